Source: an optimization exercise on an open RTL-to-GDS flow (aim: small area). Production flows keep margins and buffers that such runs may drop. At most, simulation tests tie the RTL to the original design; equivalence was not proved. Runs are listed by start time; runs that overlapped did not see each other's results, and the first one shown may already differ from the original design. Some runs may be left out. An edit can pass the tests and still lose a function that they never use. The RTL of runs 5, 7, 8, 10 to 12 and 16 was laid out without a check of its function. Power and IR drop assume default switching activity. The clock port is modelled as an ideal driver; clocking choices that lean on that would not hold on a real chip.

## flow/run.sh

```bash
#!/bin/bash
# synth_recipe.tcl (not shown) runs the flow's synth.tcl, then flattens the netlist and writes it again
# the make line also repeats each setting of config.mk as NAME=value (left out here)
make -C /OpenROAD-flow-scripts/flow DESIGN_CONFIG=/design/flow/config.mk WORK_HOME=/design/flow/orfs CLKGATE_MAP_FILE= SYNTH_SCRIPT=/design/flow/synth_recipe.tcl finish
```

## flow/design.v

```verilog
package seu_window_controller_pkg;
  typedef enum logic [2:0] {IDLE, CLEAR, SETTLE, BASE, RUN, SNAP} state_t;
  localparam int SETTLE_LEN = 2;
  localparam int NCH_DEF = 7;
  localparam int CNT_W_DEF = 64;
  localparam int WIN_W_DEF = 32;
  function automatic integer sel_w(input integer n);
    sel_w = n > 1 ? $clog2(n) : 1;
  endfunction
endpackage
module seu_snapshot_bank #(
  parameter int NCH = 7,
  parameter int CNT_W = 64,
  parameter int SEL_W = 3
) (
  input  logic                 clock,
  input  logic                 reset,
  input  logic                 capture,
  input  logic                 commit,
  input  logic                 zero,
  input  logic [NCH*CNT_W-1:0] err_count,
  input  logic                 rd_req,
  input  logic [SEL_W-1:0]     rd_sel,
  output logic                 rd_ack,
  output logic [CNT_W-1:0]     rd_data
);
  logic [CNT_W-1:0] base_q [NCH];
  logic [CNT_W-1:0] snap_q [NCH];
  logic [CNT_W-1:0] rd_mux;
  always_ff @(posedge clock)
    for (int k = 0; k < NCH; k++)
      if (reset) begin
        base_q[k] <= '0;
        snap_q[k] <= '0;
      end else begin
        if (capture) base_q[k] <= err_count[k*CNT_W +: CNT_W];
        if (commit) snap_q[k] <= zero ? '0 : err_count[k*CNT_W +: CNT_W] - base_q[k];
      end
  always_comb begin
    rd_mux = '0;
    for (int k = 0; k < NCH; k++) if (rd_sel == SEL_W'(k)) rd_mux = snap_q[k];
  end
  always_ff @(posedge clock) begin
    rd_ack <= reset ? 1'b0 : rd_req;
    rd_data <= reset ? '0 : rd_req ? rd_mux : rd_data;
  end
endmodule
module seu_window_controller #(
  parameter int NCH = seu_window_controller_pkg::NCH_DEF,
  parameter int CNT_W = seu_window_controller_pkg::CNT_W_DEF,
  parameter int WIN_W = seu_window_controller_pkg::WIN_W_DEF,
  localparam int SEL_W = seu_window_controller_pkg::sel_w(NCH)
) (
  input  logic                 clock,
  input  logic                 reset,
  input  logic                 start,
  input  logic                 stop,
  input  logic                 continuous,
  input  logic [WIN_W-1:0]     window_len,
  input  logic [NCH*CNT_W-1:0] err_count,
  output logic [NCH-1:0]       clear_pulse,
  output logic                 busy,
  output logic                 done,
  output logic                 aborted,
  output logic [15:0]          window_id,
  input  logic                 rd_req,
  input  logic [SEL_W-1:0]     rd_sel,
  output logic                 rd_ack,
  output logic [CNT_W-1:0]     rd_data
);
  seu_window_controller_pkg::state_t state_q, state_d;
  logic [WIN_W-1:0] len_q, cnt_q;
  logic [1:0] settle_q;
  logic abort_q, zero_q;
  always_ff @(posedge clock) state_q <= reset ? seu_window_controller_pkg::IDLE : state_d;
  always_comb begin
    state_d = state_q;
    busy = state_q != seu_window_controller_pkg::IDLE;
    done = state_q == seu_window_controller_pkg::SNAP;
    clear_pulse = {NCH{reset || state_q == seu_window_controller_pkg::CLEAR}};
    case (state_q)
      seu_window_controller_pkg::IDLE:    state_d = start ? seu_window_controller_pkg::CLEAR : seu_window_controller_pkg::IDLE;
      seu_window_controller_pkg::CLEAR:   state_d = stop ? seu_window_controller_pkg::SNAP : seu_window_controller_pkg::SETTLE;
      seu_window_controller_pkg::SETTLE:  state_d = stop ? seu_window_controller_pkg::SNAP : settle_q == 2'(seu_window_controller_pkg::SETTLE_LEN - 1) ? seu_window_controller_pkg::BASE : seu_window_controller_pkg::SETTLE;
      seu_window_controller_pkg::BASE:    state_d = stop ? seu_window_controller_pkg::SNAP : seu_window_controller_pkg::RUN;
      seu_window_controller_pkg::RUN:     state_d = stop || cnt_q == WIN_W'(1) ? seu_window_controller_pkg::SNAP : seu_window_controller_pkg::RUN;
      seu_window_controller_pkg::SNAP:    state_d = continuous && !abort_q ? seu_window_controller_pkg::CLEAR : seu_window_controller_pkg::IDLE;
      default: state_d = seu_window_controller_pkg::IDLE;
    endcase
  end
  always_ff @(posedge clock)
    if (reset) begin
      len_q <= WIN_W'(1);
      cnt_q <= '0;
      settle_q <= '0;
      abort_q <= 1'b0;
      zero_q <= 1'b0;
      aborted <= 1'b0;
      window_id <= '0;
    end else begin
      if (state_q == seu_window_controller_pkg::IDLE && start) len_q <= window_len == '0 ? WIN_W'(1) : window_len;
      settle_q <= state_q == seu_window_controller_pkg::SETTLE ? settle_q + 2'd1 : '0;
      cnt_q <= state_q == seu_window_controller_pkg::BASE ? len_q : state_q == seu_window_controller_pkg::RUN ? cnt_q - WIN_W'(1) : cnt_q;
      if (stop && busy && !done) begin
        abort_q <= 1'b1;
        zero_q <= state_q != seu_window_controller_pkg::RUN;
      end
      if (done) begin
        abort_q <= 1'b0;
        zero_q <= 1'b0;
        aborted <= abort_q;
        window_id <= window_id + 16'd1;
      end
    end
  seu_snapshot_bank #(.NCH(NCH), .CNT_W(CNT_W), .SEL_W(SEL_W)) u_bank (
    .clock(clock),
    .reset(reset),
    .capture(state_q == seu_window_controller_pkg::BASE),
    .commit(done),
    .zero(zero_q),
    .err_count(err_count),
    .rd_req(rd_req),
    .rd_sel(rd_sel),
    .rd_ack(rd_ack),
    .rd_data(rd_data)
  );
endmodule
```

## flow/config.mk

```make
export PLATFORM = sky130hd
export DESIGN_NAME = seu_window_controller
export DESIGN_NICKNAME = seu_window_controller
export VERILOG_FILES = /design/flow/design.v
export SDC_FILE = /design/flow/constraint.sdc
export NUM_CORES = 4
export LEC_CHECK = 0
export CAP_MARGIN = 20
export CORE_MARGIN = 2
export CORE_UTILIZATION = 40
export SLEW_MARGIN = 20
```

## flow/constraint.sdc

```tcl
create_clock -name core_clock -period 5.0 [get_ports {clock}]
set_input_delay 1.0000 -clock core_clock [delete_from_list [all_inputs] [get_ports {clock}]]
set_output_delay 1.0000 -clock core_clock [all_outputs]
set_load 0.01 [all_outputs]
```

==> results.py, run 1 <==
metrics = {
    "outcome": {
        "outcome": "finished clean",
    },
    "drt": {
        "drt_iter0_markers": 4895,
        "dr.pass1.iters": 6,
        "ant_nets": 0,
        "wl_per_cell_um": 22.22,
        "vias": 63728,
        "route.detailed.drc": 0,
        "wirelength_um": 254100,
        "vias_per_cell": 5.574,
    },
    "setup_path": {
        "crit_path_top_delay_cell": "clkdlybuf4s50_1",
        "crit_path_max_fanout": 3,
        "slowest_delay_ps": 490,
        "required_ps": 5680,
        "path_delay_family": "compound AO/OA/AOI/OAI gates",
        "cp-end-kind": "flop",
        "cp.arrival_ps": 4810,
        "critical_path_buf_inv_count": 2,
        "crit_start": "err_count[128]",
        "crit_type": "input pin to flop",
        "start_kind": "input pin",
        "crit_top_cell": "a32o_1",
        "rr_startpoint": "u_bank.base_q[2][0]",
        "worstPathCellList": "clkdlybuf4s50_1, inv_1, ha_1, fa_1, nor2b_1, o2111ai_1, a32o_1, nor3_2, nor3_1, nor4_2, o21bai_1, a211oi_2, o21ai_1, a21o_1, a32o_1",
    },
    "cells_and_area": {
        "layout_commonest_cell": "nand2_1",
        "nets": 10100,
        "layout-drive-gt1-share_pct": 4.289,
        "final_util_pct": 47.61,
        "n_fill_cell": 16409,
        "syn_to_final_growth_pct": 18.47,
        "final_cell_mix": "nand2_1, a21oi_1, dfxtp_1",
    },
    "sta": {
        "hold_viol": 0,
        "max_clock_freq_mhz": 242.2,
        "period_needed_ps": 4128,
        "setup_viol": 0,
        "tightest_slew_ps": 1122,
        "slew_violations": 0,
        "rsz0062_at_grt": "no",
        "fin_crit_sh_pct": 82.57,
        "tns_ps": 0,
        "finalClockSkew_ps": 28.44,
        "slew_headroom_pct": 25.23,
    },
    "power_and_ir_drop": {
        "swShare_pct": 30.29,
        "power_density_mw_per_mm2": 298.9,
        "power_leakage_nw": 28.31,
        "p_seq_share_pct": 37.8,
        "vdd_drop_max_uv": 364.0,
        "clockPowerShare_pct": 42.4,
        "p_sw_mw": 6.999,
        "p_int_mw": 16.11,
        "combPwrFrac_pct": 19.7,
    },
    "clock_network": {
        "clockBufferDepth": 3,
        "clkLatencyLatePin_ps": 790,
        "cts_buffers": 133,
        "cts_tree": "done",
        "cts_resized": 0,
        "cts_sinks": 1049,
        "cts.hold.buffers_added": 0,
        "ctsRootBufferMaster": "clkbuf_16",
        "path_clk_slew_ps": 60,
        "cts_setup_buffers": 0,
        "htreeDepth": 4,
    },
    "logic_synthesis": {
        "synthCells": 8846,
        "ys_warn_count": 4,
        "synth-seq-cells": 1049,
        "syn_area_mm2": 0.06526,
        "syn-num-nets": 9794,
        "async_reset_ff_share_pct": 0,
        "ys_seq_area_share_pct": 32.18,
        "avgSynthCellArea_um2": 7.377,
        "yosys_most_used_dff": "dfxtp_1",
        "netlist-cell-type-count": 99,
        "synth_edf_count": 0,
    },
    "global_routing": {
        "grt_antenna_before_repair": 13,
        "grt_use_total_pct": 29.39,
        "grt_pass1_wl_um": 378300,
        "grt_overflow": 0,
        "grt_max_degree": 187,
        "grt_pass1_vias": 60717,
    },
    "die": {
        "die_w_um": 407.9,
        "rows": 148,
        "io-pin-count": 580,
        "dieArea_mm2": 0.1664,
        "start_util_pct": 40.18,
        "core_area_mm2": 0.1624,
        "die_h_um": 407.9,
    },
    "place": {
        "dp_hpwl_um": 197400,
        "gp_routability_congestion": 0.9827,
        "portBuffers": 579,
    },
    "min_path": {
        "hp-class": "flop to flop",
        "holdCritStartpoint": "settle_q[0]",
    },
    "flow_run": {
        "maxCapViolations": 0,
    },
}
-- logic make-up after synthesis --
logic type                 after synthesis  synth area share, %
AOI/OAI and AO/OA                     2861                26.76
and+or+nand+nor                       2892                19.11
DFF                                   1049                32.18
xor gates and xnor gates               418                5.610
buffers and inverters                 1095                6.352
muxes                                   72                1.106
adders and majority gates              459                8.881
-- power groups by stage --
stage | sequential [mW] | clock (mW) | combinational (mW)
floorplan | 8.85 | 0 | 2.77
global placement | 8.91 | 0 | 4.50
detailed placement | 8.92 | 0 | 4.50
CTS | 8.74 | 10.0 | 4.53
global route | 8.76 | 10.3 | 4.95
finish | 8.74 | 9.81 | 4.56
-- layout make-up --
type	count	area [um^2]	share of cell area (%)
Tap cell	2175	2721	3.520
Multi-Input combinational cell	6702	40160	51.95
Clock inverter	56	579.3	0.7493
Clock buffer	183	3820	4.941
Inverter	580	2177	2.816
Timing Repair Buffer	686	6845	8.854
Sequential cell	1049	21000	27.16
Antenna cell	3	7.507	0.009710
-- synth_stat cells (10+ instances only) --
| cell | instances | area, um^2 |
|---|---|---|
| nand2_1 | 1789 | 6715 |
| a21oi_1 | 1163 | 5821 |
| dfxtp_1 | 1049 | 21000 |
| o21ai_0 | 609 | 3048 |
| inv_1 | 579 | 2173 |
| clkbuf_1 | 461 | 1730 |
| ha_1 | 452 | 5655 |
| nor2_1 | 419 | 1573 |
| a21o_1 | 273 | 2049 |
| xnor2_1 | 233 | 2041 |
| xor2_1 | 185 | 1620 |
| nand4_1 | 113 | 706.9 |
| nand2b_1 | 108 | 675.7 |
| o21bai_1 | 106 | 795.8 |
| nand3_1 | 103 | 515.5 |
| o211ai_1 | 98 | 735.7 |
| a22o_1 | 91 | 797.0 |
| nor3_1 | 85 | 425.4 |
| o221ai_1 | 74 | 648.1 |
| mux2i_1 | 71 | 710.7 |
| and3_1 | 59 | 369.1 |
| o21ai_1 | 57 | 285.3 |
| a31oi_1 | 50 | 312.8 |
| o21a_1 | 48 | 360.4 |
| nor2b_1 | 47 | 294.0 |
| buf_1 | 38 | 142.6 |
| and2_1 | 36 | 225.2 |
| a211oi_1 | 34 | 255.2 |
| o31ai_1 | 33 | 247.7 |
| nor4_1 | 27 | 168.9 |
| or3_1 | 25 | 156.4 |
| a21boi_0 | 22 | 165.2 |
| a221oi_1 | 21 | 183.9 |
| or2_2 | 19 | 118.9 |
| and4_1 | 18 | 157.7 |
| o31a_1 | 14 | 122.6 |
| a211o_1 | 12 | 105.1 |
| a221o_1 | 11 | 110.1 |
| a41oi_1 | 11 | 96.34 |
| o2111ai_1 | 10 | 87.58 |
| or4_1 | 10 | 75.07 |
-- final timing paths --
check	to	slack (ps)	cells past startpoint
worst max-delay path	u_bank.snap_q[2][56]	870	15
worst min-delay path	settle_q[0]	410	1
worst max register to register	u_bank.snap_q[2][56]	1330	13
worst min register to register	settle_q[0]	410	1
-- through the flow --
step / hold WS [ps] / cell area, um^2 / power, mW / setup slack, ps / cells
2_1_floorplan: 399.0 / 65260 / 11.62 / 1190 / 8846
4_1_cts: 420.8 / 77300 / 23.27 / 983.4 / 11431
3_3_place_gp: 406.3 / 72900 / 13.41 / 154.4 / 11192
3_5_place_dp: 412.7 / 72900 / 13.42 / 144.0 / 11192
6_report: 414.6 / 77310 / 23.11 / 871.6 / 11434
5_1_grt: 450.6 / 77300 / 24.06 / 718.5 / 11431
-- per-layer routing --
metal  vias up  track usage [%]  wire length, um
met3       422            5.629            17410
met4        14            13.74            12820
met1     30113            38.29           110600
met2      1952            46.69           113100
li1      31227                -                -
met5         -                0               93
-- state kept, by name (all words and copies together), names as in the netlist --
name	cells
u_bank.base_q	448
u_bank.snap_q	448
u_bank.rd_data	64
cnt_q	32
len_q	32
window_id	16
state_q	3
settle_q	2
abort_q	1
aborted	1
u_bank.rd_ack	1
zero_q	1
==> run 2, diff against run 1 <==
--- a/flow/design.v
+++ b/flow/design.v
@@ -1,4 +1,4 @@
 package seu_window_controller_pkg;
-  typedef enum logic [2:0] {IDLE, CLEAR, SETTLE, BASE, RUN, SNAP} state_t;
-  localparam int SETTLE_LEN = 2;
+  typedef enum logic [2:0] {IDLE = 3'd0, CLEAR = 3'd1, SETTLE1 = 3'd2, SETTLE2 = 3'd3,
+                            BASE = 3'd4, RUN = 3'd5, SNAP = 3'd6} state_t;
   localparam int NCH_DEF = 7;
@@ -28,15 +28,16 @@
   logic [CNT_W-1:0] snap_q [NCH];
+  logic             snap_zero_q;
   logic [CNT_W-1:0] rd_mux;
   always_ff @(posedge clock)
-    for (int k = 0; k < NCH; k++)
-      if (reset) begin
-        base_q[k] <= '0;
-        snap_q[k] <= '0;
-      end else begin
-        if (capture) base_q[k] <= err_count[k*CNT_W +: CNT_W];
-        if (commit) snap_q[k] <= zero ? '0 : err_count[k*CNT_W +: CNT_W] - base_q[k];
-      end
+    for (int k = 0; k < NCH; k++) begin
+      if (capture) base_q[k] <= err_count[k*CNT_W +: CNT_W];
+      if (commit) snap_q[k] <= err_count[k*CNT_W +: CNT_W] - base_q[k];
+    end
+  always_ff @(posedge clock)
+    if (reset) snap_zero_q <= 1'b1;
+    else if (commit) snap_zero_q <= zero;
   always_comb begin
     rd_mux = '0;
-    for (int k = 0; k < NCH; k++) if (rd_sel == SEL_W'(k)) rd_mux = snap_q[k];
+    if (!reset && !snap_zero_q)
+      for (int k = 0; k < NCH; k++) if (rd_sel == SEL_W'(k)) rd_mux = snap_q[k];
   end
@@ -44,3 +45,3 @@
     rd_ack <= reset ? 1'b0 : rd_req;
-    rd_data <= reset ? '0 : rd_req ? rd_mux : rd_data;
+    if (reset || rd_req) rd_data <= rd_mux;
   end
@@ -72,4 +73,3 @@
   logic [WIN_W-1:0] len_q, cnt_q;
-  logic [1:0] settle_q;
-  logic abort_q, zero_q;
+  logic abort_q, zero_q, pre_snap;
   always_ff @(posedge clock) state_q <= reset ? seu_window_controller_pkg::IDLE : state_d;
@@ -79,2 +79,3 @@
     done = state_q == seu_window_controller_pkg::SNAP;
+    pre_snap = busy && !done;
     clear_pulse = {NCH{reset || state_q == seu_window_controller_pkg::CLEAR}};
@@ -82,6 +83,7 @@
       seu_window_controller_pkg::IDLE:    state_d = start ? seu_window_controller_pkg::CLEAR : seu_window_controller_pkg::IDLE;
-      seu_window_controller_pkg::CLEAR:   state_d = stop ? seu_window_controller_pkg::SNAP : seu_window_controller_pkg::SETTLE;
-      seu_window_controller_pkg::SETTLE:  state_d = stop ? seu_window_controller_pkg::SNAP : settle_q == 2'(seu_window_controller_pkg::SETTLE_LEN - 1) ? seu_window_controller_pkg::BASE : seu_window_controller_pkg::SETTLE;
+      seu_window_controller_pkg::CLEAR:   state_d = stop ? seu_window_controller_pkg::SNAP : seu_window_controller_pkg::SETTLE1;
+      seu_window_controller_pkg::SETTLE1: state_d = stop ? seu_window_controller_pkg::SNAP : seu_window_controller_pkg::SETTLE2;
+      seu_window_controller_pkg::SETTLE2: state_d = stop ? seu_window_controller_pkg::SNAP : seu_window_controller_pkg::BASE;
       seu_window_controller_pkg::BASE:    state_d = stop ? seu_window_controller_pkg::SNAP : seu_window_controller_pkg::RUN;
-      seu_window_controller_pkg::RUN:     state_d = stop || cnt_q == WIN_W'(1) ? seu_window_controller_pkg::SNAP : seu_window_controller_pkg::RUN;
+      seu_window_controller_pkg::RUN:     state_d = stop || cnt_q[WIN_W-1:1] == '0 ? seu_window_controller_pkg::SNAP : seu_window_controller_pkg::RUN;
       seu_window_controller_pkg::SNAP:    state_d = continuous && !abort_q ? seu_window_controller_pkg::CLEAR : seu_window_controller_pkg::IDLE;
@@ -90,25 +92,17 @@
   end
+  always_ff @(posedge clock) begin
+    if (state_q == seu_window_controller_pkg::IDLE && start) len_q <= window_len;
+    cnt_q <= state_q == seu_window_controller_pkg::RUN ? cnt_q - WIN_W'(1) : len_q;
+  end
+  always_ff @(posedge clock) begin
+    abort_q <= stop && pre_snap;
+    zero_q <= stop && pre_snap && state_q != seu_window_controller_pkg::RUN;
+  end
   always_ff @(posedge clock)
     if (reset) begin
-      len_q <= WIN_W'(1);
-      cnt_q <= '0;
-      settle_q <= '0;
-      abort_q <= 1'b0;
-      zero_q <= 1'b0;
       aborted <= 1'b0;
       window_id <= '0;
-    end else begin
-      if (state_q == seu_window_controller_pkg::IDLE && start) len_q <= window_len == '0 ? WIN_W'(1) : window_len;
-      settle_q <= state_q == seu_window_controller_pkg::SETTLE ? settle_q + 2'd1 : '0;
-      cnt_q <= state_q == seu_window_controller_pkg::BASE ? len_q : state_q == seu_window_controller_pkg::RUN ? cnt_q - WIN_W'(1) : cnt_q;
-      if (stop && busy && !done) begin
-        abort_q <= 1'b1;
-        zero_q <= state_q != seu_window_controller_pkg::RUN;
-      end
-      if (done) begin
-        abort_q <= 1'b0;
-        zero_q <= 1'b0;
-        aborted <= abort_q;
-        window_id <= window_id + 16'd1;
-      end
+    end else if (done) begin
+      aborted <= abort_q;
+      window_id <= window_id + 16'd1;
     end
==> results.py, run 2 <==
metrics = {
    "cells_and_area": {
        "n_fill_cell": 14683,
        "multi_input_area_mm2": 0.02915,
        "nets": 7601,
        "reg_top3": "u_bank.base_q (448), u_bank.snap_q (448), u_bank.rd_data (64)",
        "layout-drive-gt1-share_pct": 5.395,
        "layout_commonest_cell": "edfxtp_1",
        "ff_latch_area_mm2": 0.03091,
        "final_util_pct": 47.97,
        "syn_to_final_growth_pct": 19.58,
        "final_cell_mix": "edfxtp_1, a21oi_1, inv_1",
    },
    "logic_synthesis": {
        "synth_compound_area_share_pct": 19.46,
        "synthXorXnorAreaFrac_pct": 6.460,
        "syn_area_mm2": 0.06331,
        "synth_common_cells": "edfxtp_1, a21oi_1, inv_1",
        "synth_edf_count": 992,
        "synth_comb_area_leader": "compound AO/OA/AOI/OAI gates",
        "yosys_most_used_dff": "edfxtp_1",
        "synthTopCellsByArea": "edfxtp_1, ha_1, a21oi_1",
        "syn-num-nets": 7064,
        "ys_warn_count": 4,
        "synthCells": 6125,
        "ys_seq_area_share_pct": 48.82,
        "async_reset_ff_share_pct": 0,
        "synth_fa_ha_area_share_pct": 8.976,
        "avgSynthCellArea_um2": 10.34,
        "yosysTopAreaCell": "edfxtp_1",
        "netlist-cell-type-count": 107,
        "yosysMostFrequentCell": "edfxtp_1",
        "synthMuxAreaShare_pct": 1.111,
        "synth-seq-cells": 1048,
        "synth_top_area_share_pct": 47.05,
        "yosys.area_share.simple_pct": 9.929,
    },
    "sta": {
        "setup_viol": 0,
        "period_needed_ps": 4408,
        "max_clock_freq_mhz": 226.8,
        "hold_ws_ps": 440.7,
        "slew_headroom_pct": 37.50,
        "hold_viol": 0,
        "rsz0062_at_grt": "no",
        "finalClockSkew_ps": 27.76,
        "tightest_slew_ps": 937.5,
        "slew_violations": 0,
        "fin_crit_sh_pct": 88.17,
    },
    "die": {
        "io-pin-count": 580,
        "dieArea_mm2": 0.1615,
        "start_util_pct": 40.11,
        "rows": 146,
        "core_area_mm2": 0.1578,
        "die_w_um": 401.8,
        "die_h_um": 401.8,
    },
    "power_and_ir_drop": {
        "combPwrFrac_pct": 32.5,
        "vdd_drop_max_uv": 370.9,
        "p_seq_share_pct": 37.8,
        "swShare_pct": 33.29,
        "power_leakage_nw": 30.56,
        "clockPowerShare_pct": 29.7,
        "power_density_mw_per_mm2": 417.8,
        "p_int_mw": 21.10,
        "p_sw_mw": 10.53,
    },
    "setup_path": {
        "cp-end-kind": "flop",
        "crit_path_max_fanout": 3,
        "cp.arrival_ps": 4910,
        "start_kind": "input pin",
        "reg2reg_slack_ps": 990,
        "crit_type": "input pin to flop",
        "required_ps": 5500,
    },
    "global_routing": {
        "grt_overflow": 0,
        "grt_pass1_wl_um": 296100,
        "grt_use_total_pct": 24.19,
        "grt_max_degree": 137,
        "grt_pass1_vias": 48041,
        "grt_antenna_before_repair": 89,
    },
    "clock_network": {
        "cts_resized": 0,
        "cts_buffers": 131,
        "htreeDepth": 4,
        "cts_tree": "done",
        "ctsRootBufferMaster": "clkbuf_16",
        "clkLatencyLatePin_ps": 770,
        "cts.hold.buffers_added": 0,
        "cts_setup_buffers": 0,
        "clockBufferDepth": 3,
        "path_clk_slew_ps": 60,
        "cts_sinks": 1048,
    },
    "drt": {
        "vias_per_cell": 5.473,
        "vias": 48510,
        "wl_per_cell_um": 22.54,
        "ant_nets": 0,
        "route.detailed.drc": 0,
        "wirelength_um": 199700,
        "drt_iter0_markers": 3409,
        "dr.pass1.iters": 5,
    },
    "min_path": {
        "hp-class": "flop to flop",
    },
    "place": {
        "gp_routability_congestion": 0.9255,
        "portBuffers": 579,
        "dp_hpwl_um": 157300,
    },
    "flow_run": {
        "maxCapViolations": 0,
    },
    "outcome": {
        "outcome": "finished clean",
    },
}
==> run 2: cell types whose count changed in the layout (fill, tap and decap cells not counted), sizes merged, moves of 31 or more <==
cell | before | now
o21ai | 667 | 389
o211a | 4 | 60
nor2 | 419 | 331
edfxtp | 0 | 992
xnor2 | 233 | 295
nand4 | 113 | 145
dfxtp | 1049 | 56
nand2 | 1789 | 457
nand2b | 108 | 46
a21oi | 1164 | 614
a22o | 91 | 60
o221ai | 74 | 12
==> run 2: routing by layer <==
| metal | global-route usage [%] | up-vias | part of all wire (%) |
|---|---|---|---|
| li1 | - | 23513 | - |
| met1 | 32.75 | 23135 | 44 |
| met2 | 38.25 | 1424 | 45 |
| met3 | 5.572 | 366 | 7.7 |
| met4 | 7.849 | 72 | 3.3 |
| met5 | 0 | - | 0.21 |
==> run 2: worst max-delay path: stages <==
cell	delay [ps]
clkdlybuf4s50_1	480
inv_1	50
ha_1	210
fa_1	410
nand2b_1	200
a21oi_1	320
o41a_1	260
a21oi_1	130
o21ai_0	320
a31oi_1	190
nor3_1	420
o21ai_0	340
o21a_1	290
o21ai_0	200
xor2_1	100
==> run 2: worst paths after layout <==
path                                          start              endpoint  cells after the start
worst min-delay path                         zero_q    u_bank.snap_zero_q                      1
worst max-delay path                 err_count[384]  u_bank.snap_q[6][36]                     15
worst max register to register  u_bank.base_q[6][0]  u_bank.snap_q[6][36]                     13
worst min register to register               zero_q    u_bank.snap_zero_q                      1
==> run 2: cell families after synthesis <==
group | Yosys count
adder cells (fa/ha/maj) | 450
buffers and inverters | 855
AND/OR/NAND/NOR | 1337
AO/OA/AOI/OAI | 1899
XOR/XNOR | 467
multiplexers | 69
flip-flops | 1048
==> run 2: cell type report <==
cell class / instances / area share (%)
multi-input combinational: 4222 / 38.50
tap: 2072 / 3.424
inverter: 584 / 2.895
clock buffer: 154 / 4.528
antenna: 26 / 0.08594
timing repair buffer: 675 / 8.731
sequential: 1048 / 40.83
clock inverter: 82 / 1.006
==> run 2: through the flow <==
step | cells | instance area, um^2 | worst slack, ps | power [mW] | setup TNS (ps)
floorplan | 6125 | 63340 | -7204 | 19.43 | -4237370
global placement | 8601 | 71450 | 39.41 | 22.26 | 0
detailed placement | 8601 | 71450 | -18.84 | 22.29 | -18.84
CTS | 8837 | 75640 | 793.3 | 31.85 | 0
global route | 8850 | 75680 | 479.5 | 33.34 | 0
finish | 8863 | 75710 | 591.7 | 31.63 | 0
==> run 2: power groups by stage <==
stage / clock network, mW / registers (mW) / logic, mW
2_1_floorplan: 0 / 12.4 / 7.01
3_3_place_gp: 0 / 12.1 / 10.2
3_5_place_dp: 0 / 12.1 / 10.2
4_1_cts: 9.63 / 12.0 / 10.3
5_1_grt: 9.93 / 12.1 / 11.3
6_report: 9.39 / 12.0 / 10.3
==> run 3, diff against run 2 <==
--- a/flow/design.v
+++ b/flow/design.v
@@ -13,3 +13,4 @@
   parameter int CNT_W = 64,
-  parameter int SEL_W = 3
+  parameter int SEL_W = 3,
+  parameter int CHUNK = 8
 ) (
@@ -26,10 +27,34 @@
 );
-  logic [CNT_W-1:0] base_q [NCH];
-  logic [CNT_W-1:0] snap_q [NCH];
+  localparam int NCK = CNT_W / CHUNK;
+  logic [CNT_W-1:0] base_n_q [NCH];
+  logic [CNT_W-1:0] sum_q [NCH];
+  logic [CNT_W-1:0] cy_q [NCH];     
+  logic [CNT_W-1:0] sum_d [NCH];
+  logic [CNT_W-1:0] cy_d [NCH];
   logic             snap_zero_q;
-  logic [CNT_W-1:0] rd_mux;
+  logic [CNT_W-1:0] rd_sum, rd_cy;
+  always_comb
+    for (int k = 0; k < NCH; k++) begin
+      logic c;
+      cy_d[k] = '0;
+      c = 1'b1;
+      for (int i = 0; i < CNT_W; i++) begin
+        logic a, b;
+        if (i % CHUNK == 0 && i != 0) begin
+          cy_d[k][i] = c;
+          c = 1'b0;
+        end
+        a = err_count[k*CNT_W + i];
+        b = base_n_q[k][i];
+        sum_d[k][i] = a ^ b ^ c;
+        c = (a & b) | (a & c) | (b & c);
+      end
+    end
   always_ff @(posedge clock)
     for (int k = 0; k < NCH; k++) begin
-      if (capture) base_q[k] <= err_count[k*CNT_W +: CNT_W];
-      if (commit) snap_q[k] <= err_count[k*CNT_W +: CNT_W] - base_q[k];
+      if (capture) base_n_q[k] <= ~err_count[k*CNT_W +: CNT_W];
+      if (commit) begin
+        sum_q[k] <= sum_d[k];
+        for (int j = 1; j < NCK; j++) cy_q[k][j*CHUNK] <= cy_d[k][j*CHUNK];
+      end
     end
@@ -39,5 +64,10 @@
   always_comb begin
-    rd_mux = '0;
+    rd_sum = '0;
+    rd_cy = '0;
     if (!reset && !snap_zero_q)
-      for (int k = 0; k < NCH; k++) if (rd_sel == SEL_W'(k)) rd_mux = snap_q[k];
+      for (int k = 0; k < NCH; k++)
+        if (rd_sel == SEL_W'(k)) begin
+          rd_sum = sum_q[k];
+          for (int j = 1; j < NCK; j++) rd_cy[j*CHUNK] = cy_q[k][j*CHUNK];
+        end
   end
@@ -45,3 +75,3 @@
     rd_ack <= reset ? 1'b0 : rd_req;
-    if (reset || rd_req) rd_data <= rd_mux;
+    if (reset || rd_req) rd_data <= rd_sum + rd_cy;
   end
==> results.py, run 3 <==
metrics = {
    "outcome": {
        "outcome": "finished clean",
    },
    "min_path": {
        "hp-class": "flop to flop",
        "hold_depth": 2,
        "holdCritStartpoint": "len_q[2]",
        "min_to": "cnt_q[2]",
    },
    "logic_synthesis": {
        "async_reset_ff_share_pct": 0,
        "synth-seq-cells": 1097,
        "synth_common_cells": "edfxtp_1, inv_1, fa_1",
        "synthXorXnorAreaFrac_pct": 1.807,
        "avgSynthCellArea_um2": 15.22,
        "synthCells": 3345,
        "syn-num-nets": 4285,
        "synth_edf_count": 1041,
        "synthTopCellsByArea": "edfxtp_1, fa_1, inv_1",
        "yosysMostFrequentCell": "edfxtp_1",
        "syn_area_mm2": 0.05091,
        "synth_top_area_share_pct": 61.41,
        "synthMuxAreaShare_pct": 2.175,
        "synth_comb_area_leader": "adder cells",
        "yosysTopAreaCell": "edfxtp_1",
        "synth_fa_ha_area_share_pct": 16.76,
        "netlist-cell-type-count": 81,
        "yosys.area_share.simple_pct": 3.945,
        "ys_seq_area_share_pct": 63.61,
        "ys_warn_count": 7,
        "synth_compound_area_share_pct": 5.449,
        "yosys_most_used_dff": "edfxtp_1",
    },
    "place": {
        "portBuffers": 579,
        "pre_cts_ws_ps": -178.5,
        "gp_routability_congestion": 0.8343,
        "dp_hpwl_um": 97260,
    },
    "sta": {
        "setup_viol": 0,
        "slew_headroom_pct": 21.20,
        "slew_violations": 0,
        "rsz0062_at_grt": "no",
        "hold_ws_ps": 442.7,
        "finalClockSkew_ps": 27.68,
        "period_needed_ps": 4338,
        "max_clock_freq_mhz": 230.5,
        "hold_viol": 0,
        "fin_crit_sh_pct": 86.76,
        "setup_ws_ps": 662.0,
        "tightest_slew_ps": 1182,
    },
    "setup_path": {
        "crit_path_top_delay_cell": "or4_1",
        "cp.arrival_ps": 4920,
        "crit_type": "input pin to flop",
        "ff2ff_path_depth": 10,
        "slowest_delay_ps": 470,
        "cp-end-kind": "flop",
        "rr_startpoint": "u_bank.base_n_q[5][24]",
        "critical_path_buf_inv_count": 5,
        "reg2reg_slack_ps": 1110,
        "path_delay_family": "compound AO/OA/AOI/OAI gates",
        "required_ps": 5580,
        "crit_path_max_fanout": 15,
        "start_kind": "input pin",
        "worstPathCellList": "buf_6, clkinv_2, a221oi_1, a21oi_1, o221a_2, ha_1, ha_1, inv_1, nor4_1, buf_4, a21oi_2, o21ai_4, a22o_2, buf_4, or4_1, nand3_1",
        "worstReg2RegEnd": "u_bank.sum_q[5][31]",
    },
    "clock_network": {
        "cts_sinks": 1097,
        "ctsRootBufferMaster": "clkbuf_16",
        "cts_setup_buffers": 0,
        "htreeDepth": 3,
        "cts_resized": 0,
        "cts_buffers": 117,
        "path_clk_slew_ps": 60,
        "cts_tree": "done",
        "clkLatencyLatePin_ps": 740,
        "cts.hold.buffers_added": 0,
        "clockBufferDepth": 3,
    },
    "power_and_ir_drop": {
        "p_seq_share_pct": 49.6,
        "p_total_mw": 25.24,
        "combPwrFrac_pct": 16.4,
        "p_sw_mw": 6.632,
        "power_density_mw_per_mm2": 400.6,
        "swShare_pct": 26.28,
        "vdd_drop_max_uv": 342.0,
        "power_leakage_nw": 23.90,
        "clockPowerShare_pct": 33.9,
        "p_int_mw": 18.60,
    },
    "cells_and_area": {
        "final_cell_mix": "edfxtp_1, inv_1, clkdlybuf4s50_1",
        "final_util_pct": 50.04,
        "layout-drive-gt1-share_pct": 9.349,
        "nets": 4974,
        "syn_to_final_growth_pct": 23.76,
        "reg_top3": "u_bank.base_n_q (448), u_bank.sum_q (448), u_bank.rd_data (64)",
        "layout_commonest_cell": "edfxtp_1",
    },
    "drt": {
        "drt_iter0_markers": 2292,
        "vias_per_cell": 4.869,
        "dr.pass1.iters": 6,
        "vias": 28194,
        "route.detailed.drc": 0,
        "wl_per_cell_um": 22.54,
        "ant_nets": 0,
        "wirelength_um": 130500,
    },
    "die": {
        "die_w_um": 360.7,
        "dieArea_mm2": 0.1301,
        "io-pin-count": 580,
        "die_h_um": 360.7,
        "start_util_pct": 40.44,
        "core_area_mm2": 0.1259,
        "rows": 130,
    },
    "global_routing": {
        "grt_max_degree": 157,
        "grt_antenna_before_repair": 41,
        "grt_use_total_pct": 20.21,
        "grt_pass1_wl_um": 191700,
        "grt_pass1_vias": 30123,
        "grt_overflow": 0,
    },
    "flow_run": {
        "maxCapViolations": 0,
    },
}
==> run 3: kinds of logic (layout without fill, tap and decap cells) <==
group,after synthesis,after routing
AO/OA/AOI/OAI,404,404
buffers and inverters,797,1581
adder cells (fa/ha/maj),451,451
AND/OR/NAND/NOR,398,398
multiplexers,93,93
flip-flops,1097,1097
XOR/XNOR,105,105
other,0,12
==> run 3: power by group through the flow <==
stage | Sequential [mW] | Combinational, mW | Clock (mW)
after global routing | 12.6 | 4.76 | 9.12
after global placement | 12.7 | 4.14 | 0
final | 12.5 | 4.15 | 8.57
after detailed placement | 12.7 | 4.25 | 0
after floorplan | 12.8 | 2.38 | 0
after CTS | 12.5 | 4.28 | 8.79
==> run 3: metrics by stage <==
stage	std cells	TNS (ps)	area (um^2)
after floorplan	3345	-1243250	50950
after global placement	5565	-638.1	59230
after detailed placement	5565	-786.7	59230
after CTS	5779	0	62970
after global routing	5786	0	62990
final	5791	0	63000
==> run 3: tightest hold or removal path: cells and delay by family, from the launching register on <==
| kind | cells | cell delay, ps |
|---|---|---|
| flip-flops | 1 | 320 |
| AO/OA/AOI/OAI | 1 | 50 |
| AND/OR/NAND/NOR | 1 | 40 |
==> run 3: routing by layer <==
layer	wire, um	global-route usage, %	part of all wire, %
met1	52560	25.67	40
met2	64060	33.71	49
met3	10440	5.834	8.0
met4	3224	5.776	2.5
met5	224	0	0.17
==> run 3: final cells by class <==
| class | count | area, um^2 |
|---|---|---|
| Fill cell | 10795 | 62900 |
| Sequential cell | 1097 | 32380 |
| Multi-Input combinational cell | 1451 | 15410 |
| Timing Repair Buffer | 687 | 6815 |
| Clock buffer | 143 | 3099 |
| Inverter | 680 | 2556 |
| Tap cell | 1650 | 2064 |
| Clock inverter | 71 | 643.1 |
| Antenna cell | 12 | 30.03 |
==> run 3: how the worst max path moves through the flow <==
stage / start / end / slack, ps / cells after the start
2_1_floorplan: state_q[2] / u_bank.base_n_q[0][0] / -2780 / 3
3_3_place_gp: rd_sel[0] / u_bank.rd_data[62] / -190 / 16
3_5_place_dp: rd_sel[0] / u_bank.rd_data[60] / -180 / 16
4_1_cts: rd_sel[0] / u_bank.rd_data[60] / 600 / 16
5_1_grt: rd_sel[0] / u_bank.rd_data[62] / 390 / 16
6_report: rd_sel[0] / u_bank.rd_data[60] / 660 / 16
==> run 4, diff against run 3 <==
==> flow/flow/run.sh (new file) <==
#!/bin/bash
set -euo pipefail
export BUFFER_PORTS_ARGS="-buffer_cell sky130_fd_sc_hd__buf_1"
export CTS_ARGS="-sink_clustering_enable -repair_clock_nets -dont_use_dummy_load"
bash standard.sh finish > flow_make.log 2>&1
==> flow/standard.sh (new file) <==
#!/bin/bash
# synth_recipe.tcl (not shown) runs the flow's synth.tcl, then flattens the netlist and writes it again
# the make line also repeats each setting of config.mk as NAME=value (left out here)
make -C /OpenROAD-flow-scripts/flow DESIGN_CONFIG=/design/flow/config.mk WORK_HOME=/design/flow/orfs CLKGATE_MAP_FILE= SYNTH_SCRIPT=/design/flow/synth_recipe.tcl "${@:-finish}"
removed: flow/run.sh
==> results.py, run 4 <==
metrics = {
    "outcome": {
        "outcome": "finished clean",
    },
    "global_routing": {
        "grt_use_total_pct": 19.96,
        "busiest_layer": "met2",
        "grt_overflow": 0,
        "grt_pass1_vias": 29520,
        "met2_usage_pct": 33.52,
        "grt_antenna_before_repair": 30,
        "grt_pass1_wl_um": 189000,
        "grt_max_degree": 132,
        "use_met3_pct": 5.190,
        "met1_usage_pct": 25.61,
    },
    "clock_network": {
        "htreeDepth": 3,
        "clockBufferDepth": 3,
        "path_clk_slew_ps": 50,
        "cts_buffers": 119,
        "cts_resized": 0,
        "cts_setup_buffers": 0,
        "ctsRootBufferMaster": "clkbuf_16",
        "cts_sinks": 1097,
        "clkLatencyLatePin_ps": 760,
        "cts_tree": "done",
        "cts.hold.buffers_added": 0,
    },
    "sta": {
        "finalClockSkew_ps": 67.80,
        "slew_violations": 0,
        "setup_viol": 0,
        "tightest_slew_ps": 876.5,
        "hold_viol": 0,
        "rsz0062_at_grt": "no",
        "fin_crit_sh_pct": 83.00,
        "period_needed_ps": 4150,
        "max_clock_freq_mhz": 241.0,
        "slew_headroom_pct": 41.57,
    },
    "drt": {
        "vias_per_cell": 4.950,
        "wirelength_um": 128900,
        "drt_iter0_markers": 2546,
        "wl_per_cell_um": 22.75,
        "dr.pass1.iters": 5,
        "route.detailed.drc": 0,
        "vias": 28050,
        "ant_nets": 0,
    },
    "cells_and_area": {
        "final_area_mm2": 0.05837,
        "nets": 4949,
        "layout-drive-gt1-share_pct": 7.761,
        "syn_to_final_growth_pct": 14.66,
        "layout_commonest_cell": "edfxtp_1",
        "reg_top3": "u_bank.base_n_q (448), u_bank.sum_q (448), u_bank.rd_data (64)",
        "final_util_pct": 46.36,
        "final_cell_mix": "edfxtp_1, inv_1, buf_1",
    },
    "setup_path": {
        "ff2ff_path_depth": 10,
        "endpoint": "u_bank.rd_data[58]",
        "crit_type": "input pin to flop",
        "crit_path_max_fanout": 34,
        "required_ps": 5440,
        "reg2reg_slack_ps": 1080,
        "cp-end-kind": "flop",
        "cp.arrival_ps": 4590,
        "crit_start": "rd_sel[0]",
        "start_kind": "input pin",
        "worstReg2RegEnd": "u_bank.sum_q[4][23]",
        "rr_startpoint": "u_bank.base_n_q[4][16]",
    },
    "place": {
        "portBuffers": 579,
        "dpl_cell_area_mm2": 0.05537,
        "gp_routability_congestion": 0.8755,
        "dp_hpwl_um": 97890,
    },
    "power_and_ir_drop": {
        "swShare_pct": 26.44,
        "p_int_mw": 17.56,
        "p_sw_mw": 6.313,
        "vdd_drop_max_uv": 325.9,
        "p_seq_share_pct": 52.5,
        "combPwrFrac_pct": 16.2,
        "power_density_mw_per_mm2": 409.1,
        "p_total_mw": 23.88,
        "clockPowerShare_pct": 31.3,
        "power_leakage_nw": 21.86,
    },
    "die": {
        "die_w_um": 360.7,
        "io-pin-count": 580,
        "dieArea_mm2": 0.1301,
        "start_util_pct": 40.44,
        "die_h_um": 360.7,
        "core_area_mm2": 0.1259,
        "rows": 130,
    },
    "logic_synthesis": {
        "ys_warn_count": 7,
        "synth-seq-cells": 1097,
        "synthCells": 3345,
        "yosysMostFrequentCell": "edfxtp_1",
        "async_reset_ff_share_pct": 0,
        "yosys_most_used_dff": "edfxtp_1",
        "yosysTopAreaCell": "edfxtp_1",
        "synth_common_cells": "edfxtp_1, inv_1, fa_1",
        "netlist-cell-type-count": 81,
        "syn_area_mm2": 0.05091,
        "synthTopCellsByArea": "edfxtp_1, fa_1, inv_1",
        "synth_edf_count": 1041,
        "syn-num-nets": 4285,
        "synth_top_area_share_pct": 61.41,
        "ys_seq_area_share_pct": 63.61,
        "avgSynthCellArea_um2": 15.22,
    },
    "flow_run": {
        "maxCapViolations": 0,
    },
    "min_path": {
        "hp-class": "flop to flop",
    },
}
run 4: cell count changes in the layout (fill, tap and decap cells not counted), moves of 3 or more:
| cell | delta |
|---|---|
| bufinv_16 | -9 |
| buf_1 | +576 |
| clkbuf_1 | -22 |
| clkdlybuf4s50_1 | -576 |
| clkinvlp_4 | -7 |
| buf_4 | -25 |
| buf_12 | -4 |
| clkbuf_4 | +3 |
| clkinv_1 | -25 |
| clkinv_2 | -24 |
run 4: power groups by stage:
stage | Sequential [mW] | Combinational (mW) | Clock, mW
after floorplan | 12.8 | 2.38 | 0
after global placement | 12.7 | 3.84 | 0
after detailed placement | 12.7 | 3.98 | 0
after CTS | 12.5 | 3.99 | 7.68
after global routing | 12.6 | 4.49 | 7.97
final | 12.5 | 3.88 | 7.47
run 4: how the worst min path moves through the flow:
stage	startpoint	to	slack (ps)	depth (start not counted)
6_report	zero_q	u_bank.snap_zero_q	430	1
5_1_grt	window_len[5]	len_q[5]	390	1
4_1_cts	window_len[17]	len_q[17]	370	1
3_5_place_dp	zero_q	u_bank.snap_zero_q	430	1
3_3_place_gp	len_q[23]	cnt_q[23]	420	2
2_1_floorplan	zero_q	u_bank.snap_zero_q	410	1
run 4: stage by stage:
stage	hold slack (ps)	worst slack (ps)	cells	TNS [ps]
2_1_floorplan	412.0	-2775	3345	-1243250
3_3_place_gp	421.7	92.62	5538	0
3_5_place_dp	431.0	67.49	5538	0
4_1_cts	370.2	826.3	5657	0
5_1_grt	394.8	664.8	5664	0
6_report	430.7	849.8	5667	0
run 4: cell families after synthesis:
logic type,Yosys count,share of synthesized area (%)
XOR/XNOR,105,1.807
flip-flops,1097,63.61
multiplexers,93,2.175
AO/OA/AOI/OAI,404,5.449
adder cells (fa/ha/maj),451,16.76
AND/OR/NAND/NOR,398,3.945
buffers and inverters,797,6.253
run 4: layout make-up:
cell class              instances  area, um^2
diodes                         10       25.02
repair buffers                660        2955
clock buffers                 119        2978
well taps                    1650        2064
fillers                     11190       67530
flip-flops and latches       1097       32380
multi-input cells            1451       15410
inverters                     680        2555
run 4: critical path, stage by stage:
cell and delay, ps:
clkbuf_4 220, buf_12 230, buf_12 250, mux2i_1 340
nor2_1 70, a21oi_1 250, a21oi_1 150, o221a_2 260
ha_1 280, inv_1 110, nor4_1 400, buf_4 190
and2_1 150, a22o_2 220, nor4_1 60, a311o_1 330
run 4: per-layer routing:
metal | vias up | share of wire, %
li1 | 12734 | -
met5 | - | 0.10
met1 | 14116 | 40
met3 | 213 | 7.8
met4 | 20 | 2.8
met2 | 967 | 49
==> run 5, diff against run 4 <==
--- a/flow/design.v
+++ b/flow/design.v
@@ -43,3 +43,3 @@
         if (i % CHUNK == 0 && i != 0) begin
-          cy_d[k][i] = c;
+          cy_d[k][i] = ~c;
           c = 1'b0;
@@ -70,3 +70,3 @@
           rd_sum = sum_q[k];
-          for (int j = 1; j < NCK; j++) rd_cy[j*CHUNK] = cy_q[k][j*CHUNK];
+          for (int j = 1; j < NCK; j++) rd_cy[j*CHUNK] = ~cy_q[k][j*CHUNK];
         end
==> flow/flow/run.sh (replaced) <==
#!/bin/bash
set -euo pipefail
export BUFFER_PORTS_ARGS="-buffer_cell sky130_fd_sc_hd__buf_1"
export CTS_ARGS="-sink_clustering_enable -repair_clock_nets -dont_use_dummy_load -buf_list {sky130_fd_sc_hd__clkbuf_8}"
bash standard.sh finish > flow_make.log 2>&1
==> results.py, run 5 <==
metrics = {
    "outcome": {
        "outcome": "finished clean",
    },
    "sta": {
        "tightest_slew_ps": 1029,
        "fin_crit_sh_pct": 87.38,
        "setup_viol": 0,
        "max_clock_freq_mhz": 228.9,
        "rsz0062_at_grt": "no",
        "hold_viol": 0,
        "slew_headroom_pct": 31.43,
        "slew_violations": 0,
        "tns_ps": 0,
        "period_needed_ps": 4369,
        "finalClockSkew_ps": 89.51,
    },
    "place": {
        "portBuffers": 579,
        "dp.cells": 5362,
        "gp_routability_congestion": 0.8266,
        "dp_hpwl_um": 99380,
    },
    "global_routing": {
        "grt_pass1_wl_um": 187100,
        "grt_use_total_pct": 20.52,
        "grt_pass1_vias": 28754,
        "grt_overflow": 0,
        "grt_max_degree": 143,
        "grt_antenna_before_repair": 52,
    },
    "min_path": {
        "hp-class": "input pin to flop",
        "hold_depth": 1,
        "min_to": "len_q[6]",
        "holdCritStartpoint": "window_len[6]",
    },
    "logic_synthesis": {
        "yosys.area_share.simple_pct": 4.210,
        "synth_common_cells": "edfxtp_1, inv_1, fa_1",
        "syn_area_mm2": 0.05031,
        "synthTopCellsByArea": "edfxtp_1, fa_1, inv_1",
        "synth-seq-cells": 1097,
        "synthMuxAreaShare_pct": 2.895,
        "synth_edf_count": 1041,
        "netlist-cell-type-count": 89,
        "synth_top_area_share_pct": 62.13,
        "async_reset_ff_share_pct": 0,
        "yosysMostFrequentCell": "edfxtp_1",
        "syn-num-nets": 4084,
        "yosysTopAreaCell": "edfxtp_1",
        "synthXorXnorAreaFrac_pct": 1.863,
        "ys_seq_area_share_pct": 64.36,
        "yosys_most_used_dff": "edfxtp_1",
        "avgSynthCellArea_um2": 16.00,
        "synth_compound_area_share_pct": 4.564,
        "synthCells": 3144,
        "ys_warn_count": 7,
        "synth_fa_ha_area_share_pct": 16.98,
        "synth_comb_area_leader": "adder cells",
    },
    "cells_and_area": {
        "multi_input_area_mm2": 0.01540,
        "layout-drive-gt1-share_pct": 10.09,
        "nets": 4847,
        "n_fill_cell": 11148,
        "final_cell_mix": "edfxtp_1, buf_1, inv_1",
        "reg_top3": "u_bank.base_n_q (448), u_bank.sum_q (448), u_bank.rd_data (64)",
        "ff_latch_area_mm2": 0.03238,
        "layout_commonest_cell": "edfxtp_1",
        "syn_to_final_growth_pct": 14.41,
        "final_cells": 5575,
    },
    "drt": {
        "wl_per_cell_um": 23.66,
        "vias_per_cell": 4.948,
        "ant_nets": 0,
        "dr.pass1.iters": 7,
        "drt_iter0_markers": 2340,
        "vias": 27587,
        "route.detailed.drc": 0,
        "wirelength_um": 131900,
    },
    "clock_network": {
        "cts_setup_buffers": 0,
        "htreeDepth": 4,
        "cts_resized": 0,
        "cts_tree": "done",
        "ctsRootBufferMaster": "clkbuf_8",
        "cts_buffers": 193,
        "cts_sinks": 1097,
        "clkLatencyLatePin_ps": 920,
        "path_clk_slew_ps": 60,
        "cts.hold.buffers_added": 0,
        "clockBufferDepth": 3,
    },
    "setup_path": {
        "reg2reg_slack_ps": 1010,
        "worstReg2RegEnd": "u_bank.sum_q[4][31]",
        "crit_path_max_fanout": 17,
        "rr_startpoint": "u_bank.base_n_q[4][24]",
        "ff2ff_path_depth": 8,
        "crit_type": "input pin to flop",
        "start_kind": "input pin",
        "cp.arrival_ps": 4990,
        "required_ps": 5620,
        "cp-end-kind": "flop",
    },
    "power_and_ir_drop": {
        "vdd_drop_max_uv": 238.4,
        "power_leakage_nw": 21.04,
        "p_total_mw": 23.06,
        "power_density_mw_per_mm2": 400.6,
    },
    "die": {
        "io-pin-count": 580,
        "core_area_mm2": 0.1252,
        "die_w_um": 358.7,
        "die_h_um": 358.7,
        "dieArea_mm2": 0.1286,
        "start_util_pct": 40.17,
        "rows": 130,
    },
    "flow_run": {
        "maxCapViolations": 0,
    },
}
==> run 5: cell count changes after synthesis, sizes merged, moves of 14 or more <==
cell | previous run | this run
buf | 76 | 60
a22oi | 30 | 13
nand2 | 73 | 99
o221a | 25 | 0
a21oi | 126 | 69
a22o | 3 | 17
mux2i | 51 | 33
o21ai | 71 | 89
mux4 | 11 | 39
inv | 680 | 539
==> run 5: how the worst max path moves through the flow <==
| stage | start | endpoint | slack [ps] |
|---|---|---|---|
| final | rd_sel[1] | u_bank.rd_data[27] | 630 |
| after floorplan | state_q[1] | u_bank.base_n_q[0][0] | -6510 |
| after global routing | rd_sel[1] | u_bank.rd_data[27] | 630 |
| after CTS | rd_sel[1] | u_bank.rd_data[27] | 820 |
| after detailed placement | rd_sel[1] | u_bank.rd_data[27] | -180 |
| after global placement | rd_sel[1] | u_bank.rd_data[27] | -110 |
==> run 5: cell type report <==
| cell class | instances | share of cell area, % |
|---|---|---|
| Sequential cell | 1097 | 56.26 |
| Multi-Input combinational cell | 1409 | 26.76 |
| Timing Repair Buffer | 666 | 5.169 |
| Clock buffer | 193 | 4.615 |
| Tap cell | 1650 | 3.587 |
| Inverter | 540 | 3.521 |
| Antenna cell | 20 | 0.08695 |
==> run 5: stage by stage <==
step	area, um^2	worst slack, ps	hold WS, ps	utilization (%)
floorplan	50350	-6508	416.5	-
global placement	54850	-106.4	424.8	43.80
detailed placement	54850	-184.6	428.4	43.80
CTS	57510	822.4	124.9	45.92
global route	57540	633.6	177.9	45.94
finish	57560	631.1	264.5	45.96
==> run 5: worst max-delay path, cell delays in order <==
cell and delay, ps:
clkbuf_4 300, buf_12 210, buf_4 180, and2_0 760, a32oi_1 230, a31o_2 340
nor4_4 300, buf_4 190, a41oi_2 260, buf_4 270, nor3_1 370, a21oi_1 170
nor3b_1 270, xnor2_1 100
==> run 5: where the power goes <==
part / internal (mW) / switching [mW] / leakage, nW
Clock: 3.37 / 3.34 / 1.39
Combinational: 1.38 / 2.38 / 9.61
Sequential: 12.1 / 0.538 / 10.0
==> run 5: cell families (layout without fill, tap and decap cells) <==
group,Yosys count,count (layout)
mux,94,94
xor+xnor,107,107
simple gates,423,423
fa+ha+maj,452,452
buf+inv,638,1399
other cells,0,20
compound gates,333,333
flops,1097,1097
==> run 5: metal layers <==
layer / GRT usage, % / share of wire, %
met1: 26.57 / 41
met4: 7.800 / 3.1
met3: 6.259 / 8.6
met5: 0 / 0.15
met2: 32.55 / 47
==> run 6, diff against run 5 <==
--- a/flow/design.v
+++ b/flow/design.v
@@ -14,3 +14,4 @@
   parameter int SEL_W = 3,
-  parameter int CHUNK = 8
+  parameter int CHUNK0 = 10,
+  parameter int CHUNK = 9
 ) (
@@ -27,3 +28,5 @@
 );
-  localparam int NCK = CNT_W / CHUNK;
+  function automatic logic cut(input int i);
+    cut = i >= CHUNK0 && (i - CHUNK0) % CHUNK == 0;
+  endfunction
   logic [CNT_W-1:0] base_n_q [NCH];
@@ -42,3 +45,3 @@
         logic a, b;
-        if (i % CHUNK == 0 && i != 0) begin
+        if (cut(i)) begin
           cy_d[k][i] = ~c;
@@ -57,3 +60,3 @@
         sum_q[k] <= sum_d[k];
-        for (int j = 1; j < NCK; j++) cy_q[k][j*CHUNK] <= cy_d[k][j*CHUNK];
+        for (int i = 0; i < CNT_W; i++) if (cut(i)) cy_q[k][i] <= cy_d[k][i];
       end
@@ -70,3 +73,3 @@
           rd_sum = sum_q[k];
-          for (int j = 1; j < NCK; j++) rd_cy[j*CHUNK] = ~cy_q[k][j*CHUNK];
+          for (int i = 0; i < CNT_W; i++) if (cut(i)) rd_cy[i] = ~cy_q[k][i];
         end
==> flow/flow/run.sh (replaced) <==
#!/bin/bash
set -euo pipefail
export BUFFER_PORTS_ARGS="-buffer_cell sky130_fd_sc_hd__buf_1"
export CTS_ARGS="-sink_clustering_enable -repair_clock_nets -dont_use_dummy_load -buf_list {sky130_fd_sc_hd__clkbuf_16} -sink_clustering_size 24 -sink_clustering_max_diameter 120"
bash standard.sh finish > flow_make.log 2>&1
==> results.py, run 6 <==
metrics = {
    "drt": {
        "ant_nets": 0,
        "dr.pass1.iters": 5,
        "route.detailed.drc": 0,
        "wirelength_um": 128700,
        "vias_per_cell": 4.895,
        "drt_iter0_markers": 2138,
        "vias": 26634,
        "wl_per_cell_um": 23.66,
    },
    "outcome": {
        "outcome": "finished clean",
    },
    "cells_and_area": {
        "final_cell_mix": "edfxtp_1, buf_1, inv_1",
        "layout-drive-gt1-share_pct": 8.062,
        "syn_to_final_growth_pct": 12.61,
        "final_util_pct": 45.43,
        "reg_top3": "u_bank.base_n_q (448), u_bank.sum_q (448), u_bank.rd_data (64)",
        "layout_commonest_cell": "edfxtp_1",
        "nets": 4712,
    },
    "power_and_ir_drop": {
        "p_seq_share_pct": 59.7,
        "power_density_mw_per_mm2": 370.5,
        "combPwrFrac_pct": 17.9,
        "clockPowerShare_pct": 22.4,
        "vdd_drop_max_uv": 253.2,
        "p_sw_mw": 5.642,
        "p_int_mw": 15.19,
        "swShare_pct": 27.08,
        "power_leakage_nw": 20.17,
    },
    "logic_synthesis": {
        "yosysMostFrequentCell": "edfxtp_1",
        "synth-seq-cells": 1090,
        "ys_warn_count": 7,
        "yosysTopAreaCell": "edfxtp_1",
        "syn-num-nets": 4070,
        "synth_common_cells": "edfxtp_1, inv_1, fa_1",
        "netlist-cell-type-count": 79,
        "synthCells": 3131,
        "async_reset_ff_share_pct": 0,
        "syn_area_mm2": 0.04994,
        "synth_edf_count": 1034,
        "ys_seq_area_share_pct": 64.42,
        "yosys_most_used_dff": "edfxtp_1",
        "avgSynthCellArea_um2": 15.95,
        "synth_top_area_share_pct": 62.18,
        "synthTopCellsByArea": "edfxtp_1, fa_1, inv_1",
    },
    "sta": {
        "slew_headroom_pct": 25.72,
        "period_needed_ps": 4709,
        "max_clock_freq_mhz": 212.4,
        "tns_ps": 0,
        "finalClockSkew_ps": 78.54,
        "fin_crit_sh_pct": 94.18,
        "rsz0062_at_grt": "no",
        "hold_viol": 0,
        "setup_viol": 0,
        "slew_violations": 0,
        "tightest_slew_ps": 1114,
    },
    "min_path": {
        "min_to": "u_bank.snap_zero_q",
        "holdCritStartpoint": "zero_q",
        "hold_depth": 2,
        "hp-class": "flop to flop",
    },
    "place": {
        "portBuffers": 579,
        "dp_hpwl_um": 97990,
        "gp_routability_congestion": 0.8414,
    },
    "die": {
        "core_area_mm2": 0.1238,
        "dieArea_mm2": 0.1277,
        "die_h_um": 357.3,
        "die_w_um": 357.3,
        "rows": 129,
        "io-pin-count": 580,
        "start_util_pct": 40.34,
    },
    "setup_path": {
        "reg2reg_slack_ps": 470,
        "crit_path_top_delay_cell": "a211oi_2",
        "crit_type": "input pin to flop",
        "slowest_delay_ps": 600,
        "path_delay_family": "compound AO/OA/AOI/OAI gates",
        "start_kind": "input pin",
        "ff2ff_path_depth": 9,
        "crit_path_max_fanout": 31,
        "critical_path_buf_inv_count": 4,
        "rr_startpoint": "u_bank.base_n_q[1][46]",
        "required_ps": 5450,
        "cp-end-kind": "flop",
        "worstReg2RegEnd": "u_bank.sum_q[1][54]",
        "cp.arrival_ps": 5160,
        "worstPathCellList": "clkbuf_4, buf_12, buf_4, mux4_2, nor2_1, a31oi_1, a211oi_2, ha_1, ha_1, nand4_1, nor3_2, a21oi_2, o21ai_2, buf_4, a311oi_1, nor4_2, xnor2_1",
    },
    "clock_network": {
        "ctsRootBufferMaster": "clkbuf_16",
        "clkLatencyLatePin_ps": 690,
        "cts_setup_buffers": 0,
        "path_clk_slew_ps": 110,
        "cts_resized": 0,
        "cts_buffers": 52,
        "cts_sinks": 1090,
        "htreeDepth": 2,
        "cts_tree": "done",
        "cts.hold.buffers_added": 0,
        "clockBufferDepth": 3,
    },
    "global_routing": {
        "grt_antenna_before_repair": 74,
        "grt_use_total_pct": 20.26,
        "grt_max_degree": 157,
        "grt_pass1_wl_um": 185700,
        "grt_overflow": 0,
        "grt_pass1_vias": 28266,
    },
    "flow_run": {
        "maxCapViolations": 0,
    },
}
## run 6: logic make-up (layout without fill, tap and decap cells)
family / count (synthesis) / after routing / share of synthesized area [%]
DFF: 1090 / 1090 / 64.42
buffers and inverters: 650 / 1290 / 5.179
adders and majority gates: 450 / 450 / 17.17
and+or+nand+nor: 425 / 425 / 4.094
AOI/OAI and AO/OA: 322 / 322 / 4.302
xor gates and xnor gates: 104 / 104 / 1.839
muxes: 90 / 90 / 2.999
other: 0 / 33 / 0
## run 6: per-layer routing
metal	track usage (%)	vias to the layer above	wire length [um]
met4	5.294	64	2922
met3	6.291	196	10990
met2	33.71	727	63110
li1	-	12101	-
met1	25.74	13546	51310
met5	0	-	422
## run 6: worst max path at each step
stage               start                     to  slack, ps  cells past startpoint
2_1_floorplan  state_q[2]  u_bank.base_n_q[0][0]      -2740                      3
3_3_place_gp    rd_sel[0]     u_bank.rd_data[58]       -910                     17
3_5_place_dp    rd_sel[0]     u_bank.rd_data[58]       -520                     17
4_1_cts         rd_sel[0]     u_bank.rd_data[58]        230                     17
5_1_grt         rd_sel[0]     u_bank.rd_data[58]         90                     17
6_report        rd_sel[0]     u_bank.rd_data[58]        290                     17
## run 6: worst reg2reg max path: cells and delay by family, from the launching register on
family	cells	cell delay [ps]
fa+ha+maj	9	3900
flops	1	380
## run 6: through the flow
| stage | cells | area (um^2) | power (mW) | hold WS, ps | setup WS [ps] |
|---|---|---|---|---|---|
| 2_1_floorplan | 3131 | 50090 | 15.05 | 417.0 | -2739 |
| 3_3_place_gp | 5356 | 54850 | 16.28 | 426.7 | -912.1 |
| 3_5_place_dp | 5356 | 54850 | 16.48 | 429.0 | -517.6 |
| 4_1_cts | 5408 | 56160 | 21.16 | 419.4 | 233.7 |
| 5_1_grt | 5427 | 56200 | 21.97 | 426.8 | 90.32 |
| 6_report | 5441 | 56240 | 20.84 | 448.9 | 290.9 |
## run 6: power groups by stage
| stage | combinational, mW | clock (mW) | sequential (mW) |
|---|---|---|---|
| 6_report | 3.73 | 4.67 | 12.4 |
| 5_1_grt | 4.32 | 5.11 | 12.5 |
| 4_1_cts | 3.85 | 4.87 | 12.4 |
| 3_5_place_dp | 3.84 | 0 | 12.6 |
| 3_3_place_gp | 3.68 | 0 | 12.6 |
| 2_1_floorplan | 2.29 | 0 | 12.8 |
## run 6: layout make-up
class	instances	area (um^2)
Multi-Input combinational cell	1391	15350
Inverter	553	2102
Clock buffer	52	1301
Sequential cell	1090	32170
Antenna cell	33	82.58
Tap cell	1637	2048
Timing Repair Buffer	685	3181
Fill cell	11062	67560
==> run 7, diff against run 6 <==
--- a/flow/design.v
+++ b/flow/design.v
@@ -14,4 +14,4 @@
   parameter int SEL_W = 3,
-  parameter int CHUNK0 = 10,
-  parameter int CHUNK = 9
+  parameter int CHUNK0 = 8,
+  parameter int CHUNK = 8
 ) (
@@ -37,3 +37,3 @@
   logic             snap_zero_q;
-  logic [CNT_W-1:0] rd_sum, rd_cy;
+  logic [CNT_W-1:0] rd_sum, rd_cy, rd_add;
   always_comb
@@ -76,5 +76,23 @@
   end
+  always_comb begin
+    logic k, c1, pre;
+    k = 1'b0;
+    c1 = 1'b0;
+    pre = 1'b0;
+    for (int i = 0; i < CNT_W; i++) begin
+      if (i < CHUNK0) rd_add[i] = rd_sum[i];
+      else if (cut(i)) begin
+        rd_add[i] = rd_sum[i] ^ rd_cy[i] ^ k;
+        c1 = (rd_sum[i] & rd_cy[i]) | (k & (rd_sum[i] | rd_cy[i]));
+        pre = 1'b1;
+      end else begin
+        rd_add[i] = rd_sum[i] ^ (c1 & pre);
+        pre = pre & rd_sum[i];
+      end
+      if (i + 1 == CNT_W || cut(i + 1)) k = c1 & pre;
+    end
+  end
   always_ff @(posedge clock) begin
     rd_ack <= reset ? 1'b0 : rd_req;
-    if (reset || rd_req) rd_data <= rd_sum + rd_cy;
+    if (reset || rd_req) rd_data <= rd_add;
   end
@@ -107,2 +125,8 @@
   logic abort_q, zero_q, pre_snap;
+  logic [WIN_W-1:0] cnt_dec;
+  logic [15:0] id_inc;
+  always_comb begin
+    for (int i = 0; i < WIN_W; i++) cnt_dec[i] = cnt_q[i] ^ ~|(cnt_q & ((WIN_W'(1) << i) - WIN_W'(1)));
+    for (int i = 0; i < 16; i++) id_inc[i] = window_id[i] ^ &(window_id | ~((16'(1) << i) - 16'(1)));
+  end
   always_ff @(posedge clock) state_q <= reset ? seu_window_controller_pkg::IDLE : state_d;
@@ -127,3 +151,3 @@
     if (state_q == seu_window_controller_pkg::IDLE && start) len_q <= window_len;
-    cnt_q <= state_q == seu_window_controller_pkg::RUN ? cnt_q - WIN_W'(1) : len_q;
+    cnt_q <= state_q == seu_window_controller_pkg::RUN ? cnt_dec : len_q;
   end
@@ -139,3 +163,3 @@
       aborted <= abort_q;
-      window_id <= window_id + 16'd1;
+      window_id <= id_inc;
     end
==> flow/flow/run.sh (replaced) <==
#!/bin/bash
set -euo pipefail
export BUFFER_PORTS_ARGS="-buffer_cell sky130_fd_sc_hd__buf_1"
export CTS_ARGS="-sink_clustering_enable -repair_clock_nets -dont_use_dummy_load -buf_list {sky130_fd_sc_hd__clkbuf_16} -sink_clustering_size 30 -sink_clustering_max_diameter 100"
bash standard.sh finish > flow_make.log 2>&1
==> results.py, run 7 <==
metrics = {
    "outcome": {
        "outcome": "finished with violations",
        "so.violations": "negative setup slack",
    },
    "cells_and_area": {
        "final_area_mm2": 0.05670,
        "ff_latch_area_mm2": 0.03238,
        "syn_to_final_growth_pct": 13.71,
        "n_fill_cell": 11031,
        "layout-drive-gt1-share_pct": 9.004,
        "reg_top3": "u_bank.base_n_q (448), u_bank.sum_q (448), u_bank.rd_data (64)",
        "final_cell_mix": "edfxtp_1, buf_1, inv_1",
        "layout_commonest_cell": "edfxtp_1",
        "multi_input_area_mm2": 0.01517,
        "nets": 4731,
    },
    "sta": {
        "slew_violations": 0,
        "max_clock_freq_mhz": 91.62,
        "setup_ws_ps": -5915,
        "setup_viol": 40,
        "finalClockSkew_ps": 84.10,
        "hold_viol": 0,
        "period_needed_ps": 10910,
        "tightest_slew_ps": 994.4,
        "slew_headroom_pct": 33.70,
        "rsz0062_at_grt": "yes",
        "fin_crit_sh_pct": 218.3,
        "hold_ws_ps": 449.8,
    },
    "flow_run": {
        "maxCapViolations": 0,
    },
    "global_routing": {
        "grt_pass1_wl_um": 181100,
        "grt_antenna_before_repair": 47,
        "grt_max_degree": 152,
        "grt_pass1_vias": 27121,
        "grt_use_total_pct": 19.89,
        "grt_overflow": 0,
    },
    "place": {
        "gp_routability_congestion": 0.8403,
        "portBuffers": 579,
        "dpl_cell_area_mm2": 0.05473,
        "dp_hpwl_um": 96870,
    },
    "power_and_ir_drop": {
        "clockPowerShare_pct": 20.9,
        "power_density_mw_per_mm2": 376.4,
        "p_total_mw": 21.34,
        "swShare_pct": 27.89,
        "vdd_drop_max_uv": 360.9,
        "power_leakage_nw": 20.68,
        "p_int_mw": 15.39,
        "p_seq_share_pct": 59.3,
        "combPwrFrac_pct": 19.8,
        "p_sw_mw": 5.952,
    },
    "drt": {
        "route.detailed.drc": 0,
        "vias_per_cell": 4.826,
        "wirelength_um": 126400,
        "wl_per_cell_um": 23.30,
        "dr.pass1.iters": 5,
        "drt_iter0_markers": 2155,
        "ant_nets": 0,
        "vias": 26164,
    },
    "die": {
        "rows": 129,
        "dieArea_mm2": 0.1275,
        "die_w_um": 357.1,
        "io-pin-count": 580,
        "start_util_pct": 40.33,
        "die_h_um": 357.1,
        "core_area_mm2": 0.1236,
    },
    "min_path": {
        "hold_depth": 2,
        "min_to": "cnt_q[17]",
        "holdCritStartpoint": "len_q[17]",
        "hp-class": "flop to flop",
    },
    "clock_network": {
        "cts_tree": "done",
        "cts_sinks": 1097,
        "cts_buffers": 47,
        "path_clk_slew_ps": 110,
        "ctsRootBufferMaster": "clkbuf_16",
        "clkLatencyLatePin_ps": 690,
        "clockBufferDepth": 3,
        "htreeDepth": 2,
    },
    "setup_path": {
        "start_kind": "input pin",
        "crit_path_top_delay_cell": "or4b_4",
        "crit_path_max_fanout": 3,
        "cp-end-kind": "flop",
        "slowest_delay_ps": 510,
        "crit_type": "input pin to flop",
        "cp.arrival_ps": 11330,
        "required_ps": 5420,
        "rr_startpoint": "u_bank.cy_q[2][8]",
        "reg2reg_slack_ps": -5810,
        "ff2ff_path_depth": 41,
        "worstReg2RegEnd": "u_bank.rd_data[63]",
    },
    "logic_synthesis": {
        "yosys_most_used_dff": "edfxtp_1",
        "yosysTopAreaCell": "edfxtp_1",
        "synth_edf_count": 1041,
        "syn_area_mm2": 0.04986,
        "netlist-cell-type-count": 66,
        "synthTopCellsByArea": "edfxtp_1, fa_1, inv_1",
        "synth-seq-cells": 1097,
        "yosysMostFrequentCell": "edfxtp_1",
        "syn-num-nets": 4032,
        "synthCells": 3079,
        "synth_top_area_share_pct": 62.69,
        "synth_common_cells": "edfxtp_1, inv_1, fa_1",
        "avgSynthCellArea_um2": 16.19,
        "ys_seq_area_share_pct": 64.94,
        "async_reset_ff_share_pct": 0,
        "ys_warn_count": 7,
    },
}
==> run 7: cell types whose count changed after synthesis, sizes merged, moves of 15 or more <==
cell / delta
nand2: -43
a21oi: -19
ha: +15
o211ai: +18
buf: +18
a32oi: +28
o21a: +25
a31oi: +21
mux2: -17
nand3b: +16
==> run 7: per-layer routing <==
metal / up-vias / GRT usage, % / wire length [um]
li1: 11954 / - / -
met1: 13180 / 25.90 / 51420
met2: 777 / 32.53 / 60380
met3: 189 / 6.592 / 11340
met4: 64 / 4.319 / 2815
met5: - / 0 / 405
==> run 7: per-stage QoR <==
step | setup TNS (ps) | utilization [%] | std cells | worst slack (ps)
detailed placement | -163950 | 44.27 | 5317 | -6791
CTS | -127650 | 45.76 | 5413 | -5820
global route | -141900 | 45.84 | 5414 | -6219
finish | -132650 | 45.86 | 5422 | -5915
global placement | -157350 | 44.27 | 5317 | -6592
floorplan | -1413590 | - | 3079 | -6831
==> run 7: final cells by class <==
type | instances | area share (%)
Sequential cell | 1097 | 57.11
Multi-Input combinational cell | 1312 | 26.76
Timing Repair Buffer | 758 | 6.671
Inverter | 562 | 3.734
Tap cell | 1637 | 3.612
Clock buffer | 47 | 2.074
Antenna cell | 9 | 0.03972
==> run 7: cell families after synthesis <==
group | Yosys count | synth area share, %
multiplexers | 78 | 2.595
adder cells (fa/ha/maj) | 464 | 17.53
buffers and inverters | 670 | 5.422
AO/OA/AOI/OAI | 326 | 4.283
AND/OR/NAND/NOR | 355 | 3.669
XOR/XNOR | 89 | 1.563
flip-flops | 1097 | 64.94
==> run 7: how the worst max path moves through the flow <==
stage	start	to	slack (ps)	cells past startpoint
after floorplan	rd_sel[0]	u_bank.rd_data[62]	-6830	49
after global placement	rd_sel[0]	u_bank.rd_data[62]	-6590	43
after detailed placement	rd_sel[0]	u_bank.rd_data[62]	-6790	43
after CTS	rd_sel[0]	u_bank.rd_data[63]	-5820	42
after global routing	rd_sel[0]	u_bank.rd_data[63]	-6220	42
final	rd_sel[0]	u_bank.rd_data[63]	-5910	42
==> run 7: critical path, delay by kind of cell <==
family	cells	cell delay (ps)
buffers and inverters	4	650
muxes	1	500
AOI/OAI and AO/OA	9	1000
adders and majority gates	7	1660
xor gates and xnor gates	1	110
and+or+nand+nor	20	6390
==> run 7: what timing repair did <==
action,in CTS,in global routing
pin swaps,15,13
hold buffers,0,0
setup buffers,53,8
gates resized for setup,58,23
endpoints found under the setup margin,40,40
==> run 7: power groups by stage <==
stage	Clock (mW)	Combinational [mW]	Sequential [mW]
2_1_floorplan	0	2.40	13.0
3_3_place_gp	0	4.25	12.8
3_5_place_dp	0	4.34	12.9
4_1_cts	4.63	4.36	12.7
5_1_grt	4.89	4.82	12.8
6_report	4.47	4.22	12.7
==> run 8, diff against run 7 <==
--- a/flow/design.v
+++ b/flow/design.v
@@ -14,4 +14,4 @@
   parameter int SEL_W = 3,
-  parameter int CHUNK0 = 8,
-  parameter int CHUNK = 8
+  parameter int CHUNK0 = 10,
+  parameter int CHUNK = 9
 ) (
==> results.py, run 8 <==
metrics = {
    "setup_path": {
        "cp.arrival_ps": 8410,
        "required_ps": 5440,
        "crit_path_top_delay_cell": "or4_4",
        "crit_type": "input pin to flop",
        "crit_path_max_fanout": 6,
        "slowest_delay_ps": 540,
        "path_delay_family": "simple AND/OR/NAND/NOR gates",
        "cp-end-kind": "flop",
        "crit_top_cell": "fa_2",
        "start_kind": "input pin",
        "critical_path_buf_inv_count": 4,
    },
    "sta": {
        "fin_crit_sh_pct": 159.3,
        "setup_viol": 29,
        "hold_ws_ps": 396.0,
        "slew_violations": 0,
        "finalClockSkew_ps": 82.77,
        "setup_ws_ps": -2967,
        "hold_viol": 0,
        "period_needed_ps": 7967,
        "max_clock_freq_mhz": 125.5,
        "rsz0062_at_grt": "yes",
        "slew_headroom_pct": 33.22,
        "tightest_slew_ps": 999.5,
        "tns_ps": -64950,
    },
    "clock_network": {
        "path_clk_slew_ps": 120,
        "cts_sinks": 1090,
        "cts_buffers": 49,
        "clkLatencyLatePin_ps": 710,
        "ctsRootBufferMaster": "clkbuf_16",
        "clockBufferDepth": 3,
        "cts_tree": "done",
        "cts.hold.buffers_added": 0,
        "htreeDepth": 2,
    },
    "global_routing": {
        "grt_use_total_pct": 21.46,
        "grt_overflow": 0,
        "grt_pass1_wl_um": 192400,
        "grt_pass1_vias": 27838,
        "grt_max_degree": 142,
        "grt_antenna_before_repair": 47,
    },
    "cells_and_area": {
        "layout_commonest_cell": "edfxtp_1",
        "syn_to_final_growth_pct": 15.16,
        "final_cell_mix": "edfxtp_1, buf_1, inv_1",
        "final_cells": 5472,
        "final_util_pct": 46.22,
        "layout-drive-gt1-share_pct": 11.74,
        "nets": 4779,
        "n_fill_cell": 10923,
        "reg_top3": "u_bank.base_n_q (448), u_bank.sum_q (448), u_bank.rd_data (64)",
    },
    "place": {
        "portBuffers": 579,
        "gp_routability_congestion": 0.8511,
        "dp_hpwl_um": 103800,
        "dp.cells": 5316,
    },
    "power_and_ir_drop": {
        "power_leakage_nw": 20.92,
        "vdd_drop_max_uv": 298.8,
        "power_density_mw_per_mm2": 382.6,
        "p_total_mw": 21.81,
    },
    "die": {
        "dieArea_mm2": 0.1266,
        "die_h_um": 355.8,
        "io-pin-count": 580,
        "start_util_pct": 40.13,
        "rows": 129,
        "core_area_mm2": 0.1233,
        "die_w_um": 355.8,
    },
    "logic_synthesis": {
        "yosys_most_used_dff": "edfxtp_1",
        "netlist-cell-type-count": 72,
        "synth_common_cells": "edfxtp_1, inv_1, fa_1",
        "syn-num-nets": 4015,
        "yosysMostFrequentCell": "edfxtp_1",
        "ys_seq_area_share_pct": 65.00,
        "yosysTopAreaCell": "edfxtp_1",
        "synthCells": 3064,
        "synth_edf_count": 1034,
        "avgSynthCellArea_um2": 16.15,
        "synth_top_area_share_pct": 62.74,
        "syn_area_mm2": 0.04949,
        "synth-seq-cells": 1090,
        "async_reset_ff_share_pct": 0,
        "synthTopCellsByArea": "edfxtp_1, fa_1, inv_1",
        "ys_warn_count": 7,
    },
    "flow_run": {
        "maxCapViolations": 0,
    },
    "drt": {
        "wirelength_um": 135700,
        "route.detailed.drc": 0,
        "vias": 26997,
        "vias_per_cell": 4.934,
        "ant_nets": 0,
        "drt_iter0_markers": 2566,
        "wl_per_cell_um": 24.80,
        "dr.pass1.iters": 5,
    },
    "outcome": {
        "so.violations": "negative setup slack",
        "outcome": "finished with violations",
    },
    "min_path": {
        "hp-class": "flop to flop",
    },
}
-- run 8: metrics by stage --
stage | setup WS [ps] | area (um^2)
6_report | -2967 | 56990
5_1_grt | -3365 | 56980
4_1_cts | -2839 | 56690
3_5_place_dp | -3726 | 54580
3_3_place_gp | -3591 | 54580
2_1_floorplan | -3743 | 49810
-- run 8: path summary, 6_finish.rpt --
| path | startpoint | end | slack (ps) | cells after the start |
|---|---|---|---|---|
| worst min-delay path | len_q[2] | cnt_q[2] | 400 | 2 |
| worst min register to register | len_q[2] | cnt_q[2] | 400 | 2 |
| worst max-delay path | rd_sel[0] | u_bank.rd_data[62] | -2970 | 37 |
| worst max register to register | u_bank.cy_q[1][10] | u_bank.rd_data[62] | -2870 | 36 |
-- run 8: area by class of cell --
class | instances | area (um^2) | share of cell area (%)
sequential | 1090 | 32170 | 56.45
multi-input combinational | 1310 | 15110 | 26.51
timing repair buffer | 817 | 4308 | 7.558
inverter | 560 | 2110 | 3.701
tap | 1637 | 2048 | 3.594
clock buffer | 49 | 1226 | 2.151
antenna | 9 | 22.52 | 0.03952
-- run 8: power by group --
part           internal, mW  switching [mW]  total [mW]  leakage (nW)
Combinational          1.65            2.78        4.43          10.3
Sequential             12.2           0.606        12.8          9.99
Clock                  1.76            2.82        4.58         0.604
Total                  15.6            6.21        21.8          20.9
-- run 8: logic make-up after synthesis --
kind of cell	after synthesis	synth area share, %
adders and majority gates	462	17.70
and+or+nand+nor	344	3.355
buffers and inverters	664	5.446
DFF	1090	65.00
muxes	73	2.397
xor gates and xnor gates	88	1.557
AOI/OAI and AO/OA	343	4.541
-- run 8: what timing repair did --
item	CTS	global route
setup buffers	90	44
gates resized for setup	50	64
hold endpoints to repair	0	0
pin swaps	9	12
endpoints found under the setup margin	27	34
-- run 8: worst min-delay path: stages, from the launching register on --
cell and delay [ps]:
edfxtp_1 320, nand2_1 40, o21ai_0 50
-- run 8: metal layers --
metal	track usage [%]	part of all wire [%]	up-vias
met5	0	0.088	-
met4	5.477	2.7	20
met3	4.451	7.4	196
met2	36.46	49	956
met1	28.16	40	13781
li1	-	-	12044
==> run 9, diff against run 8 <==
--- a/flow/design.v
+++ b/flow/design.v
@@ -37,3 +37,3 @@
   logic             snap_zero_q;
-  logic [CNT_W-1:0] rd_sum, rd_cy, rd_add;
+  logic [CNT_W-1:0] rd_sum, rd_cy;
   always_comb
@@ -76,23 +76,5 @@
   end
-  always_comb begin
-    logic k, c1, pre;
-    k = 1'b0;
-    c1 = 1'b0;
-    pre = 1'b0;
-    for (int i = 0; i < CNT_W; i++) begin
-      if (i < CHUNK0) rd_add[i] = rd_sum[i];
-      else if (cut(i)) begin
-        rd_add[i] = rd_sum[i] ^ rd_cy[i] ^ k;
-        c1 = (rd_sum[i] & rd_cy[i]) | (k & (rd_sum[i] | rd_cy[i]));
-        pre = 1'b1;
-      end else begin
-        rd_add[i] = rd_sum[i] ^ (c1 & pre);
-        pre = pre & rd_sum[i];
-      end
-      if (i + 1 == CNT_W || cut(i + 1)) k = c1 & pre;
-    end
-  end
   always_ff @(posedge clock) begin
     rd_ack <= reset ? 1'b0 : rd_req;
-    if (reset || rd_req) rd_data <= rd_add;
+    if (reset || rd_req) rd_data <= rd_sum + rd_cy;
   end
@@ -125,8 +107,2 @@
   logic abort_q, zero_q, pre_snap;
-  logic [WIN_W-1:0] cnt_dec;
-  logic [15:0] id_inc;
-  always_comb begin
-    for (int i = 0; i < WIN_W; i++) cnt_dec[i] = cnt_q[i] ^ ~|(cnt_q & ((WIN_W'(1) << i) - WIN_W'(1)));
-    for (int i = 0; i < 16; i++) id_inc[i] = window_id[i] ^ &(window_id | ~((16'(1) << i) - 16'(1)));
-  end
   always_ff @(posedge clock) state_q <= reset ? seu_window_controller_pkg::IDLE : state_d;
@@ -151,3 +127,3 @@
     if (state_q == seu_window_controller_pkg::IDLE && start) len_q <= window_len;
-    cnt_q <= state_q == seu_window_controller_pkg::RUN ? cnt_dec : len_q;
+    cnt_q <= state_q == seu_window_controller_pkg::RUN ? cnt_q - WIN_W'(1) : len_q;
   end
@@ -163,3 +139,3 @@
       aborted <= abort_q;
-      window_id <= id_inc;
+      window_id <= window_id + 16'd1;
     end
==> results.py, run 9 <==
metrics = {
    "outcome": {
        "outcome": "finished clean",
    },
    "sta": {
        "setup_viol": 0,
        "setup_ws_ps": 231.8,
        "finalClockSkew_ps": 92.00,
        "fin_crit_sh_pct": 95.36,
        "hold_viol": 0,
        "max_clock_freq_mhz": 209.7,
        "tns_ps": 0,
        "rsz0062_at_grt": "no",
        "slew_headroom_pct": 26.07,
        "tightest_slew_ps": 1109,
        "slew_violations": 0,
        "period_needed_ps": 4768,
    },
    "place": {
        "dpl_cell_area_mm2": 0.05485,
        "dp_hpwl_um": 97990,
        "portBuffers": 579,
        "gp_routability_congestion": 0.8414,
        "pre_cts_ws_ps": -517.6,
    },
    "global_routing": {
        "grt_overflow": 0,
        "grt_pass1_vias": 28257,
        "grt_max_degree": 157,
        "grt_pass1_wl_um": 186000,
        "grt_antenna_before_repair": 66,
        "grt_use_total_pct": 20.24,
    },
    "power_and_ir_drop": {
        "p_total_mw": 20.65,
        "power_density_mw_per_mm2": 368.1,
        "power_leakage_nw": 20.11,
        "vdd_drop_max_uv": 278.3,
    },
    "logic_synthesis": {
        "syn_area_mm2": 0.04994,
        "yosys.area_share.simple_pct": 4.094,
        "yosys_most_used_dff": "edfxtp_1",
        "synth_top_area_share_pct": 62.18,
        "syn-num-nets": 4070,
        "synth_comb_area_leader": "adder cells",
        "avgSynthCellArea_um2": 15.95,
        "synthXorXnorAreaFrac_pct": 1.839,
        "synthTopCellsByArea": "edfxtp_1, fa_1, inv_1",
        "netlist-cell-type-count": 79,
        "synth_edf_count": 1034,
        "synth-seq-cells": 1090,
        "ys_seq_area_share_pct": 64.42,
        "yosysMostFrequentCell": "edfxtp_1",
        "yosysTopAreaCell": "edfxtp_1",
        "synthMuxAreaShare_pct": 2.999,
        "synth_compound_area_share_pct": 4.302,
        "synth_fa_ha_area_share_pct": 17.17,
        "synth_common_cells": "edfxtp_1, inv_1, fa_1",
        "synthCells": 3131,
        "async_reset_ff_share_pct": 0,
        "ys_warn_count": 7,
    },
    "cells_and_area": {
        "reg_top3": "u_bank.base_n_q (448), u_bank.sum_q (448), u_bank.rd_data (64)",
        "final_cell_mix": "edfxtp_1, buf_1, inv_1",
        "final_area_mm2": 0.05610,
        "layout-drive-gt1-share_pct": 7.939,
        "nets": 4707,
        "layout_commonest_cell": "edfxtp_1",
        "syn_to_final_growth_pct": 12.33,
    },
    "drt": {
        "ant_nets": 0,
        "vias_per_cell": 4.901,
        "wirelength_um": 128600,
        "dr.pass1.iters": 5,
        "vias": 26613,
        "drt_iter0_markers": 2126,
        "wl_per_cell_um": 23.68,
        "route.detailed.drc": 0,
    },
    "die": {
        "core_area_mm2": 0.1238,
        "die_w_um": 357.3,
        "rows": 129,
        "dieArea_mm2": 0.1277,
        "die_h_um": 357.3,
        "start_util_pct": 40.34,
        "io-pin-count": 580,
    },
    "flow_run": {
        "maxCapViolations": 0,
    },
    "clock_network": {
        "cts_sinks": 1090,
        "cts.hold.buffers_added": 0,
        "clockBufferDepth": 3,
        "htreeDepth": 2,
        "cts_buffers": 47,
        "cts_setup_buffers": 0,
        "ctsRootBufferMaster": "clkbuf_16",
        "cts_tree": "done",
        "path_clk_slew_ps": 100,
        "cts_resized": 0,
        "clkLatencyLatePin_ps": 690,
    },
    "setup_path": {
        "cp.arrival_ps": 5180,
        "endpoint": "u_bank.rd_data[58]",
        "crit_path_max_fanout": 31,
        "worstReg2RegEnd": "u_bank.sum_q[1][54]",
        "rr_startpoint": "u_bank.base_n_q[1][46]",
        "crit_start": "rd_sel[0]",
        "reg2reg_slack_ps": 460,
        "required_ps": 5420,
        "start_kind": "input pin",
        "cp-end-kind": "flop",
        "ff2ff_path_depth": 9,
        "crit_type": "input pin to flop",
    },
    "min_path": {
        "hp-class": "flop to flop",
    },
}
[run 9: critical path, cell delays in order]
cell and delay [ps]:
clkbuf_4 140, buf_12 220, buf_4 310, mux4_2 550, nor2_1 110, a31oi_1 80
a211oi_2 610, ha_1 280, ha_1 250, nand4_1 120, nor3_2 230, a21oi_2 170
o21ai_2 170, buf_4 180, a311oi_1 240, nor4_2 360, xnor2_1 110
[run 9: cells by family after synthesis]
group,after synthesis
AOI/OAI and AO/OA,322
buffers and inverters,650
DFF,1090
muxes,90
and+or+nand+nor,425
adders and majority gates,450
xor gates and xnor gates,104
[run 9: layout make-up]
cell class	count	area [um^2]
Inverter	553	2102
Antenna cell	27	67.56
Timing Repair Buffer	685	3181
Fill cell	11081	67700
Sequential cell	1090	32170
Clock buffer	47	1176
Tap cell	1637	2048
Multi-Input combinational cell	1391	15350
[run 9: power breakdown]
group | internal (mW) | switching [mW]
Sequential | 11.9 | 0.494
Clock | 1.69 | 2.80
Combinational | 1.39 | 2.33
Total | 15.0 | 5.62
[run 9: layer usage]
metal | routed length, um | part of all wire [%] | up-vias | track usage (%)
met2 | 63540 | 49 | 687 | 34.21
met3 | 10290 | 8.0 | 184 | 5.673
met1 | 51840 | 40 | 13596 | 26.04
met5 | 425 | 0.33 | - | 0
li1 | - | - | 12084 | -
met4 | 2496 | 1.9 | 62 | 4.353
[run 9: worst min-delay path by stage]
stage | to | from | slack (ps) | cells after the start
2_1_floorplan | u_bank.snap_zero_q | zero_q | 420 | 2
4_1_cts | len_q[29] | window_len[29] | 430 | 1
3_5_place_dp | u_bank.snap_zero_q | zero_q | 430 | 2
3_3_place_gp | cnt_q[7] | len_q[7] | 430 | 2
6_report | u_bank.snap_zero_q | zero_q | 450 | 2
5_1_grt | len_q[24] | window_len[24] | 430 | 1
[run 9: stage by stage]
stage	std cells	hold WS, ps	util, %
after global routing	5418	431.3	45.29
after detailed placement	5356	429.0	44.31
after global placement	5356	426.7	44.31
after floorplan	3131	417.0	-
final	5430	450.0	45.31
after CTS	5403	425.1	45.26
==> run 10, diff against run 9 <==
--- a/flow/design.v
+++ b/flow/design.v
@@ -37,3 +37,3 @@
   logic             snap_zero_q;
-  logic [CNT_W-1:0] rd_sum, rd_cy;
+  logic [CNT_W-1:0] rd_sum, rd_cy, rd_add;
   always_comb
@@ -76,5 +76,27 @@
   end
+  always_comb begin
+    logic k, c1, pre, s, c;
+    k = 1'b0;
+    c1 = 1'b0;
+    pre = 1'b0;
+    s = 1'b0;
+    c = 1'b0;
+    for (int i = 0; i < CNT_W; i++) begin
+      if (i < CHUNK0) rd_add[i] = rd_sum[i];
+      else if (cut(i)) begin
+        s = rd_sum[i];
+        c = rd_cy[i];
+        rd_add[i] = s ^ c ^ k;
+        c1 = (s & c) | (k & (s | c));
+        pre = 1'b1;
+      end else begin
+        rd_add[i] = rd_sum[i] ^ (c1 & pre);
+        pre = pre & rd_sum[i];
+      end
+      if (i + 1 == CNT_W || cut(i + 1)) k = (pre & s & c) | (pre & (s | c) & k);
+    end
+  end
   always_ff @(posedge clock) begin
     rd_ack <= reset ? 1'b0 : rd_req;
-    if (reset || rd_req) rd_data <= rd_sum + rd_cy;
+    if (reset || rd_req) rd_data <= rd_add;
   end
==> results.py, run 10 <==
metrics = {
    "outcome": {
        "outcome": "finished clean",
    },
    "sta": {
        "max_clock_freq_mhz": 208.7,
        "setup_viol": 0,
        "fin_crit_sh_pct": 95.83,
        "period_needed_ps": 4792,
        "tightest_slew_ps": 1096,
        "slew_headroom_pct": 26.93,
        "hold_viol": 0,
        "finalClockSkew_ps": 81.67,
        "hold_ws_ps": 454.6,
        "slew_violations": 0,
    },
    "place": {
        "gp_routability_congestion": 0.8740,
        "portBuffers": 579,
        "dp_hpwl_um": 98820,
        "dpl_cell_area_mm2": 0.05507,
        "dp.cells": 5449,
    },
    "power_and_ir_drop": {
        "p_total_mw": 21.12,
        "vdd_drop_max_uv": 332.6,
        "p_int_mw": 15.30,
        "p_seq_share_pct": 60.0,
        "power_leakage_nw": 20.83,
        "power_density_mw_per_mm2": 374.0,
        "combPwrFrac_pct": 18.8,
        "clockPowerShare_pct": 21.2,
        "swShare_pct": 27.53,
        "p_sw_mw": 5.813,
    },
    "clock_network": {
        "path_clk_slew_ps": 110,
        "clockBufferDepth": 3,
        "cts_buffers": 48,
        "htreeDepth": 2,
        "cts_sinks": 1090,
        "ctsRootBufferMaster": "clkbuf_16",
        "clkLatencyLatePin_ps": 680,
        "cts_tree": "done",
        "cts.hold.buffers_added": 0,
    },
    "logic_synthesis": {
        "netlist-cell-type-count": 74,
        "async_reset_ff_share_pct": 0,
        "yosys_most_used_dff": "edfxtp_1",
        "syn-num-nets": 4088,
        "synth-seq-cells": 1090,
        "yosysTopAreaCell": "edfxtp_1",
        "synth_common_cells": "edfxtp_1, inv_1, fa_1",
        "syn_area_mm2": 0.04957,
        "ys_warn_count": 7,
        "synth_edf_count": 1034,
        "yosysMostFrequentCell": "edfxtp_1",
        "synth_top_area_share_pct": 62.64,
        "avgSynthCellArea_um2": 15.79,
        "synthTopCellsByArea": "edfxtp_1, fa_1, inv_1",
        "ys_seq_area_share_pct": 64.91,
        "synthCells": 3140,
    },
    "drt": {
        "wirelength_um": 126300,
        "dr.pass1.iters": 5,
        "vias_per_cell": 4.838,
        "route.detailed.drc": 0,
        "wl_per_cell_um": 22.90,
        "ant_nets": 0,
        "drt_iter0_markers": 2289,
        "vias": 26693,
    },
    "die": {
        "dieArea_mm2": 0.1267,
        "rows": 129,
        "die_h_um": 356.0,
        "core_area_mm2": 0.1233,
        "die_w_um": 356.0,
        "start_util_pct": 40.19,
        "io-pin-count": 580,
    },
    "cells_and_area": {
        "layout_commonest_cell": "edfxtp_1",
        "final_cells": 5517,
        "layout-drive-gt1-share_pct": 9.343,
        "final_area_mm2": 0.05646,
        "final_cell_mix": "edfxtp_1, buf_1, inv_1",
        "reg_top3": "u_bank.base_n_q (448), u_bank.sum_q (448), u_bank.rd_data (64)",
        "syn_to_final_growth_pct": 13.90,
        "nets": 4814,
    },
    "setup_path": {
        "slowest_delay_ps": 430,
        "required_ps": 5370,
        "crit_path_top_delay_cell": "fa_2",
        "cp-end-kind": "flop",
        "crit_path_max_fanout": 10,
        "path_delay_family": "simple AND/OR/NAND/NOR gates",
        "cp.arrival_ps": 5160,
        "worstPathCellList": "clkbuf_4, buf_6, buf_4, inv_1, buf_4, a21oi_1, a21oi_1, o221ai_1, nor4_2, nand4_1, o31ai_4, buf_6, nor3b_4, o2111a_2, o2111ai_2, fa_2, nor4_4, and2b_2, o2111ai_4, nor2_1, xnor2_1",
        "start_kind": "input pin",
        "crit_type": "input pin to flop",
        "critical_path_buf_inv_count": 6,
    },
    "global_routing": {
        "grt_antenna_before_repair": 38,
        "grt_pass1_vias": 27594,
        "grt_pass1_wl_um": 182100,
        "grt_overflow": 0,
        "grt_max_degree": 178,
        "grt_use_total_pct": 19.88,
    },
    "min_path": {
        "hp-class": "flop to flop",
    },
    "flow_run": {
        "maxCapViolations": 0,
    },
}
==> run 10: changes by cell type after synthesis, sizes merged, moves of 20 or more <==
cell    previous run  this run
o221ai            16        55
mux2i             27        56
a21oi             61        83
o21ai             91        51
a211oi            29         3
buf               54        74
mux4              46         3
o211ai             6        33
a22o               1        34
==> run 10: per-layer routing <==
metal	track usage (%)	vias up	wire length [um]
met1	26.77	13577	53130
met3	3.652	119	8265
met2	33.68	754	62540
met5	0	-	122
li1	-	12225	-
met4	4.338	18	2254
==> run 10: path summary, 6_finish.rpt <==
check                     start  slack, ps  cells past startpoint            endpoint
max                   rd_sel[0]        210                     21  u_bank.rd_data[62]
min                    len_q[4]        450                      1            cnt_q[4]
max reg2reg  u_bank.cy_q[3][10]        430                     19  u_bank.rd_data[62]
min reg2reg            len_q[4]        450                      1            cnt_q[4]
==> run 10: power groups by stage <==
stage | clock, mW | combinational, mW | sequential [mW]
5_1_grt | 4.89 | 4.61 | 12.8
3_5_place_dp | 0 | 4.09 | 12.9
6_report | 4.48 | 3.97 | 12.7
4_1_cts | 4.63 | 4.10 | 12.7
2_1_floorplan | 0 | 2.42 | 13.0
3_3_place_gp | 0 | 3.96 | 12.9
==> run 10: cell families (layout without fill, tap and decap cells) <==
logic type | Yosys count | in the layout | synth area share [%]
buffers and inverters | 672 | 1396 | 5.397
XOR/XNOR | 97 | 97 | 1.714
other | 0 | 16 | 0
adder cells (fa/ha/maj) | 459 | 459 | 17.60
flip-flops | 1090 | 1090 | 64.91
AO/OA/AOI/OAI | 367 | 367 | 5.230
AND/OR/NAND/NOR | 377 | 377 | 3.453
multiplexers | 78 | 78 | 1.699
==> run 10: what timing repair did <==
item,CTS,global route
pin swaps,3,7
endpoints found under the setup margin,3,3
setup buffers,0,5
gates resized for setup,4,20
==> run 10: stage by stage <==
stage          setup TNS (ps)  worst slack, ps  util (%)
2_1_floorplan        -1239960            -2768         -
3_3_place_gp           -13780           -968.3     44.66
3_5_place_dp           -14880           -937.7     44.66
4_1_cts                     0            34.33     45.65
5_1_grt                -76.77           -46.83     45.77
6_report                    0            208.3     45.78
==> run 10: layout make-up <==
cell class	instances	area (um^2)
well taps	1637	2048
repair buffers	780	3860
flip-flops and latches	1090	32170
clock buffers	48	1201
fillers	11101	66860
multi-input cells	1378	14980
diodes	16	40.04
inverters	568	2158
==> run 11, diff against run 10 <==
--- a/flow/config.mk
+++ b/flow/config.mk
@@ -7,5 +7,5 @@
 export LEC_CHECK = 0
-export CAP_MARGIN = 20
+export CAP_MARGIN = 5
 export CORE_MARGIN = 2
-export CORE_UTILIZATION = 40
-export SLEW_MARGIN = 20
+export CORE_UTILIZATION = 60
+export SLEW_MARGIN = 5
==> results.py, run 11 <==
metrics = {
    "logic_synthesis": {
        "synth_common_cells": "edfxtp_1, inv_1, fa_1",
        "yosysTopAreaCell": "edfxtp_1",
        "ys_warn_count": 7,
        "synth_fa_ha_area_share_pct": 17.60,
        "yosysMostFrequentCell": "edfxtp_1",
        "synthTopCellsByArea": "edfxtp_1, fa_1, inv_1",
        "synth_edf_count": 1034,
        "synthXorXnorAreaFrac_pct": 1.714,
        "synth-seq-cells": 1090,
        "yosys_most_used_dff": "edfxtp_1",
        "synth_comb_area_leader": "adder cells",
        "netlist-cell-type-count": 74,
        "synth_top_area_share_pct": 62.64,
        "async_reset_ff_share_pct": 0,
        "yosys.area_share.simple_pct": 3.453,
        "synthCells": 3140,
        "synth_compound_area_share_pct": 5.230,
        "avgSynthCellArea_um2": 15.79,
        "syn-num-nets": 4088,
        "synthMuxAreaShare_pct": 1.699,
        "syn_area_mm2": 0.04957,
        "ys_seq_area_share_pct": 64.91,
    },
    "drt": {
        "ant_nets": 0,
        "drt_iter0_markers": 2356,
        "wirelength_um": 117500,
        "dr.pass1.iters": 6,
        "vias_per_cell": 5.528,
        "wl_per_cell_um": 23.91,
        "route.detailed.drc": 0,
        "vias": 27178,
    },
    "clock_network": {
        "clkLatencyLatePin_ps": 640,
        "cts.hold.buffers_added": 0,
        "clockBufferDepth": 3,
        "ctsRootBufferMaster": "clkbuf_16",
        "htreeDepth": 2,
        "path_clk_slew_ps": 110,
        "cts_buffers": 42,
        "cts_tree": "done",
        "cts_sinks": 1090,
    },
    "global_routing": {
        "grt_overflow": 0,
        "grt_use_total_pct": 28.09,
        "grt_pass1_wl_um": 176300,
        "grt_pass1_vias": 28892,
        "grt_antenna_before_repair": 21,
        "grt_max_degree": 148,
    },
    "cells_and_area": {
        "multi_input_area_mm2": 0.01497,
        "final_util_pct": 67.54,
        "final_area_mm2": 0.05537,
        "layout_commonest_cell": "edfxtp_1",
        "final_cells": 4916,
        "final_cell_mix": "edfxtp_1, buf_1, inv_1",
        "ff_latch_area_mm2": 0.03217,
        "layout-drive-gt1-share_pct": 8.486,
        "n_fill_cell": 5756,
        "reg_top3": "u_bank.base_n_q (448), u_bank.sum_q (448), u_bank.rd_data (64)",
        "nets": 4780,
        "syn_to_final_growth_pct": 11.72,
    },
    "place": {
        "portBuffers": 579,
        "gp_routability_congestion": 0.9254,
        "dpl_cell_area_mm2": 0.05418,
        "pre_cts_ws_ps": -696.9,
        "dp.cells": 4858,
        "dp_hpwl_um": 91070,
    },
    "setup_path": {
        "crit_type": "input pin to flop",
        "crit_path_max_fanout": 9,
        "start_kind": "input pin",
        "required_ps": 5380,
        "cp-end-kind": "flop",
        "cp.arrival_ps": 5110,
    },
    "sta": {
        "slew_headroom_pct": 29.88,
        "rsz0062_at_grt": "no",
        "tightest_slew_ps": 1052,
        "setup_ws_ps": 263.2,
        "slew_violations": 0,
        "fin_crit_sh_pct": 94.74,
        "max_clock_freq_mhz": 211.1,
        "finalClockSkew_ps": 61.44,
        "period_needed_ps": 4737,
        "hold_ws_ps": 450.0,
        "hold_viol": 0,
        "tns_ps": 0,
        "setup_viol": 0,
    },
    "die": {
        "start_util_pct": 60.46,
        "core_area_mm2": 0.08198,
        "die_h_um": 291.4,
        "dieArea_mm2": 0.08492,
        "rows": 105,
        "io-pin-count": 580,
        "die_w_um": 291.4,
    },
    "outcome": {
        "outcome": "finished clean",
    },
    "flow_run": {
        "maxCapViolations": 0,
    },
    "power_and_ir_drop": {
        "power_density_mw_per_mm2": 376.9,
        "p_total_mw": 20.87,
        "power_leakage_nw": 20.65,
        "vdd_drop_max_uv": 329.4,
    },
    "min_path": {
        "hp-class": "flop to flop",
    },
}
run 11: cell count changes in the layout (fill, tap and decap cells not counted), sizes merged:
cell,before,now
clkbuf,50,45
buf,778,749
run 11: worst paths after layout:
check | startpoint | endpoint | slack [ps] | cells after the start
max | rd_sel[0] | u_bank.rd_data[61] | 260 | 19
min | abort_q | aborted | 450 | 2
max reg2reg | u_bank.snap_zero_q | u_bank.rd_data[61] | 450 | 17
min reg2reg | abort_q | aborted | 450 | 2
run 11: layout make-up:
| type | instances | area share, % |
|---|---|---|
| antenna | 16 | 0.07231 |
| clock buffer | 42 | 1.898 |
| inverter | 568 | 3.898 |
| multi-input combinational | 1378 | 27.03 |
| sequential | 1090 | 58.10 |
| tap | 1070 | 2.418 |
| timing repair buffer | 752 | 6.587 |
run 11: cell families (layout without fill, tap and decap cells):
| group | Yosys count | count (layout) |
|---|---|---|
| flops | 1090 | 1090 |
| buf+inv | 672 | 1362 |
| fa+ha+maj | 459 | 459 |
| simple gates | 377 | 377 |
| compound gates | 367 | 367 |
| xor+xnor | 97 | 97 |
| mux | 78 | 78 |
| other cells | 0 | 16 |
run 11: what timing repair did:
item | 4_1_cts | 5_1_grt
pin swaps | 1 | 1
setup endpoints to repair | 1 | 3
setup buffers | 0 | 0
resized for setup | 3 | 14
run 11: where the power goes:
group / internal, mW / switching, mW / total, mW
logic: 1.52 / 2.53 / 4.05
clock network: 1.52 / 2.61 / 4.13
registers: 12.1 / 0.604 / 12.7
total: 15.1 / 5.74 / 20.9
run 11: metal layers:
layer	vias to the layer above	part of all wire, %	GRT usage (%)
met5	-	0.030	0
met4	6	3.2	8.511
met3	157	7.9	5.352
met2	984	48	45.49
met1	13885	41	39.35
li1	12146	-	-
run 11: critical path, cell delays in order:
cell and delay [ps]:
clkbuf_4 190, nor2b_2 200, buf_12 140, a311o_1 350, a221oi_2 200, nand2_1 130
nor4b_4 320, a31oi_4 160, o31ai_2 290, buf_4 160, nor3b_4 220, o2111a_1 200
o2111ai_1 140, fa_2 400, nor4_4 310, and2b_1 210, o2111ai_2 170, buf_4 180
xor2_1 140
==> run 12, diff against run 11 <==
--- a/flow/design.v
+++ b/flow/design.v
@@ -32,2 +32,3 @@
   logic [CNT_W-1:0] base_n_q [NCH];
+  logic [NCH*CNT_W-1:0] base_n_d, base_n_flat;
   logic [CNT_W-1:0] sum_q [NCH];
@@ -37,3 +38,3 @@
   logic             snap_zero_q;
-  logic [CNT_W-1:0] rd_sum, rd_cy, rd_add;
+  logic [CNT_W-1:0] rd_sum, rd_cy;
   always_comb
@@ -57,3 +58,2 @@
     for (int k = 0; k < NCH; k++) begin
-      if (capture) base_n_q[k] <= ~err_count[k*CNT_W +: CNT_W];
       if (commit) begin
@@ -63,2 +63,6 @@
     end
+  assign base_n_d = capture ? ~err_count : base_n_flat;
+  seu_base_reg #(.W(NCH*CNT_W)) u_base (.clock(clock), .d(base_n_d), .q(base_n_flat));
+  always_comb
+    for (int k = 0; k < NCH; k++) base_n_q[k] = base_n_flat[k*CNT_W +: CNT_W];
   always_ff @(posedge clock)
@@ -76,28 +80,15 @@
   end
-  always_comb begin
-    logic k, c1, pre, s, c;
-    k = 1'b0;
-    c1 = 1'b0;
-    pre = 1'b0;
-    s = 1'b0;
-    c = 1'b0;
-    for (int i = 0; i < CNT_W; i++) begin
-      if (i < CHUNK0) rd_add[i] = rd_sum[i];
-      else if (cut(i)) begin
-        s = rd_sum[i];
-        c = rd_cy[i];
-        rd_add[i] = s ^ c ^ k;
-        c1 = (s & c) | (k & (s | c));
-        pre = 1'b1;
-      end else begin
-        rd_add[i] = rd_sum[i] ^ (c1 & pre);
-        pre = pre & rd_sum[i];
-      end
-      if (i + 1 == CNT_W || cut(i + 1)) k = (pre & s & c) | (pre & (s | c) & k);
-    end
-  end
   always_ff @(posedge clock) begin
     rd_ack <= reset ? 1'b0 : rd_req;
-    if (reset || rd_req) rd_data <= rd_add;
+    if (reset || rd_req) rd_data <= rd_sum + rd_cy;
   end
+endmodule
+module seu_base_reg #(
+  parameter int W = 448
+) (
+  input  logic         clock,
+  input  logic [W-1:0] d,
+  output logic [W-1:0] q
+);
+  always_ff @(posedge clock) q <= d;
 endmodule
--- a/flow/config.mk
+++ b/flow/config.mk
@@ -7,5 +7,6 @@
 export LEC_CHECK = 0
-export CAP_MARGIN = 5
+export CAP_MARGIN = 20
 export CORE_MARGIN = 2
-export CORE_UTILIZATION = 60
-export SLEW_MARGIN = 5
+export CORE_UTILIZATION = 40
+export SLEW_MARGIN = 20
+export SYNTH_HIERARCHICAL = 1
==> results.py, run 12 <==
metrics = {
    "power_and_ir_drop": {
        "vdd_drop_max_uv": 307.4,
        "power_leakage_nw": 19.43,
        "p_total_mw": 26.65,
        "power_density_mw_per_mm2": 493.4,
    },
    "setup_path": {
        "crit_type": "input pin to flop",
        "crit_path_max_fanout": 13,
        "cp-end-kind": "flop",
        "slowest_delay_ps": 600,
        "cp.arrival_ps": 5060,
        "start_kind": "input pin",
        "crit_path_top_delay_cell": "a211oi_1",
        "worstPathCellList": "clkbuf_4, nand2b_1, o22ai_1, a221oi_1, a211oi_1, ha_1, ha_2, and3_1, a31oi_2, o21a_1, o31a_1, or4b_1, a21oi_1",
        "required_ps": 5490,
    },
    "die": {
        "die_w_um": 351.7,
        "rows": 127,
        "die_h_um": 351.7,
        "dieArea_mm2": 0.1237,
        "io-pin-count": 580,
        "core_area_mm2": 0.1200,
        "start_util_pct": 40.30,
    },
    "global_routing": {
        "use_met3_pct": 4.362,
        "grt_pass1_wl_um": 193400,
        "met1_usage_pct": 32.03,
        "grt_antenna_before_repair": 61,
        "met2_usage_pct": 31.62,
        "grt_use_total_pct": 21.52,
        "grt_pass1_vias": 29325,
        "grt_max_degree": 163,
        "grt_overflow": 0,
        "busiest_layer": "met1",
    },
    "sta": {
        "rsz0062_at_grt": "no",
        "fin_crit_sh_pct": 91.35,
        "period_needed_ps": 4568,
        "setup_viol": 0,
        "slew_headroom_pct": 41.30,
        "hold_viol": 0,
        "tightest_slew_ps": 880.5,
        "hold_ws_ps": 453.4,
        "max_clock_freq_mhz": 218.9,
        "slew_violations": 0,
        "finalClockSkew_ps": 89.38,
    },
    "logic_synthesis": {
        "yosysMostFrequentCell": "edfxtp_1",
        "synth_top_area_share_pct": 36.40,
        "synth-seq-cells": 1090,
        "synth_edf_count": 586,
        "async_reset_ff_share_pct": 0,
        "syn_area_mm2": 0.04834,
        "ys_seq_area_share_pct": 57.27,
        "ys_warn_count": 14,
        "synthTopCellsByArea": "edfxtp_1, dfxtp_1, fa_1",
        "syn-num-nets": 4695,
        "yosys_most_used_dff": "edfxtp_1",
        "netlist-cell-type-count": 81,
        "synth_common_cells": "edfxtp_1, nor2_1, dfxtp_1",
        "yosysTopAreaCell": "edfxtp_1",
        "avgSynthCellArea_um2": 12.87,
        "synthCells": 3756,
    },
    "drt": {
        "vias_per_cell": 5.135,
        "drt_iter0_markers": 2558,
        "vias": 30471,
        "ant_nets": 0,
        "wl_per_cell_um": 22.85,
        "route.detailed.drc": 0,
        "dr.pass1.iters": 5,
        "wirelength_um": 135600,
    },
    "min_path": {
        "hp-class": "flop to flop",
    },
    "cells_and_area": {
        "final_area_mm2": 0.05400,
        "reg_top3": "u_bank.sum_q (448), u_bank.u_base.q (448), u_bank.rd_data (64)",
        "final_cell_mix": "edfxtp_1, buf_1, nor2_1",
        "nets": 5235,
        "final_util_pct": 45.01,
        "layout_commonest_cell": "edfxtp_1",
        "n_fill_cell": 10967,
        "syn_to_final_growth_pct": 11.71,
        "layout-drive-gt1-share_pct": 5.729,
    },
    "clock_network": {
        "path_clk_slew_ps": 110,
        "cts_tree": "done",
        "cts.hold.buffers_added": 0,
        "htreeDepth": 2,
        "clockBufferDepth": 3,
        "cts_resized": 0,
        "cts_buffers": 45,
        "cts_setup_buffers": 0,
        "ctsRootBufferMaster": "clkbuf_16",
        "clkLatencyLatePin_ps": 690,
        "cts_sinks": 1090,
    },
    "place": {
        "dp_hpwl_um": 105400,
        "dpl_cell_area_mm2": 0.05280,
        "gp_routability_congestion": 0.8533,
        "portBuffers": 579,
    },
    "flow_run": {
        "maxCapViolations": 0,
    },
    "outcome": {
        "outcome": "finished clean",
    },
}
-- run 12: final cells by class --
type / instances / area (um^2) / share of cell area, %
Tap cell: 1612 / 2017 / 3.735
Sequential cell: 1090 / 27690 / 51.27
Multi-Input combinational cell: 2312 / 19240 / 35.62
Inverter: 152 / 574.3 / 1.063
Timing Repair Buffer: 695 / 3293 / 6.098
Clock buffer: 45 / 1126 / 2.085
Antenna cell: 28 / 70.07 / 0.1297
-- run 12: final timing paths --
| kind | startpoint | end | depth (start not counted) | slack [ps] |
|---|---|---|---|---|
| max reg2reg | u_bank.u_base.q[128] | u_bank.sum_q[2][9] | 12 | 600 |
| min reg2reg | zero_q | u_bank.snap_zero_q | 1 | 450 |
| max | rd_sel[1] | u_bank.rd_data[56] | 13 | 430 |
| min | zero_q | u_bank.snap_zero_q | 1 | 450 |
-- run 12: cells by family (layout without fill, tap and decap cells) --
kind of cell,Yosys count,after routing,share of synthesized area [%]
DFF,1090,1090,57.27
and+or+nand+nor,828,828,7.500
xor gates and xnor gates,110,110,1.993
AOI/OAI and AO/OA,799,799,9.574
other,0,28,0
muxes,125,125,2.842
adders and majority gates,450,450,17.73
buffers and inverters,354,892,3.088
-- run 12: where the power goes --
part | switching, mW | internal (mW)
registers | 1.55 | 12.8
logic | 4.55 | 3.37
clock network | 2.71 | 1.63
-- run 12: metal layers --
metal / part of all wire [%] / vias to the layer above / wire [um]
met5: 0.26 / - / 349
met4: 2.9 / 52 / 3961
met3: 7.5 / 194 / 10200
met2: 43 / 979 / 58570
met1: 46 / 15067 / 62490
li1: - / 14179 / -
-- run 12: through the flow --
stage	setup TNS, ps	setup WS, ps	cells
3_5_place_dp	-1858	-191.9	5861
3_3_place_gp	-1365	-177.4	5861
6_report	0	432.4	5934
5_1_grt	0	416.7	5923
2_1_floorplan	-1785890	-3610	3756
4_1_cts	0	555.1	5906
-- run 12: worst max-delay path, delay by kind of cell --
kind / cells / cell delay [ps]
buffers and inverters: 1 / 270
AO/OA/AOI/OAI: 7 / 2030
AND/OR/NAND/NOR: 3 / 1160
adder cells (fa/ha/maj): 2 / 560
==> run 13, diff against run 12 <==
--- a/flow/design.v
+++ b/flow/design.v
@@ -33,2 +33,4 @@
   logic [NCH*CNT_W-1:0] base_n_d, base_n_flat;
+  localparam int NCY = (CNT_W - CHUNK0 + CHUNK - 1) / CHUNK;   
+  logic [NCH*NCY-1:0] cy_n_d, cy_n_flat;
   logic [CNT_W-1:0] sum_q [NCH];
@@ -58,6 +60,3 @@
     for (int k = 0; k < NCH; k++) begin
-      if (commit) begin
-        sum_q[k] <= sum_d[k];
-        for (int i = 0; i < CNT_W; i++) if (cut(i)) cy_q[k][i] <= cy_d[k][i];
-      end
+      if (commit) sum_q[k] <= sum_d[k];
     end
@@ -67,2 +66,14 @@
     for (int k = 0; k < NCH; k++) base_n_q[k] = base_n_flat[k*CNT_W +: CNT_W];
+  always_comb begin
+    cy_n_d = '0;
+    for (int k = 0; k < NCH; k++) begin
+      cy_q[k] = '0;
+      for (int i = 0; i < CNT_W; i++)
+        if (cut(i)) begin
+          cy_n_d[k*NCY + (i - CHUNK0) / CHUNK] = commit ? cy_d[k][i] : cy_n_flat[k*NCY + (i - CHUNK0) / CHUNK];
+          cy_q[k][i] = cy_n_flat[k*NCY + (i - CHUNK0) / CHUNK];
+        end
+    end
+  end
+  seu_base_reg #(.W(NCH*NCY)) u_cy (.clock(clock), .d(cy_n_d), .q(cy_n_flat));
   always_ff @(posedge clock)
==> results.py, run 13 <==
metrics = {
    "sta": {
        "slew_headroom_pct": 25.73,
        "setup_viol": 0,
        "hold_viol": 0,
        "period_needed_ps": 4641,
        "finalClockSkew_ps": 84.17,
        "tightest_slew_ps": 1114,
        "fin_crit_sh_pct": 92.81,
        "max_clock_freq_mhz": 215.5,
        "slew_violations": 0,
        "hold_ws_ps": 456.3,
        "rsz0062_at_grt": "no",
    },
    "logic_synthesis": {
        "ys_warn_count": 15,
        "yosysMostFrequentCell": "nor2_1",
        "async_reset_ff_share_pct": 0,
        "netlist-cell-type-count": 86,
        "ys_seq_area_share_pct": 56.63,
        "yosysTopAreaCell": "edfxtp_1",
        "syn_area_mm2": 0.04815,
        "syn-num-nets": 4673,
        "synthCells": 3734,
        "synth_edf_count": 544,
        "synth_top_area_share_pct": 33.93,
        "avgSynthCellArea_um2": 12.89,
        "yosys_most_used_dff": "dfxtp_1",
        "synth-seq-cells": 1090,
        "synthTopCellsByArea": "edfxtp_1, dfxtp_1, fa_1",
        "synth_common_cells": "nor2_1, dfxtp_1, edfxtp_1",
    },
    "cells_and_area": {
        "reg_top3": "u_bank.sum_q (448), u_bank.u_base.q (448), u_bank.rd_data (64)",
        "final_cell_mix": "nor2_1, buf_1, dfxtp_1",
        "syn_to_final_growth_pct": 11.28,
        "layout_commonest_cell": "nor2_1",
        "layout-drive-gt1-share_pct": 5.510,
        "final_area_mm2": 0.05358,
        "final_util_pct": 44.78,
        "final_cells": 5873,
        "nets": 5188,
    },
    "die": {
        "core_area_mm2": 0.1197,
        "die_h_um": 350.9,
        "dieArea_mm2": 0.1232,
        "rows": 127,
        "io-pin-count": 580,
        "start_util_pct": 40.24,
        "die_w_um": 350.9,
    },
    "setup_path": {
        "endpoint": "u_bank.sum_q[6][9]",
        "cp-end-kind": "flop",
        "start_kind": "input pin",
        "crit_start": "err_count[384]",
        "reg2reg_slack_ps": 460,
        "crit_type": "input pin to flop",
        "worstReg2RegEnd": "u_bank.sum_q[4][9]",
        "crit_path_max_fanout": 2,
        "rr_startpoint": "u_bank.u_base.q[256]",
        "cp.arrival_ps": 5070,
        "required_ps": 5430,
        "ff2ff_path_depth": 12,
    },
    "global_routing": {
        "grt_overflow": 0,
        "grt_pass1_wl_um": 185800,
        "grt_use_total_pct": 20.45,
        "grt_max_degree": 220,
        "grt_pass1_vias": 29777,
        "grt_antenna_before_repair": 47,
    },
    "power_and_ir_drop": {
        "clockPowerShare_pct": 16.6,
        "power_density_mw_per_mm2": 500.9,
        "p_total_mw": 26.84,
        "p_seq_share_pct": 53.8,
        "p_sw_mw": 8.810,
        "swShare_pct": 32.83,
        "p_int_mw": 18.03,
        "combPwrFrac_pct": 29.6,
        "vdd_drop_max_uv": 335.1,
        "power_leakage_nw": 19.05,
    },
    "clock_network": {
        "cts_setup_buffers": 0,
        "cts_resized": 0,
        "clkLatencyLatePin_ps": 680,
        "cts_tree": "done",
        "clockBufferDepth": 3,
        "cts.hold.buffers_added": 0,
        "cts_buffers": 48,
        "ctsRootBufferMaster": "clkbuf_16",
        "path_clk_slew_ps": 110,
        "cts_sinks": 1090,
        "htreeDepth": 2,
    },
    "drt": {
        "vias": 29602,
        "route.detailed.drc": 0,
        "ant_nets": 0,
        "drt_iter0_markers": 2122,
        "wirelength_um": 126900,
        "wl_per_cell_um": 21.61,
        "dr.pass1.iters": 5,
        "vias_per_cell": 5.040,
    },
    "outcome": {
        "outcome": "finished clean",
    },
    "place": {
        "dpl_cell_area_mm2": 0.05234,
        "dp.cells": 5811,
        "dp_hpwl_um": 96030,
        "gp_routability_congestion": 0.8159,
        "portBuffers": 579,
    },
    "min_path": {
        "hp-class": "flop to flop",
    },
    "flow_run": {
        "maxCapViolations": 0,
    },
}
==> run 13: cell types whose count changed after synthesis, sizes merged, moves of 36 or more <==
cell	previous run	this run
edfxtp	586	544
nor2	537	615
a31oi	40	4
dfxtp	504	546
inv	152	114
nand2	130	86
==> run 13: per-stage QoR <==
step / setup TNS (ps) / worst slack [ps]
after floorplan: 0 / 66.04
after global placement: -2804 / -315.8
after detailed placement: -3509 / -349.5
after CTS: 0 / 401.7
after global routing: 0 / 247.9
final: 0 / 359.4
==> run 13: final cells by class <==
| class | count | area (um^2) |
|---|---|---|
| Timing Repair Buffer | 664 | 3035 |
| Tap cell | 1612 | 2017 |
| Antenna cell | 14 | 35.03 |
| Clock buffer | 48 | 1201 |
| Inverter | 114 | 444.2 |
| Sequential cell | 1090 | 27270 |
| Multi-Input combinational cell | 2331 | 19580 |
| Fill cell | 11036 | 66070 |
==> run 13: logic make-up (layout without fill, tap and decap cells) <==
logic type	Yosys count	in the layout	share of synthesized area, %
other	0	14	0
flip-flops	1090	1090	56.63
AND/OR/NAND/NOR	870	870	7.788
multiplexers	147	147	4.101
XOR/XNOR	104	104	1.892
adder cells (fa/ha/maj)	450	450	17.81
buffers and inverters	313	826	2.794
AO/OA/AOI/OAI	760	760	8.991
==> run 13: worst min path at each step <==
| stage | start | endpoint | depth (start not counted) |
|---|---|---|---|
| after floorplan | zero_q | u_bank.snap_zero_q | 1 |
| after global placement | len_q[29] | cnt_q[29] | 2 |
| after detailed placement | len_q[29] | cnt_q[29] | 2 |
| after CTS | err_count[183] | u_bank.u_base.q[183] | 2 |
| after global routing | window_len[17] | len_q[17] | 1 |
| final | len_q[29] | cnt_q[29] | 2 |
==> run 13: power groups by stage <==
| stage | Sequential (mW) | Clock [mW] | Combinational [mW] |
|---|---|---|---|
| global route | 14.8 | 4.89 | 9.27 |
| finish | 14.4 | 4.45 | 7.95 |
| global placement | 14.5 | 0 | 7.62 |
| detailed placement | 14.7 | 0 | 8.02 |
| floorplan | 14.4 | 0 | 5.42 |
| CTS | 14.4 | 4.63 | 8.06 |
==> run 13: metal layers <==
layer | GRT usage, % | routed length (um)
met5 | 0 | 419
met2 | 33.26 | 60050
met3 | 5.843 | 9578
met1 | 26.52 | 53680
met4 | 6.087 | 3206
==> run 13: critical path, stage by stage <==
cell   delay [ps]
buf_1          90
inv_1          60
ha_1          140
inv_1          50
fa_1          400
fa_1          440
fa_1          460
fa_1          410
fa_1          400
fa_1          390
fa_1          390
fa_1          400
fa_1          440
==> run 14, diff against run 13 <==
--- a/flow/config.mk
+++ b/flow/config.mk
@@ -7,6 +7,6 @@
 export LEC_CHECK = 0
-export CAP_MARGIN = 20
+export CAP_MARGIN = 5
 export CORE_MARGIN = 2
-export CORE_UTILIZATION = 40
-export SLEW_MARGIN = 20
+export CORE_UTILIZATION = 60
+export SLEW_MARGIN = 5
 export SYNTH_HIERARCHICAL = 1
==> results.py, run 14 <==
metrics = {
    "outcome": {
        "outcome": "finished clean",
    },
    "setup_path": {
        "cp-end-kind": "flop",
        "ff2ff_path_depth": 12,
        "crit_start": "err_count[256]",
        "reg2reg_slack_ps": 490,
        "worstReg2RegEnd": "u_bank.sum_q[4][9]",
        "required_ps": 5390,
        "cp.arrival_ps": 5020,
        "endpoint": "u_bank.sum_q[4][9]",
        "crit_path_max_fanout": 2,
        "crit_type": "input pin to flop",
        "rr_startpoint": "u_bank.u_base.q[256]",
        "start_kind": "input pin",
    },
    "global_routing": {
        "grt_pass1_vias": 29306,
        "grt_max_degree": 211,
        "grt_use_total_pct": 27.98,
        "grt_antenna_before_repair": 32,
        "grt_overflow": 0,
        "grt_pass1_wl_um": 172300,
    },
    "drt": {
        "route.detailed.drc": 0,
        "route.met3.wl_um": 7782,
        "ant_nets": 0,
        "drt_iter0_markers": 2315,
        "highest-signal-layer": "met5",
        "met1_length_um": 48230,
        "wirelength_um": 115800,
        "vias_per_cell": 5.601,
        "wl_per_cell_um": 21.88,
        "dr.pass1.iters": 6,
        "vias": 29652,
        "route.met2.wl_um": 56490,
    },
    "die": {
        "rows": 103,
        "dieArea_mm2": 0.08253,
        "core_area_mm2": 0.07926,
        "io-pin-count": 580,
        "start_util_pct": 60.75,
        "die_w_um": 287.3,
        "die_h_um": 287.3,
    },
    "logic_synthesis": {
        "synth_fa_ha_area_share_pct": 17.81,
        "synth-seq-cells": 1090,
        "ys_warn_count": 15,
        "synth_common_cells": "nor2_1, dfxtp_1, edfxtp_1",
        "syn-num-nets": 4673,
        "synth_top_area_share_pct": 33.93,
        "yosysMostFrequentCell": "nor2_1",
        "synthTopCellsByArea": "edfxtp_1, dfxtp_1, fa_1",
        "synthCells": 3734,
        "synth_comb_area_leader": "adder cells",
        "synth_edf_count": 544,
        "synthMuxAreaShare_pct": 4.101,
        "yosys_most_used_dff": "dfxtp_1",
        "yosysTopAreaCell": "edfxtp_1",
        "synthXorXnorAreaFrac_pct": 1.892,
        "synth_compound_area_share_pct": 8.991,
        "netlist-cell-type-count": 86,
        "ys_seq_area_share_pct": 56.63,
        "avgSynthCellArea_um2": 12.89,
        "syn_area_mm2": 0.04815,
        "async_reset_ff_share_pct": 0,
        "yosys.area_share.simple_pct": 7.788,
    },
    "sta": {
        "slew_violations": 0,
        "setup_viol": 0,
        "tightest_slew_ps": 1086,
        "finalClockSkew_ps": 37.97,
        "slew_headroom_pct": 27.32,
        "fin_crit_sh_pct": 92.73,
        "period_needed_ps": 4636,
        "rsz0062_at_grt": "no",
        "tns_ps": 0,
        "hold_viol": 0,
        "max_clock_freq_mhz": 215.7,
    },
    "clock_network": {
        "ctsRootBufferMaster": "clkbuf_16",
        "clkLatencyLatePin_ps": 640,
        "htreeDepth": 2,
        "cts.hold.buffers_added": 0,
        "clockBufferDepth": 3,
        "cts_buffers": 42,
        "cts_setup_buffers": 0,
        "cts_resized": 0,
        "cts_tree": "done",
        "cts_sinks": 1090,
        "path_clk_slew_ps": 110,
    },
    "place": {
        "dp.cells": 5234,
        "portBuffers": 579,
        "gp_routability_congestion": 0.8621,
        "dp_hpwl_um": 87430,
    },
    "cells_and_area": {
        "layout_commonest_cell": "nor2_1",
        "nets": 5167,
        "layout-drive-gt1-share_pct": 5.040,
        "reg_top3": "u_bank.sum_q (448), u_bank.u_base.q (448), u_bank.rd_data (64)",
        "final_cell_mix": "nor2_1, buf_1, dfxtp_1",
        "final_cells": 5294,
        "syn_to_final_growth_pct": 9.178,
    },
    "power_and_ir_drop": {
        "combPwrFrac_pct": 30.1,
        "p_sw_mw": 8.758,
        "vdd_drop_max_uv": 357.8,
        "power_density_mw_per_mm2": 506.4,
        "p_int_mw": 17.86,
        "clockPowerShare_pct": 15.6,
        "p_seq_share_pct": 54.3,
        "swShare_pct": 32.90,
        "power_leakage_nw": 18.86,
        "p_total_mw": 26.62,
    },
    "min_path": {
        "hp-class": "flop to flop",
    },
    "flow_run": {
        "maxCapViolations": 0,
    },
}
[run 14: metal layers]
metal / up-vias / GRT usage (%)
met5: - / 0
met3: 158 / 4.659
li1: 14030 / -
met2: 765 / 46.45
met1: 14669 / 38.30
met4: 30 / 8.242
[run 14: layout make-up]
| class | count | area, um^2 |
|---|---|---|
| diodes | 18 | 45.04 |
| clock buffers | 42 | 1051 |
| fillers | 6015 | 26690 |
| inverters | 114 | 444.2 |
| multi-input cells | 2331 | 19580 |
| flip-flops and latches | 1090 | 27270 |
| well taps | 1050 | 1314 |
| repair buffers | 649 | 2873 |
[run 14: cell families (layout without fill, tap and decap cells)]
group	count (synthesis)	after routing
AO/OA/AOI/OAI	760	760
XOR/XNOR	104	104
adder cells (fa/ha/maj)	450	450
buffers and inverters	313	805
flip-flops	1090	1090
multiplexers	147	147
other	0	18
AND/OR/NAND/NOR	870	870
[run 14: worst min path at each step]
stage	start	cells after the start	slack [ps]	endpoint
final	len_q[20]	2	450	cnt_q[20]
after global routing	len_q[21]	2	470	cnt_q[21]
after CTS	len_q[20]	2	450	cnt_q[20]
after detailed placement	len_q[20]	2	430	cnt_q[20]
after global placement	len_q[15]	2	430	cnt_q[15]
after floorplan	zero_q	1	410	u_bank.snap_zero_q
[run 14: power groups by stage]
stage	Combinational, mW	Sequential, mW	Clock, mW
2_1_floorplan	5.42	14.4	0
3_3_place_gp	7.58	14.5	0
3_5_place_dp	8.05	14.7	0
4_1_cts	8.09	14.5	4.25
5_1_grt	9.31	14.8	4.49
6_report	8.02	14.4	4.15
[run 14: stage by stage]
| step | area [um^2] | hold slack [ps] | utilization, % | setup WS [ps] |
|---|---|---|---|---|
| 2_1_floorplan | 48160 | 411.9 | - | 66.04 |
| 3_3_place_gp | 51470 | 425.5 | 64.94 | -234.7 |
| 3_5_place_dp | 51470 | 434.8 | 64.94 | -252.9 |
| 4_1_cts | 52520 | 453.5 | 66.27 | 404.2 |
| 5_1_grt | 52560 | 466.5 | 66.32 | 262.1 |
| 6_report | 52570 | 450.5 | 66.33 | 363.5 |
[run 14: critical path, cell delays in order]
cell and delay, ps:
buf_1 80, inv_1 50, ha_1 130, inv_1 40, fa_1 430, fa_1 400
fa_1 400, fa_1 420, fa_1 440, fa_1 400, fa_1 400, fa_1 390
fa_1 420
==> run 15, diff against run 14 <==
--- a/flow/config.mk
+++ b/flow/config.mk
@@ -7,6 +7,6 @@
 export LEC_CHECK = 0
-export CAP_MARGIN = 5
+export CAP_MARGIN = 0
 export CORE_MARGIN = 2
 export CORE_UTILIZATION = 60
-export SLEW_MARGIN = 5
+export SLEW_MARGIN = 0
 export SYNTH_HIERARCHICAL = 1
==> results.py, run 15 <==
metrics = {
    "place": {
        "pre_cts_ws_ps": -252.9,
        "portBuffers": 579,
        "gp_routability_congestion": 0.8621,
        "dp_hpwl_um": 87430,
    },
    "global_routing": {
        "grt_use_total_pct": 27.98,
        "grt_pass1_vias": 29306,
        "grt_antenna_before_repair": 32,
        "grt_max_degree": 211,
        "grt_overflow": 0,
        "grt_pass1_wl_um": 172300,
    },
    "sta": {
        "hold_viol": 0,
        "tightest_slew_ps": 1086,
        "setup_viol": 0,
        "max_clock_freq_mhz": 215.7,
        "period_needed_ps": 4636,
        "slew_violations": 0,
        "finalClockSkew_ps": 37.97,
        "setup_ws_ps": 363.5,
        "rsz0062_at_grt": "no",
        "fin_crit_sh_pct": 92.73,
        "tns_ps": 0,
        "slew_headroom_pct": 27.32,
    },
    "drt": {
        "vias_per_cell": 5.601,
        "vias": 29652,
        "dr.pass1.iters": 6,
        "route.detailed.drc": 0,
        "wirelength_um": 115800,
        "wl_per_cell_um": 21.88,
        "ant_nets": 0,
        "drt_iter0_markers": 2315,
    },
    "clock_network": {
        "path_clk_slew_ps": 110,
        "cts_sinks": 1090,
        "cts_tree": "done",
        "clkLatencyLatePin_ps": 640,
        "cts_buffers": 42,
        "cts_resized": 0,
        "clockBufferDepth": 3,
        "cts_setup_buffers": 0,
        "htreeDepth": 2,
        "cts.hold.buffers_added": 0,
        "ctsRootBufferMaster": "clkbuf_16",
    },
    "die": {
        "dieArea_mm2": 0.08253,
        "rows": 103,
        "die_w_um": 287.3,
        "io-pin-count": 580,
        "die_h_um": 287.3,
        "core_area_mm2": 0.07926,
        "start_util_pct": 60.75,
    },
    "logic_synthesis": {
        "syn_area_mm2": 0.04815,
        "syn-num-nets": 4673,
        "ys_warn_count": 15,
        "synth_common_cells": "nor2_1, dfxtp_1, edfxtp_1",
        "synth_top_area_share_pct": 33.93,
        "async_reset_ff_share_pct": 0,
        "ys_seq_area_share_pct": 56.63,
        "synth-seq-cells": 1090,
        "synthCells": 3734,
        "yosysMostFrequentCell": "nor2_1",
        "yosys_most_used_dff": "dfxtp_1",
        "synthTopCellsByArea": "edfxtp_1, dfxtp_1, fa_1",
        "synth_edf_count": 544,
        "yosysTopAreaCell": "edfxtp_1",
        "netlist-cell-type-count": 86,
        "avgSynthCellArea_um2": 12.89,
    },
    "cells_and_area": {
        "final_util_pct": 66.33,
        "final_cell_mix": "nor2_1, buf_1, dfxtp_1",
        "n_fill_cell": 6015,
        "reg_top3": "u_bank.sum_q (448), u_bank.u_base.q (448), u_bank.rd_data (64)",
        "layout-drive-gt1-share_pct": 5.040,
        "syn_to_final_growth_pct": 9.178,
        "nets": 5167,
        "layout_commonest_cell": "nor2_1",
    },
    "setup_path": {
        "cp.arrival_ps": 5020,
        "crit_type": "input pin to flop",
        "required_ps": 5390,
        "worstReg2RegEnd": "u_bank.sum_q[4][9]",
        "start_kind": "input pin",
        "ff2ff_path_depth": 12,
        "reg2reg_slack_ps": 490,
        "rr_startpoint": "u_bank.u_base.q[256]",
        "cp-end-kind": "flop",
        "crit_path_max_fanout": 2,
    },
    "min_path": {
        "min_to": "cnt_q[20]",
        "holdCritStartpoint": "len_q[20]",
        "hold_depth": 2,
        "hp-class": "flop to flop",
    },
    "power_and_ir_drop": {
        "power_leakage_nw": 18.86,
        "p_total_mw": 26.62,
        "vdd_drop_max_uv": 357.8,
        "power_density_mw_per_mm2": 506.4,
    },
    "outcome": {
        "outcome": "finished clean",
    },
    "flow_run": {
        "maxCapViolations": 0,
    },
}
## run 15: cell type report
| class | instances | area, um^2 | share of cell area [%] |
|---|---|---|---|
| antenna | 18 | 45.04 | 0.08569 |
| clock buffer | 42 | 1051 | 1.999 |
| inverter | 114 | 444.2 | 0.8450 |
| multi-input combinational | 2331 | 19580 | 37.24 |
| sequential | 1090 | 27270 | 51.87 |
| tap | 1050 | 1314 | 2.499 |
| timing repair buffer | 649 | 2873 | 5.465 |
## run 15: worst max-delay path by stage
stage / start / depth (start not counted) / to / slack, ps
floorplan: rd_sel[1] / 20 / u_bank.rd_data[59] / 70
global placement: err_count[256] / 13 / u_bank.sum_q[4][9] / -230
detailed placement: err_count[192] / 13 / u_bank.sum_q[3][9] / -250
CTS: err_count[64] / 13 / u_bank.sum_q[1][9] / 400
global route: err_count[64] / 13 / u_bank.sum_q[1][9] / 260
finish: err_count[256] / 13 / u_bank.sum_q[4][9] / 360
## run 15: worst max-delay path, stage by stage
cell	delay (ps)
buf_1	80
inv_1	50
ha_1	130
inv_1	40
fa_1	430
fa_1	400
fa_1	400
fa_1	420
fa_1	440
fa_1	400
fa_1	400
fa_1	390
fa_1	420
## run 15: power breakdown
part	internal [mW]	total (mW)	leakage (nW)	switching, mW
clock network	1.53	4.15	0.518	2.62
registers	12.9	14.4	9.63	1.58
logic	3.46	8.02	8.71	4.56
total	17.9	26.6	18.9	8.76
## run 15: metal layers
| metal | vias up | wire, um | track usage [%] |
|---|---|---|---|
| met5 | - | 184 | 0 |
| met4 | 30 | 3122 | 8.242 |
| met3 | 158 | 7782 | 4.659 |
| met2 | 765 | 56490 | 46.45 |
| met1 | 14669 | 48230 | 38.30 |
| li1 | 14030 | - | - |
## run 15: kinds of logic after synthesis
kind of cell / count (synthesis) / share of synthesized area (%)
AO/OA/AOI/OAI: 760 / 8.991
XOR/XNOR: 104 / 1.892
adder cells (fa/ha/maj): 450 / 17.81
buffers and inverters: 313 / 2.794
flip-flops: 1090 / 56.63
multiplexers: 147 / 4.101
AND/OR/NAND/NOR: 870 / 7.788
## run 15: metrics by stage
step,std cells,hold slack [ps],area [um^2]
finish,5294,450.5,52570
global route,5291,466.5,52560
CTS,5276,453.5,52520
detailed placement,5234,434.8,51470
global placement,5234,425.5,51470
floorplan,3734,411.9,48160
==> run 16, diff against run 15 <==
--- a/flow/design.v
+++ b/flow/design.v
@@ -40,3 +40,3 @@
   logic             snap_zero_q;
-  logic [CNT_W-1:0] rd_sum, rd_cy;
+  logic [CNT_W-1:0] rd_sum, rd_cy, rd_add;
   always_comb
@@ -91,5 +91,27 @@
   end
+  always_comb begin
+    logic k, c1, pre, s, c;
+    k = 1'b0;
+    c1 = 1'b0;
+    pre = 1'b0;
+    s = 1'b0;
+    c = 1'b0;
+    for (int i = 0; i < CNT_W; i++) begin
+      if (i < CHUNK0) rd_add[i] = rd_sum[i];
+      else if (cut(i)) begin
+        s = rd_sum[i];
+        c = rd_cy[i];
+        rd_add[i] = s ^ c ^ k;
+        c1 = (s & c) | (k & (s | c));
+        pre = 1'b1;
+      end else begin
+        rd_add[i] = rd_sum[i] ^ (c1 & pre);
+        pre = pre & rd_sum[i];
+      end
+      if (i + 1 == CNT_W || cut(i + 1)) k = (pre & s & c) | (pre & (s | c) & k);
+    end
+  end
   always_ff @(posedge clock) begin
     rd_ack <= reset ? 1'b0 : rd_req;
-    if (reset || rd_req) rd_data <= rd_sum + rd_cy;
+    if (reset || rd_req) rd_data <= rd_add;
   end
--- a/flow/config.mk
+++ b/flow/config.mk
@@ -7,6 +7,6 @@
 export LEC_CHECK = 0
-export CAP_MARGIN = 0
+export CAP_MARGIN = 5
 export CORE_MARGIN = 2
-export CORE_UTILIZATION = 60
-export SLEW_MARGIN = 0
+export CORE_UTILIZATION = 70
+export SLEW_MARGIN = 5
 export SYNTH_HIERARCHICAL = 1
==> results.py, run 16 <==
metrics = {
    "cells_and_area": {
        "layout-drive-gt1-share_pct": 5.507,
        "syn_to_final_growth_pct": 10.05,
        "layout_commonest_cell": "buf_1",
        "nets": 5217,
        "multi_input_area_mm2": 0.01916,
        "reg_top3": "u_bank.sum_q (448), u_bank.u_base.q (448), u_bank.rd_data (64)",
        "ff_latch_area_mm2": 0.02727,
        "final_area_mm2": 0.05275,
        "final_util_pct": 78.12,
        "n_fill_cell": 4211,
        "final_cell_mix": "buf_1, dfxtp_1, edfxtp_1",
    },
    "drt": {
        "dr.pass1.iters": 5,
        "wl_per_cell_um": 22.75,
        "wirelength_um": 117300,
        "vias": 30541,
        "vias_per_cell": 5.922,
        "route.detailed.drc": 0,
        "ant_nets": 0,
        "drt_iter0_markers": 3019,
    },
    "sta": {
        "slew_violations": 0,
        "tns_ps": 0,
        "max_clock_freq_mhz": 211.2,
        "tightest_slew_ps": 1108,
        "setup_viol": 0,
        "hold_ws_ps": 426.4,
        "hold_viol": 0,
        "period_needed_ps": 4734,
        "rsz0062_at_grt": "no",
        "slew_headroom_pct": 26.14,
        "finalClockSkew_ps": 55.72,
        "fin_crit_sh_pct": 94.68,
    },
    "clock_network": {
        "path_clk_slew_ps": 110,
        "clkLatencyLatePin_ps": 640,
        "cts_buffers": 43,
        "cts_tree": "done",
        "htreeDepth": 2,
        "ctsRootBufferMaster": "clkbuf_16",
        "cts_sinks": 1090,
        "cts.hold.buffers_added": 0,
        "clockBufferDepth": 3,
    },
    "outcome": {
        "outcome": "finished clean",
    },
    "logic_synthesis": {
        "synthCells": 3704,
        "yosys.area_share.simple_pct": 6.563,
        "synth_common_cells": "dfxtp_1, edfxtp_1, nor2_1",
        "yosysMostFrequentCell": "dfxtp_1",
        "yosysTopAreaCell": "edfxtp_1",
        "synth_compound_area_share_pct": 9.427,
        "yosys_most_used_dff": "dfxtp_1",
        "synthTopCellsByArea": "edfxtp_1, dfxtp_1, fa_1",
        "avgSynthCellArea_um2": 12.94,
        "synthXorXnorAreaFrac_pct": 1.809,
        "synth_edf_count": 544,
        "syn-num-nets": 4652,
        "synth-seq-cells": 1090,
        "ys_seq_area_share_pct": 56.89,
        "ys_warn_count": 15,
        "syn_area_mm2": 0.04793,
        "async_reset_ff_share_pct": 0,
        "synthMuxAreaShare_pct": 3.864,
        "netlist-cell-type-count": 73,
        "synth_comb_area_leader": "adder cells",
        "synth_fa_ha_area_share_pct": 18.20,
        "synth_top_area_share_pct": 34.08,
    },
    "global_routing": {
        "grt_pass1_vias": 30152,
        "grt_antenna_before_repair": 25,
        "grt_pass1_wl_um": 173400,
        "grt_use_total_pct": 33.09,
        "grt_max_degree": 231,
        "grt_overflow": 0,
    },
    "die": {
        "core_area_mm2": 0.06751,
        "start_util_pct": 70.99,
        "die_h_um": 265.7,
        "io-pin-count": 580,
        "die_w_um": 265.7,
        "dieArea_mm2": 0.07058,
        "rows": 95,
    },
    "setup_path": {
        "cp.arrival_ps": 5140,
        "crit_cells": 20,
        "required_ps": 5400,
        "crit_type": "input pin to flop",
        "path_delay_family": "compound AO/OA/AOI/OAI gates",
        "slowest_delay_ps": 440,
        "critical_path_buf_inv_count": 4,
        "worstPathCellList": "clkbuf_4, buf_12, and3b_1, a22oi_1, a221o_1, ha_1, nor2b_1, a41oi_1, o41ai_2, buf_4, a32oi_1, o32ai_1, buf_4, nand4_1, fa_1, nor3_2, nand3_1, nor2b_1, nand3_1, xor2_1",
        "start_kind": "input pin",
        "crit_path_max_fanout": 16,
        "ff2ff_path_depth": 18,
        "crit_path_top_delay_cell": "fa_1",
        "cp-end-kind": "flop",
    },
    "power_and_ir_drop": {
        "power_leakage_nw": 19.64,
        "p_total_mw": 26.93,
        "vdd_drop_max_uv": 515.0,
        "power_density_mw_per_mm2": 510.6,
    },
    "place": {
        "portBuffers": 579,
        "gp_routability_congestion": 0.9331,
        "dp_hpwl_um": 89390,
        "dpl_cell_area_mm2": 0.05161,
    },
    "flow_run": {
        "maxCapViolations": 0,
    },
    "min_path": {
        "hold_depth": 2,
        "hp-class": "flop to flop",
    },
}
-- run 16: cell types whose count changed after synthesis, moves of 18 or more --
cell	change
a211oi_1	-18
a21oi_1	-72
a22oi_1	+42
inv_1	+63
mux2i_1	+65
mux4_2	-32
nor2_1	-110
o21ai_0	+26
-- run 16: where the power goes --
part	switching, mW	internal [mW]
clock network	2.58	1.56
registers	1.75	12.9
logic	4.60	3.52
-- run 16: stage by stage --
stage	setup slack, ps	std cells
after detailed placement	-516.1	5096
after floorplan	13.83	3704
after global routing	1.146	5151
final	265.8	5157
after CTS	150.6	5139
after global placement	-375.5	5096
-- run 16: final cells by class --
type,count,area share [%]
flip-flops and latches,1090,51.69
multi-input cells,2239,36.33
repair buffers,717,6.485
well taps,873,2.071
clock buffers,43,2.040
inverters,178,1.298
diodes,17,0.08065
-- run 16: worst reg2reg max path, cell delays in order, from the launching register on --
cell      delay, ps
dfxtp_1         360
or2_1           380
buf_4           220
a21oi_1         130
o211ai_1        140
nor4b_2         310
a41oi_1         230
o41ai_2         330
buf_4           180
a32oi_1         160
o32ai_1         280
buf_4           170
nand4_1         110
fa_1            440
nor3_2          260
nand3_1         130
nor2b_1         210
nand3_1         110
xor2_1          150
-- run 16: cells by family (layout without fill, tap and decap cells) --
family,Yosys count,after routing
DFF,1090,1090
muxes,178,178
and+or+nand+nor,738,738
adders and majority gates,459,459
xor gates and xnor gates,99,99
other,0,17
AOI/OAI and AO/OA,765,765
buffers and inverters,375,938
-- run 16: path summary, 6_finish.rpt --
kind / startpoint / endpoint / slack [ps]
worst max register to register: u_bank.snap_zero_q / u_bank.rd_data[63] / 460
worst max-delay path: rd_sel[1] / u_bank.rd_data[63] / 270
worst min register to register: len_q[2] / cnt_q[2] / 430
worst min-delay path: len_q[2] / cnt_q[2] / 430
-- run 16: per-layer routing --
| layer | routed length [um] | global-route usage (%) |
|---|---|---|
| met1 | 45290 | 43.49 |
| met2 | 57870 | 55.19 |
| met3 | 9826 | 7.054 |
| met4 | 4214 | 11.83 |
| met5 | 114 | 0 |
-- run 16: repair_timing --
item	in CTS	in global routing
setup endpoints to repair	0	3
endpoints found under the hold margin	0	0
gates resized for setup	0	2
setup buffers	0	1
==> run 17, diff against run 16 <==
--- a/flow/design.v
+++ b/flow/design.v
@@ -40,3 +40,3 @@
   logic             snap_zero_q;
-  logic [CNT_W-1:0] rd_sum, rd_cy, rd_add;
+  logic [CNT_W-1:0] rd_sum, rd_cy;
   always_comb
@@ -91,27 +91,5 @@
   end
-  always_comb begin
-    logic k, c1, pre, s, c;
-    k = 1'b0;
-    c1 = 1'b0;
-    pre = 1'b0;
-    s = 1'b0;
-    c = 1'b0;
-    for (int i = 0; i < CNT_W; i++) begin
-      if (i < CHUNK0) rd_add[i] = rd_sum[i];
-      else if (cut(i)) begin
-        s = rd_sum[i];
-        c = rd_cy[i];
-        rd_add[i] = s ^ c ^ k;
-        c1 = (s & c) | (k & (s | c));
-        pre = 1'b1;
-      end else begin
-        rd_add[i] = rd_sum[i] ^ (c1 & pre);
-        pre = pre & rd_sum[i];
-      end
-      if (i + 1 == CNT_W || cut(i + 1)) k = (pre & s & c) | (pre & (s | c) & k);
-    end
-  end
   always_ff @(posedge clock) begin
     rd_ack <= reset ? 1'b0 : rd_req;
-    if (reset || rd_req) rd_data <= rd_add;
+    if (reset || rd_req) rd_data <= rd_sum + rd_cy;
   end
==> results.py, run 17 <==
metrics = {
    "die": {
        "start_util_pct": 70.45,
        "core_area_mm2": 0.06835,
        "die_w_um": 266.3,
        "dieArea_mm2": 0.07090,
        "io-pin-count": 580,
        "die_h_um": 266.3,
        "rows": 96,
    },
    "min_path": {
        "hp-class": "flop to flop",
    },
    "global_routing": {
        "grt_overflow": 0,
        "grt_max_degree": 203,
        "grt_use_total_pct": 32.72,
        "grt_pass1_vias": 30158,
        "grt_pass1_wl_um": 172900,
        "grt_antenna_before_repair": 36,
    },
    "setup_path": {
        "crit_type": "input pin to flop",
        "cp-end-kind": "flop",
        "crit_path_max_fanout": 2,
        "required_ps": 5380,
        "cp.arrival_ps": 5120,
        "start_kind": "input pin",
    },
    "sta": {
        "finalClockSkew_ps": 88.47,
        "hold_viol": 0,
        "tightest_slew_ps": 1084,
        "slew_headroom_pct": 27.48,
        "hold_ws_ps": 461.5,
        "fin_crit_sh_pct": 94.64,
        "setup_viol": 0,
        "slew_violations": 0,
        "rsz0062_at_grt": "no",
        "max_clock_freq_mhz": 211.3,
        "period_needed_ps": 4732,
    },
    "clock_network": {
        "cts_setup_buffers": 0,
        "cts_buffers": 42,
        "htreeDepth": 2,
        "cts_tree": "done",
        "clockBufferDepth": 3,
        "cts_sinks": 1090,
        "path_clk_slew_ps": 110,
        "cts.hold.buffers_added": 0,
        "cts_resized": 0,
        "ctsRootBufferMaster": "clkbuf_16",
        "clkLatencyLatePin_ps": 640,
    },
    "logic_synthesis": {
        "avgSynthCellArea_um2": 12.89,
        "synthTopCellsByArea": "edfxtp_1, dfxtp_1, fa_1",
        "yosysTopAreaCell": "edfxtp_1",
        "syn-num-nets": 4673,
        "ys_seq_area_share_pct": 56.63,
        "yosysMostFrequentCell": "nor2_1",
        "synth-seq-cells": 1090,
        "ys_warn_count": 15,
        "netlist-cell-type-count": 86,
        "synth_top_area_share_pct": 33.93,
        "syn_area_mm2": 0.04815,
        "synth_edf_count": 544,
        "synth_common_cells": "nor2_1, dfxtp_1, edfxtp_1",
        "async_reset_ff_share_pct": 0,
        "yosys_most_used_dff": "dfxtp_1",
        "synthCells": 3734,
    },
    "cells_and_area": {
        "layout_commonest_cell": "nor2_1",
        "n_fill_cell": 4548,
        "final_cell_mix": "nor2_1, buf_1, dfxtp_1",
        "final_util_pct": 76.49,
        "syn_to_final_growth_pct": 8.575,
        "nets": 5153,
        "layout-drive-gt1-share_pct": 4.725,
        "reg_top3": "u_bank.sum_q (448), u_bank.u_base.q (448), u_bank.rd_data (64)",
    },
    "place": {
        "dp_hpwl_um": 85900,
        "gp_routability_congestion": 0.8979,
        "portBuffers": 579,
    },
    "drt": {
        "wirelength_um": 115700,
        "ant_nets": 0,
        "drt_iter0_markers": 2613,
        "dr.pass1.iters": 5,
        "wl_per_cell_um": 22.59,
        "vias": 30370,
        "vias_per_cell": 5.929,
        "route.detailed.drc": 0,
    },
    "outcome": {
        "outcome": "finished clean",
    },
    "power_and_ir_drop": {
        "vdd_drop_max_uv": 393.7,
        "combPwrFrac_pct": 30.1,
        "clockPowerShare_pct": 15.4,
        "power_density_mw_per_mm2": 508.5,
        "swShare_pct": 33.00,
        "p_seq_share_pct": 54.5,
        "p_sw_mw": 8.772,
        "p_int_mw": 17.81,
        "power_leakage_nw": 18.80,
    },
    "flow_run": {
        "maxCapViolations": 0,
    },
}
==> run 17: cell types whose count changed after synthesis, moves of 15 or more <==
cell | before | now
mux4_2 | 3 | 35
a21oi_1 | 450 | 522
a22oi_1 | 43 | 1
o21ai_0 | 73 | 47
a211oi_1 | 1 | 19
mux2i_1 | 149 | 84
nand2_1 | 101 | 86
inv_1 | 174 | 111
nor2_1 | 504 | 614
==> run 17: area by class of cell <==
cell class	instances	area [um^2]	area share, %
sequential	1090	27270	52.16
multi-input combinational	2331	19580	37.44
clock buffer	42	1051	2.010
tap	882	1104	2.111
inverter	114	444.2	0.8496
timing repair buffer	635	2768	5.294
antenna	28	70.07	0.1340
==> run 17: stage by stage <==
step	instances	worst slack, ps	total power [mW]	cell area, um^2	setup TNS [ps]
2_1_floorplan	3734	66.04	19.78	48160	0
3_3_place_gp	5052	-228.6	21.89	51160	-1701
3_5_place_dp	5052	-331.1	22.57	51160	-2765
4_1_cts	5094	343.7	26.64	52210	0
5_1_grt	5117	193.4	28.36	52270	0
6_report	5122	267.9	26.59	52280	0
==> run 17: logic make-up (layout without fill, tap and decap cells) <==
family / after synthesis / in the layout / share of synthesized area (%)
DFF: 1090 / 1090 / 56.63
and+or+nand+nor: 870 / 870 / 7.788
AOI/OAI and AO/OA: 760 / 760 / 8.991
adders and majority gates: 450 / 450 / 17.81
buffers and inverters: 313 / 791 / 2.794
muxes: 147 / 147 / 4.101
xor gates and xnor gates: 104 / 104 / 1.892
other: 0 / 28 / 0
==> run 17: final timing paths <==
path / startpoint / endpoint / slack, ps / depth (start not counted)
setup / recovery: err_count[0] / u_bank.sum_q[0][9] / 270 / 13
hold / removal: abort_q / aborted / 460 / 2
setup reg to reg: u_bank.u_base.q[0] / u_bank.sum_q[0][9] / 400 / 12
hold reg to reg: abort_q / aborted / 460 / 2
==> run 17: power by group through the flow <==
| stage | Sequential (mW) | Clock, mW | Combinational, mW |
|---|---|---|---|
| 2_1_floorplan | 14.4 | 0 | 5.42 |
| 3_3_place_gp | 14.5 | 0 | 7.36 |
| 3_5_place_dp | 14.7 | 0 | 7.90 |
| 4_1_cts | 14.5 | 4.18 | 7.97 |
| 5_1_grt | 14.8 | 4.44 | 9.13 |
| 6_report | 14.5 | 4.10 | 7.99 |
==> run 17: worst max-delay path, cell delays in order <==
cell	delay, ps
buf_1	80
inv_1	50
ha_1	140
inv_1	50
fa_1	390
fa_1	410
fa_1	400
fa_1	450
fa_1	420
fa_1	440
fa_1	430
fa_1	410
fa_1	450
==> run 17: routing by layer <==
| layer | part of all wire, % | GRT usage (%) |
|---|---|---|
| met2 | 49 | 54.08 |
| met3 | 8.1 | 6.996 |
| met4 | 3.6 | 11.96 |
| met5 | 0.12 | 0 |
| met1 | 39 | 43.24 |
==> run 18, diff against run 17 <==
--- a/flow/config.mk
+++ b/flow/config.mk
@@ -9,3 +9,3 @@
 export CORE_MARGIN = 2
-export CORE_UTILIZATION = 70
+export CORE_UTILIZATION = 80
 export SLEW_MARGIN = 5
==> results.py, run 18 <==
metrics = {
    "sta": {
        "period_needed_ps": 4785,
        "setup_ws_ps": 215.4,
        "max_clock_freq_mhz": 209.0,
        "slew_headroom_pct": 26.78,
        "tns_ps": 0,
        "slew_violations": 0,
        "hold_viol": 0,
        "setup_viol": 0,
        "fin_crit_sh_pct": 95.69,
        "tightest_slew_ps": 1098,
        "finalClockSkew_ps": 78.40,
        "hold_ws_ps": 454.7,
        "rsz0062_at_grt": "no",
    },
    "power_and_ir_drop": {
        "power_density_mw_per_mm2": 519.5,
        "vdd_drop_max_uv": 416.7,
        "power_leakage_nw": 18.81,
    },
    "setup_path": {
        "cp-end-kind": "flop",
        "crit_type": "input pin to flop",
        "ff2ff_path_depth": 12,
        "rr_startpoint": "u_bank.u_base.q[0]",
        "start_kind": "input pin",
        "cp.arrival_ps": 5170,
        "crit_path_max_fanout": 2,
        "required_ps": 5380,
        "worstReg2RegEnd": "u_bank.sum_q[0][9]",
        "crit_top_cell": "fa_1",
        "slowest_delay_ps": 450,
        "worstPathCellList": "buf_1, inv_1, ha_1, inv_1, fa_1, fa_1, fa_1, fa_1, fa_1, fa_1, fa_1, fa_1, fa_1",
        "crit_path_top_delay_cell": "fa_1",
        "reg2reg_slack_ps": 340,
    },
    "clock_network": {
        "htreeDepth": 2,
        "cts_setup_buffers": 0,
        "cts_buffers": 42,
        "cts_tree": "done",
        "cts_sinks": 1090,
        "clkLatencyLatePin_ps": 640,
        "cts.hold.buffers_added": 0,
        "clockBufferDepth": 3,
        "ctsRootBufferMaster": "clkbuf_16",
        "path_clk_slew_ps": 110,
        "cts_resized": 0,
    },
    "place": {
        "portBuffers": 579,
        "gp_routability_congestion": 0.9087,
        "dp_hpwl_um": 89970,
        "pre_cts_ws_ps": -298.5,
        "dpl_cell_area_mm2": 0.05102,
    },
    "cells_and_area": {
        "final_area_mm2": 0.05222,
        "layout-drive-gt1-share_pct": 4.768,
        "final_cell_mix": "nor2_1, buf_1, dfxtp_1",
        "nets": 5157,
        "syn_to_final_growth_pct": 8.451,
        "reg_top3": "u_bank.sum_q (448), u_bank.u_base.q (448), u_bank.rd_data (64)",
        "layout_commonest_cell": "nor2_1",
        "final_util_pct": 88.14,
    },
    "global_routing": {
        "grt_pass1_vias": 32929,
        "grt_max_degree": 210,
        "grt_antenna_before_repair": 65,
        "grt_overflow": 0,
        "grt_use_total_pct": 39.43,
        "grt_pass1_wl_um": 183300,
    },
    "die": {
        "io-pin-count": 580,
        "core_area_mm2": 0.05924,
        "dieArea_mm2": 0.06217,
        "die_h_um": 249.3,
        "start_util_pct": 81.27,
        "die_w_um": 249.3,
        "rows": 89,
    },
    "logic_synthesis": {
        "synthTopCellsByArea": "edfxtp_1, dfxtp_1, fa_1",
        "synth_top_area_share_pct": 33.93,
        "syn_area_mm2": 0.04815,
        "ys_seq_area_share_pct": 56.63,
        "synthCells": 3734,
        "synth_edf_count": 544,
        "syn-num-nets": 4673,
        "netlist-cell-type-count": 86,
        "synth_common_cells": "nor2_1, dfxtp_1, edfxtp_1",
        "yosysMostFrequentCell": "nor2_1",
        "yosysTopAreaCell": "edfxtp_1",
        "ys_warn_count": 15,
        "async_reset_ff_share_pct": 0,
        "avgSynthCellArea_um2": 12.89,
        "synth-seq-cells": 1090,
        "yosys_most_used_dff": "dfxtp_1",
    },
    "drt": {
        "route.detailed.drc": 0,
        "dr.pass1.iters": 6,
        "ant_nets": 0,
        "wirelength_um": 124600,
        "wl_per_cell_um": 24.69,
        "vias_per_cell": 6.395,
        "vias": 32274,
        "drt_iter0_markers": 3545,
    },
    "min_path": {
        "hold_depth": 1,
        "holdCritStartpoint": "zero_q",
        "hp-class": "flop to flop",
        "min_to": "u_bank.snap_zero_q",
    },
    "outcome": {
        "outcome": "finished clean",
    },
    "flow_run": {
        "maxCapViolations": 0,
    },
}
-- run 18: cell counts after synthesis --
No cell type changed its count.
-- run 18: how the worst max path moves through the flow --
stage | start | to | slack [ps] | cells after the start
floorplan | rd_sel[1] | u_bank.rd_data[59] | 70 | 20
global placement | err_count[0] | u_bank.sum_q[0][9] | -260 | 13
detailed placement | err_count[0] | u_bank.sum_q[0][9] | -300 | 13
CTS | err_count[0] | u_bank.sum_q[0][9] | 270 | 13
global route | err_count[0] | u_bank.sum_q[0][9] | 160 | 13
finish | err_count[0] | u_bank.sum_q[0][9] | 220 | 13
-- run 18: layer usage --
metal,share of wire [%],GRT usage [%]
met5,0.14,0
met1,34,49.06
met2,49,63.89
met4,6.2,23.32
met3,11,9.478
-- run 18: critical path: cells and delay by family --
kind / cells / cell delay, ps
adders and majority gates: 10 / 3980
buffers and inverters: 3 / 170
-- run 18: cells by family (layout without fill, tap and decap cells) --
group,Yosys count,after routing,synth area share [%]
other cells,0,58,0
fa+ha+maj,450,450,17.81
compound gates,760,760,8.991
xor+xnor,104,104,1.892
flops,1090,1090,56.63
buf+inv,313,795,2.794
mux,147,147,4.101
simple gates,870,870,7.788
-- run 18: area by class of cell --
cell class	instances	area, um^2
Antenna cell	58	145.1
Clock buffer	42	1051
Fill cell	2663	7024
Inverter	114	444.2
Multi-Input combinational cell	2331	19570
Sequential cell	1090	27270
Tap cell	773	967.2
Timing Repair Buffer	639	2773
-- run 18: report_power, final --
| group | switching [mW] | leakage (nW) | total [mW] | internal (mW) |
|---|---|---|---|---|
| registers | 1.72 | 9.63 | 14.6 | 12.9 |
| clock network | 2.57 | 0.518 | 4.10 | 1.52 |
| logic | 4.93 | 8.66 | 8.44 | 3.51 |
| total | 9.22 | 18.8 | 27.1 | 17.9 |
-- run 18: stage by stage --
step | power [mW] | instances
after detailed placement | 22.74 | 4947
after global placement | 21.66 | 4947
after CTS | 26.83 | 4989
after global routing | 28.64 | 5039
after floorplan | 19.78 | 3734
final | 27.13 | 5047
==> run 19, diff against run 18 <==
==> flow/flow/run.sh (replaced) <==
#!/bin/bash
set -euo pipefail
export BUFFER_PORTS_ARGS="-buffer_cell sky130_fd_sc_hd__buf_1"
export CTS_ARGS="-sink_clustering_enable -repair_clock_nets -dont_use_dummy_load -buf_list {sky130_fd_sc_hd__clkbuf_8} -sink_clustering_size 20 -sink_clustering_max_diameter 60"
bash standard.sh finish > flow_make.log 2>&1
--- a/flow/config.mk
+++ b/flow/config.mk
@@ -9,3 +9,3 @@
 export CORE_MARGIN = 2
-export CORE_UTILIZATION = 80
+export CORE_UTILIZATION = 70
 export SLEW_MARGIN = 5
==> results.py, run 19 <==
metrics = {
    "outcome": {
        "outcome": "finished clean",
    },
    "setup_path": {
        "rr_startpoint": "u_bank.u_base.q[256]",
        "crit_start": "err_count[256]",
        "path_delay_family": "adder cells",
        "required_ps": 5450,
        "crit_type": "input pin to flop",
        "start_kind": "input pin",
        "worstPathCellList": "buf_1, inv_1, ha_1, inv_1, fa_1, fa_1, fa_1, fa_1, fa_1, fa_1, fa_1, fa_1, fa_1",
        "slowest_delay_ps": 440,
        "cp.arrival_ps": 5080,
        "cp-end-kind": "flop",
        "critical_path_buf_inv_count": 3,
        "crit_path_top_delay_cell": "fa_1",
        "crit_path_max_fanout": 2,
        "crit_top_cell": "fa_1",
    },
    "logic_synthesis": {
        "synth_top_area_share_pct": 33.93,
        "synth_edf_count": 544,
        "yosysMostFrequentCell": "nor2_1",
        "avgSynthCellArea_um2": 12.89,
        "syn_area_mm2": 0.04815,
        "async_reset_ff_share_pct": 0,
        "ys_seq_area_share_pct": 56.63,
        "yosys.area_share.simple_pct": 7.788,
        "synth-seq-cells": 1090,
        "synthXorXnorAreaFrac_pct": 1.892,
        "netlist-cell-type-count": 86,
        "synth_fa_ha_area_share_pct": 17.81,
        "synth_common_cells": "nor2_1, dfxtp_1, edfxtp_1",
        "synthCells": 3734,
        "yosysTopAreaCell": "edfxtp_1",
        "synthTopCellsByArea": "edfxtp_1, dfxtp_1, fa_1",
        "synth_compound_area_share_pct": 8.991,
        "syn-num-nets": 4673,
        "yosys_most_used_dff": "dfxtp_1",
        "synth_comb_area_leader": "adder cells",
        "ys_warn_count": 15,
        "synthMuxAreaShare_pct": 4.101,
    },
    "sta": {
        "max_clock_freq_mhz": 215.7,
        "slew_headroom_pct": 24.59,
        "setup_ws_ps": 363.7,
        "hold_ws_ps": 430.6,
        "tns_ps": 0,
        "fin_crit_sh_pct": 92.73,
        "tightest_slew_ps": 1127,
        "rsz0062_at_grt": "no",
        "period_needed_ps": 4636,
        "hold_viol": 0,
        "finalClockSkew_ps": 60.41,
        "setup_viol": 0,
        "slew_violations": 0,
    },
    "place": {
        "dpl_cell_area_mm2": 0.05116,
        "dp.cells": 5052,
        "gp_routability_congestion": 0.8979,
        "dp_hpwl_um": 85900,
        "portBuffers": 579,
        "pre_cts_ws_ps": -331.1,
    },
    "min_path": {
        "hp-class": "flop to flop",
        "holdCritStartpoint": "len_q[0]",
    },
    "drt": {
        "vias": 30299,
        "route.detailed.drc": 0,
        "dr.pass1.iters": 5,
        "wirelength_um": 114800,
        "ant_nets": 0,
        "drt_iter0_markers": 2545,
        "wl_per_cell_um": 22.27,
        "vias_per_cell": 5.876,
    },
    "cells_and_area": {
        "reg_top3": "u_bank.sum_q (448), u_bank.u_base.q (448), u_bank.rd_data (64)",
        "final_area_mm2": 0.05222,
        "syn_to_final_growth_pct": 8.448,
        "final_cell_mix": "nor2_1, buf_1, dfxtp_1",
        "ff_latch_area_mm2": 0.02727,
        "final_cells": 5156,
        "layout-drive-gt1-share_pct": 5.376,
        "final_util_pct": 76.40,
        "n_fill_cell": 4560,
        "multi_input_area_mm2": 0.01958,
        "layout_commonest_cell": "nor2_1",
        "nets": 5182,
    },
    "global_routing": {
        "grt_max_degree": 203,
        "grt_use_total_pct": 32.54,
        "grt_pass1_wl_um": 171500,
        "grt_antenna_before_repair": 41,
        "grt_overflow": 0,
        "grt_pass1_vias": 30178,
    },
    "clock_network": {
        "clkLatencyLatePin_ps": 710,
        "cts_resized": 0,
        "path_clk_slew_ps": 120,
        "cts_tree": "done",
        "cts_sinks": 1090,
        "htreeDepth": 3,
        "clockBufferDepth": 3,
        "cts_setup_buffers": 0,
        "ctsRootBufferMaster": "clkbuf_8",
        "cts_buffers": 71,
        "cts.hold.buffers_added": 0,
    },
    "die": {
        "dieArea_mm2": 0.07090,
        "core_area_mm2": 0.06835,
        "rows": 96,
        "io-pin-count": 580,
        "die_h_um": 266.3,
        "start_util_pct": 70.45,
        "die_w_um": 266.3,
    },
    "flow_run": {
        "maxCapViolations": 0,
    },
    "power_and_ir_drop": {
        "power_leakage_nw": 18.80,
        "vdd_drop_max_uv": 379.6,
        "power_density_mw_per_mm2": 504.3,
        "p_total_mw": 26.33,
    },
}
run 19: logic make-up (layout without fill, tap and decap cells):
kind of cell               after synthesis  in the layout
buffers and inverters                  313            820
DFF                                   1090           1090
and+or+nand+nor                        870            870
muxes                                  147            147
xor gates and xnor gates               104            104
AOI/OAI and AO/OA                      760            760
adders and majority gates              450            450
other                                    0             33
run 19: layer usage:
layer  vias up  global-route usage (%)  part of all wire [%]
met4        18                   12.44                   3.8
met2      1093                   53.15                    49
met3       204                   7.440                   8.3
met5         -                       0                 0.098
li1      14041                       -                     -
met1     14943                   43.02                    39
run 19: cell type report:
type | instances | share of cell area [%]
multi-input combinational | 2331 | 37.49
tap | 882 | 2.113
antenna | 33 | 0.1581
timing repair buffer | 635 | 5.300
inverter | 114 | 0.8506
sequential | 1090 | 52.22
clock buffer | 71 | 1.871
run 19: report_power, final:
part | internal (mW) | switching [mW] | leakage, nW
clock network | 1.29 | 2.62 | 0.511
logic | 3.41 | 4.54 | 8.65
registers | 12.9 | 1.61 | 9.63
total | 17.6 | 8.77 | 18.8
run 19: final timing paths:
check	end	slack [ps]	depth (start not counted)
setup reg to reg	u_bank.sum_q[4][9]	420	12
hold / removal	cnt_q[0]	430	2
hold reg to reg	cnt_q[0]	430	2
setup / recovery	u_bank.sum_q[4][9]	360	13
run 19: worst min-delay path, stage by stage (launching register included):
cell and delay (ps):
edfxtp_1 330, nand2_1 40, o21ai_1 60

-- re-timing with driven ports --
No port has a modelled driver above. Below, the same layouts with a new extraction and two added sets of constraints.
Step 1 (the two cells are an assumption about what drives the block):
set clk [get_ports {clock}]
set_driving_cell -lib_cell sky130_fd_sc_hd__clkbuf_16 $clk
set_driving_cell -lib_cell sky130_fd_sc_hd__buf_2 [delete_from_list [all_inputs] $clk]
Step 2 moves the port delays by t, midway between the first and last clock arrival at a register: inputs arrive t later, outputs are due t later. That takes back most of the time a late clock gives input paths.
a / b / c = no drivers / after step 1 / after step 2; a / b = the first two.
| run | t, ns | setup WS [ns] | worst register clock-pin slew, ns | worst slew at a driven data input, ns | cell pins on the clock port's net |
|---|---|---|---|---|---|
| run 1 | 0.862 | 0.872 / 0.825 / -0.037 | 0.06 / 0.06 | 0.17 | 1 |
| run 2 | 0.837 | 0.592 / 0.653 / -0.185 | 0.06 / 0.06 | 0.21 | 1 |
| run 3 | 0.800 | 0.662 / 0.700 / -0.100 | 0.07 / 0.07 | 0.20 | 1 |
| run 4 | 0.797 | 0.850 / 0.809 / 0.012 | 0.06 / 0.06 | 0.21 | 1 |
| run 5 | 0.935 | 0.631 / 0.669 / -0.266 | 0.06 / 0.06 | 0.21 | 1 |
| run 6 | 0.726 | 0.291 / 0.335 / -0.391 | 0.11 / 0.11 | 0.21 | 1 |
| run 7 | 0.719 | -5.914 / -5.898 / -6.617 | 0.12 / 0.12 | 0.21 | 1 |
| run 8 | 0.743 | -2.967 / -3.051 / -3.794 | 0.12 / 0.12 | 0.20 | 1 |
| run 9 | 0.716 | 0.232 / 0.269 / -0.447 | 0.12 / 0.12 | 0.19 | 1 |
| run 10 | 0.708 | 0.208 / 0.197 / -0.511 | 0.12 / 0.12 | 0.22 | 1 |
| run 11 | 0.681 | 0.263 / 0.309 / -0.372 | 0.12 / 0.12 | 0.17 | 1 |
| run 12 | 0.708 | 0.432 / 0.482 / -0.226 | 0.12 / 0.12 | 0.19 | 1 |
| run 13 | 0.714 | 0.359 / 0.413 / -0.300 | 0.12 / 0.12 | 0.22 | 1 |
| run 14 | 0.693 | 0.364 / 0.414 / -0.278 | 0.12 / 0.12 | 0.13 | 1 |
| run 15 | 0.693 | 0.364 / 0.414 / -0.278 | 0.12 / 0.12 | 0.13 | 1 |
| run 16 | 0.681 | 0.266 / 0.254 / -0.427 | 0.12 / 0.12 | 0.16 | 1 |
| run 17 | 0.661 | 0.268 / 0.317 / -0.344 | 0.12 / 0.12 | 0.14 | 1 |
| run 18 | 0.665 | 0.215 / 0.258 / -0.408 | 0.12 / 0.12 | 0.17 | 1 |
| run 19 | 0.746 | 0.364 / 0.402 / -0.344 | 0.12 / 0.12 | 0.14 | 1 |
Met with ideal ports but missed after step 2: setup timing in 16 of these runs. For run 1, which loses most, drivers alone change the setup slack by -0.047 ns; drivers and shift together by -0.909 ns.
